Source: an optimization exercise on an open RTL-to-GDS flow (aim: a short achievable clock period and few clock cycles). Production flows keep margins and buffers that such runs may drop.
Where RTL was checked, it was by simulation tests only, not by an equivalence proof against the original.
Runs are listed by start time; runs that overlapped did not see each other's results, and the first one shown may already differ from the original design.
The series may have gaps, and a smaller design here may also do less where the tests do not look.
Function not checked in run 3: the RTL went through the layout flow alone.

## flow/run.sh

```bash
#!/bin/bash
# synth_recipe.tcl (not shown) runs the flow's synth.tcl, then flattens the netlist and writes it again
# the make line also repeats each setting of config.mk as NAME=value (left out here)
make -C /OpenROAD-flow-scripts/flow DESIGN_CONFIG=/design/flow/config.mk WORK_HOME=/design/flow/orfs CLKGATE_MAP_FILE= SYNTH_SCRIPT=/design/flow/synth_recipe.tcl finish
```

## flow/config.mk

```make
export PLATFORM = sky130hd
export DESIGN_NAME = pipelineCore
export DESIGN_NICKNAME = pipelineCore
export VERILOG_FILES = /design/flow/design.v
export SDC_FILE = /design/flow/constraint.sdc
export NUM_CORES = 8
export LEC_CHECK = 0
export CAP_MARGIN = 20
export CORE_MARGIN = 2
export CORE_UTILIZATION = 40
export SLEW_MARGIN = 20
```

## flow/constraint.sdc

```tcl
create_clock -name core_clock -period 10.0 [get_ports {clk}]
set_input_delay 2.0000 -clock core_clock [delete_from_list [all_inputs] [get_ports {clk}]]
set_output_delay 2.0000 -clock core_clock [all_outputs]
set_load 0.01 [all_outputs]
```

## flow/design.v

```verilog
`default_nettype none
package isaPkg;
    typedef enum logic [5:0] {
        opAlu  = 6'h00,   
        opAddi = 6'h08,
        opLw   = 6'h23,
        opSw   = 6'h2b,
        opBeqz = 6'h04,
        opBltz = 6'h01,
        opJ    = 6'h02    
    } opcodeT;
    typedef enum logic [3:0] {
        aluAdd = 4'h0,
        aluSub = 4'h1,
        aluAnd = 4'h2,
        aluOr  = 4'h3,
        aluXor = 4'h4,
        aluSlt = 4'h5     
    } aluFuncT;
    typedef struct packed {
        opcodeT      opcode;
        logic [4:0]  rd;
        logic [4:0]  rs;
        logic [4:0]  rt;
        logic [6:0]  spare;   
        aluFuncT     func;
    } rTypeT;
    typedef struct packed {
        opcodeT      opcode;
        logic [4:0]  rd;      
        logic [4:0]  rs;
        logic [15:0] imm;
    } iTypeT;
    typedef union packed {
        rTypeT r;
        iTypeT i;
    } instrWordT;
    localparam instrWordT instrNop = '0;   
endpackage
`default_nettype wire
`default_nettype none
package corePkg;
    localparam int dataWidth    = 32;
    localparam int regAddrWidth = 5;
    localparam int numRegs      = 32;
    localparam int dataMemDepth     = 64;
    localparam int dataMemAddrWidth = $clog2(dataMemDepth);
    typedef enum logic [1:0] {
        fwdReg = 2'd0,   
        fwdEx  = 2'd1,   
        fwdMem = 2'd2,   
        fwdWb  = 2'd3    
    } fwdSelT;
endpackage
`default_nettype wire
`timescale 1ns/1ns
`default_nettype none
module fetchStage (
    input  wire logic                           clk,
    input  wire logic                           rstN,
    input  wire logic                           stall,
    input  wire logic                           redirect,
    input  wire logic [corePkg::dataWidth-1:0]  redirectTarget,
    output logic      [corePkg::dataWidth-1:0]  fetchAddr,
    input  wire isaPkg::instrWordT              fetchInstr,
    output isaPkg::instrWordT                   idInstr,
    output logic      [corePkg::dataWidth-1:0]  idPc
);
    logic [corePkg::dataWidth-1:0] pc;
    logic [corePkg::dataWidth-1:0] pcPlus4;
    assign pcPlus4   = pc + corePkg::dataWidth'(4);
    assign fetchAddr = pc;   
    always_ff @(posedge clk or negedge rstN) begin
        if (!rstN) begin
            pc      <= '0;
            idInstr <= isaPkg::instrNop;
            idPc    <= '0;
        end else if (redirect) begin
            pc      <= redirectTarget;
            idInstr <= isaPkg::instrNop;   
            idPc    <= pc;
        end else if (!stall) begin
            pc      <= pcPlus4;
            idInstr <= fetchInstr;
            idPc    <= pc;
        end
    end
endmodule
`default_nettype wire
`timescale 1ns/1ns
`default_nettype none
module registerFile (
    input  wire logic                              clk,
    input  wire logic                              rstN,
    input  wire logic [corePkg::regAddrWidth-1:0]  readAddrA,
    input  wire logic [corePkg::regAddrWidth-1:0]  readAddrB,
    output logic      [corePkg::dataWidth-1:0]     readDataA,
    output logic      [corePkg::dataWidth-1:0]     readDataB,
    input  wire logic                              writeEnable,
    input  wire logic [corePkg::regAddrWidth-1:0]  writeAddr,
    input  wire logic [corePkg::dataWidth-1:0]     writeData
);
    logic [corePkg::dataWidth-1:0] regs [1:corePkg::numRegs-1];   
    always_ff @(posedge clk or negedge rstN) begin
        if (!rstN) begin
            for (int i = 1; i < corePkg::numRegs; i++) begin
                regs[i] <= '0;
            end
        end else if (writeEnable && writeAddr != '0) begin
            regs[writeAddr] <= writeData;
        end
    end
    assign readDataA = (readAddrA == '0) ? '0 : regs[readAddrA];
    assign readDataB = (readAddrB == '0) ? '0 : regs[readAddrB];
endmodule
`default_nettype wire
`timescale 1ns/1ns
`default_nettype none
module hazardUnit (
    input  wire logic [corePkg::regAddrWidth-1:0]  idRs,
    input  wire logic [corePkg::regAddrWidth-1:0]  idRt,
    input  wire logic [corePkg::regAddrWidth-1:0]  exDest,
    input  wire logic                              exRegWrite,
    input  wire logic                              exMemRead,
    input  wire logic [corePkg::regAddrWidth-1:0]  memDest,
    input  wire logic                              memRegWrite,
    input  wire logic [corePkg::regAddrWidth-1:0]  wbDest,
    input  wire logic                              wbEnable,
    output corePkg::fwdSelT                        fwdSelA,
    output corePkg::fwdSelT                        fwdSelB,
    output logic                                   stall
);
    function automatic corePkg::fwdSelT pickSource(
        input logic [corePkg::regAddrWidth-1:0] src
    );
        pickSource = corePkg::fwdReg;
        if (src != '0) begin   
            if (exRegWrite && exDest == src) begin
                pickSource = corePkg::fwdEx;
            end else if (memRegWrite && memDest == src) begin
                pickSource = corePkg::fwdMem;
            end else if (wbEnable && wbDest == src) begin
                pickSource = corePkg::fwdWb;
            end
        end
    endfunction
    always_comb begin
        fwdSelA = pickSource(idRs);
        fwdSelB = pickSource(idRt);
    end
    assign stall = exMemRead && exDest != '0
                   && (exDest == idRs || exDest == idRt);
endmodule
`default_nettype wire
`timescale 1ns/1ns
`default_nettype none
module decodeStage (
    input  wire logic                              clk,
    input  wire logic                              rstN,
    input  wire isaPkg::instrWordT                 idInstr,
    input  wire logic [corePkg::dataWidth-1:0]     idPc,
    input  wire logic                              stall,
    input  wire corePkg::fwdSelT                   fwdSelA,
    input  wire corePkg::fwdSelT                   fwdSelB,
    input  wire logic [corePkg::dataWidth-1:0]     exAluResult,
    input  wire logic [corePkg::dataWidth-1:0]     memResult,
    input  wire logic [corePkg::dataWidth-1:0]     wbData,
    input  wire logic                              wbEnable,
    input  wire logic [corePkg::regAddrWidth-1:0]  wbDest,
    output logic      [corePkg::regAddrWidth-1:0]  idRs,
    output logic      [corePkg::regAddrWidth-1:0]  idRt,
    output logic                                   redirect,
    output logic      [corePkg::dataWidth-1:0]     redirectTarget,
    output isaPkg::aluFuncT                        exAluOp,
    output logic      [corePkg::dataWidth-1:0]     exOperandA,
    output logic      [corePkg::dataWidth-1:0]     exOperandB,
    output logic      [corePkg::dataWidth-1:0]     exStoreData,
    output logic      [corePkg::regAddrWidth-1:0]  exDest,
    output logic                                   exRegWrite,
    output logic                                   exMemRead,
    output logic                                   exMemWrite
);
    localparam int W = corePkg::dataWidth;
    isaPkg::opcodeT                    opcode;
    isaPkg::aluFuncT                   aluOp;
    logic [corePkg::regAddrWidth-1:0]  dest;
    logic                              regWrite, memRead, memWrite, useImm;
    logic [W-1:0]                      regDataA, regDataB, srcA, srcB;
    logic [W-1:0]                      immExt, branchOffset, jumpOffset;
    logic                              taken;
    function automatic logic [W-1:0] pickOperand(
        input corePkg::fwdSelT sel,
        input logic [W-1:0]    regVal,
        input logic [W-1:0]    exVal,
        input logic [W-1:0]    memVal,
        input logic [W-1:0]    wbVal
    );
        case (sel)
            corePkg::fwdEx:  pickOperand = exVal;
            corePkg::fwdMem: pickOperand = memVal;
            corePkg::fwdWb:  pickOperand = wbVal;
            default:         pickOperand = regVal;
        endcase
    endfunction
    assign opcode = idInstr.i.opcode;   
    assign idRs   = (opcode == isaPkg::opJ) ? '0 : idInstr.i.rs;
    assign idRt   = (opcode == isaPkg::opAlu) ? idInstr.r.rt :
                    (opcode == isaPkg::opSw)  ? idInstr.i.rd : '0;   
    always_comb begin
        aluOp    = isaPkg::aluAdd;   
        dest     = '0;
        regWrite = 1'b0;
        memRead  = 1'b0;
        memWrite = 1'b0;
        useImm   = 1'b1;
        case (opcode)
            isaPkg::opAlu: begin
                aluOp    = idInstr.r.func;
                dest     = idInstr.r.rd;
                regWrite = 1'b1;
                useImm   = 1'b0;
            end
            isaPkg::opAddi: begin
                dest     = idInstr.i.rd;
                regWrite = 1'b1;
            end
            isaPkg::opLw: begin
                dest     = idInstr.i.rd;
                regWrite = 1'b1;
                memRead  = 1'b1;
            end
            isaPkg::opSw:  memWrite = 1'b1;
            default:       ;   
        endcase
    end
    registerFile i_registerFile (
        .clk         (clk),
        .rstN        (rstN),
        .readAddrA   (idRs),
        .readAddrB   (idRt),
        .readDataA   (regDataA),
        .readDataB   (regDataB),
        .writeEnable (wbEnable),
        .writeAddr   (wbDest),
        .writeData   (wbData)
    );
    assign srcA = pickOperand(fwdSelA, regDataA, exAluResult, memResult, wbData);
    assign srcB = pickOperand(fwdSelB, regDataB, exAluResult, memResult, wbData);
    assign immExt       = {{(W-16){idInstr.i.imm[15]}}, idInstr.i.imm};
    assign branchOffset = {immExt[W-3:0], 2'b00};
    assign jumpOffset   = {{(W-28){idInstr.i.rd[4]}}, idInstr.i.rd, idInstr.i.rs,
                           idInstr.i.imm, 2'b00};   
    always_comb begin
        case (opcode)
            isaPkg::opBeqz: taken = (srcA == '0);   
            isaPkg::opBltz: taken = srcA[W-1];      
            isaPkg::opJ:    taken = 1'b1;
            default:        taken = 1'b0;
        endcase
    end
    assign redirect       = taken && !stall;   
    assign redirectTarget = idPc + ((opcode == isaPkg::opJ) ? jumpOffset : branchOffset);
    always_ff @(posedge clk or negedge rstN) begin
        if (!rstN) begin
            exAluOp    <= isaPkg::aluAdd;
            exDest     <= '0;
            exRegWrite <= 1'b0;
            exMemRead  <= 1'b0;
            exMemWrite <= 1'b0;
        end else begin
            exAluOp    <= stall ? isaPkg::aluAdd : aluOp;   
            exDest     <= stall ? '0 : dest;
            exRegWrite <= regWrite && !stall;
            exMemRead  <= memRead && !stall;
            exMemWrite <= memWrite && !stall;
        end
    end
    always_ff @(posedge clk) begin
        exOperandA  <= srcA;
        exOperandB  <= useImm ? immExt : srcB;
        exStoreData <= srcB;
    end
endmodule
`default_nettype wire
`timescale 1ns/1ns
`default_nettype none
module executeStage (
    input  wire logic                              clk,
    input  wire logic                              rstN,
    input  wire isaPkg::aluFuncT                   exAluOp,
    input  wire logic [corePkg::dataWidth-1:0]     exOperandA,
    input  wire logic [corePkg::dataWidth-1:0]     exOperandB,
    input  wire logic [corePkg::dataWidth-1:0]     exStoreData,
    input  wire logic [corePkg::regAddrWidth-1:0]  exDest,
    input  wire logic                              exRegWrite,
    input  wire logic                              exMemRead,
    input  wire logic                              exMemWrite,
    output logic      [corePkg::dataWidth-1:0]     exAluResult,
    output logic      [corePkg::dataWidth-1:0]     memAluOut,
    output logic      [corePkg::dataWidth-1:0]     memStoreData,
    output logic      [corePkg::regAddrWidth-1:0]  memDest,
    output logic                                   memRegWrite,
    output logic                                   memMemRead,
    output logic                                   memMemWrite
);
    always_comb begin
        case (exAluOp)
            isaPkg::aluSub: exAluResult = exOperandA - exOperandB;
            isaPkg::aluAnd: exAluResult = exOperandA & exOperandB;
            isaPkg::aluOr:  exAluResult = exOperandA | exOperandB;
            isaPkg::aluXor: exAluResult = exOperandA ^ exOperandB;
            isaPkg::aluSlt: exAluResult = {{(corePkg::dataWidth-1){1'b0}},
                                           $signed(exOperandA) < $signed(exOperandB)};
            default:        exAluResult = exOperandA + exOperandB;   
        endcase
    end
    always_ff @(posedge clk or negedge rstN) begin
        if (!rstN) begin
            memDest     <= '0;
            memRegWrite <= 1'b0;
            memMemRead  <= 1'b0;
            memMemWrite <= 1'b0;
        end else begin
            memDest     <= exDest;
            memRegWrite <= exRegWrite;
            memMemRead  <= exMemRead;
            memMemWrite <= exMemWrite;
        end
    end
    always_ff @(posedge clk) begin
        memAluOut    <= exAluResult;
        memStoreData <= exStoreData;
    end
endmodule
`default_nettype wire
`timescale 1ns/1ns
`default_nettype none
module memoryStage (
    input  wire logic                              clk,
    input  wire logic                              rstN,
    input  wire logic [corePkg::dataWidth-1:0]     memAluOut,
    input  wire logic [corePkg::dataWidth-1:0]     memStoreData,
    input  wire logic [corePkg::regAddrWidth-1:0]  memDest,
    input  wire logic                              memRegWrite,
    input  wire logic                              memMemRead,
    input  wire logic                              memMemWrite,
    output logic      [corePkg::dataWidth-1:0]     memResult,
    output logic                                   wbEnable,
    output logic      [corePkg::regAddrWidth-1:0]  wbDest,
    output logic      [corePkg::dataWidth-1:0]     wbData
);
    logic [corePkg::dataWidth-1:0]        dataMem [corePkg::dataMemDepth];
    logic [corePkg::dataMemAddrWidth-1:0] wordIdx;
    assign wordIdx = memAluOut[corePkg::dataMemAddrWidth+1:2];   
    always_ff @(posedge clk or negedge rstN) begin
        if (!rstN) begin
            for (int i = 0; i < corePkg::dataMemDepth; i++) begin
                dataMem[i] <= '0;
            end
        end else if (memMemWrite) begin
            dataMem[wordIdx] <= memStoreData;
        end
    end
    assign memResult = memMemRead ? dataMem[wordIdx] : memAluOut;   
    always_ff @(posedge clk or negedge rstN) begin
        if (!rstN) begin
            wbEnable <= 1'b0;
            wbDest   <= '0;
        end else begin
            wbEnable <= memRegWrite && memDest != '0;   
            wbDest   <= memDest;
        end
    end
    always_ff @(posedge clk) begin
        wbData <= memResult;
    end
endmodule
`default_nettype wire
`timescale 1ns/1ns
`default_nettype none
module pipelineCore (
    input  wire logic                              clk,
    input  wire logic                              rstN,
    output logic      [corePkg::dataWidth-1:0]     fetchAddr,
    input  wire isaPkg::instrWordT                 fetchInstr,
    output logic                                   wbEnable,
    output logic      [corePkg::regAddrWidth-1:0]  wbDest,
    output logic      [corePkg::dataWidth-1:0]     wbData
);
    isaPkg::instrWordT                 idInstr;
    logic [corePkg::dataWidth-1:0]     idPc, redirectTarget;
    logic                              stall, redirect;
    logic [corePkg::regAddrWidth-1:0]  idRs, idRt;
    corePkg::fwdSelT                   fwdSelA, fwdSelB;
    isaPkg::aluFuncT                   exAluOp;
    logic [corePkg::dataWidth-1:0]     exOperandA, exOperandB, exStoreData, exAluResult;
    logic [corePkg::regAddrWidth-1:0]  exDest;
    logic                              exRegWrite, exMemRead, exMemWrite;
    logic [corePkg::dataWidth-1:0]     memAluOut, memStoreData, memResult;
    logic [corePkg::regAddrWidth-1:0]  memDest;
    logic                              memRegWrite, memMemRead, memMemWrite;
    fetchStage i_fetchStage (
        .clk, .rstN, .stall, .redirect, .redirectTarget,
        .fetchAddr, .fetchInstr, .idInstr, .idPc
    );
    hazardUnit i_hazardUnit (
        .idRs, .idRt, .exDest, .exRegWrite, .exMemRead,
        .memDest, .memRegWrite, .wbDest, .wbEnable,
        .fwdSelA, .fwdSelB, .stall
    );
    decodeStage i_decodeStage (
        .clk, .rstN, .idInstr, .idPc, .stall,
        .fwdSelA, .fwdSelB,
        .exAluResult, .memResult, .wbData, .wbEnable, .wbDest,
        .idRs, .idRt, .redirect, .redirectTarget,
        .exAluOp, .exOperandA, .exOperandB, .exStoreData,
        .exDest, .exRegWrite, .exMemRead, .exMemWrite
    );
    executeStage i_executeStage (
        .clk, .rstN, .exAluOp, .exOperandA, .exOperandB, .exStoreData,
        .exDest, .exRegWrite, .exMemRead, .exMemWrite,
        .exAluResult, .memAluOut, .memStoreData,
        .memDest, .memRegWrite, .memMemRead, .memMemWrite
    );
    memoryStage i_memoryStage (
        .clk, .rstN, .memAluOut, .memStoreData,
        .memDest, .memRegWrite, .memMemRead, .memMemWrite,
        .memResult, .wbEnable, .wbDest, .wbData
    );
endmodule
`default_nettype wire
```

==> results of run 1 <==
worst reg2reg max path: cells and delay by family (launching register included):
| kind | cells | cell delay (ps) |
|---|---|---|
| multiplexers | 1 | 300 |
| flip-flops | 1 | 490 |
| AND/OR/NAND/NOR | 7 | 2990 |
| AO/OA/AOI/OAI | 7 | 3130 |
| buffers and inverters | 5 | 1580 |
cell families after synthesis:
kind of cell,after synthesis,share of synthesized area
AOI/OAI and AO/OA,2761,0.134
xor gates and xnor gates,57,0.00317
adders and majority gates,129,0.0104
buffers and inverters,1374,0.0332
DFF,3354,0.526
muxes,3158,0.225
and+or+nand+nor,2063,0.0684
through the flow:
stage,worst slack (ps),std cells
2_1_floorplan,5280,12900
3_3_place_gp,2120,17500
3_5_place_dp,2150,17500
4_1_cts,2150,18200
5_1_grt,1530,18200
6_report,1410,18200
layout make-up:
| cell class | instances | area share |
|---|---|---|
| Antenna cell | 50 | 0.000699 |
| Clock buffer | 534 | 0.0593 |
| Clock inverter | 127 | 0.00873 |
| Inverter | 141 | 0.00296 |
| Multi-Input combinational cell | 8168 | 0.399 |
| Sequential cell | 3354 | 0.464 |
| Tap cell | 5220 | 0.0365 |
| Timing Repair Buffer | 609 | 0.0288 |
path summary, 6_finish.rpt:
check	depth (start not counted)	to	slack, ps	startpoint
worst max register to register	20	i_fetchStage.pc[5]	1410	i_fetchStage.idInstr[26]
worst min register to register	0	i_executeStage.memStoreData[18]	300	i_decodeStage.exStoreData[18]
min in group asynchronous	1	i_memoryStage.dataMem[19][8]	920	rstN
worst min-delay path	0	i_executeStage.memStoreData[18]	300	i_decodeStage.exStoreData[18]
worst max-delay path	20	i_fetchStage.pc[5]	1410	i_fetchStage.idInstr[26]
max in group asynchronous	3	i_decodeStage.i_registerFile.regs[27][18]	6450	rstN
registers in the layout (all words and copies together), names as in the netlist:
name,cells
i_executeStage.memMemRead,1
i_decodeStage.exRegWrite,1
i_fetchStage.pc,32
i_executeStage.memMemWrite,1
i_decodeStage.exOperandB,32
i_decodeStage.exDest,5
i_decodeStage.exMemWrite,1
i_executeStage.memAluOut,32
i_memoryStage.wbDest,5
i_decodeStage.i_registerFile.regs,992
i_executeStage.memRegWrite,1
i_executeStage.memStoreData,32
i_fetchStage.idPc,32
i_decodeStage.exMemRead,1
i_memoryStage.wbEnable,1
i_executeStage.memDest,5
i_decodeStage.exStoreData,32
i_memoryStage.dataMem,2048
i_decodeStage.exAluOp,4
i_memoryStage.wbData,32
i_fetchStage.idInstr,32
i_decodeStage.exOperandA,32
cell usage after synthesis, drive strengths merged, types with 24 or more instances:
| library cell | n |
|---|---|
| nor3 | 146 |
| o22ai | 56 |
| a211o | 26 |
| inv | 139 |
| dfrtp | 3162 |
| ha | 126 |
| buf | 384 |
| a21oi | 269 |
| a211oi | 32 |
| nand2 | 470 |
| nor2 | 347 |
| a21o | 43 |
| nand3 | 230 |
| a221oi | 273 |
| nor4 | 88 |
| mux2 | 3078 |
| a22o | 288 |
| a32o | 51 |
| a222oi | 64 |
| nand4 | 289 |
| or4 | 24 |
| or3 | 26 |
| clkbuf | 849 |
| a2111oi | 66 |
| o211ai | 36 |
| mux2i | 78 |
| and3 | 203 |
| nor2b | 40 |
| a22oi | 1056 |
| and2 | 31 |
| nand2b | 32 |
| a31oi | 48 |
| xnor2 | 35 |
| a221o | 37 |
| o21ai | 173 |
| dfxtp | 192 |
layer usage:
metal / global-route usage / share of wire / vias to the layer above
met1: 0.483 / 0.37 / 67100
met2: 0.498 / 0.39 / 11400
li1: - / - / 48500
met3: 0.153 / 0.15 / 3257
met4: 0.221 / 0.080 / 54
met5: 0.00362 / 0.00085 / -
==> flow_metrics.env, run 1 <==
export IMPL_final_util=0.456
export IMPL_overflow=0
export IMPL_ys_seq_elements=3354
export IMPL_grt_pass1_vias=123000
export IMPL_cp_arrival_ps=9470
export IMPL_startpoint_type="register"
export IMPL_clock_sinks=3354
export IMPL_synth_top_cell_area_share=0.502
export IMPL_fin_area_um2=179000
export IMPL_ys_async_sr_fraction=0.943
export IMPL_vias_per_cell=7.16
export IMPL_cts_made_buffers=356
export IMPL_tns_ps=0
export IMPL_ios=104
export IMPL_syn_area_um2=158000
export IMPL_final_cell_mix="dfrtp_1 (3155), mux2_2 (3078), a22oi_1 (1056), buf_4 (480), nand2_1 (399)"
export IMPL_place_hpwl_um=451000
export IMPL_setup_viol_count_final=0
export IMPL_crit_family="compound AO/OA/AOI/OAI gates"
export IMPL_ys_warn_count=8
export IMPL_finalCriticalPeriod_ps=8590
export IMPL_max_cap_violations=0
export IMPL_end_kind="register"
export IMPL_track_usage=0.367
export IMPL_synth_edf_count=0
export IMPL_dr_total_vias=130000
export IMPL_clk_latency_ps=1020
export IMPL_drc=0
export IMPL_report_final_slew_viol_count=0
export IMPL_whs_ps=300
export IMPL_cpMostUsedCell="buf_4"
export IMPL_drive_gt1_frac=0.351
export IMPL_ctsResizeCount=0
export IMPL_skew_ps=59.1
export IMPL_outcome="finished clean"
export IMPL_synth_area_leaders="dfrtp_1 (50%), mux2_2 (22%), a22oi_1 (5.0%)"
export IMPL_cts_root_buffer="clkbuf_16"
export IMPL_die_height_um=632
export IMPL_multiInputGateArea_um2=71400
export IMPL_wl_per_cell_um=41.4
export IMPL_grt_pass1_wl_um=1030000
export IMPL_fin_crit_sh=0.859
export IMPL_worstPathCellList="or4b_1 -> o21ai_4 -> buf_4 -> nor2_2 -> buf_4 -> buf_4 -> a22oi_1 -> nand4_1 -> o32ai_1 -> o21ai_0 -> a211oi_1 -> nand4_1 -> nor4_1 -> nand4_1 -> a2111oi_4 -> buf_4 -> nor2_4 -> buf_4 -> mux2_2 -> o22a_1"
export IMPL_core_um2=393000
export IMPL_cts_max_path_buffers=4
export IMPL_htree_levels=5
export IMPL_std_cell_rows=230
export IMPL_worstHoldPathType="register to register"
export IMPL_routabilityCongestion=1.00
export IMPL_portBuffers=103
export IMPL_tightest_slew_ps=1370
export IMPL_synth_cells=12900
export IMPL_path_clk_slew_ps=60
export IMPL_max_slew_margin=0.0832
export IMPL_cp_slowest_cell="or4b_1"
export IMPL_regArea_um2=83100
export IMPL_syn2layout_area_growth_pct=13.5
export IMPL_cts_tree="built"
export IMPL_cp_max_fo=24
export IMPL_antenna_found_initial=81
export IMPL_die_area_um2=399000
export IMPL_floorplan_initialDensity=0.402
export IMPL_n_fill_cell=36000
export IMPL_required_ps=10880
export IMPL_grt_max_degree=160
export IMPL_post_cts_buffers=0
export IMPL_hold_buffers=0
export IMPL_ys_seq_area_frac=0.526
export IMPL_final_common_cell="dfrtp_1"
export IMPL_cp_buffers_inverters=5
export IMPL_rsz0062_at_grt="no"
export IMPL_synth_top_flop_cell="dfrtp_1"
export IMPL_firstDrtPassIters=14
export IMPL_worstSetupPathType="register to register"
export IMPL_synth_top_area_cell="dfrtp_1"
export IMPL_drt_first_iter_violations=21800
export IMPL_postPlaceCellArea_um2=167000
export IMPL_report_final_hold_viol_count=0
export IMPL_slowest_delay_ps=970
export IMPL_synth_cell_types=98
export IMPL_nets=12800
export IMPL_die_width_um=632
export IMPL_drt_total_wl_um=754000
export IMPL_max_freq_mhz=116
export IMPL_syn_area_per_cell_um2=12.2
export IMPL_postRouteAntennaNets=0
Testbench counts, summed over its fixed seeds: cycles 67,995.
Power of run 1 is not shown: the default activity estimate is doubtful for this run.
==> inputs of run 2 (changes only) <==
==> flow/design.v (replaced) <==
`default_nettype none
package isaPkg;
    typedef enum logic [5:0] {
        opAlu  = 6'h00,   
        opAddi = 6'h08,
        opLw   = 6'h23,
        opSw   = 6'h2b,
        opBeqz = 6'h04,
        opBltz = 6'h01,
        opJ    = 6'h02    
    } opcodeT;
    typedef enum logic [3:0] {
        aluAdd = 4'h0,
        aluSub = 4'h1,
        aluAnd = 4'h2,
        aluOr  = 4'h3,
        aluXor = 4'h4,
        aluSlt = 4'h5     
    } aluFuncT;
    typedef struct packed {
        opcodeT      opcode;
        logic [4:0]  rd;
        logic [4:0]  rs;
        logic [4:0]  rt;
        logic [6:0]  spare;   
        aluFuncT     func;
    } rTypeT;
    typedef struct packed {
        opcodeT      opcode;
        logic [4:0]  rd;      
        logic [4:0]  rs;
        logic [15:0] imm;
    } iTypeT;
    typedef union packed {
        rTypeT r;
        iTypeT i;
    } instrWordT;
    localparam instrWordT instrNop = '0;   
endpackage
`default_nettype wire
`default_nettype none
package corePkg;
    localparam int dataWidth    = 32;
    localparam int regAddrWidth = 5;
    localparam int numRegs      = 32;
    localparam int dataMemDepth     = 64;
    localparam int dataMemAddrWidth = $clog2(dataMemDepth);
    localparam int btbEntries  = 32;
    localparam int btbIdxWidth = $clog2(btbEntries);
    localparam int btbTagWidth = 5;    
    typedef struct packed {
        logic sub;      
        logic selSum;   
        logic selSlt;   
        logic selAnd;
        logic selOr;
        logic selXor;
        logic selLoad;  
    } aluCtlT;
endpackage
`default_nettype wire
`timescale 1ns/1ns
`default_nettype none
module fetchStage (
    input  wire logic                           clk,
    input  wire logic                           rstN,
    input  wire logic                           redirectE,
    input  wire logic [corePkg::dataWidth-1:0]  targetE,
    input  wire logic                           dirWrite,
    input  wire logic                           dirTaken,
    input  wire logic [11:2]                    dirPc,
    output logic      [corePkg::dataWidth-1:0]  fetchAddr,
    input  wire logic [31:0]                    fetchInstr,
    output logic                                dValid,
    output logic      [31:0]                    dInstr,
    output logic      [corePkg::dataWidth-1:0]  dPc,
    output logic                                dPredTaken,
    output logic      [corePkg::dataWidth-1:2]  dTarget
);
    localparam int W  = corePkg::dataWidth;
    localparam int N  = corePkg::btbEntries;
    localparam int IW = corePkg::btbIdxWidth;
    localparam int TW = corePkg::btbTagWidth;
    logic [W-1:0]   pc, pcNext;
    logic [W-1:2]   pcPlus4, targetJ, targetB, target;
    logic           dirValid [N];
    logic           dirBit   [N];
    logic [TW-1:0]  dirTag   [N];
    logic [IW-1:0]  rdIdx, wrIdx;
    logic           hit, hitTaken;
    logic [5:0]     opcode;
    logic           isJ, isBr, predTaken;
    assign fetchAddr = pc;   
    assign pcPlus4   = pc[W-1:2] + (W-2)'(1);
    assign rdIdx    = pc[IW+1:2];
    assign hit      = dirValid[rdIdx] && dirTag[rdIdx] == pc[IW+TW+1:IW+2];
    assign hitTaken = dirBit[rdIdx];
    assign opcode = fetchInstr[31:26];
    assign isJ    = opcode == isaPkg::opJ;
    assign isBr   = opcode == isaPkg::opBeqz || opcode == isaPkg::opBltz;
    prefixAdder #(.W(W-2)) i_addJ (
        .a   (pc[W-1:2]),
        .b   ({{(W-28){fetchInstr[25]}}, fetchInstr[25:0]}),
        .cin (1'b0),
        .sum (targetJ)
    );
    prefixAdder #(.W(W-2)) i_addB (
        .a   (pc[W-1:2]),
        .b   ({{(W-18){fetchInstr[15]}}, fetchInstr[15:0]}),
        .cin (1'b0),
        .sum (targetB)
    );
    assign target    = isJ ? targetJ : targetB;
    assign predTaken = isJ || (isBr && (hit ? hitTaken : fetchInstr[15]));
    always_comb begin
        if (redirectE)      pcNext = targetE;
        else if (predTaken) pcNext = {target, 2'b00};
        else                pcNext = {pcPlus4, 2'b00};
    end
    always_ff @(posedge clk or negedge rstN) begin
        if (!rstN) begin
            pc     <= '0;
            dValid <= 1'b0;
        end else begin
            pc     <= pcNext;
            dValid <= !redirectE;   
        end
    end
    always_ff @(posedge clk) begin
        dInstr     <= fetchInstr;
        dPc        <= pc;
        dPredTaken <= predTaken;
        dTarget    <= target;
    end
    assign wrIdx = dirPc[IW+1:2];
    always_ff @(posedge clk or negedge rstN) begin
        if (!rstN) begin
            for (int i = 0; i < N; i++) dirValid[i] <= 1'b0;
        end else if (dirWrite) begin
            dirValid[wrIdx] <= 1'b1;
        end
    end
    always_ff @(posedge clk) begin
        if (dirWrite) begin
            dirTag[wrIdx] <= dirPc[IW+TW+1:IW+2];
            dirBit[wrIdx] <= dirTaken;
        end
    end
endmodule
`default_nettype wire
`timescale 1ns/1ns
`default_nettype none
module registerFile (
    input  wire logic                              clk,
    input  wire logic                              rstN,
    input  wire logic [corePkg::regAddrWidth-1:0]  readAddrA,
    input  wire logic [corePkg::regAddrWidth-1:0]  readAddrB,
    input  wire logic [corePkg::regAddrWidth-1:0]  readAddrC,
    output logic      [corePkg::dataWidth-1:0]     readDataA,
    output logic      [corePkg::dataWidth-1:0]     readDataB,
    output logic      [corePkg::dataWidth-1:0]     readDataC,
    input  wire logic                              writeEnable,
    input  wire logic [corePkg::regAddrWidth-1:0]  writeAddr,
    input  wire logic [corePkg::dataWidth-1:0]     writeData
);
    logic [corePkg::dataWidth-1:0] regs    [corePkg::numRegs];
    logic [corePkg::numRegs-1:0]   written;
    always_ff @(posedge clk or negedge rstN) begin
        if (!rstN) begin
            written <= '0;
        end else if (writeEnable && writeAddr != '0) begin
            written[writeAddr] <= 1'b1;
        end
    end
    always_ff @(posedge clk) begin
        if (writeEnable && writeAddr != '0) begin
            regs[writeAddr] <= writeData;
        end
    end
    assign readDataA = written[readAddrA] ? regs[readAddrA] : '0;
    assign readDataB = written[readAddrB] ? regs[readAddrB] : '0;
    assign readDataC = written[readAddrC] ? regs[readAddrC] : '0;
endmodule
`default_nettype wire
`timescale 1ns/1ns
`default_nettype none
module hazardUnit (
    input  wire logic [corePkg::regAddrWidth-1:0]  srcA,
    input  wire logic [corePkg::regAddrWidth-1:0]  srcB,
    input  wire logic [corePkg::regAddrWidth-1:0]  srcC,
    input  wire logic [corePkg::regAddrWidth-1:0]  eDest,
    input  wire logic                              eRegWrite,    
    input  wire logic [corePkg::regAddrWidth-1:0]  wbDest,
    input  wire logic                              wbEnable,     
    output logic                                   fwdA,         
    output logic                                   fwdB,
    output logic                                   fwdC,
    output logic                                   bypA,         
    output logic                                   bypB,
    output logic                                   bypC
);
    assign fwdA = eRegWrite && eDest == srcA;
    assign fwdB = eRegWrite && eDest == srcB;
    assign fwdC = eRegWrite && eDest == srcC;
    assign bypA = wbEnable && wbDest == srcA;
    assign bypB = wbEnable && wbDest == srcB;
    assign bypC = wbEnable && wbDest == srcC;
endmodule
`default_nettype wire
`timescale 1ns/1ns
`default_nettype none
module decodeStage (
    input  wire logic                              clk,
    input  wire logic                              rstN,
    input  wire logic                              dValid,
    input  wire logic [31:0]                       dInstr,
    input  wire logic [corePkg::dataWidth-1:0]     dPc,
    input  wire logic                              dPredTaken,
    input  wire logic [corePkg::dataWidth-1:2]     dTarget,
    input  wire logic                              redirectE,
    input  wire logic                              wbEnable,
    input  wire logic [corePkg::regAddrWidth-1:0]  wbDest,
    input  wire logic [corePkg::dataWidth-1:0]     wbData,
    output logic                                   eValid,
    output logic                                   eRegWrite,
    output logic                                   eMemWrite,
    output logic                                   eIsBeqz,
    output logic                                   eIsBltz,
    output logic                                   eIsJ,
    output logic                                   ePredTaken,
    output logic      [corePkg::regAddrWidth-1:0]  eDest,
    output corePkg::aluCtlT                        eAluCtl,
    output logic      [corePkg::dataWidth-1:0]     eOpA,
    output logic      [corePkg::dataWidth-1:0]     eOpB,
    output logic      [corePkg::dataWidth-1:0]     eOpC,
    output logic                                   eAZero,
    output logic      [corePkg::dataMemAddrWidth-1:0] eMemIdx,
    output logic                                   eFwdA,
    output logic                                   eFwdB,
    output logic                                   eFwdC,
    output logic      [corePkg::dataWidth-1:2]     eTarget,
    output logic      [corePkg::dataWidth-1:2]     ePcPlus4,
    output logic      [11:2]                       ePc
);
    localparam int W = corePkg::dataWidth;
    logic [5:0]   opcode;
    logic [4:0]   rd, rs, rt;
    logic         isAlu, isAddi, isLw, isSw, isBeqz, isBltz, isJ;
    logic         useB, regWrite;
    logic [W-1:0] immExt;
    logic [W-1:2] pcPlus4;
    logic [7:0]   memAddr;
    logic [W-1:0] regA, regB, regC, valA, valB, valC;
    logic         fwdA, fwdB, fwdC, bypA, bypB, bypC;
    corePkg::aluCtlT aluCtl;
    assign opcode = dInstr[31:26];
    assign rd     = dInstr[25:21];
    assign rs     = dInstr[20:16];
    assign rt     = dInstr[15:11];
    assign isAlu  = opcode == isaPkg::opAlu;
    assign isAddi = opcode == isaPkg::opAddi;
    assign isLw   = opcode == isaPkg::opLw;
    assign isSw   = opcode == isaPkg::opSw;
    assign isBeqz = opcode == isaPkg::opBeqz;
    assign isBltz = opcode == isaPkg::opBltz;
    assign isJ    = opcode == isaPkg::opJ;
    assign useB     = isAlu;
    assign regWrite = (isAlu || isAddi || isLw) && rd != '0;
    always_comb begin
        aluCtl        = '0;
        aluCtl.selSum = 1'b1;   
        if (isLw) begin
            aluCtl.selSum  = 1'b0;
            aluCtl.selLoad = 1'b1;
        end else if (isAlu) begin
            case (dInstr[3:0])
                4'h1: aluCtl.sub = 1'b1;
                4'h2: begin aluCtl.selSum = 1'b0; aluCtl.selAnd = 1'b1; end
                4'h3: begin aluCtl.selSum = 1'b0; aluCtl.selOr  = 1'b1; end
                4'h4: begin aluCtl.selSum = 1'b0; aluCtl.selXor = 1'b1; end
                4'h5: begin aluCtl.selSum = 1'b0; aluCtl.selSlt = 1'b1; aluCtl.sub = 1'b1; end
                default: ;
            endcase
        end
    end
    registerFile i_registerFile (
        .clk         (clk),
        .rstN        (rstN),
        .readAddrA   (rs),
        .readAddrB   (rt),
        .readAddrC   (rd),
        .readDataA   (regA),
        .readDataB   (regB),
        .readDataC   (regC),
        .writeEnable (wbEnable),
        .writeAddr   (wbDest),
        .writeData   (wbData)
    );
    hazardUnit i_hazardUnit (
        .srcA      (rs),
        .srcB      (rt),
        .srcC      (rd),
        .eDest     (eDest),
        .eRegWrite (eRegWrite),
        .wbDest    (wbDest),
        .wbEnable  (wbEnable),
        .fwdA      (fwdA),
        .fwdB      (fwdB),
        .fwdC      (fwdC),
        .bypA      (bypA),
        .bypB      (bypB),
        .bypC      (bypC)
    );
    assign valA = bypA ? wbData : regA;
    assign valB = bypB ? wbData : regB;
    assign valC = bypC ? wbData : regC;
    assign immExt  = {{(W-16){dInstr[15]}}, dInstr[15:0]};
    assign pcPlus4 = dPc[W-1:2] + (W-2)'(1);
    assign memAddr = valA[7:0] + immExt[7:0];   
    always_ff @(posedge clk or negedge rstN) begin
        if (!rstN) begin
            eValid     <= 1'b0;
            eRegWrite  <= 1'b0;
            eMemWrite  <= 1'b0;
            eIsBeqz    <= 1'b0;
            eIsBltz    <= 1'b0;
            eIsJ       <= 1'b0;
            ePredTaken <= 1'b0;
            eDest      <= '0;
        end else if (!dValid || redirectE) begin
            eValid     <= 1'b0;   
            eRegWrite  <= 1'b0;
            eMemWrite  <= 1'b0;
            eIsBeqz    <= 1'b0;
            eIsBltz    <= 1'b0;
            eIsJ       <= 1'b0;
            ePredTaken <= 1'b0;
            eDest      <= '0;
        end else begin
            eValid     <= 1'b1;
            eRegWrite  <= regWrite;
            eMemWrite  <= isSw;
            eIsBeqz    <= isBeqz;
            eIsBltz    <= isBltz;
            eIsJ       <= isJ;
            ePredTaken <= dPredTaken;
            eDest      <= rd;
        end
    end
    always_ff @(posedge clk) begin
        eAluCtl  <= aluCtl;
        eOpA     <= valA;
        eOpB     <= useB ? valB : immExt;
        eOpC     <= valC;
        eAZero   <= valA == '0;
        eMemIdx  <= memAddr[7:2];
        eFwdA    <= fwdA;
        eFwdB    <= useB && fwdB;
        eFwdC    <= fwdC;
        eTarget  <= dTarget;
        ePcPlus4 <= pcPlus4;
        ePc      <= dPc[11:2];
    end
endmodule
`default_nettype wire
`timescale 1ns/1ns
`default_nettype none
module prefixAdder #(
    parameter int W = 32
) (
    input  wire logic [W-1:0] a,
    input  wire logic [W-1:0] b,
    input  wire logic         cin,
    output logic      [W-1:0] sum
);
    localparam int L = $clog2(W);
    logic [W-1:0] p, g;
    logic [W-1:0] gl [L+1];
    logic [W-1:0] pl [L+1];
    logic [W:0]   carry;
    assign p = a ^ b;
    assign g = a & b;
    always_comb begin
        gl[0]    = g;
        pl[0]    = p;
        gl[0][0] = g[0] | (p[0] & cin);
        for (int l = 1; l <= L; l++) begin
            for (int i = 0; i < W; i++) begin
                if (i >= (1 << (l - 1))) begin
                    gl[l][i] = gl[l-1][i] | (pl[l-1][i] & gl[l-1][i - (1 << (l - 1))]);
                    pl[l][i] = pl[l-1][i] & pl[l-1][i - (1 << (l - 1))];
                end else begin
                    gl[l][i] = gl[l-1][i];
                    pl[l][i] = pl[l-1][i];
                end
            end
        end
    end
    assign carry = {gl[L], cin};
    assign sum   = p ^ carry[W-1:0];
endmodule
module executeStage (
    input  wire logic                              clk,
    input  wire logic                              rstN,
    input  wire logic                              eValid,
    input  wire logic                              eRegWrite,
    input  wire logic                              eMemWrite,
    input  wire logic                              eIsBeqz,
    input  wire logic                              eIsBltz,
    input  wire logic                              eIsJ,
    input  wire logic                              ePredTaken,
    input  wire logic [corePkg::regAddrWidth-1:0]  eDest,
    input  wire corePkg::aluCtlT                   eAluCtl,
    input  wire logic [corePkg::dataWidth-1:0]     eOpA,
    input  wire logic [corePkg::dataWidth-1:0]     eOpB,
    input  wire logic [corePkg::dataWidth-1:0]     eOpC,
    input  wire logic                              eAZero,
    input  wire logic [corePkg::dataMemAddrWidth-1:0] eMemIdx,
    input  wire logic                              eFwdA,
    input  wire logic                              eFwdB,
    input  wire logic                              eFwdC,
    input  wire logic [corePkg::dataWidth-1:2]     eTarget,
    input  wire logic [corePkg::dataWidth-1:2]     ePcPlus4,
    input  wire logic [11:2]                       ePc,
    output logic                                   redirectE,
    output logic      [corePkg::dataWidth-1:0]     targetE,
    output logic                                   dirWrite,
    output logic                                   dirTaken,
    output logic      [11:2]                       dirPc,
    output logic                                   wbEnable,
    output logic      [corePkg::regAddrWidth-1:0]  wbDest,
    output logic      [corePkg::dataWidth-1:0]     wbData
);
    localparam int W = corePkg::dataWidth;
    logic [W-1:0] a, b, c, sum, loadData, result;
    logic [7:0]   fwdAddr;
    logic [corePkg::dataMemAddrWidth-1:0] memIdx;
    logic         slt, taken, aZero, aNeg;
    assign a = eFwdA ? wbData : eOpA;
    assign b = eFwdB ? wbData : eOpB;
    assign c = eFwdC ? wbData : eOpC;
    prefixAdder #(.W(W)) i_adder (
        .a   (a),
        .b   (eAluCtl.sub ? ~b : b),
        .cin (eAluCtl.sub),
        .sum (sum)
    );
    assign slt = (a[W-1] != b[W-1]) ? a[W-1] : sum[W-1];
    assign fwdAddr = wbData[7:0] + eOpB[7:0];
    assign memIdx  = eFwdA ? fwdAddr[7:2] : eMemIdx;
    memoryStage i_memoryStage (
        .clk         (clk),
        .rstN        (rstN),
        .wordIdx     (memIdx),
        .writeEnable (eValid && eMemWrite),
        .writeData   (c),
        .readData    (loadData)
    );
    assign result = ({W{eAluCtl.selSum}}  & sum)
                  | ({W{eAluCtl.selAnd}}  & (a & b))
                  | ({W{eAluCtl.selOr}}   & (a | b))
                  | ({W{eAluCtl.selXor}}  & (a ^ b))
                  | ({W{eAluCtl.selLoad}} & loadData)
                  | {{(W-1){1'b0}}, eAluCtl.selSlt && slt};
    assign aZero     = eFwdA ? wbData == '0 : eAZero;
    assign aNeg      = a[W-1];
    assign taken     = eIsJ || (eIsBeqz && aZero) || (eIsBltz && aNeg);
    assign redirectE = eValid && taken != ePredTaken;
    assign targetE   = {taken ? eTarget : ePcPlus4, 2'b00};
    assign dirWrite  = eValid && (eIsBeqz || eIsBltz);
    assign dirTaken  = taken;
    assign dirPc     = ePc;
    always_ff @(posedge clk or negedge rstN) begin
        if (!rstN) begin
            wbEnable <= 1'b0;
            wbDest   <= '0;
        end else begin
            wbEnable <= eRegWrite;
            wbDest   <= eDest;
        end
    end
    always_ff @(posedge clk) begin
        wbData <= result;
    end
endmodule
`default_nettype wire
`timescale 1ns/1ns
`default_nettype none
module memoryStage (
    input  wire logic                                  clk,
    input  wire logic                                  rstN,
    input  wire logic [corePkg::dataMemAddrWidth-1:0]  wordIdx,
    input  wire logic                                  writeEnable,
    input  wire logic [corePkg::dataWidth-1:0]         writeData,
    output logic      [corePkg::dataWidth-1:0]         readData
);
    logic [corePkg::dataWidth-1:0]    dataMem [corePkg::dataMemDepth];
    logic [corePkg::dataMemDepth-1:0] written;
    always_ff @(posedge clk or negedge rstN) begin
        if (!rstN) begin
            written <= '0;
        end else if (writeEnable) begin
            written[wordIdx] <= 1'b1;
        end
    end
    always_ff @(posedge clk) begin
        if (writeEnable) begin
            dataMem[wordIdx] <= writeData;
        end
    end
    assign readData = written[wordIdx] ? dataMem[wordIdx] : '0;
endmodule
`default_nettype wire
`timescale 1ns/1ns
`default_nettype none
module pipelineCore (
    input  wire logic                              clk,
    input  wire logic                              rstN,
    output logic      [corePkg::dataWidth-1:0]     fetchAddr,
    input  wire isaPkg::instrWordT                 fetchInstr,
    output logic                                   wbEnable,
    output logic      [corePkg::regAddrWidth-1:0]  wbDest,
    output logic      [corePkg::dataWidth-1:0]     wbData
);
    localparam int W = corePkg::dataWidth;
    logic                              dValid, dPredTaken;
    logic [31:0]                       dInstr;
    logic [W-1:0]                      dPc;
    logic [W-1:2]                      dTarget;
    logic                              redirectE;
    logic [W-1:0]                      targetE;
    logic                              dirWrite, dirTaken;
    logic [11:2]                       dirPc;
    logic                              eValid, eRegWrite, eMemWrite;
    logic                              eIsBeqz, eIsBltz, eIsJ;
    logic                              ePredTaken;
    logic [corePkg::regAddrWidth-1:0]  eDest;
    corePkg::aluCtlT                   eAluCtl;
    logic [W-1:0]                      eOpA, eOpB, eOpC;
    logic                              eAZero;
    logic [corePkg::dataMemAddrWidth-1:0] eMemIdx;
    logic                              eFwdA, eFwdB, eFwdC;
    logic [W-1:2]                      eTarget, ePcPlus4;
    logic [11:2]                       ePc;
    fetchStage i_fetchStage (
        .clk, .rstN, .redirectE, .targetE, .dirWrite, .dirTaken, .dirPc,
        .fetchAddr, .fetchInstr,
        .dValid, .dInstr, .dPc, .dPredTaken, .dTarget
    );
    decodeStage i_decodeStage (
        .clk, .rstN, .dValid, .dInstr, .dPc, .dPredTaken, .dTarget,
        .redirectE, .wbEnable, .wbDest, .wbData,
        .eValid, .eRegWrite, .eMemWrite, .eIsBeqz, .eIsBltz, .eIsJ,
        .ePredTaken, .eDest, .eAluCtl,
        .eOpA, .eOpB, .eOpC, .eAZero, .eMemIdx, .eFwdA, .eFwdB, .eFwdC,
        .eTarget, .ePcPlus4, .ePc
    );
    executeStage i_executeStage (
        .clk, .rstN, .eValid, .eRegWrite, .eMemWrite,
        .eIsBeqz, .eIsBltz, .eIsJ, .ePredTaken,
        .eDest, .eAluCtl, .eOpA, .eOpB, .eOpC, .eAZero, .eMemIdx,
        .eFwdA, .eFwdB, .eFwdC, .eTarget, .ePcPlus4, .ePc,
        .redirectE, .targetE, .dirWrite, .dirTaken, .dirPc,
        .wbEnable, .wbDest, .wbData
    );
endmodule
`default_nettype wire
==> flow/flow/run.sh (new file) <==
#!/bin/bash
set -o pipefail
export SETUP_SLACK_MARGIN=6.2
bash standard.sh > standard.log 2>&1
==> flow/standard.sh (new file) <==
#!/bin/bash
# synth_recipe.tcl (not shown) runs the flow's synth.tcl, then flattens the netlist and writes it again
# the make line also repeats each setting of config.mk as NAME=value (left out here)
make -C /OpenROAD-flow-scripts/flow DESIGN_CONFIG=/design/flow/config.mk WORK_HOME=/design/flow/orfs CLKGATE_MAP_FILE= SYNTH_SCRIPT=/design/flow/synth_recipe.tcl "${@:-finish}"
--- a/flow/config.mk
+++ b/flow/config.mk
@@ -6,6 +6,7 @@
 export NUM_CORES = 8
 export LEC_CHECK = 0
+export ABC_CLOCK_PERIOD_IN_PS = 2500
 export CAP_MARGIN = 20
 export CORE_MARGIN = 2
-export CORE_UTILIZATION = 40
+export CORE_UTILIZATION = 45
 export SLEW_MARGIN = 20
removed: flow/run.sh
==> flow_metrics.env, run 2 <==
export IMPL_ios=104
export IMPL_grt_pass1_wl_um=869000
export IMPL_cp_buffers_inverters=7
export IMPL_setup_viol_count_final=0
export IMPL_routabilityCongestion=0.913
export IMPL_end_kind="register"
export IMPL_reg2reg_from="i_executeStage.wbData[4]"
export IMPL_max_freq_mhz=233
export IMPL_path_clk_slew_ps=70
export IMPL_cts_root_buffer="clkbuf_16"
export IMPL_hold_buffers=0
export IMPL_synth_edf_count=3264
export IMPL_die_area_um2=386000
export IMPL_firstDrtPassIters=8
export IMPL_worstSetupPathType="register to register"
export IMPL_required_ps=10850
export IMPL_final_common_cell="edfxtp_1"
export IMPL_die_width_um=621
export IMPL_fin_crit_sh=0.430
export IMPL_largest_reg_flops=2048
export IMPL_worstPathCellList="buf_16 -> ha_4 -> and3b_2 -> a221oi_4 -> buf_12 -> and3_4 -> buf_12 -> buf_12 -> buf_16 -> buf_12 -> nand2_4 -> a311o_1 -> nand4_1 -> nand4_1 -> a211oi_4 -> buf_12 -> nand4_1 -> o2111ai_2"
export IMPL_std_cell_rows=226
export IMPL_core_um2=379000
export IMPL_synth_top_flop_cell="edfxtp_1"
export IMPL_synth_cells=11700
export IMPL_rsz0062_at_grt="yes"
export IMPL_startpoint_type="register"
export IMPL_skew_ps=126
export IMPL_report_final_hold_viol_count=0
export IMPL_slowest_delay_ps=520
export IMPL_drive_gt1_frac=0.256
export IMPL_worstHoldStart="i_fetchStage.dTarget[2]"
export IMPL_startpoint="i_executeStage.wbData[4]"
export IMPL_n_fill_cell=30000
export IMPL_synth_top_cell_area_share=0.571
export IMPL_grt_max_degree=112
export IMPL_floorplan_initialDensity=0.452
export IMPL_ys_warn_count=12
export IMPL_dr_total_vias=118000
export IMPL_outcome="finished clean"
export IMPL_top_register="i_executeStage.i_memoryStage.dataMem"
export IMPL_finalCriticalPeriod_ps=4300
export IMPL_die_height_um=621
export IMPL_track_usage=0.316
export IMPL_tns_ps=0
export IMPL_synth_most_common_cell="edfxtp_1"
export IMPL_antenna_found_initial=62
export IMPL_max_cap_violations=0
export IMPL_syn_area_um2=172000
export IMPL_place_hpwl_um=321000
export IMPL_crit_family="simple AND/OR/NAND/NOR gates"
export IMPL_vias_per_cell=6.69
export IMPL_grt_pass1_vias=112000
export IMPL_overflow=0
export IMPL_postRouteAntennaNets=0
export IMPL_htree_levels=5
export IMPL_reg_largest_list="i_executeStage.i_memoryStage.dataMem (2048), i_decodeStage.i_registerFile.regs (1024), i_fetchStage.dirTag (160)"
export IMPL_cts_max_path_buffers=4
export IMPL_clk_latency_ps=1030
export IMPL_cts_made_buffers=394
export IMPL_cts_tree="built"
export IMPL_syn_area_per_cell_um2=14.7
export IMPL_drt_total_wl_um=638000
export IMPL_syn2layout_area_growth_pct=19.4
export IMPL_cp_slowest_cell="nand4_1"
export IMPL_nets=12400
export IMPL_worstHoldPathType="register to register"
export IMPL_portBuffers=101
export IMPL_ys_seq_area_frac=0.633
export IMPL_ys_async_sr_fraction=0.0472
export IMPL_report_final_slew_viol_count=0
export IMPL_tightest_slew_ps=1180
export IMPL_netlist_top_cells_count="edfxtp_1 (3264), nand2_1 (1899), nand3_1 (1022)"
export IMPL_cp_arrival_ps=5150
export IMPL_clock_sinks=3749
export IMPL_drt_first_iter_violations=18400
export IMPL_wl_per_cell_um=36.2
export IMPL_final_cell_mix="edfxtp_1 (3264), nand2_1 (1873), mux4_2 (1014), nand3_1 (1014), mux2i_1 (484)"
export IMPL_synth_area_leaders="edfxtp_1 (57%), mux4_2 (13%), nand2_1 (4.2%)"
export IMPL_cp_max_fo=8
export IMPL_synth_top_area_cell="edfxtp_1"
export IMPL_max_slew_margin=0.210
export IMPL_drc=0
export IMPL_synth_cell_types=95
export IMPL_ys_seq_elements=3749
export IMPL_cpMostUsedCell="buf_12"
[run 2: changes by cell type after synthesis, sizes merged, moves of 792 or more]
| cell | previous run | this run |
|---|---|---|
| dfrtp | 3162 | 177 |
| a22oi | 1056 | 41 |
| nand2 | 470 | 1899 |
| mux2 | 3078 | 113 |
| edfxtp | 0 | 3264 |
| mux4 | 2 | 1020 |
| nand3 | 230 | 1022 |
[run 2: worst paths after layout]
kind,end,slack (ps),depth (start not counted)
worst min register to register,i_decodeStage.eTarget[2],330,0
worst min-delay path,i_decodeStage.eTarget[2],330,0
max in group asynchronous,i_executeStage.i_memoryStage.written[52],6990,3
worst max register to register,i_executeStage.wbData[27],5700,18
min in group asynchronous,i_decodeStage.i_registerFile.written[7],970,1
worst max-delay path,i_executeStage.wbData[27],5700,18
[run 2: layout make-up]
cell class                 count  area (µm²)  share of cell area
clock buffer                 546       10900              0.0533
multi-input combinational   6967       62100               0.303
sequential                  3749      109000               0.531
antenna                       33        82.6            0.000403
timing repair buffer         970       14200              0.0694
inverter                     141         572             0.00279
timing repair inverter         6        51.3            0.000250
tap                         5016        6280              0.0306
clock inverter               181        1850             0.00904
[run 2: per-stage QoR]
step | instance area [µm²] | std cells | hold WS, ps | utilization | setup WS (ps)
final | 205000 | 17600 | 326 | 0.540 | 5700
after global routing | 205000 | 17600 | 327 | 0.540 | 5710
after CTS | 201000 | 17400 | 326 | 0.531 | 5770
after detailed placement | 179000 | 16300 | 312 | 0.473 | 3450
after global placement | 179000 | 16300 | 311 | 0.473 | 3220
after floorplan | 173000 | 11700 | 310 | - | 5680
[run 2: logic make-up (layout without fill, tap and decap cells)]
group | count (synthesis) | after routing | synth area share
AO/OA/AOI/OAI | 1325 | 1325 | 0.0545
buffers and inverters | 987 | 1844 | 0.0250
flip-flops | 3749 | 3749 | 0.633
multiplexers | 1649 | 1649 | 0.172
adder cells (fa/ha/maj) | 166 | 166 | 0.0122
AND/OR/NAND/NOR | 3608 | 3616 | 0.0930
XOR/XNOR | 209 | 209 | 0.0107
other | 1 | 35 | 0.0000219
[run 2: repair_timing]
action,in CTS,in global routing
gates cloned,111,62
hold endpoints to repair,0,0
pin swaps,113,124
setup endpoints to repair,3220,2007
gates resized for setup,1059,316
setup buffers,290,97
[run 2: per-layer routing]
| metal | up-vias | part of all wire | wire, µm | track usage |
|---|---|---|---|---|
| met2 | 8688 | 0.44 | 282000 | 0.475 |
| met3 | 1731 | 0.13 | 85900 | 0.0931 |
| li1 | 47000 | - | - | - |
| met1 | 60400 | 0.36 | 229000 | 0.414 |
| met4 | 32 | 0.063 | 40400 | 0.169 |
| met5 | - | 0.00046 | 296 | 0 |
Testbench counts for the RTL of run 2, summed over its fixed seeds: cycles 61,529.
Power of run 2 is not shown: the default activity estimate is doubtful for this run.
==> inputs of run 3 (changes only) <==
--- a/flow/design.v
+++ b/flow/design.v
@@ -111,10 +111,11 @@
         .sum (targetB)
     );
-    assign target    = isJ ? targetJ : targetB;
     assign predTaken = isJ || (isBr && (hit ? hitTaken : fetchInstr[15]));
+    assign target    = ({(W-2){isJ}} & targetJ) | ({(W-2){!isJ}} & targetB);
     always_comb begin
-        if (redirectE)      pcNext = targetE;
-        else if (predTaken) pcNext = {target, 2'b00};
-        else                pcNext = {pcPlus4, 2'b00};
+        if (redirectE) pcNext = targetE;
+        else           pcNext = {({(W-2){isJ}} & targetJ)
+                               | ({(W-2){isBr && !isJ && predTaken}} & targetB)
+                               | ({(W-2){!predTaken}} & pcPlus4), 2'b00};
     end
     always_ff @(posedge clk or negedge rstN) begin
@@ -222,4 +223,5 @@
     input  wire logic [corePkg::regAddrWidth-1:0]  wbDest,
     input  wire logic [corePkg::dataWidth-1:0]     wbData,
+    input  wire logic                              wbZero,
     output logic                                   eValid,
     output logic                                   eRegWrite,
@@ -235,10 +237,9 @@
     output logic      [corePkg::dataWidth-1:0]     eOpC,
     output logic                                   eAZero,
-    output logic      [corePkg::dataMemAddrWidth-1:0] eMemIdx,
+    output logic      [corePkg::dataMemDepth-1:0]  eMemSel,
     output logic                                   eFwdA,
     output logic                                   eFwdB,
     output logic                                   eFwdC,
-    output logic      [corePkg::dataWidth-1:2]     eTarget,
-    output logic      [corePkg::dataWidth-1:2]     ePcPlus4,
+    output logic      [corePkg::dataWidth-1:2]     eRecover,
     output logic      [11:2]                       ePc
 );
@@ -250,5 +251,5 @@
     logic [W-1:0] immExt;
     logic [W-1:2] pcPlus4;
-    logic [7:0]   memAddr;
+    logic [corePkg::dataMemDepth-1:0] memSel;
     logic [W-1:0] regA, regB, regC, valA, valB, valC;
     logic         fwdA, fwdB, fwdC, bypA, bypB, bypC;
@@ -316,6 +317,10 @@
     assign valC = bypC ? wbData : regC;
     assign immExt  = {{(W-16){dInstr[15]}}, dInstr[15:0]};
+    sumDecode i_memDecode (
+        .base   (valA[7:0]),
+        .offset (dInstr[7:0]),
+        .sel    (memSel)
+    );
     assign pcPlus4 = dPc[W-1:2] + (W-2)'(1);
-    assign memAddr = valA[7:0] + immExt[7:0];   
     always_ff @(posedge clk or negedge rstN) begin
         if (!rstN) begin
@@ -353,11 +358,10 @@
         eOpB     <= useB ? valB : immExt;
         eOpC     <= valC;
-        eAZero   <= valA == '0;
-        eMemIdx  <= memAddr[7:2];
+        eAZero   <= bypA ? wbZero : regA == '0;
+        eMemSel  <= memSel;
         eFwdA    <= fwdA;
         eFwdB    <= useB && fwdB;
         eFwdC    <= fwdC;
-        eTarget  <= dTarget;
-        ePcPlus4 <= pcPlus4;
+        eRecover <= dPredTaken ? pcPlus4 : dTarget;   
         ePc      <= dPc[11:2];
     end
@@ -416,10 +420,9 @@
     input  wire logic [corePkg::dataWidth-1:0]     eOpC,
     input  wire logic                              eAZero,
-    input  wire logic [corePkg::dataMemAddrWidth-1:0] eMemIdx,
+    input  wire logic [corePkg::dataMemDepth-1:0]  eMemSel,
     input  wire logic                              eFwdA,
     input  wire logic                              eFwdB,
     input  wire logic                              eFwdC,
-    input  wire logic [corePkg::dataWidth-1:2]     eTarget,
-    input  wire logic [corePkg::dataWidth-1:2]     ePcPlus4,
+    input  wire logic [corePkg::dataWidth-1:2]     eRecover,
     input  wire logic [11:2]                       ePc,
     output logic                                   redirectE,
@@ -430,30 +433,36 @@
     output logic                                   wbEnable,
     output logic      [corePkg::regAddrWidth-1:0]  wbDest,
-    output logic      [corePkg::dataWidth-1:0]     wbData
+    output logic      [corePkg::dataWidth-1:0]     wbData,
+    output logic                                   wbZero        
 );
     localparam int W = corePkg::dataWidth;
-    logic [W-1:0] a, b, c, sum, loadData, result;
-    logic [7:0]   fwdAddr;
-    logic [corePkg::dataMemAddrWidth-1:0] memIdx;
-    logic         slt, taken, aZero, aNeg;
+    logic [W-1:0] a, b, c, bAdd, sum, loadData, result;
+    logic         slt, aZero, aNeg, sumZero, loadZero, resultZero;
+    logic [corePkg::dataMemDepth-1:0] fwdSel, memSel;
     assign a = eFwdA ? wbData : eOpA;
     assign b = eFwdB ? wbData : eOpB;
     assign c = eFwdC ? wbData : eOpC;
+    assign bAdd = eAluCtl.sub ? ~b : b;
     prefixAdder #(.W(W)) i_adder (
         .a   (a),
-        .b   (eAluCtl.sub ? ~b : b),
+        .b   (bAdd),
         .cin (eAluCtl.sub),
         .sum (sum)
     );
     assign slt = (a[W-1] != b[W-1]) ? a[W-1] : sum[W-1];
-    assign fwdAddr = wbData[7:0] + eOpB[7:0];
-    assign memIdx  = eFwdA ? fwdAddr[7:2] : eMemIdx;
+    sumDecode i_fwdDecode (
+        .base   (wbData[7:0]),
+        .offset (eOpB[7:0]),
+        .sel    (fwdSel)
+    );
+    assign memSel = eFwdA ? fwdSel : eMemSel;
     memoryStage i_memoryStage (
         .clk         (clk),
         .rstN        (rstN),
-        .wordIdx     (memIdx),
+        .sel         (memSel),
         .writeEnable (eValid && eMemWrite),
         .writeData   (c),
-        .readData    (loadData)
+        .readData    (loadData),
+        .readZero    (loadZero)
     );
     assign result = ({W{eAluCtl.selSum}}  & sum)
@@ -463,11 +472,24 @@
                   | ({W{eAluCtl.selLoad}} & loadData)
                   | {{(W-1){1'b0}}, eAluCtl.selSlt && slt};
-    assign aZero     = eFwdA ? wbData == '0 : eAZero;
+    always_comb begin
+        sumZero = 1'b1;
+        for (int i = 0; i < W; i++) begin
+            sumZero = sumZero & ((a[i] ^ bAdd[i]) == (i == 0 ? eAluCtl.sub : (a[i-1] | bAdd[i-1])));
+        end
+    end
+    assign resultZero = (eAluCtl.selSum  && sumZero)
+                     || (eAluCtl.selAnd  && (a & b) == '0)
+                     || (eAluCtl.selOr   && (a | b) == '0)
+                     || (eAluCtl.selXor  && a == b)
+                     || (eAluCtl.selLoad && loadZero)
+                     || (eAluCtl.selSlt  && !slt);
+    assign aZero     = eFwdA ? wbZero : eAZero;
     assign aNeg      = a[W-1];
-    assign taken     = eIsJ || (eIsBeqz && aZero) || (eIsBltz && aNeg);
-    assign redirectE = eValid && taken != ePredTaken;
-    assign targetE   = {taken ? eTarget : ePcPlus4, 2'b00};
+    assign redirectE = eValid && ((eIsBeqz && aZero != ePredTaken)
+                               || (eIsBltz && aNeg != ePredTaken)
+                               || (eIsJ && !ePredTaken));
+    assign targetE   = {eRecover, 2'b00};
     assign dirWrite  = eValid && (eIsBeqz || eIsBltz);
-    assign dirTaken  = taken;
+    assign dirTaken  = eIsBeqz ? aZero : aNeg;
     assign dirPc     = ePc;
     always_ff @(posedge clk or negedge rstN) begin
@@ -482,4 +504,5 @@
     always_ff @(posedge clk) begin
         wbData <= result;
+        wbZero <= resultZero;
     end
 endmodule
@@ -487,27 +510,71 @@
 `timescale 1ns/1ns
 `default_nettype none
+module sumDecode (
+    input  wire logic [7:0]                        base,
+    input  wire logic [7:0]                        offset,
+    output logic      [corePkg::dataMemDepth-1:0]  sel
+);
+    logic [5:0] x, cLow, cHigh;
+    logic       c2;
+    assign c2 = (base[1] & offset[1]) | ((base[1] ^ offset[1]) & base[0] & offset[0]);
+    always_comb begin
+        for (int j = 0; j < 6; j++) begin
+            x[j] = base[j+2] ^ offset[j+2];
+            if (j == 0) begin
+                cLow[j]  = c2;
+                cHigh[j] = c2;
+            end else begin
+                cLow[j]  = base[j+1] | offset[j+1];   
+                cHigh[j] = base[j+1] & offset[j+1];   
+            end
+        end
+        for (int k = 0; k < corePkg::dataMemDepth; k++) begin
+            sel[k] = 1'b1;
+            for (int j = 0; j < 6; j++) begin
+                if (j > 0 && k[j-1])
+                    sel[k] = sel[k] & ((x[j] ^ k[j]) == cHigh[j]);
+                else
+                    sel[k] = sel[k] & ((x[j] ^ k[j]) == cLow[j]);
+            end
+        end
+    end
+endmodule
 module memoryStage (
-    input  wire logic                                  clk,
-    input  wire logic                                  rstN,
-    input  wire logic [corePkg::dataMemAddrWidth-1:0]  wordIdx,
-    input  wire logic                                  writeEnable,
-    input  wire logic [corePkg::dataWidth-1:0]         writeData,
-    output logic      [corePkg::dataWidth-1:0]         readData
+    input  wire logic                              clk,
+    input  wire logic                              rstN,
+    input  wire logic [corePkg::dataMemDepth-1:0]  sel,
+    input  wire logic                              writeEnable,
+    input  wire logic [corePkg::dataWidth-1:0]     writeData,
+    output logic      [corePkg::dataWidth-1:0]     readData,
+    output logic                                   readZero      
 );
-    logic [corePkg::dataWidth-1:0]    dataMem [corePkg::dataMemDepth];
-    logic [corePkg::dataMemDepth-1:0] written;
+    localparam int D = corePkg::dataMemDepth;
+    logic [corePkg::dataWidth-1:0] dataMem [D];
+    logic [D-1:0]                  written, isZero;
     always_ff @(posedge clk or negedge rstN) begin
         if (!rstN) begin
             written <= '0;
-        end else if (writeEnable) begin
-            written[wordIdx] <= 1'b1;
+        end else begin
+            for (int k = 0; k < D; k++) begin
+                if (writeEnable && sel[k]) written[k] <= 1'b1;
+            end
         end
     end
     always_ff @(posedge clk) begin
-        if (writeEnable) begin
-            dataMem[wordIdx] <= writeData;
+        for (int k = 0; k < D; k++) begin
+            if (writeEnable && sel[k]) begin
+                dataMem[k] <= writeData;
+                isZero[k]  <= writeData == '0;
+            end
+        end
+    end
+    always_comb begin
+        readData = '0;
+        readZero = 1'b0;
+        for (int k = 0; k < D; k++) begin
+            readData = readData | ({corePkg::dataWidth{sel[k] && written[k]}} & dataMem[k]);
+            readZero = readZero | (sel[k] && (!written[k] || isZero[k]));
         end
     end
-    assign readData = written[wordIdx] ? dataMem[wordIdx] : '0;
 endmodule
 `default_nettype wire
@@ -538,8 +605,8 @@
     corePkg::aluCtlT                   eAluCtl;
     logic [W-1:0]                      eOpA, eOpB, eOpC;
-    logic                              eAZero;
-    logic [corePkg::dataMemAddrWidth-1:0] eMemIdx;
+    logic                              eAZero, wbZero;
+    logic [corePkg::dataMemDepth-1:0]  eMemSel;
     logic                              eFwdA, eFwdB, eFwdC;
-    logic [W-1:2]                      eTarget, ePcPlus4;
+    logic [W-1:2]                      eRecover;
     logic [11:2]                       ePc;
     fetchStage i_fetchStage (
@@ -550,17 +617,17 @@
     decodeStage i_decodeStage (
         .clk, .rstN, .dValid, .dInstr, .dPc, .dPredTaken, .dTarget,
-        .redirectE, .wbEnable, .wbDest, .wbData,
+        .redirectE, .wbEnable, .wbDest, .wbData, .wbZero,
         .eValid, .eRegWrite, .eMemWrite, .eIsBeqz, .eIsBltz, .eIsJ,
         .ePredTaken, .eDest, .eAluCtl,
-        .eOpA, .eOpB, .eOpC, .eAZero, .eMemIdx, .eFwdA, .eFwdB, .eFwdC,
-        .eTarget, .ePcPlus4, .ePc
+        .eOpA, .eOpB, .eOpC, .eAZero, .eMemSel, .eFwdA, .eFwdB, .eFwdC,
+        .eRecover, .ePc
     );
     executeStage i_executeStage (
         .clk, .rstN, .eValid, .eRegWrite, .eMemWrite,
         .eIsBeqz, .eIsBltz, .eIsJ, .ePredTaken,
-        .eDest, .eAluCtl, .eOpA, .eOpB, .eOpC, .eAZero, .eMemIdx,
-        .eFwdA, .eFwdB, .eFwdC, .eTarget, .ePcPlus4, .ePc,
+        .eDest, .eAluCtl, .eOpA, .eOpB, .eOpC, .eAZero, .eMemSel,
+        .eFwdA, .eFwdB, .eFwdC, .eRecover, .ePc,
         .redirectE, .targetE, .dirWrite, .dirTaken, .dirPc,
-        .wbEnable, .wbDest, .wbData
+        .wbEnable, .wbDest, .wbData, .wbZero
     );
 endmodule
==> flow/flow/run.sh (replaced) <==
#!/bin/bash
set -o pipefail
BASE="sky130_fd_sc_hd__probe_p_8 sky130_fd_sc_hd__probec_p_8 sky130_fd_sc_hd__lpflow_bleeder_1
sky130_fd_sc_hd__lpflow_clkbufkapwr_1 sky130_fd_sc_hd__lpflow_clkbufkapwr_16 sky130_fd_sc_hd__lpflow_clkbufkapwr_2
sky130_fd_sc_hd__lpflow_clkbufkapwr_4 sky130_fd_sc_hd__lpflow_clkbufkapwr_8 sky130_fd_sc_hd__lpflow_clkinvkapwr_1
sky130_fd_sc_hd__lpflow_clkinvkapwr_16 sky130_fd_sc_hd__lpflow_clkinvkapwr_2 sky130_fd_sc_hd__lpflow_clkinvkapwr_4
sky130_fd_sc_hd__lpflow_clkinvkapwr_8 sky130_fd_sc_hd__lpflow_decapkapwr_12 sky130_fd_sc_hd__lpflow_decapkapwr_3
sky130_fd_sc_hd__lpflow_decapkapwr_4 sky130_fd_sc_hd__lpflow_decapkapwr_6 sky130_fd_sc_hd__lpflow_decapkapwr_8
sky130_fd_sc_hd__lpflow_inputiso0n_1 sky130_fd_sc_hd__lpflow_inputiso0p_1 sky130_fd_sc_hd__lpflow_inputiso1n_1
sky130_fd_sc_hd__lpflow_inputiso1p_1 sky130_fd_sc_hd__lpflow_inputisolatch_1 sky130_fd_sc_hd__lpflow_isobufsrc_1
sky130_fd_sc_hd__lpflow_isobufsrc_16 sky130_fd_sc_hd__lpflow_isobufsrc_2 sky130_fd_sc_hd__lpflow_isobufsrc_4
sky130_fd_sc_hd__lpflow_isobufsrc_8 sky130_fd_sc_hd__lpflow_isobufsrckapwr_16 sky130_fd_sc_hd__lpflow_lsbuf_lh_hl_isowell_tap_1
sky130_fd_sc_hd__lpflow_lsbuf_lh_hl_isowell_tap_2 sky130_fd_sc_hd__lpflow_lsbuf_lh_hl_isowell_tap_4
sky130_fd_sc_hd__lpflow_lsbuf_lh_isowell_4 sky130_fd_sc_hd__lpflow_lsbuf_lh_isowell_tap_1
sky130_fd_sc_hd__lpflow_lsbuf_lh_isowell_tap_2 sky130_fd_sc_hd__lpflow_lsbuf_lh_isowell_tap_4"
SLOW="sky130_fd_sc_hd__nor4_* sky130_fd_sc_hd__nor4b_* sky130_fd_sc_hd__nor4bb_* sky130_fd_sc_hd__or4_*
sky130_fd_sc_hd__or4b_* sky130_fd_sc_hd__or4bb_* sky130_fd_sc_hd__o41a_* sky130_fd_sc_hd__o41ai_*
sky130_fd_sc_hd__a2111o_* sky130_fd_sc_hd__a2111oi_* sky130_fd_sc_hd__xor3_* sky130_fd_sc_hd__xnor3_*
sky130_fd_sc_hd__o32a_* sky130_fd_sc_hd__o32ai_* sky130_fd_sc_hd__o311a_* sky130_fd_sc_hd__o311ai_*
sky130_fd_sc_hd__o2111a_* sky130_fd_sc_hd__o2111ai_* sky130_fd_sc_hd__dlygate* sky130_fd_sc_hd__dlymetal*
sky130_fd_sc_hd__clkdlybuf*"
DONT_USE=$(echo $BASE $SLOW)
bash standard.sh SETUP_SLACK_MARGIN=6.3 "DONT_USE_CELLS=$DONT_USE" finish > standard.log 2>&1
--- a/flow/config.mk
+++ b/flow/config.mk
@@ -7,6 +7,6 @@
 export LEC_CHECK = 0
 export ABC_CLOCK_PERIOD_IN_PS = 2500
-export CAP_MARGIN = 20
+export CAP_MARGIN = 60
 export CORE_MARGIN = 2
 export CORE_UTILIZATION = 45
-export SLEW_MARGIN = 20
+export SLEW_MARGIN = 60
==> flow_metrics.env, run 3 <==
export IMPL_fin_crit_sh=0.416
export IMPL_cp_arrival_ps=5080
export IMPL_placedCellCount=15300
export IMPL_drive_gt1_frac=0.335
export IMPL_die_height_um=616
export IMPL_ys_async_sr_fraction=0.0461
export IMPL_whs_ps=367
export IMPL_drt_first_iter_violations=20500
export IMPL_die_area_um2=380000
export IMPL_cts_tree="built"
export IMPL_drt_total_wl_um=766000
export IMPL_cp_max_fo=11
export IMPL_syn2layout_area_growth_pct=23.0
export IMPL_floorplan_initialDensity=0.453
export IMPL_synth_area_leaders="edfxtp_1 (59%), mux4_2 (14%), dfxtp_1 (4.0%)"
export IMPL_startpoint_type="register"
export IMPL_required_ps=10920
export IMPL_ys_seq_area_frac=0.659
export IMPL_end_kind="register"
export IMPL_synth_top_area_cell="edfxtp_1"
export IMPL_largest_reg_flops=2048
export IMPL_firstDrtPassIters=7
export IMPL_endpoint="i_executeStage.wbData[5]"
export IMPL_routabilityCongestion=1.01
export IMPL_outcome="finished clean"
export IMPL_nets=11800
export IMPL_grt_pass1_vias=112000
export IMPL_setup_viol_count_final=0
export IMPL_grt_max_degree=58
export IMPL_worstHoldPathType="register to register"
export IMPL_std_cell_rows=224
export IMPL_finalCriticalPeriod_ps=4160
export IMPL_ios=104
export IMPL_startpoint="i_executeStage.wbData[4]"
export IMPL_max_slew_margin=0.493
export IMPL_multiInputGateArea_um2=60600
export IMPL_cts_made_buffers=404
export IMPL_ys_warn_count=14
export IMPL_postRouteAntennaNets=0
export IMPL_die_width_um=616
export IMPL_top_register="i_executeStage.i_memoryStage.dataMem"
export IMPL_cts_root_buffer="clkbuf_16"
export IMPL_cp_slowest_cell="dfxtp_4"
export IMPL_clock_sinks=3842
export IMPL_report_final_slew_viol_count=0
export IMPL_max_freq_mhz=241
export IMPL_drc=0
export IMPL_max_cap_violations=0
export IMPL_synth_edf_count=3328
export IMPL_htree_levels=5
export IMPL_track_usage=0.393
export IMPL_reg_largest_list="i_executeStage.i_memoryStage.dataMem (2048), i_decodeStage.i_registerFile.regs (1024), i_fetchStage.dirTag (160)"
export IMPL_worstSetupPathType="register to register"
export IMPL_synth_most_common_cell="edfxtp_1"
export IMPL_skew_ps=98.4
export IMPL_tns_ps=0
export IMPL_rsz0062_at_grt="yes"
export IMPL_place_hpwl_um=485000
export IMPL_final_cell_mix="edfxtp_1 (3328), mux4_2 (1032), a22oi_1 (651), clkbuf_16 (429), buf_1 (373)"
export IMPL_antenna_found_initial=55
export IMPL_cts_max_path_buffers=4
export IMPL_ff2ff_path_depth=15
export IMPL_netlist_top_cells_count="edfxtp_1 (3328), mux4_2 (1032), a22oi_1 (700)"
export IMPL_n_fill_cell=28900
export IMPL_wl_per_cell_um=45.2
export IMPL_synth_cell_types=78
export IMPL_path_clk_slew_ps=60
export IMPL_vias_per_cell=7.02
export IMPL_rrSetupSlack_ps=5840
export IMPL_final_common_cell="edfxtp_1"
export IMPL_core_um2=373000
export IMPL_r2r_end="i_executeStage.wbData[5]"
export IMPL_grt_pass1_wl_um=1010000
export IMPL_regArea_um2=111000
export IMPL_hold_buffers=0
export IMPL_synth_top_flop_cell="edfxtp_1"
export IMPL_syn_area_um2=169000
export IMPL_ys_seq_elements=3842
export IMPL_portBuffers=101
export IMPL_worstPathCellList="inv_4 -> ha_4 -> xor2_4 -> buf_6 -> nand3_4 -> buf_8 -> o21ai_4 -> and2_4 -> buf_16 -> a222oi_1 -> nand4_1 -> nor3_4 -> buf_6 -> nand4_1 -> a221o_1"
export IMPL_report_final_hold_viol_count=0
export IMPL_synth_top_cell_area_share=0.592
export IMPL_tightest_slew_ps=761
export IMPL_reg2reg_from="i_executeStage.wbData[4]"
export IMPL_overflow=0
export IMPL_syn_area_per_cell_um2=16.4
export IMPL_synth_cells=10300
export IMPL_dr_total_vias=119000
export IMPL_clk_latency_ps=1060
export IMPL_instances_no_fill=16900
export IMPL_slowest_delay_ps=530
## run 3: cell types whose count changed in the layout (fill, tap and decap cells not counted), sizes merged, moves of 61 or more
cell / previous run / this run
a211oi: 78 / 16
a222oi: 16 / 77
a22oi: 41 / 700
and2: 15 / 154
buf: 775 / 1404
edfxtp: 3264 / 3328
inv: 150 / 252
mux2i: 516 / 147
nand2: 1902 / 381
nand3: 1023 / 279
nand4: 36 / 273
nor2: 263 / 457
nor3: 48 / 125
## run 3: cell type report
cell class | count | area share
inverter | 231 | 0.00421
multi-input combinational | 5578 | 0.292
timing repair buffer | 1526 | 0.0728
clock buffer | 538 | 0.0534
clock inverter | 213 | 0.0105
antenna | 29 | 0.000350
tap | 4972 | 0.0300
sequential | 3842 | 0.537
## run 3: worst max-delay path: cells and delay by family, from the launching register on
family,cells,cell delay (ps)
compound gates,3,850
xor+xnor,1,190
fa+ha+maj,1,280
buf+inv,5,710
flops,1,530
simple gates,5,1390
## run 3: logic make-up after synthesis
logic type,after synthesis,share of synthesized area
muxes,1292,0.154
xor gates and xnor gates,263,0.0139
adders and majority gates,203,0.0151
DFF,3842,0.659
buffers and inverters,868,0.0203
other,1,0.0000222
AOI/OAI and AO/OA,1712,0.0743
and+or+nand+nor,2100,0.0637
## run 3: repair_timing
| item | in CTS | in global routing |
|---|---|---|
| pin swaps | 197 | 278 |
| resized for setup | 996 | 566 |
| setup buffers | 458 | 290 |
| gates cloned | 43 | 15 |
| setup endpoints to repair | 2032 | 339 |
## run 3: per-stage QoR
step                       util  instance area [µm²]  setup WS [ps]
final                     0.557               208000           5840
after global routing      0.557               207000           5870
after CTS                 0.543               203000           5980
after detailed placement  0.486               181000           4550
after global placement    0.472               176000           3330
after floorplan               -               169000           5630
## run 3: worst min-delay path by stage
stage                              startpoint                    to  depth (start not counted)
final                     i_fetchStage.dPc[3]  i_decodeStage.ePc[3]                          0
after global routing      i_fetchStage.dPc[3]  i_decodeStage.ePc[3]                          0
after CTS                 i_fetchStage.dPc[3]  i_decodeStage.ePc[3]                          0
after detailed placement  i_fetchStage.dPc[3]  i_decodeStage.ePc[3]                          0
after global placement    i_fetchStage.dPc[3]  i_decodeStage.ePc[3]                          0
after floorplan           i_fetchStage.dPc[3]  i_decodeStage.ePc[3]                          0
## run 3: metal layers
layer  wire length [µm]  GRT usage  vias to the layer above
met3             105000      0.119                     2538
met2             334000      0.588                    10300
li1                   -          -                    44700
met4              65600      0.263                       48
met1             260000      0.496                    61200
met5                581    0.00303                        -
Power of run 3 is not shown: the default activity estimate is doubtful for this run.
==> inputs of run 4 (changes only) <==
--- a/flow/design.v
+++ b/flow/design.v
@@ -67,4 +67,6 @@
     input  wire logic                           redirectE,
     input  wire logic [corePkg::dataWidth-1:0]  targetE,
+    input  wire logic                           redirectD,
+    input  wire logic [corePkg::dataWidth-1:0]  targetD,
     input  wire logic                           dirWrite,
     input  wire logic                           dirTaken,
@@ -82,18 +84,24 @@
     localparam int IW = corePkg::btbIdxWidth;
     localparam int TW = corePkg::btbTagWidth;
-    logic [W-1:0]   pc, pcNext;
+    logic [W-1:0]   pc, pcInv, pcOut, pcNext;
+    logic [11:2]    pcLook;
     logic [W-1:2]   pcPlus4, targetJ, targetB, target;
-    logic           dirValid [N];
-    logic           dirBit   [N];
+    logic [N-1:0]   dirValid, dirBit, match;
     logic [TW-1:0]  dirTag   [N];
-    logic [IW-1:0]  rdIdx, wrIdx;
-    logic           hit, hitTaken;
+    logic [IW-1:0]  wrIdx;
+    logic           lookTaken, lookNotTaken;
     logic [5:0]     opcode;
     logic           isJ, isBr, predTaken;
-    assign fetchAddr = pc;   
+    assign fetchAddr = pcOut;   
+    assign pc        = ~pcInv;
     assign pcPlus4   = pc[W-1:2] + (W-2)'(1);
-    assign rdIdx    = pc[IW+1:2];
-    assign hit      = dirValid[rdIdx] && dirTag[rdIdx] == pc[IW+TW+1:IW+2];
-    assign hitTaken = dirBit[rdIdx];
+    always_comb begin
+        for (int e = 0; e < N; e++) begin
+            match[e] = dirValid[e] && pcLook[IW+1:2] == IW'(e)
+                       && dirTag[e] == pcLook[IW+TW+1:IW+2];
+        end
+    end
+    assign lookTaken    = |(match & dirBit);
+    assign lookNotTaken = |(match & ~dirBit);
     assign opcode = fetchInstr[31:26];
     assign isJ    = opcode == isaPkg::opJ;
@@ -111,9 +119,9 @@
         .sum (targetB)
     );
-    assign predTaken = isJ || (isBr && (hit ? hitTaken : fetchInstr[15]));
+    assign predTaken = isJ || (isBr && (lookTaken || (!lookNotTaken && fetchInstr[15])));
     assign target    = ({(W-2){isJ}} & targetJ) | ({(W-2){!isJ}} & targetB);
     always_comb begin
-        if (redirectE) pcNext = targetE;
-        else           pcNext = {({(W-2){isJ}} & targetJ)
+        if (redirectE || redirectD) pcNext = redirectE ? targetE : targetD;
+        else                        pcNext = {({(W-2){isJ}} & targetJ)
                                | ({(W-2){isBr && !isJ && predTaken}} & targetB)
                                | ({(W-2){!predTaken}} & pcPlus4), 2'b00};
@@ -121,12 +129,17 @@
     always_ff @(posedge clk or negedge rstN) begin
         if (!rstN) begin
-            pc     <= '0;
+            pcOut  <= '0;
+            pcInv  <= '1;
             dValid <= 1'b0;
         end else begin
-            pc     <= pcNext;
-            dValid <= !redirectE;   
+            pcOut  <= pcNext;
+            pcInv  <= ~pcNext;
+            dValid <= !redirectE && !redirectD;   
         end
     end
     always_ff @(posedge clk) begin
+        pcLook <= pcNext[11:2];
+    end
+    always_ff @(posedge clk) begin
         dInstr     <= fetchInstr;
         dPc        <= pc;
@@ -137,5 +150,5 @@
     always_ff @(posedge clk or negedge rstN) begin
         if (!rstN) begin
-            for (int i = 0; i < N; i++) dirValid[i] <= 1'b0;
+            dirValid <= '0;
         end else if (dirWrite) begin
             dirValid[wrIdx] <= 1'b1;
@@ -159,12 +172,14 @@
     input  wire logic [corePkg::regAddrWidth-1:0]  readAddrC,
     output logic      [corePkg::dataWidth-1:0]     readDataA,
+    output logic                                   readZeroA,    
     output logic      [corePkg::dataWidth-1:0]     readDataB,
     output logic      [corePkg::dataWidth-1:0]     readDataC,
     input  wire logic                              writeEnable,
     input  wire logic [corePkg::regAddrWidth-1:0]  writeAddr,
-    input  wire logic [corePkg::dataWidth-1:0]     writeData
+    input  wire logic [corePkg::dataWidth-1:0]     writeData,
+    input  wire logic                              writeZero     
 );
     logic [corePkg::dataWidth-1:0] regs    [corePkg::numRegs];
-    logic [corePkg::numRegs-1:0]   written;
+    logic [corePkg::numRegs-1:0]   written, isZero;
     always_ff @(posedge clk or negedge rstN) begin
         if (!rstN) begin
@@ -176,8 +191,10 @@
     always_ff @(posedge clk) begin
         if (writeEnable && writeAddr != '0) begin
-            regs[writeAddr] <= writeData;
+            regs[writeAddr]   <= writeData;
+            isZero[writeAddr] <= writeZero;   
         end
     end
     assign readDataA = written[readAddrA] ? regs[readAddrA] : '0;
+    assign readZeroA = !written[readAddrA] || isZero[readAddrA];
     assign readDataB = written[readAddrB] ? regs[readAddrB] : '0;
     assign readDataC = written[readAddrC] ? regs[readAddrC] : '0;
@@ -224,4 +241,6 @@
     input  wire logic [corePkg::dataWidth-1:0]     wbData,
     input  wire logic                              wbZero,
+    output logic                                   redirectD,
+    output logic      [corePkg::dataWidth-1:0]     targetD,
     output logic                                   eValid,
     output logic                                   eRegWrite,
@@ -238,5 +257,8 @@
     output logic                                   eAZero,
     output logic      [corePkg::dataMemDepth-1:0]  eMemSel,
+    output logic      [95:0]                       eMemTable,
     output logic                                   eFwdA,
+    output logic                                   eFwdMem,
+    output logic                                   eFwdBr,
     output logic                                   eFwdB,
     output logic                                   eFwdC,
@@ -252,5 +274,7 @@
     logic [W-1:2] pcPlus4;
     logic [corePkg::dataMemDepth-1:0] memSel;
+    logic [95:0]  memTable;
     logic [W-1:0] regA, regB, regC, valA, valB, valC;
+    logic         regZeroA, zeroA, takenD, resolveD;
     logic         fwdA, fwdB, fwdC, bypA, bypB, bypC;
     corePkg::aluCtlT aluCtl;
@@ -292,9 +316,11 @@
         .readAddrC   (rd),
         .readDataA   (regA),
+        .readZeroA   (regZeroA),
         .readDataB   (regB),
         .readDataC   (regC),
         .writeEnable (wbEnable),
         .writeAddr   (wbDest),
-        .writeData   (wbData)
+        .writeData   (wbData),
+        .writeZero   (wbZero)
     );
     hazardUnit i_hazardUnit (
@@ -316,4 +342,9 @@
     assign valB = bypB ? wbData : regB;
     assign valC = bypC ? wbData : regC;
+    assign zeroA     = bypA ? wbZero : regZeroA;
+    assign takenD    = isBeqz ? zeroA : valA[W-1];
+    assign resolveD  = (isBeqz || isBltz) && !fwdA;
+    assign redirectD = dValid && resolveD && takenD != dPredTaken && !redirectE;
+    assign targetD   = {dPredTaken ? pcPlus4 : dTarget, 2'b00};
     assign immExt  = {{(W-16){dInstr[15]}}, dInstr[15:0]};
     sumDecode i_memDecode (
@@ -322,4 +353,8 @@
         .sel    (memSel)
     );
+    sumDecodePrep i_memPrep (
+        .offset (dInstr[7:0]),
+        .table_ (memTable)
+    );
     assign pcPlus4 = dPc[W-1:2] + (W-2)'(1);
     always_ff @(posedge clk or negedge rstN) begin
@@ -349,5 +384,5 @@
             eIsBltz    <= isBltz;
             eIsJ       <= isJ;
-            ePredTaken <= dPredTaken;
+            ePredTaken <= resolveD ? takenD : dPredTaken;
             eDest      <= rd;
         end
@@ -360,5 +395,8 @@
         eAZero   <= bypA ? wbZero : regA == '0;
         eMemSel  <= memSel;
+        eMemTable <= memTable;
         eFwdA    <= fwdA;
+        eFwdMem  <= fwdA && (isLw || isSw);   
+        eFwdBr   <= fwdA && (isBeqz || isBltz);   
         eFwdB    <= useB && fwdB;
         eFwdC    <= fwdC;
@@ -421,5 +459,8 @@
     input  wire logic                              eAZero,
     input  wire logic [corePkg::dataMemDepth-1:0]  eMemSel,
+    input  wire logic [95:0]                       eMemTable,
     input  wire logic                              eFwdA,
+    input  wire logic                              eFwdMem,      
+    input  wire logic                              eFwdBr,       
     input  wire logic                              eFwdB,
     input  wire logic                              eFwdC,
@@ -434,4 +475,6 @@
     output logic      [corePkg::regAddrWidth-1:0]  wbDest,
     output logic      [corePkg::dataWidth-1:0]     wbData,
+    output logic      [corePkg::regAddrWidth-1:0]  wbDestOut,     
+    output logic      [corePkg::dataWidth-1:0]     wbDataOut,
     output logic                                   wbZero        
 );
@@ -451,10 +494,10 @@
     );
     assign slt = (a[W-1] != b[W-1]) ? a[W-1] : sum[W-1];
-    sumDecode i_fwdDecode (
+    sumDecodeLook i_fwdDecode (
         .base   (wbData[7:0]),
-        .offset (eOpB[7:0]),
+        .table_ (eMemTable),
         .sel    (fwdSel)
     );
-    assign memSel = eFwdA ? fwdSel : eMemSel;
+    assign memSel = eFwdMem ? fwdSel : eMemSel;
     memoryStage i_memoryStage (
         .clk         (clk),
@@ -484,6 +527,6 @@
                      || (eAluCtl.selLoad && loadZero)
                      || (eAluCtl.selSlt  && !slt);
-    assign aZero     = eFwdA ? wbZero : eAZero;
-    assign aNeg      = a[W-1];
+    assign aZero     = eFwdBr ? wbZero : eAZero;
+    assign aNeg      = eFwdBr ? wbData[W-1] : eOpA[W-1];
     assign redirectE = eValid && ((eIsBeqz && aZero != ePredTaken)
                                || (eIsBltz && aNeg != ePredTaken)
@@ -495,12 +538,15 @@
     always_ff @(posedge clk or negedge rstN) begin
         if (!rstN) begin
-            wbEnable <= 1'b0;
-            wbDest   <= '0;
+            wbEnable  <= 1'b0;
+            wbDestOut <= '0;
+            wbDataOut <= '0;
         end else begin
-            wbEnable <= eRegWrite;
-            wbDest   <= eDest;
+            wbEnable  <= eRegWrite;
+            wbDestOut <= eDest;
+            wbDataOut <= result;
         end
     end
     always_ff @(posedge clk) begin
+        wbDest <= eDest;
         wbData <= result;
         wbZero <= resultZero;
@@ -540,4 +586,52 @@
     end
 endmodule
+module sumDecodePrep (
+    input  wire logic [7:0]  offset,
+    output logic      [95:0] table_
+);
+    always_comb begin
+        for (int k = 0; k < 2; k++) begin
+            for (int b = 0; b < 8; b++) begin
+                table_[k*8 + b] = ((b[2] ^ offset[2] ^ k[0]) ==
+                    ((b[1] & offset[1]) | ((b[1] ^ offset[1]) & b[0] & offset[0])));
+            end
+        end
+        for (int j = 1; j < 6; j++) begin
+            for (int kj = 0; kj < 2; kj++) begin
+                for (int kp = 0; kp < 2; kp++) begin
+                    for (int b = 0; b < 4; b++) begin
+                        table_[16 + (j-1)*16 + kj*8 + kp*4 + b] =
+                            ((b[1] ^ offset[j+2] ^ kj[0]) ==
+                             (kp[0] ? (b[0] & offset[j+1]) : (b[0] | offset[j+1])));
+                    end
+                end
+            end
+        end
+    end
+endmodule
+module sumDecodeLook (
+    input  wire logic [7:0]                        base,
+    input  wire logic [95:0]                       table_,
+    output logic      [corePkg::dataMemDepth-1:0]  sel
+);
+    logic [1:0] term0;
+    logic [3:0] term [1:5];   
+    always_comb begin
+        for (int k = 0; k < 2; k++) begin
+            term0[k] = table_[k*8 + base[2:0]];
+        end
+        for (int j = 1; j < 6; j++) begin
+            for (int c = 0; c < 4; c++) begin
+                term[j][c] = table_[16 + (j-1)*16 + c*4 + {base[j+2], base[j+1]}];
+            end
+        end
+        for (int k = 0; k < corePkg::dataMemDepth; k++) begin
+            sel[k] = term0[k[0]];
+            for (int j = 1; j < 6; j++) begin
+                sel[k] = sel[k] & term[j][{k[j], k[j-1]}];
+            end
+        end
+    end
+endmodule
 module memoryStage (
     input  wire logic                              clk,
@@ -590,4 +684,6 @@
     output logic      [corePkg::dataWidth-1:0]     wbData
 );
+    logic [corePkg::regAddrWidth-1:0]  wbDestInt;
+    logic [corePkg::dataWidth-1:0]     wbDataInt;
     localparam int W = corePkg::dataWidth;
     logic                              dValid, dPredTaken;
@@ -595,6 +691,6 @@
     logic [W-1:0]                      dPc;
     logic [W-1:2]                      dTarget;
-    logic                              redirectE;
-    logic [W-1:0]                      targetE;
+    logic                              redirectE, redirectD;
+    logic [W-1:0]                      targetE, targetD;
     logic                              dirWrite, dirTaken;
     logic [11:2]                       dirPc;
@@ -607,9 +703,10 @@
     logic                              eAZero, wbZero;
     logic [corePkg::dataMemDepth-1:0]  eMemSel;
-    logic                              eFwdA, eFwdB, eFwdC;
+    logic [95:0]                       eMemTable;
+    logic                              eFwdA, eFwdMem, eFwdBr, eFwdB, eFwdC;
     logic [W-1:2]                      eRecover;
     logic [11:2]                       ePc;
     fetchStage i_fetchStage (
-        .clk, .rstN, .redirectE, .targetE, .dirWrite, .dirTaken, .dirPc,
+        .clk, .rstN, .redirectE, .targetE, .redirectD, .targetD, .dirWrite, .dirTaken, .dirPc,
         .fetchAddr, .fetchInstr,
         .dValid, .dInstr, .dPc, .dPredTaken, .dTarget
@@ -617,8 +714,9 @@
     decodeStage i_decodeStage (
         .clk, .rstN, .dValid, .dInstr, .dPc, .dPredTaken, .dTarget,
-        .redirectE, .wbEnable, .wbDest, .wbData, .wbZero,
+        .redirectE, .wbEnable, .wbDest (wbDestInt), .wbData (wbDataInt), .wbZero,
+        .redirectD, .targetD,
         .eValid, .eRegWrite, .eMemWrite, .eIsBeqz, .eIsBltz, .eIsJ,
         .ePredTaken, .eDest, .eAluCtl,
-        .eOpA, .eOpB, .eOpC, .eAZero, .eMemSel, .eFwdA, .eFwdB, .eFwdC,
+        .eOpA, .eOpB, .eOpC, .eAZero, .eMemSel, .eMemTable, .eFwdA, .eFwdMem, .eFwdBr, .eFwdB, .eFwdC,
         .eRecover, .ePc
     );
@@ -626,8 +724,9 @@
         .clk, .rstN, .eValid, .eRegWrite, .eMemWrite,
         .eIsBeqz, .eIsBltz, .eIsJ, .ePredTaken,
-        .eDest, .eAluCtl, .eOpA, .eOpB, .eOpC, .eAZero, .eMemSel,
-        .eFwdA, .eFwdB, .eFwdC, .eRecover, .ePc,
+        .eDest, .eAluCtl, .eOpA, .eOpB, .eOpC, .eAZero, .eMemSel, .eMemTable,
+        .eFwdA, .eFwdMem, .eFwdBr, .eFwdB, .eFwdC, .eRecover, .ePc,
         .redirectE, .targetE, .dirWrite, .dirTaken, .dirPc,
-        .wbEnable, .wbDest, .wbData, .wbZero
+        .wbEnable, .wbDest (wbDestInt), .wbData (wbDataInt), .wbZero,
+        .wbDestOut (wbDest), .wbDataOut (wbData)
     );
 endmodule
==> flow/flow/run.sh (replaced) <==
#!/bin/bash
set -o pipefail
BASE="sky130_fd_sc_hd__probe_p_8 sky130_fd_sc_hd__probec_p_8 sky130_fd_sc_hd__lpflow_bleeder_1 sky130_fd_sc_hd__lpflow_clkbufkapwr_1 sky130_fd_sc_hd__lpflow_clkbufkapwr_16 sky130_fd_sc_hd__lpflow_clkbufkapwr_2 sky130_fd_sc_hd__lpflow_clkbufkapwr_4 sky130_fd_sc_hd__lpflow_clkbufkapwr_8 sky130_fd_sc_hd__lpflow_clkinvkapwr_1 sky130_fd_sc_hd__lpflow_clkinvkapwr_16 sky130_fd_sc_hd__lpflow_clkinvkapwr_2 sky130_fd_sc_hd__lpflow_clkinvkapwr_4 sky130_fd_sc_hd__lpflow_clkinvkapwr_8 sky130_fd_sc_hd__lpflow_decapkapwr_12 sky130_fd_sc_hd__lpflow_decapkapwr_3 sky130_fd_sc_hd__lpflow_decapkapwr_4 sky130_fd_sc_hd__lpflow_decapkapwr_6 sky130_fd_sc_hd__lpflow_decapkapwr_8 sky130_fd_sc_hd__lpflow_inputiso0n_1 sky130_fd_sc_hd__lpflow_inputiso0p_1 sky130_fd_sc_hd__lpflow_inputiso1n_1 sky130_fd_sc_hd__lpflow_inputiso1p_1 sky130_fd_sc_hd__lpflow_inputisolatch_1 sky130_fd_sc_hd__lpflow_isobufsrc_1 sky130_fd_sc_hd__lpflow_isobufsrc_16 sky130_fd_sc_hd__lpflow_isobufsrc_2 sky130_fd_sc_hd__lpflow_isobufsrc_4 sky130_fd_sc_hd__lpflow_isobufsrc_8 sky130_fd_sc_hd__lpflow_isobufsrckapwr_16 sky130_fd_sc_hd__lpflow_lsbuf_lh_hl_isowell_tap_1 sky130_fd_sc_hd__lpflow_lsbuf_lh_hl_isowell_tap_2 sky130_fd_sc_hd__lpflow_lsbuf_lh_hl_isowell_tap_4 sky130_fd_sc_hd__lpflow_lsbuf_lh_isowell_4 sky130_fd_sc_hd__lpflow_lsbuf_lh_isowell_tap_1 sky130_fd_sc_hd__lpflow_lsbuf_lh_isowell_tap_2 sky130_fd_sc_hd__lpflow_lsbuf_lh_isowell_tap_4"
SLOW="sky130_fd_sc_hd__nor4_* sky130_fd_sc_hd__nor4b_* sky130_fd_sc_hd__nor4bb_* sky130_fd_sc_hd__or4_* sky130_fd_sc_hd__or4b_* sky130_fd_sc_hd__or4bb_* sky130_fd_sc_hd__o41a_* sky130_fd_sc_hd__o41ai_* sky130_fd_sc_hd__a2111o_* sky130_fd_sc_hd__a2111oi_* sky130_fd_sc_hd__xor3_* sky130_fd_sc_hd__xnor3_* sky130_fd_sc_hd__o32a_* sky130_fd_sc_hd__o32ai_* sky130_fd_sc_hd__o311a_* sky130_fd_sc_hd__o311ai_* sky130_fd_sc_hd__o2111a_* sky130_fd_sc_hd__o2111ai_* sky130_fd_sc_hd__dlygate* sky130_fd_sc_hd__dlymetal* sky130_fd_sc_hd__clkdlybuf* sky130_fd_sc_hd__fa_* sky130_fd_sc_hd__ha_* sky130_fd_sc_hd__nor3_* sky130_fd_sc_hd__or3_* sky130_fd_sc_hd__a222oi_* sky130_fd_sc_hd__nor3b_* sky130_fd_sc_hd__or3b_* sky130_fd_sc_hd__a311o_* sky130_fd_sc_hd__a311oi_* sky130_fd_sc_hd__o221ai_* sky130_fd_sc_hd__o221a_*"
bash standard.sh SETUP_SLACK_MARGIN=6.3 "DONT_USE_CELLS=$BASE $SLOW" finish > standard.log 2>&1
==> flow_metrics.env, run 4 <==
export IMPL_r2r_end="i_executeStage.wbDataOut[10]"
export IMPL_clock_sinks=3981
export IMPL_overflow=0
export IMPL_startpoint="i_executeStage.wbData[0]"
export IMPL_cp_slowest_cell="a221o_2"
export IMPL_die_width_um=624
export IMPL_cts_root_buffer="clkbuf_16"
export IMPL_instances_no_fill=17400
export IMPL_n_fill_cell=29500
export IMPL_synthMuxAreaShare=0.151
export IMPL_tns_ps=0
export IMPL_floorplan_initialDensity=0.453
export IMPL_finalCriticalPeriod_ps=4240
export IMPL_clk_latency_ps=1080
export IMPL_routabilityCongestion=0.955
export IMPL_nets=12000
export IMPL_rsz0062_at_grt="yes"
export IMPL_synthSimpleGateAreaFrac=0.0642
export IMPL_regArea_um2=115000
export IMPL_cp_max_fo=32
export IMPL_drt_total_wl_um=722000
export IMPL_place_hpwl_um=428000
export IMPL_die_height_um=624
export IMPL_reg2reg_from="i_executeStage.wbData[0]"
export IMPL_ys_warn_count=16
export IMPL_max_freq_mhz=236
export IMPL_portBuffers=101
export IMPL_wl_per_cell_um=41.5
export IMPL_final_common_cell="edfxtp_1"
export IMPL_cts_max_path_buffers=4
export IMPL_report_final_slew_viol_count=0
export IMPL_synth_top_cell_area_share=0.583
export IMPL_required_ps=10840
export IMPL_ys_seq_elements=3981
export IMPL_synth_area_leaders="edfxtp_1 (58%), mux4_2 (13%), dfxtp_1 (4.4%)"
export IMPL_path_clk_slew_ps=60
export IMPL_top_register="i_executeStage.i_memoryStage.dataMem"
export IMPL_placedCellCount=15800
export IMPL_firstDrtPassIters=8
export IMPL_synth_top_flop_cell="edfxtp_1"
export IMPL_tightest_slew_ps=727
export IMPL_worstHoldPathType="register to register"
export IMPL_postRouteAntennaNets=0
export IMPL_vias_per_cell=6.97
export IMPL_endpoint="i_executeStage.wbDataOut[10]"
export IMPL_grt_max_degree=66
export IMPL_multiInputGateArea_um2=61600
export IMPL_ios=104
export IMPL_core_um2=383000
export IMPL_ff2ff_path_depth=14
export IMPL_max_cap_violations=0
export IMPL_grt_pass1_vias=115000
export IMPL_syn2layout_area_growth_pct=22.4
export IMPL_track_usage=0.362
export IMPL_slowest_delay_ps=630
export IMPL_netlist_top_cells_count="edfxtp_1 (3360), mux4_2 (1018), a22oi_1 (999)"
export IMPL_synth_cell_types=82
export IMPL_die_area_um2=390000
export IMPL_ys_seq_area_frac=0.662
export IMPL_cts_tree="built"
export IMPL_hold_buffers=0
export IMPL_setup_viol_count_final=0
export IMPL_cts_made_buffers=413
export IMPL_grt_pass1_wl_um=970000
export IMPL_skew_ps=132
export IMPL_synth_comb_area_leader="multiplexers"
export IMPL_drive_gt1_frac=0.330
export IMPL_syn_area_um2=173000
export IMPL_max_slew_margin=0.515
export IMPL_outcome="finished clean"
export IMPL_synth_cells=10700
export IMPL_synth_top_area_cell="edfxtp_1"
export IMPL_reg_largest_list="i_executeStage.i_memoryStage.dataMem (2048), i_decodeStage.i_registerFile.regs (1024), i_fetchStage.dirTag (160)"
export IMPL_drt_first_iter_violations=20600
export IMPL_ys_async_sr_fraction=0.0600
export IMPL_dr_total_vias=121000
export IMPL_startpoint_type="register"
export IMPL_cp_arrival_ps=5080
export IMPL_rrSetupSlack_ps=5760
export IMPL_synth_fa_ha_area_frac=0.00251
export IMPL_end_kind="register"
export IMPL_synth_xor_area_frac=0.0231
export IMPL_final_cell_mix="edfxtp_1 (3360), mux4_2 (1020), a22oi_1 (836), nor2_1 (469), clkbuf_16 (426)"
export IMPL_std_cell_rows=227
export IMPL_antenna_found_initial=48
export IMPL_cpMostUsedCell="nand4_1"
export IMPL_synth_edf_count=3360
export IMPL_synth_compound_area_frac=0.0780
export IMPL_htree_levels=5
export IMPL_largest_reg_flops=2048
export IMPL_worstSetupPathType="register to register"
export IMPL_drc=0
export IMPL_final_util=0.554
export IMPL_report_final_hold_viol_count=0
export IMPL_worstPathCellList="buf_12 -> buf_6 -> mux4_2 -> buf_1 -> mux2_4 -> buf_1 -> nand4_1 -> a21boi_4 -> buf_12 -> a22oi_2 -> nand4_1 -> nor2_1 -> nand4_1 -> a221o_2"
export IMPL_fin_crit_sh=0.424
export IMPL_whs_ps=382
export IMPL_syn_area_per_cell_um2=16.2
export IMPL_synth_most_common_cell="edfxtp_1"
run 4: changes by cell type after synthesis, sizes merged, moves of 81 or more:
| cell | previous run | this run |
|---|---|---|
| a21oi | 146 | 227 |
| nand4 | 273 | 375 |
| xnor2 | 157 | 357 |
| inv | 230 | 142 |
| nor3 | 125 | 0 |
| a22oi | 700 | 999 |
| nand3 | 278 | 100 |
| nor2 | 457 | 684 |
| and2 | 149 | 62 |
| ha | 201 | 0 |
run 4: worst max-delay path: cells and delay by family, from the launching register on:
kind            cells  cell delay [ps]
flops               1              350
simple gates        4             1010
compound gates      3             1070
mux                 2              850
buf+inv             5              680
run 4: worst min-delay path by stage:
stage | start | to | slack [ps] | cells after the start
final | i_fetchStage.dPc[8] | i_decodeStage.ePc[8] | 380 | 0
after global routing | i_fetchStage.dPc[7] | i_decodeStage.ePc[7] | 400 | 0
after CTS | i_fetchStage.dPc[8] | i_decodeStage.ePc[8] | 380 | 0
after detailed placement | i_fetchStage.dPc[8] | i_decodeStage.ePc[8] | 370 | 0
after global placement | i_fetchStage.dPc[8] | i_decodeStage.ePc[8] | 370 | 0
after floorplan | i_fetchStage.dInstr[3] | i_decodeStage.eMemTable[28] | 330 | 0
run 4: cells by family after synthesis:
family,count (synthesis)
AND/OR/NAND/NOR,2161
adder cells (fa/ha/maj),43
AO/OA/AOI/OAI,1922
multiplexers,1326
flip-flops,3981
XOR/XNOR,453
other,1
buffers and inverters,822
run 4: area by class of cell:
type	count	share of cell area
flip-flops and latches	3981	0.541
clock inverters	220	0.0104
inverters	149	0.00287
well taps	5038	0.0297
multi-input cells	5949	0.291
repair buffers	1483	0.0716
repair inverters	2	0.000189
diodes	30	0.000354
clock buffers	545	0.0528
run 4: per-stage QoR:
step                      setup slack, ps  area, µm²
after floorplan                      5200     174000
after global placement               3610     181000
after detailed placement             4450     186000
after CTS                            5920     209000
after global routing                 5730     212000
final                                5760     212000
run 4: layer usage:
metal | track usage | part of all wire
met1 | 0.453 | 0.33
met2 | 0.545 | 0.44
met3 | 0.102 | 0.14
met4 | 0.252 | 0.089
met5 | 0.00247 | 0.00043
run 4: what timing repair did:
item                                   in CTS  in global routing
setup endpoints to repair                 314                238
gates cloned                               53                  5
gates resized for setup                  1154                463
endpoints found under the hold margin       0                  0
setup buffers                             547                177
pin swaps                                 396                290
Testbench counts for the RTL of run 4, summed over its fixed seeds: cycles 61,134.
Power of run 4 is not shown: the default activity estimate is doubtful for this run.
==> inputs of run 5 (changes only) <==
==> flow/flow/run.sh (replaced) <==
#!/bin/bash
set -o pipefail
BASE="sky130_fd_sc_hd__probe_p_8 sky130_fd_sc_hd__probec_p_8 sky130_fd_sc_hd__lpflow_bleeder_1 sky130_fd_sc_hd__lpflow_clkbufkapwr_1 sky130_fd_sc_hd__lpflow_clkbufkapwr_16 sky130_fd_sc_hd__lpflow_clkbufkapwr_2 sky130_fd_sc_hd__lpflow_clkbufkapwr_4 sky130_fd_sc_hd__lpflow_clkbufkapwr_8 sky130_fd_sc_hd__lpflow_clkinvkapwr_1 sky130_fd_sc_hd__lpflow_clkinvkapwr_16 sky130_fd_sc_hd__lpflow_clkinvkapwr_2 sky130_fd_sc_hd__lpflow_clkinvkapwr_4 sky130_fd_sc_hd__lpflow_clkinvkapwr_8 sky130_fd_sc_hd__lpflow_decapkapwr_12 sky130_fd_sc_hd__lpflow_decapkapwr_3 sky130_fd_sc_hd__lpflow_decapkapwr_4 sky130_fd_sc_hd__lpflow_decapkapwr_6 sky130_fd_sc_hd__lpflow_decapkapwr_8 sky130_fd_sc_hd__lpflow_inputiso0n_1 sky130_fd_sc_hd__lpflow_inputiso0p_1 sky130_fd_sc_hd__lpflow_inputiso1n_1 sky130_fd_sc_hd__lpflow_inputiso1p_1 sky130_fd_sc_hd__lpflow_inputisolatch_1 sky130_fd_sc_hd__lpflow_isobufsrc_1 sky130_fd_sc_hd__lpflow_isobufsrc_16 sky130_fd_sc_hd__lpflow_isobufsrc_2 sky130_fd_sc_hd__lpflow_isobufsrc_4 sky130_fd_sc_hd__lpflow_isobufsrc_8 sky130_fd_sc_hd__lpflow_isobufsrckapwr_16 sky130_fd_sc_hd__lpflow_lsbuf_lh_hl_isowell_tap_1 sky130_fd_sc_hd__lpflow_lsbuf_lh_hl_isowell_tap_2 sky130_fd_sc_hd__lpflow_lsbuf_lh_hl_isowell_tap_4 sky130_fd_sc_hd__lpflow_lsbuf_lh_isowell_4 sky130_fd_sc_hd__lpflow_lsbuf_lh_isowell_tap_1 sky130_fd_sc_hd__lpflow_lsbuf_lh_isowell_tap_2 sky130_fd_sc_hd__lpflow_lsbuf_lh_isowell_tap_4"
SLOW="sky130_fd_sc_hd__nor4_* sky130_fd_sc_hd__nor4b_* sky130_fd_sc_hd__nor4bb_* sky130_fd_sc_hd__or4_* sky130_fd_sc_hd__or4b_* sky130_fd_sc_hd__or4bb_* sky130_fd_sc_hd__o41a_* sky130_fd_sc_hd__o41ai_* sky130_fd_sc_hd__a2111o_* sky130_fd_sc_hd__a2111oi_* sky130_fd_sc_hd__xor3_* sky130_fd_sc_hd__xnor3_* sky130_fd_sc_hd__o32a_* sky130_fd_sc_hd__o32ai_* sky130_fd_sc_hd__o311a_* sky130_fd_sc_hd__o311ai_* sky130_fd_sc_hd__o2111a_* sky130_fd_sc_hd__o2111ai_* sky130_fd_sc_hd__dlygate* sky130_fd_sc_hd__dlymetal* sky130_fd_sc_hd__clkdlybuf* sky130_fd_sc_hd__fa_* sky130_fd_sc_hd__ha_* sky130_fd_sc_hd__nor3_* sky130_fd_sc_hd__or3_* sky130_fd_sc_hd__a222oi_* sky130_fd_sc_hd__nor3b_* sky130_fd_sc_hd__or3b_* sky130_fd_sc_hd__a311o_* sky130_fd_sc_hd__a311oi_* sky130_fd_sc_hd__o221ai_* sky130_fd_sc_hd__o221a_* sky130_fd_sc_hd__maj3_*"
bash standard.sh SETUP_SLACK_MARGIN=6.3 "DONT_USE_CELLS=$BASE $SLOW" finish > standard.log 2>&1
==> flow_metrics.env, run 5 <==
export IMPL_n_fill_cell=29400
export IMPL_synth_cell_types=79
export IMPL_outcome="finished clean"
export IMPL_drive_gt1_frac=0.335
export IMPL_end_kind="register"
export IMPL_floorplan_initialDensity=0.452
export IMPL_largest_reg_flops=2048
export IMPL_core_um2=382000
export IMPL_r2r_end="i_executeStage.wbDataOut[22]"
export IMPL_drc=0
export IMPL_syn2layout_area_growth_pct=22.2
export IMPL_whs_ps=316
export IMPL_ys_warn_count=16
export IMPL_die_height_um=623
export IMPL_cts_max_path_buffers=4
export IMPL_tightest_slew_ps=703
export IMPL_die_area_um2=389000
export IMPL_htree_levels=5
export IMPL_hold_buffers=0
export IMPL_postRouteAntennaNets=0
export IMPL_antenna_found_initial=37
export IMPL_report_final_slew_viol_count=0
export IMPL_netlist_top_cells_count="edfxtp_1 (3360), a22oi_1 (1047), mux4_2 (1018)"
export IMPL_routabilityCongestion=0.953
export IMPL_syn_area_per_cell_um2=16.2
export IMPL_overflow=0
export IMPL_synth_area_leaders="edfxtp_1 (58%), mux4_2 (13%), a22oi_1 (4.6%)"
export IMPL_dr_total_vias=120000
export IMPL_max_cap_violations=0
export IMPL_reg2reg_from="i_executeStage.wbData[0]"
export IMPL_dp_slack_ps=4580
export IMPL_ff2ff_path_depth=13
export IMPL_setup_slack_ps=5770
export IMPL_grt_pass1_vias=113000
export IMPL_skew_ps=126
export IMPL_synth_most_common_cell="edfxtp_1"
export IMPL_synth_edf_count=3360
export IMPL_report_final_hold_viol_count=0
export IMPL_hold_path_depth=0
export IMPL_cp_max_fo=22
export IMPL_synth_top_flop_cell="edfxtp_1"
export IMPL_path_clk_slew_ps=60
export IMPL_max_slew_margin=0.526
export IMPL_top_register="i_executeStage.i_memoryStage.dataMem"
export IMPL_cts_made_buffers=404
export IMPL_drt_total_wl_um=713000
export IMPL_clock_sinks=3981
export IMPL_place_hpwl_um=424000
export IMPL_vias_per_cell=6.96
export IMPL_ys_async_sr_fraction=0.0600
export IMPL_tns_ps=0
export IMPL_worstHoldStart="i_fetchStage.dPc[7]"
export IMPL_cp_arrival_ps=5090
export IMPL_setup_viol_count_final=0
export IMPL_grt_max_degree=66
export IMPL_synth_top_cell_area_share=0.584
export IMPL_wl_per_cell_um=41.4
export IMPL_min_to="i_decodeStage.ePc[7]"
export IMPL_ys_seq_area_frac=0.664
export IMPL_synth_top_area_cell="edfxtp_1"
export IMPL_final_cell_mix="edfxtp_1 (3360), mux4_2 (1018), a22oi_1 (900), nor2_1 (450), clkbuf_16 (422)"
export IMPL_ios=104
export IMPL_std_cell_rows=227
export IMPL_max_freq_mhz=237
export IMPL_rrSetupSlack_ps=5770
export IMPL_firstDrtPassIters=12
export IMPL_cts_tree="built"
export IMPL_syn_area_um2=173000
export IMPL_final_common_cell="edfxtp_1"
export IMPL_die_width_um=623
export IMPL_drt_first_iter_violations=19700
export IMPL_finalCriticalPeriod_ps=4230
export IMPL_cts_root_buffer="clkbuf_16"
export IMPL_fin_crit_sh=0.423
export IMPL_required_ps=10860
export IMPL_grt_pass1_wl_um=954000
export IMPL_ys_seq_elements=3981
export IMPL_reg_largest_list="i_executeStage.i_memoryStage.dataMem (2048), i_decodeStage.i_registerFile.regs (1024), i_fetchStage.dirTag (160)"
export IMPL_track_usage=0.356
export IMPL_worstSetupPathType="register to register"
export IMPL_startpoint_type="register"
export IMPL_worstHoldPathType="register to register"
export IMPL_portBuffers=101
export IMPL_rsz0062_at_grt="yes"
export IMPL_synth_cells=10700
export IMPL_clk_latency_ps=1080
export IMPL_nets=11800
-- run 5: cell types whose count changed after synthesis, sizes merged, moves of 39 or more --
| cell | before | now |
|---|---|---|
| maj3 | 43 | 0 |
| and2 | 62 | 101 |
| o2bb2ai | 1 | 47 |
| clkbuf | 478 | 532 |
| a22oi | 999 | 1047 |
| and4 | 98 | 51 |
-- run 5: what timing repair did --
| action | in CTS | in global routing |
|---|---|---|
| endpoints found under the setup margin | 271 | 231 |
| pin swaps | 347 | 343 |
| setup buffers | 478 | 209 |
| gates cloned | 28 | 8 |
| gates resized for setup | 982 | 593 |
-- run 5: how the worst max path moves through the flow --
stage / slack, ps / start / end
final: 5770 / i_executeStage.wbData[0] / i_executeStage.wbDataOut[22]
after global routing: 5860 / i_executeStage.wbData[0] / i_executeStage.wbData[27]
after global placement: 4000 / i_decodeStage.eFwdA / i_executeStage.wbDataOut[20]
after CTS: 6040 / i_executeStage.wbData[0] / i_executeStage.wbData[0]
after detailed placement: 4580 / i_decodeStage.eFwdA / i_executeStage.wbDataOut[30]
after floorplan: 5420 / fetchInstr[15] / i_fetchStage.pcOut[31]
-- run 5: through the flow --
step	cell area (µm²)	cells	utilization
after floorplan	173000	10700	-
final	211000	17200	0.552
after global placement	180000	15500	0.471
after global routing	211000	17200	0.552
after detailed placement	185000	15700	0.485
after CTS	207000	17000	0.541
-- run 5: layer usage --
layer	wire, µm	vias to the layer above	track usage
li1	-	45500	-
met4	57700	16	0.223
met2	314000	10200	0.537
met3	100000	2595	0.107
met5	179	-	0.00185
met1	241000	61600	0.453
-- run 5: kinds of logic after synthesis --
group | count (synthesis) | synth area share
flip-flops | 3981 | 0.664
AND/OR/NAND/NOR | 2152 | 0.0639
AO/OA/AOI/OAI | 1915 | 0.0779
multiplexers | 1325 | 0.152
buffers and inverters | 833 | 0.0193
XOR/XNOR | 458 | 0.0235
other | 1 | 0.0000217
-- run 5: layout make-up --
| type | instances | area, µm² | share of cell area |
|---|---|---|---|
| Multi-Input combinational cell | 5885 | 61000 | 0.289 |
| Inverter | 123 | 508 | 0.00241 |
| Timing Repair Buffer | 1411 | 14600 | 0.0693 |
| Tap cell | 5038 | 6300 | 0.0299 |
| Clock inverter | 237 | 2560 | 0.0122 |
| Antenna cell | 42 | 105 | 0.000498 |
| Sequential cell | 3981 | 115000 | 0.544 |
| Clock buffer | 522 | 11000 | 0.0521 |
-- run 5: worst max-delay path: stages (launching register included) --
cell       delay (ps)
dfxtp_4           380
mux4_2            540
mux2_4            380
nand3_2           160
o2bb2ai_2         150
and2_4            290
buf_12            270
a22oi_1           210
nand4_1           280
nor2_2            240
nand4_1           500
nand2_1           320
o211ai_1          140
buf_6             170
Power of run 5 is not shown: the default activity estimate is doubtful for this run.
==> inputs of run 6 (changes only) <==
--- a/flow/design.v
+++ b/flow/design.v
@@ -68,4 +68,5 @@
     input  wire logic [corePkg::dataWidth-1:0]  targetE,
     input  wire logic                           redirectD,
+    input  wire logic                           stall,
     input  wire logic [corePkg::dataWidth-1:0]  targetD,
     input  wire logic                           dirWrite,
@@ -76,4 +77,5 @@
     output logic                                dValid,
     output logic      [31:0]                    dInstr,
+    output logic      [corePkg::numRegs-1:0]    dRsSel,
     output logic      [corePkg::dataWidth-1:0]  dPc,
     output logic                                dPredTaken,
@@ -88,5 +90,5 @@
     logic [W-1:2]   pcPlus4, targetJ, targetB, target;
     logic [N-1:0]   dirValid, dirBit, match;
-    logic [TW-1:0]  dirTag   [N];
+    logic [N-1:0][TW-1:0] dirTag;
     logic [IW-1:0]  wrIdx;
     logic           lookTaken, lookNotTaken;
@@ -107,24 +109,75 @@
     assign isJ    = opcode == isaPkg::opJ;
     assign isBr   = opcode == isaPkg::opBeqz || opcode == isaPkg::opBltz;
-    prefixAdder #(.W(W-2)) i_addJ (
-        .a   (pc[W-1:2]),
-        .b   ({{(W-28){fetchInstr[25]}}, fetchInstr[25:0]}),
+    logic [16:0] brLow;
+    logic [13:0] jLow;
+    logic [13:0] jMid0, jMid1;
+    logic [W-1:18] pcHi, pcHiInc, pcHiDec;
+    logic [W-1:28] pcTop, pcTopInc, pcTopDec;
+    logic          jCarry;
+    assign pcHi     = pc[W-1:18];
+    assign pcHiInc  = pcHi + 1'b1;
+    assign pcHiDec  = pcHi - 1'b1;
+    assign pcTop    = pc[W-1:28];
+    assign pcTopInc = pcTop + 1'b1;
+    assign pcTopDec = pcTop - 1'b1;
+    prefixAdder #(.W(17)) i_addB (
+        .a   ({1'b0, pc[17:2]}),
+        .b   ({1'b0, fetchInstr[15:0]}),
         .cin (1'b0),
-        .sum (targetJ)
+        .sum (brLow)
     );
-    prefixAdder #(.W(W-2)) i_addB (
-        .a   (pc[W-1:2]),
-        .b   ({{(W-18){fetchInstr[15]}}, fetchInstr[15:0]}),
+    always_comb begin
+        case ({fetchInstr[15], brLow[16]})
+            2'b01:   targetB[W-1:18] = pcHiInc;
+            2'b10:   targetB[W-1:18] = pcHiDec;
+            default: targetB[W-1:18] = pcHi;
+        endcase
+        targetB[17:2] = brLow[15:0];
+    end
+    prefixAdder #(.W(14)) i_addJLow (
+        .a   ({1'b0, pc[14:2]}),
+        .b   ({1'b0, fetchInstr[12:0]}),
+        .cin (1'b0),
+        .sum (jLow)
+    );
+    assign jCarry = jLow[13];
+    prefixAdder #(.W(14)) i_addJMid0 (
+        .a   ({1'b0, pc[27:15]}),
+        .b   ({1'b0, fetchInstr[25:13]}),
         .cin (1'b0),
-        .sum (targetB)
+        .sum (jMid0)
     );
+    prefixAdder #(.W(14)) i_addJMid1 (
+        .a   ({1'b0, pc[27:15]}),
+        .b   ({1'b0, fetchInstr[25:13]}),
+        .cin (1'b1),
+        .sum (jMid1)
+    );
+    always_comb begin
+        logic [13:0] mid;
+        mid = jCarry ? jMid1 : jMid0;
+        case ({fetchInstr[25], mid[13]})
+            2'b01:   targetJ[W-1:28] = pcTopInc;
+            2'b10:   targetJ[W-1:28] = pcTopDec;
+            default: targetJ[W-1:28] = pcTop;
+        endcase
+        targetJ[27:15] = mid[12:0];
+        targetJ[14:2]  = jLow[12:0];
+    end
     assign predTaken = isJ || (isBr && (lookTaken || (!lookNotTaken && fetchInstr[15])));
     assign target    = ({(W-2){isJ}} & targetJ) | ({(W-2){!isJ}} & targetB);
+    logic          early, useJ, useB;
+    logic [W-1:0]  pcOther;
+    assign early   = redirectE || redirectD || stall;
+    assign useJ    = !early && isJ;
+    assign useB    = !early && isBr && predTaken;
     always_comb begin
-        if (redirectE || redirectD) pcNext = redirectE ? targetE : targetD;
-        else                        pcNext = {({(W-2){isJ}} & targetJ)
-                               | ({(W-2){isBr && !isJ && predTaken}} & targetB)
-                               | ({(W-2){!predTaken}} & pcPlus4), 2'b00};
+        if (redirectE)      pcOther = targetE;
+        else if (redirectD) pcOther = targetD;
+        else if (stall)     pcOther = pc;
+        else                pcOther = {pcPlus4, 2'b00};
     end
+    assign pcNext = {({(W-2){useJ}} & targetJ) | ({(W-2){useB}} & targetB)
+                     | ({(W-2){!useJ && !useB}} & pcOther[W-1:2]), 2'b00};
     always_ff @(posedge clk or negedge rstN) begin
         if (!rstN) begin
@@ -135,5 +188,6 @@
             pcOut  <= pcNext;
             pcInv  <= ~pcNext;
-            dValid <= !redirectE && !redirectD;   
+            if (redirectE || redirectD) dValid <= 1'b0;   
+            else if (!stall)            dValid <= 1'b1;
         end
     end
@@ -142,5 +196,8 @@
     end
     always_ff @(posedge clk) begin
-        dInstr     <= fetchInstr;
+        if (!stall) begin
+            dInstr <= fetchInstr;
+            for (int i = 0; i < corePkg::numRegs; i++) dRsSel[i] <= fetchInstr[20:16] == 5'(i);
+        end
         dPc        <= pc;
         dPredTaken <= predTaken;
@@ -156,7 +213,9 @@
     end
     always_ff @(posedge clk) begin
-        if (dirWrite) begin
-            dirTag[wrIdx] <= dirPc[IW+TW+1:IW+2];
-            dirBit[wrIdx] <= dirTaken;
+        for (int e = 0; e < N; e++) begin
+            if (dirWrite && wrIdx == IW'(e)) begin
+                dirTag[e] <= dirPc[IW+TW+1:IW+2];
+                dirBit[e] <= dirTaken;
+            end
         end
     end
@@ -168,5 +227,5 @@
     input  wire logic                              clk,
     input  wire logic                              rstN,
-    input  wire logic [corePkg::regAddrWidth-1:0]  readAddrA,
+    input  wire logic [corePkg::numRegs-1:0]       readSelA,     
     input  wire logic [corePkg::regAddrWidth-1:0]  readAddrB,
     input  wire logic [corePkg::regAddrWidth-1:0]  readAddrC,
@@ -180,5 +239,5 @@
     input  wire logic                              writeZero     
 );
-    logic [corePkg::dataWidth-1:0] regs    [corePkg::numRegs];
+    logic [corePkg::numRegs-1:0][corePkg::dataWidth-1:0] regs;
     logic [corePkg::numRegs-1:0]   written, isZero;
     always_ff @(posedge clk or negedge rstN) begin
@@ -190,11 +249,19 @@
     end
     always_ff @(posedge clk) begin
-        if (writeEnable && writeAddr != '0) begin
-            regs[writeAddr]   <= writeData;
-            isZero[writeAddr] <= writeZero;   
+        for (int i = 1; i < corePkg::numRegs; i++) begin
+            if (writeEnable && writeAddr == 5'(i)) begin
+                regs[i]   <= writeData;
+                isZero[i] <= writeZero;   
+            end
+        end
+    end
+    always_comb begin
+        readDataA = '0;
+        readZeroA = 1'b0;
+        for (int i = 0; i < corePkg::numRegs; i++) begin
+            readDataA = readDataA | ({corePkg::dataWidth{readSelA[i] && written[i]}} & regs[i]);
+            readZeroA = readZeroA | (readSelA[i] && (!written[i] || isZero[i]));
         end
     end
-    assign readDataA = written[readAddrA] ? regs[readAddrA] : '0;
-    assign readZeroA = !written[readAddrA] || isZero[readAddrA];
     assign readDataB = written[readAddrB] ? regs[readAddrB] : '0;
     assign readDataC = written[readAddrC] ? regs[readAddrC] : '0;
@@ -233,4 +300,5 @@
     input  wire logic                              dValid,
     input  wire logic [31:0]                       dInstr,
+    input  wire logic [corePkg::numRegs-1:0]       dRsSel,       
     input  wire logic [corePkg::dataWidth-1:0]     dPc,
     input  wire logic                              dPredTaken,
@@ -240,5 +308,7 @@
     input  wire logic [corePkg::regAddrWidth-1:0]  wbDest,
     input  wire logic [corePkg::dataWidth-1:0]     wbData,
+    input  wire logic [corePkg::dataMemDepth-1:0]  nextMemSel,   
     input  wire logic                              wbZero,
+    output logic                                   stall,
     output logic                                   redirectD,
     output logic      [corePkg::dataWidth-1:0]     targetD,
@@ -257,7 +327,5 @@
     output logic                                   eAZero,
     output logic      [corePkg::dataMemDepth-1:0]  eMemSel,
-    output logic      [95:0]                       eMemTable,
     output logic                                   eFwdA,
-    output logic                                   eFwdMem,
     output logic                                   eFwdBr,
     output logic                                   eFwdB,
@@ -274,5 +342,4 @@
     logic [W-1:2] pcPlus4;
     logic [corePkg::dataMemDepth-1:0] memSel;
-    logic [95:0]  memTable;
     logic [W-1:0] regA, regB, regC, valA, valB, valC;
     logic         regZeroA, zeroA, takenD, resolveD;
@@ -312,5 +379,5 @@
         .clk         (clk),
         .rstN        (rstN),
-        .readAddrA   (rs),
+        .readSelA    (dRsSel),
         .readAddrB   (rt),
         .readAddrC   (rd),
@@ -348,4 +415,6 @@
     assign targetD   = {dPredTaken ? pcPlus4 : dTarget, 2'b00};
     assign immExt  = {{(W-16){dInstr[15]}}, dInstr[15:0]};
+    assign stall = dValid && (isLw || isSw) && fwdA
+                   && (eAluCtl.selLoad || eAluCtl.selSlt) && !redirectE;
     sumDecode i_memDecode (
         .base   (valA[7:0]),
@@ -353,8 +422,4 @@
         .sel    (memSel)
     );
-    sumDecodePrep i_memPrep (
-        .offset (dInstr[7:0]),
-        .table_ (memTable)
-    );
     assign pcPlus4 = dPc[W-1:2] + (W-2)'(1);
     always_ff @(posedge clk or negedge rstN) begin
@@ -368,5 +433,5 @@
             ePredTaken <= 1'b0;
             eDest      <= '0;
-        end else if (!dValid || redirectE) begin
+        end else if (!dValid || redirectE || stall) begin
             eValid     <= 1'b0;   
             eRegWrite  <= 1'b0;
@@ -394,8 +459,6 @@
         eOpC     <= valC;
         eAZero   <= bypA ? wbZero : regA == '0;
-        eMemSel  <= memSel;
-        eMemTable <= memTable;
+        eMemSel  <= fwdA ? nextMemSel : memSel;
         eFwdA    <= fwdA;
-        eFwdMem  <= fwdA && (isLw || isSw);   
         eFwdBr   <= fwdA && (isBeqz || isBltz);   
         eFwdB    <= useB && fwdB;
@@ -459,7 +522,7 @@
     input  wire logic                              eAZero,
     input  wire logic [corePkg::dataMemDepth-1:0]  eMemSel,
-    input  wire logic [95:0]                       eMemTable,
+    input  wire logic [7:0]                        nextOffset,   
+    output logic      [corePkg::dataMemDepth-1:0]  nextMemSel,   
     input  wire logic                              eFwdA,
-    input  wire logic                              eFwdMem,      
     input  wire logic                              eFwdBr,       
     input  wire logic                              eFwdB,
@@ -481,6 +544,7 @@
     localparam int W = corePkg::dataWidth;
     logic [W-1:0] a, b, c, bAdd, sum, loadData, result;
-    logic         slt, aZero, aNeg, sumZero, loadZero, resultZero;
-    logic [corePkg::dataMemDepth-1:0] fwdSel, memSel;
+    logic         slt, aZero, aNeg;
+    logic [7:0]   logicLow;
+    logic [corePkg::dataMemDepth-1:0] nextSelAdd, nextSelLogic;
     assign a = eFwdA ? wbData : eOpA;
     assign b = eFwdB ? wbData : eOpB;
@@ -494,18 +558,26 @@
     );
     assign slt = (a[W-1] != b[W-1]) ? a[W-1] : sum[W-1];
-    sumDecodeLook i_fwdDecode (
-        .base   (wbData[7:0]),
-        .table_ (eMemTable),
-        .sel    (fwdSel)
+    sumDecode3 i_nextAdd (
+        .a   (a[7:0]),
+        .b   (bAdd[7:0]),
+        .m   (nextOffset),
+        .cin (eAluCtl.sub),
+        .sel (nextSelAdd)
+    );
+    assign logicLow = eAluCtl.selAnd ? (a[7:0] & b[7:0]) :
+                      eAluCtl.selOr  ? (a[7:0] | b[7:0]) : (a[7:0] ^ b[7:0]);
+    sumDecode i_nextLogic (
+        .base   (logicLow),
+        .offset (nextOffset),
+        .sel    (nextSelLogic)
     );
-    assign memSel = eFwdMem ? fwdSel : eMemSel;
+    assign nextMemSel = eAluCtl.selSum ? nextSelAdd : nextSelLogic;
     memoryStage i_memoryStage (
         .clk         (clk),
         .rstN        (rstN),
-        .sel         (memSel),
+        .sel         (eMemSel),
         .writeEnable (eValid && eMemWrite),
         .writeData   (c),
-        .readData    (loadData),
-        .readZero    (loadZero)
+        .readData    (loadData)
     );
     assign result = ({W{eAluCtl.selSum}}  & sum)
@@ -515,16 +587,5 @@
                   | ({W{eAluCtl.selLoad}} & loadData)
                   | {{(W-1){1'b0}}, eAluCtl.selSlt && slt};
-    always_comb begin
-        sumZero = 1'b1;
-        for (int i = 0; i < W; i++) begin
-            sumZero = sumZero & ((a[i] ^ bAdd[i]) == (i == 0 ? eAluCtl.sub : (a[i-1] | bAdd[i-1])));
-        end
-    end
-    assign resultZero = (eAluCtl.selSum  && sumZero)
-                     || (eAluCtl.selAnd  && (a & b) == '0)
-                     || (eAluCtl.selOr   && (a | b) == '0)
-                     || (eAluCtl.selXor  && a == b)
-                     || (eAluCtl.selLoad && loadZero)
-                     || (eAluCtl.selSlt  && !slt);
+    assign wbZero = wbData == '0;
     assign aZero     = eFwdBr ? wbZero : eAZero;
     assign aNeg      = eFwdBr ? wbData[W-1] : eOpA[W-1];
@@ -550,5 +611,4 @@
         wbDest <= eDest;
         wbData <= result;
-        wbZero <= resultZero;
     end
 endmodule
@@ -586,51 +646,19 @@
     end
 endmodule
-module sumDecodePrep (
-    input  wire logic [7:0]  offset,
-    output logic      [95:0] table_
-);
-    always_comb begin
-        for (int k = 0; k < 2; k++) begin
-            for (int b = 0; b < 8; b++) begin
-                table_[k*8 + b] = ((b[2] ^ offset[2] ^ k[0]) ==
-                    ((b[1] & offset[1]) | ((b[1] ^ offset[1]) & b[0] & offset[0])));
-            end
-        end
-        for (int j = 1; j < 6; j++) begin
-            for (int kj = 0; kj < 2; kj++) begin
-                for (int kp = 0; kp < 2; kp++) begin
-                    for (int b = 0; b < 4; b++) begin
-                        table_[16 + (j-1)*16 + kj*8 + kp*4 + b] =
-                            ((b[1] ^ offset[j+2] ^ kj[0]) ==
-                             (kp[0] ? (b[0] & offset[j+1]) : (b[0] | offset[j+1])));
-                    end
-                end
-            end
-        end
-    end
-endmodule
-module sumDecodeLook (
-    input  wire logic [7:0]                        base,
-    input  wire logic [95:0]                       table_,
+module sumDecode3 (
+    input  wire logic [7:0]                        a,
+    input  wire logic [7:0]                        b,
+    input  wire logic [7:0]                        m,
+    input  wire logic                              cin,
     output logic      [corePkg::dataMemDepth-1:0]  sel
 );
-    logic [1:0] term0;
-    logic [3:0] term [1:5];   
-    always_comb begin
-        for (int k = 0; k < 2; k++) begin
-            term0[k] = table_[k*8 + base[2:0]];
-        end
-        for (int j = 1; j < 6; j++) begin
-            for (int c = 0; c < 4; c++) begin
-                term[j][c] = table_[16 + (j-1)*16 + c*4 + {base[j+2], base[j+1]}];
-            end
-        end
-        for (int k = 0; k < corePkg::dataMemDepth; k++) begin
-            sel[k] = term0[k[0]];
-            for (int j = 1; j < 6; j++) begin
-                sel[k] = sel[k] & term[j][{k[j], k[j-1]}];
-            end
-        end
-    end
+    logic [7:0] s, c;
+    assign s = a ^ b ^ m;
+    assign c = {(a[6:0] & b[6:0]) | (a[6:0] & m[6:0]) | (b[6:0] & m[6:0]), cin};
+    sumDecode i_decode (
+        .base   (s),
+        .offset (c),
+        .sel    (sel)
+    );
 endmodule
 module memoryStage (
@@ -640,10 +668,9 @@
     input  wire logic                              writeEnable,
     input  wire logic [corePkg::dataWidth-1:0]     writeData,
-    output logic      [corePkg::dataWidth-1:0]     readData,
-    output logic                                   readZero      
+    output logic      [corePkg::dataWidth-1:0]     readData
 );
     localparam int D = corePkg::dataMemDepth;
     logic [corePkg::dataWidth-1:0] dataMem [D];
-    logic [D-1:0]                  written, isZero;
+    logic [D-1:0]                  written;
     always_ff @(posedge clk or negedge rstN) begin
         if (!rstN) begin
@@ -657,16 +684,11 @@
     always_ff @(posedge clk) begin
         for (int k = 0; k < D; k++) begin
-            if (writeEnable && sel[k]) begin
-                dataMem[k] <= writeData;
-                isZero[k]  <= writeData == '0;
-            end
+            if (writeEnable && sel[k]) dataMem[k] <= writeData;
         end
     end
     always_comb begin
         readData = '0;
-        readZero = 1'b0;
         for (int k = 0; k < D; k++) begin
             readData = readData | ({corePkg::dataWidth{sel[k] && written[k]}} & dataMem[k]);
-            readZero = readZero | (sel[k] && (!written[k] || isZero[k]));
         end
     end
@@ -689,4 +711,5 @@
     logic                              dValid, dPredTaken;
     logic [31:0]                       dInstr;
+    logic [corePkg::numRegs-1:0]       dRsSel;
     logic [W-1:0]                      dPc;
     logic [W-1:2]                      dTarget;
@@ -702,21 +725,21 @@
     logic [W-1:0]                      eOpA, eOpB, eOpC;
     logic                              eAZero, wbZero;
-    logic [corePkg::dataMemDepth-1:0]  eMemSel;
-    logic [95:0]                       eMemTable;
-    logic                              eFwdA, eFwdMem, eFwdBr, eFwdB, eFwdC;
+    logic [corePkg::dataMemDepth-1:0]  eMemSel, nextMemSel;
+    logic                              eFwdA, eFwdBr, eFwdB, eFwdC;
+    logic                              stall;
     logic [W-1:2]                      eRecover;
     logic [11:2]                       ePc;
     fetchStage i_fetchStage (
-        .clk, .rstN, .redirectE, .targetE, .redirectD, .targetD, .dirWrite, .dirTaken, .dirPc,
+        .clk, .rstN, .redirectE, .targetE, .redirectD, .targetD, .stall, .dirWrite, .dirTaken, .dirPc,
         .fetchAddr, .fetchInstr,
-        .dValid, .dInstr, .dPc, .dPredTaken, .dTarget
+        .dValid, .dInstr, .dRsSel, .dPc, .dPredTaken, .dTarget
     );
     decodeStage i_decodeStage (
-        .clk, .rstN, .dValid, .dInstr, .dPc, .dPredTaken, .dTarget,
+        .clk, .rstN, .dValid, .dInstr, .dRsSel, .dPc, .dPredTaken, .dTarget,
         .redirectE, .wbEnable, .wbDest (wbDestInt), .wbData (wbDataInt), .wbZero,
-        .redirectD, .targetD,
+        .stall, .redirectD, .targetD, .nextMemSel,
         .eValid, .eRegWrite, .eMemWrite, .eIsBeqz, .eIsBltz, .eIsJ,
         .ePredTaken, .eDest, .eAluCtl,
-        .eOpA, .eOpB, .eOpC, .eAZero, .eMemSel, .eMemTable, .eFwdA, .eFwdMem, .eFwdBr, .eFwdB, .eFwdC,
+        .eOpA, .eOpB, .eOpC, .eAZero, .eMemSel, .eFwdA, .eFwdBr, .eFwdB, .eFwdC,
         .eRecover, .ePc
     );
@@ -724,6 +747,7 @@
         .clk, .rstN, .eValid, .eRegWrite, .eMemWrite,
         .eIsBeqz, .eIsBltz, .eIsJ, .ePredTaken,
-        .eDest, .eAluCtl, .eOpA, .eOpB, .eOpC, .eAZero, .eMemSel, .eMemTable,
-        .eFwdA, .eFwdMem, .eFwdBr, .eFwdB, .eFwdC, .eRecover, .ePc,
+        .eDest, .eAluCtl, .eOpA, .eOpB, .eOpC, .eAZero, .eMemSel,
+        .eFwdA, .eFwdBr, .eFwdB, .eFwdC, .eRecover, .ePc,
+        .nextOffset (dInstr[7:0]), .nextMemSel,
         .redirectE, .targetE, .dirWrite, .dirTaken, .dirPc,
         .wbEnable, .wbDest (wbDestInt), .wbData (wbDataInt), .wbZero,
==> flow/flow/run.sh (replaced) <==
#!/bin/bash
# Layout flow: the standard ORFS flow (standard.sh: the same scripts and
# synthesis script), with these changes to how the layout is made:
#  - slow cells (high transistor stacks, adder cells, delay cells) are added
#    to the platform's don't-use list, so mapping and repair use faster
#    gates; flip-flop choices are unaffected;
#  - after synthesis, buf_1 is also kept out, so timing repair does not
#    build long chains of the weakest buffer.
# Each step's full output goes to its own log here (synth.log, layout.log);
# ORFS's per-step logs stay in orfs/logs.
set -o pipefail
BASE="sky130_fd_sc_hd__probe_p_8 sky130_fd_sc_hd__probec_p_8 sky130_fd_sc_hd__lpflow_bleeder_1 sky130_fd_sc_hd__lpflow_clkbufkapwr_1 sky130_fd_sc_hd__lpflow_clkbufkapwr_16 sky130_fd_sc_hd__lpflow_clkbufkapwr_2 sky130_fd_sc_hd__lpflow_clkbufkapwr_4 sky130_fd_sc_hd__lpflow_clkbufkapwr_8 sky130_fd_sc_hd__lpflow_clkinvkapwr_1 sky130_fd_sc_hd__lpflow_clkinvkapwr_16 sky130_fd_sc_hd__lpflow_clkinvkapwr_2 sky130_fd_sc_hd__lpflow_clkinvkapwr_4 sky130_fd_sc_hd__lpflow_clkinvkapwr_8 sky130_fd_sc_hd__lpflow_decapkapwr_12 sky130_fd_sc_hd__lpflow_decapkapwr_3 sky130_fd_sc_hd__lpflow_decapkapwr_4 sky130_fd_sc_hd__lpflow_decapkapwr_6 sky130_fd_sc_hd__lpflow_decapkapwr_8 sky130_fd_sc_hd__lpflow_inputiso0n_1 sky130_fd_sc_hd__lpflow_inputiso0p_1 sky130_fd_sc_hd__lpflow_inputiso1n_1 sky130_fd_sc_hd__lpflow_inputiso1p_1 sky130_fd_sc_hd__lpflow_inputisolatch_1 sky130_fd_sc_hd__lpflow_isobufsrc_1 sky130_fd_sc_hd__lpflow_isobufsrc_16 sky130_fd_sc_hd__lpflow_isobufsrc_2 sky130_fd_sc_hd__lpflow_isobufsrc_4 sky130_fd_sc_hd__lpflow_isobufsrc_8 sky130_fd_sc_hd__lpflow_isobufsrckapwr_16 sky130_fd_sc_hd__lpflow_lsbuf_lh_hl_isowell_tap_1 sky130_fd_sc_hd__lpflow_lsbuf_lh_hl_isowell_tap_2 sky130_fd_sc_hd__lpflow_lsbuf_lh_hl_isowell_tap_4 sky130_fd_sc_hd__lpflow_lsbuf_lh_isowell_4 sky130_fd_sc_hd__lpflow_lsbuf_lh_isowell_tap_1 sky130_fd_sc_hd__lpflow_lsbuf_lh_isowell_tap_2 sky130_fd_sc_hd__lpflow_lsbuf_lh_isowell_tap_4"
SLOW="sky130_fd_sc_hd__nor4_* sky130_fd_sc_hd__nor4b_* sky130_fd_sc_hd__nor4bb_* sky130_fd_sc_hd__or4_* sky130_fd_sc_hd__or4b_* sky130_fd_sc_hd__or4bb_* sky130_fd_sc_hd__o41a_* sky130_fd_sc_hd__o41ai_* sky130_fd_sc_hd__a2111o_* sky130_fd_sc_hd__a2111oi_* sky130_fd_sc_hd__xor3_* sky130_fd_sc_hd__xnor3_* sky130_fd_sc_hd__o32a_* sky130_fd_sc_hd__o32ai_* sky130_fd_sc_hd__o311a_* sky130_fd_sc_hd__o311ai_* sky130_fd_sc_hd__o2111a_* sky130_fd_sc_hd__o2111ai_* sky130_fd_sc_hd__dlygate* sky130_fd_sc_hd__dlymetal* sky130_fd_sc_hd__clkdlybuf* sky130_fd_sc_hd__fa_* sky130_fd_sc_hd__ha_* sky130_fd_sc_hd__nor3_* sky130_fd_sc_hd__or3_* sky130_fd_sc_hd__a222oi_* sky130_fd_sc_hd__nor3b_* sky130_fd_sc_hd__or3b_* sky130_fd_sc_hd__a311o_* sky130_fd_sc_hd__a311oi_* sky130_fd_sc_hd__o221ai_* sky130_fd_sc_hd__o221a_* sky130_fd_sc_hd__maj3_* sky130_fd_sc_hd__a21o_* sky130_fd_sc_hd__a211o_* sky130_fd_sc_hd__a221o_* sky130_fd_sc_hd__a22o_* sky130_fd_sc_hd__a2bb2o_* sky130_fd_sc_hd__a31o_* sky130_fd_sc_hd__a32o_* sky130_fd_sc_hd__a41o_* sky130_fd_sc_hd__o21a_* sky130_fd_sc_hd__o211a_* sky130_fd_sc_hd__o21ba_* sky130_fd_sc_hd__o22a_* sky130_fd_sc_hd__o2bb2a_* sky130_fd_sc_hd__o31a_* sky130_fd_sc_hd__and4_* sky130_fd_sc_hd__and4b_* sky130_fd_sc_hd__and4bb_* sky130_fd_sc_hd__a41oi_*"
bash standard.sh SETUP_SLACK_MARGIN=6.3  "DONT_USE_CELLS=$BASE $SLOW" synth > synth.log 2>&1 || exit 1
bash standard.sh SETUP_SLACK_MARGIN=6.3  "DONT_USE_CELLS=$BASE $SLOW sky130_fd_sc_hd__buf_1" finish > layout.log 2>&1
==> flow_metrics.env, run 6 <==
export IMPL_syn_area_um2=166000
export IMPL_rrSetupSlack_ps=5920
export IMPL_drt_total_wl_um=726000
export IMPL_synth_area_leaders="edfxtp_1 (60%), mux4_2 (8.1%), a22oi_1 (7.1%)"
export IMPL_max_freq_mhz=245
export IMPL_max_slew_margin=0.487
export IMPL_skew_ps=115
export IMPL_track_usage=0.377
export IMPL_slowest_delay_ps=440
export IMPL_setup_viol_count_final=0
export IMPL_ys_warn_count=49
export IMPL_cts_root_buffer="clkbuf_16"
export IMPL_tightest_slew_ps=767
export IMPL_tns_ps=0
export IMPL_portBuffers=101
export IMPL_hold_path_depth=0
export IMPL_worstHoldPathType="register to register"
export IMPL_grt_max_degree=67
export IMPL_synth_cell_types=73
export IMPL_vias_per_cell=7.11
export IMPL_ios=104
export IMPL_ff2ff_path_depth=17
export IMPL_syn_area_per_cell_um2=14.9
export IMPL_drive_gt1_frac=0.261
export IMPL_grt_pass1_vias=114000
export IMPL_max_cap_violations=0
export IMPL_outcome="finished clean"
export IMPL_htree_levels=5
export IMPL_worstSetupPathType="register to register"
export IMPL_r2r_end="i_executeStage.wbDataOut[21]"
export IMPL_startpoint_type="register"
export IMPL_rsz0062_at_grt="yes"
export IMPL_dr_total_vias=121000
export IMPL_ys_seq_area_frac=0.676
export IMPL_final_cell_mix="edfxtp_1 (3327), a22oi_1 (1564), nor2_1 (677), nand2_1 (604), mux4_2 (596)"
export IMPL_firstDrtPassIters=8
export IMPL_worstPathCellList="buf_12 -> buf_16 -> bufbuf_16 -> nor2_4 -> buf_2 -> a21oi_1 -> o211ai_1 -> mux2i_2 -> inv_1 -> o31ai_4 -> o31ai_4 -> nand4b_1 -> and3_1 -> o211ai_2 -> buf_2 -> xnor2_2 -> o21ai_2"
export IMPL_path_clk_slew_ps=70
export IMPL_core_um2=368000
export IMPL_overflow=0
export IMPL_antenna_found_initial=67
export IMPL_floorplan_initialDensity=0.451
export IMPL_synth_edf_count=3327
export IMPL_ys_async_sr_fraction=0.0615
export IMPL_finalCriticalPeriod_ps=4080
export IMPL_netlist_top_cells_count="edfxtp_1 (3327), a22oi_1 (1571), nor2_1 (800)"
export IMPL_report_final_slew_viol_count=0
export IMPL_min_to="i_decodeStage.ePc[8]"
export IMPL_report_final_hold_viol_count=0
export IMPL_reg_largest_list="i_executeStage.i_memoryStage.dataMem (2048), i_decodeStage.i_registerFile.regs (992), i_fetchStage.dirTag (160)"
export IMPL_startpoint="i_decodeStage.eFwdA"
export IMPL_clk_latency_ps=1050
export IMPL_fin_area_um2=197000
export IMPL_cts_tree="built"
export IMPL_largest_reg_flops=2048
export IMPL_cp_buffers_inverters=6
export IMPL_die_height_um=612
export IMPL_end_kind="register"
export IMPL_std_cell_rows=223
export IMPL_final_common_cell="edfxtp_1"
export IMPL_synth_cells=11200
export IMPL_routabilityCongestion=0.962
export IMPL_die_area_um2=374000
export IMPL_synth_top_area_cell="edfxtp_1"
export IMPL_syn2layout_area_growth_pct=18.4
export IMPL_die_width_um=612
export IMPL_synth_most_common_cell="edfxtp_1"
export IMPL_wl_per_cell_um=42.6
export IMPL_reg2reg_from="i_decodeStage.eFwdA"
export IMPL_nets=11900
export IMPL_cp_max_fo=7
export IMPL_drc=0
export IMPL_grt_pass1_wl_um=968000
export IMPL_postPlaceCellArea_um2=178000
export IMPL_top_register="i_executeStage.i_memoryStage.dataMem"
export IMPL_synth_top_cell_area_share=0.601
export IMPL_ys_seq_elements=3886
export IMPL_synth_top_flop_cell="edfxtp_1"
export IMPL_worstHoldStart="i_fetchStage.dPc[8]"
export IMPL_cp_slowest_cell="o31ai_4"
export IMPL_clock_sinks=3886
export IMPL_cts_max_path_buffers=4
export IMPL_cts_made_buffers=402
export IMPL_place_hpwl_um=451000
export IMPL_crit_family="compound AO/OA/AOI/OAI gates"
export IMPL_required_ps=10810
export IMPL_drt_first_iter_violations=21900
export IMPL_postRouteAntennaNets=0
export IMPL_fin_crit_sh=0.408
export IMPL_cp_arrival_ps=4890
-- run 6: cell count changes in the layout (fill, tap and decap cells not counted), sizes merged, moves of 51 or more --
cell	delta
and4	-51
dfxtp	-62
inv	+96
buf	-362
mux4	-421
o21ai	+87
a22oi	+524
or2	-71
nand2	+222
and3	+66
nor2	+150
nand4	+129
-- run 6: area by class of cell --
type,instances,area [µm²]
Multi-Input combinational cell,6315,53600
Tap cell,4837,6050
Clock inverter,203,2150
Timing Repair Buffer,1010,10600
Fill cell,29500,171000
Sequential cell,3886,112000
Inverter,223,843
Antenna cell,42,105
Clock buffer,541,11000
-- run 6: repair_timing --
item,4_1_cts,5_1_grt
pin swaps,101,122
gates resized for setup,388,314
hold buffers,0,0
cloned,15,15
endpoints found under the hold margin,0,0
endpoints found under the setup margin,321,186
setup buffers,147,124
-- run 6: per-layer routing --
layer / track usage / share of wire / wire, µm
met4: 0.246 / 0.087 / 62800
met5: 0 / 0.00053 / 385
met2: 0.550 / 0.42 / 308000
met3: 0.120 / 0.15 / 110000
met1: 0.484 / 0.34 / 244000
-- run 6: per-stage QoR --
step                hold WS (ps)  cells  setup slack [ps]  utilization
floorplan                    358  11200              5530            -
global placement             367  15800              4400        0.470
detailed placement           364  16000              4660        0.483
CTS                          366  16900              6040        0.526
global route                 379  17000              5840        0.534
finish                       365  17100              5920        0.534
-- run 6: worst max path at each step --
stage,to,slack [ps],cells after the start
floorplan,i_fetchStage.pcInv[28],5530,14
detailed placement,i_fetchStage.pcOut[31],4660,15
CTS,i_executeStage.wbDataOut[31],6040,17
global placement,i_fetchStage.pcOut[31],4400,17
global route,i_executeStage.wbDataOut[25],5840,18
finish,i_executeStage.wbDataOut[21],5920,17
-- run 6: logic make-up after synthesis --
family	count (synthesis)	share of synthesized area
mux	912	0.102
other cells	1	0.0000226
xor+xnor	448	0.0236
compound gates	2382	0.100
simple gates	2571	0.0754
flops	3886	0.676
buf+inv	960	0.0227
-- run 6: worst register-to-register path, stage by stage, from the launching register on --
cell,delay [ps]
dfxtp_4,360
buf_12,130
buf_16,140
bufbuf_16,280
nor2_4,160
buf_2,140
a21oi_1,70
o211ai_1,220
mux2i_2,410
inv_1,160
o31ai_4,440
o31ai_4,80
nand4b_1,240
and3_1,220
o211ai_2,260
buf_2,190
xnor2_2,90
o21ai_2,330
Testbench counts for the RTL of run 6, summed over its fixed seeds: cycles 61,491.
Power of run 6 is not shown: the default activity estimate is doubtful for this run.
==> inputs of run 7 (changes only) <==
--- a/flow/design.v
+++ b/flow/design.v
@@ -154,14 +154,18 @@
         .sum (jMid1)
     );
+    logic [W-1:28] topIf0, topIf1;
     always_comb begin
-        logic [13:0] mid;
-        mid = jCarry ? jMid1 : jMid0;
-        case ({fetchInstr[25], mid[13]})
-            2'b01:   targetJ[W-1:28] = pcTopInc;
-            2'b10:   targetJ[W-1:28] = pcTopDec;
-            default: targetJ[W-1:28] = pcTop;
+        case ({fetchInstr[25], jMid0[13]})
+            2'b01:   topIf0 = pcTopInc;
+            2'b10:   topIf0 = pcTopDec;
+            default: topIf0 = pcTop;
         endcase
-        targetJ[27:15] = mid[12:0];
-        targetJ[14:2]  = jLow[12:0];
+        case ({fetchInstr[25], jMid1[13]})
+            2'b01:   topIf1 = pcTopInc;
+            2'b10:   topIf1 = pcTopDec;
+            default: topIf1 = pcTop;
+        endcase
+        targetJ[W-1:15] = jCarry ? {topIf1, jMid1[12:0]} : {topIf0, jMid0[12:0]};
+        targetJ[14:2]   = jLow[12:0];
     end
     assign predTaken = isJ || (isBr && (lookTaken || (!lookNotTaken && fetchInstr[15])));
==> flow_metrics.env, run 7 <==
export IMPL_routabilityCongestion=0.940
export IMPL_max_slew_margin=0.483
export IMPL_drive_gt1_frac=0.248
export IMPL_antenna_found_initial=42
export IMPL_portBuffers=101
export IMPL_path_clk_slew_ps=60
export IMPL_htree_levels=5
export IMPL_grt_pass1_wl_um=941000
export IMPL_ys_seq_area_frac=0.676
export IMPL_vias_per_cell=6.99
export IMPL_grt_pass1_vias=112000
export IMPL_drt_total_wl_um=702000
export IMPL_synth_edf_count=3327
export IMPL_cts_max_path_buffers=4
export IMPL_required_ps=10890
export IMPL_die_height_um=612
export IMPL_drc=0
export IMPL_rsz0062_at_grt="yes"
export IMPL_cts_made_buffers=400
export IMPL_setup_viol_count_final=0
export IMPL_final_cell_mix="edfxtp_1 (3327), a22oi_1 (1568), nor2_1 (654), mux4_2 (596), nand2_1 (584)"
export IMPL_nets=11700
export IMPL_end_kind="register"
export IMPL_floorplan_initialDensity=0.452
export IMPL_synth_most_common_cell="edfxtp_1"
export IMPL_clock_sinks=3886
export IMPL_startpoint_type="primary input"
export IMPL_ys_async_sr_fraction=0.0615
export IMPL_final_util=0.530
export IMPL_synth_area_leaders="edfxtp_1 (60%), mux4_2 (8.1%), a22oi_1 (7.1%)"
export IMPL_cp_max_fo=4
export IMPL_tns_ps=0
export IMPL_largest_reg_flops=2048
export IMPL_cts_root_buffer="clkbuf_16"
export IMPL_synth_top_area_cell="edfxtp_1"
export IMPL_ys_seq_elements=3886
export IMPL_track_usage=0.366
export IMPL_cp_arrival_ps=4670
export IMPL_reg_largest_list="i_executeStage.i_memoryStage.dataMem (2048), i_decodeStage.i_registerFile.regs (992), i_fetchStage.dirTag (160)"
export IMPL_syn2layout_area_growth_pct=17.3
export IMPL_synth_cell_types=72
export IMPL_firstDrtPassIters=8
export IMPL_worstHoldPathType="register to register"
export IMPL_ys_warn_count=49
export IMPL_overflow=0
export IMPL_std_cell_rows=223
export IMPL_final_common_cell="edfxtp_1"
export IMPL_max_freq_mhz=265
export IMPL_postRouteAntennaNets=0
export IMPL_skew_ps=104
export IMPL_ios=104
export IMPL_hold_buffers=0
export IMPL_synth_cells=11100
export IMPL_die_width_um=612
export IMPL_clk_latency_ps=1050
export IMPL_fin_crit_sh=0.378
export IMPL_place_hpwl_um=437000
export IMPL_report_final_hold_viol_count=0
export IMPL_report_final_slew_viol_count=0
export IMPL_core_um2=368000
export IMPL_die_area_um2=374000
export IMPL_outcome="finished clean"
export IMPL_netlist_top_cells_count="edfxtp_1 (3327), a22oi_1 (1573), nor2_1 (751)"
export IMPL_cts_tree="built"
export IMPL_dr_total_vias=118000
export IMPL_tightest_slew_ps=772
export IMPL_finalCriticalPeriod_ps=3780
export IMPL_synth_top_cell_area_share=0.601
export IMPL_syn_area_per_cell_um2=15.0
export IMPL_syn_area_um2=166000
export IMPL_synth_top_flop_cell="edfxtp_1"
export IMPL_wl_per_cell_um=41.5
export IMPL_worstSetupPathType="primary input to register"
export IMPL_max_cap_violations=0
export IMPL_n_fill_cell=29600
export IMPL_grt_max_degree=65
export IMPL_drt_first_iter_violations=20300
export IMPL_top_register="i_executeStage.i_memoryStage.dataMem"
==> run 7: cell count changes in the layout (fill, tap and decap cells not counted), sizes merged, moves of 13 or more <==
cell    delta
nor2      -47
inv       -18
and3      +23
nand2b    +15
o211ai    -17
buf       -78
nand2     -18
nand4b    +14
o21ai     -41
o31ai     -13
diode     -14
and3b     +14
mux2i     +21
==> run 7: metal layers <==
| layer | wire length (µm) | vias to the layer above | GRT usage |
|---|---|---|---|
| li1 | - | 45300 | - |
| met1 | 235000 | 59500 | 0.458 |
| met4 | 56200 | 32 | 0.231 |
| met5 | 233 | - | 0 |
| met3 | 102000 | 2747 | 0.115 |
| met2 | 308000 | 10600 | 0.554 |
==> run 7: final cells by class <==
type	count	area, µm²	share of cell area
multi-input cells	6277	53300	0.273
clock buffers	538	11000	0.0564
flip-flops and latches	3886	112000	0.576
diodes	28	70.1	0.000359
clock inverters	206	2090	0.0107
repair buffers	912	9350	0.0479
inverters	211	801	0.00410
well taps	4837	6050	0.0310
==> run 7: timing repair <==
action | CTS | global route
resized for setup | 233 | 235
endpoints found under the setup margin | 235 | 173
setup buffers | 87 | 119
pin swaps | 57 | 96
gates cloned | 4 | 5
==> run 7: worst paths after layout <==
kind	from	slack, ps	cells past startpoint	end
min in group asynchronous	rstN	850	1	i_fetchStage.dirValid[19]
worst min register to register	i_fetchStage.dPc[4]	380	0	i_decodeStage.ePc[4]
worst max register to register	i_decodeStage.i_registerFile.written[15]	6230	12	i_decodeStage.eAZero
worst min-delay path	i_fetchStage.dPc[4]	380	0	i_decodeStage.ePc[4]
worst max-delay path	fetchInstr[4]	6220	15	i_fetchStage.dTarget[26]
max in group asynchronous	rstN	7890	4	i_executeStage.wbDataOut[14]
==> run 7: critical path: stages <==
cell	delay, ps
buf_8	110
nand2b_4	140
a21bo_4	220
a31oi_4	180
a21oi_4	110
o211ai_1	320
a221oi_4	130
or2_4	290
a211oi_4	200
buf_6	170
o21ai_2	60
nand2_2	160
a21oi_4	90
mux2_4	320
a31oi_1	160
==> run 7: cell families after synthesis <==
kind of cell,after synthesis,share of synthesized area
AO/OA/AOI/OAI,2330,0.0986
XOR/XNOR,439,0.0232
AND/OR/NAND/NOR,2580,0.0772
other,1,0.0000226
flip-flops,3886,0.676
multiplexers,926,0.102
buffers and inverters,961,0.0230
==> run 7: stage by stage <==
step | hold WS, ps | setup WS [ps] | cells | cell area [µm²]
floorplan | 358 | 5770 | 11100 | 167000
global placement | 369 | 4330 | 15700 | 173000
detailed placement | 369 | 4970 | 15900 | 178000
CTS | 380 | 6290 | 16700 | 193000
global route | 385 | 6180 | 16900 | 195000
finish | 382 | 6220 | 16900 | 195000
Testbench counts for the RTL of run 7, summed over its fixed seeds: cycles 61,491.
Power of run 7 is not shown: the default activity estimate is doubtful for this run.
==> inputs of run 8 (changes only) <==
--- a/flow/design.v
+++ b/flow/design.v
@@ -69,4 +69,8 @@
     input  wire logic                           redirectD,
     input  wire logic                           stall,
+    input  wire logic                           hintValid,
+    input  wire logic [4:0]                     hintReg,
+    input  wire logic                           hintNeg,
+    input  wire logic                           hintZero,
     input  wire logic [corePkg::dataWidth-1:0]  targetD,
     input  wire logic                           dirWrite,
@@ -169,5 +173,9 @@
         targetJ[14:2]   = jLow[12:0];
     end
-    assign predTaken = isJ || (isBr && (lookTaken || (!lookNotTaken && fetchInstr[15])));
+    logic useHint, hintTaken;
+    assign useHint   = hintValid && isBr && fetchInstr[20:16] == hintReg;
+    assign hintTaken = opcode == isaPkg::opBltz ? hintNeg : hintZero;
+    assign predTaken = isJ || (isBr && (useHint ? hintTaken
+                                        : (lookTaken || (!lookNotTaken && fetchInstr[15]))));
     assign target    = ({(W-2){isJ}} & targetJ) | ({(W-2){!isJ}} & targetB);
     logic          early, useJ, useB;
@@ -315,4 +323,8 @@
     input  wire logic                              wbZero,
     output logic                                   stall,
+    output logic                                   hintValid,    
+    output logic      [corePkg::regAddrWidth-1:0]  hintReg,      
+    output logic                                   hintNeg,      
+    output logic                                   hintZero,     
     output logic                                   redirectD,
     output logic      [corePkg::dataWidth-1:0]     targetD,
@@ -419,4 +431,9 @@
     assign targetD   = {dPredTaken ? pcPlus4 : dTarget, 2'b00};
     assign immExt  = {{(W-16){dInstr[15]}}, dInstr[15:0]};
+    assign hintValid = dValid && isAddi && rd == rs && rd != '0
+                       && dInstr[15:0] == 16'd1 && !fwdA;
+    assign hintReg   = rd;
+    assign hintZero  = &valA;
+    assign hintNeg   = valA[W-1] && !hintZero;
     assign stall = dValid && (isLw || isSw) && fwdA
                    && (eAluCtl.selLoad || eAluCtl.selSlt) && !redirectE;
@@ -731,9 +748,10 @@
     logic [corePkg::dataMemDepth-1:0]  eMemSel, nextMemSel;
     logic                              eFwdA, eFwdBr, eFwdB, eFwdC;
-    logic                              stall;
+    logic                              stall, hintValid, hintNeg, hintZero;
+    logic [corePkg::regAddrWidth-1:0]  hintReg;
     logic [W-1:2]                      eRecover;
     logic [11:2]                       ePc;
     fetchStage i_fetchStage (
-        .clk, .rstN, .redirectE, .targetE, .redirectD, .targetD, .stall, .dirWrite, .dirTaken, .dirPc,
+        .clk, .rstN, .redirectE, .targetE, .redirectD, .targetD, .stall, .hintValid, .hintReg, .hintNeg, .hintZero, .dirWrite, .dirTaken, .dirPc,
         .fetchAddr, .fetchInstr,
         .dValid, .dInstr, .dRsSel, .dPc, .dPredTaken, .dTarget
@@ -742,5 +760,6 @@
         .clk, .rstN, .dValid, .dInstr, .dRsSel, .dPc, .dPredTaken, .dTarget,
         .redirectE, .wbEnable, .wbDest (wbDestInt), .wbData (wbDataInt), .wbZero,
-        .stall, .redirectD, .targetD, .nextMemSel,
+        .stall, .hintValid, .hintReg, .hintNeg, .hintZero,
+        .redirectD, .targetD, .nextMemSel,
         .eValid, .eRegWrite, .eMemWrite, .eIsBeqz, .eIsBltz, .eIsJ,
         .ePredTaken, .eDest, .eAluCtl,
==> flow_metrics.env, run 8 <==
export IMPL_worstHoldPathType="register to register"
export IMPL_largest_reg_flops=2048
export IMPL_ys_warn_count=49
export IMPL_ys_seq_area_frac=0.673
export IMPL_track_usage=0.410
export IMPL_drt_total_wl_um=785000
export IMPL_topRoutingLayerUsed="met5"
export IMPL_max_freq_mhz=229
export IMPL_synth_cell_types=64
export IMPL_synth_top_area_cell="edfxtp_1"
export IMPL_clk_latency_ps=1070
export IMPL_synth_most_common_cell="edfxtp_1"
export IMPL_ys_seq_elements=3886
export IMPL_fin_area_um2=200000
export IMPL_cts_root_buffer="clkbuf_16"
export IMPL_r2r_end="i_fetchStage.pcInv[23]"
export IMPL_setup_viol_count_final=0
export IMPL_overflow=0
export IMPL_die_width_um=613
export IMPL_startpoint_type="register"
export IMPL_drt_first_iter_violations=23500
export IMPL_synth_top_flop_cell="edfxtp_1"
export IMPL_rrSetupSlack_ps=5640
export IMPL_path_clk_slew_ps=60
export IMPL_route_met2_wl_um=339000
export IMPL_syn_area_um2=167000
export IMPL_synth_top_cell_area_share=0.599
export IMPL_clock_sinks=3886
export IMPL_report_final_slew_viol_count=0
export IMPL_die_area_um2=376000
export IMPL_synth_area_leaders="edfxtp_1 (60%), mux4_2 (8.1%), a22oi_1 (6.4%)"
export IMPL_vias_per_cell=7.17
export IMPL_tightest_slew_ps=707
export IMPL_wl_per_cell_um=45.1
export IMPL_ios=104
export IMPL_max_cap_violations=0
export IMPL_end_kind="register"
export IMPL_firstDrtPassIters=15
export IMPL_nets=12100
export IMPL_antenna_found_initial=63
export IMPL_grt_max_degree=65
export IMPL_outcome="finished clean"
export IMPL_place_hpwl_um=506000
export IMPL_rsz0062_at_grt="yes"
export IMPL_synth_edf_count=3327
export IMPL_required_ps=10920
export IMPL_grt_pass1_wl_um=1040000
export IMPL_syn2layout_area_growth_pct=19.6
export IMPL_grt_pass1_vias=117000
export IMPL_routabilityCongestion=1.06
export IMPL_wl_met1_um=259000
export IMPL_tns_ps=0
export IMPL_multiInputGateArea_um2=54500
export IMPL_worstHoldStart="i_fetchStage.dPc[10]"
export IMPL_reg_largest_list="i_executeStage.i_memoryStage.dataMem (2048), i_decodeStage.i_registerFile.regs (992), i_fetchStage.dirTag (160)"
export IMPL_synth_cells=11300
export IMPL_floorplan_initialDensity=0.452
export IMPL_max_slew_margin=0.528
export IMPL_core_um2=369000
export IMPL_cts_max_path_buffers=4
export IMPL_n_fill_cell=29400
export IMPL_worstSetupPathType="register to register"
export IMPL_ff2ff_path_depth=18
export IMPL_regArea_um2=113000
export IMPL_postRouteAntennaNets=0
export IMPL_cp_max_fo=7
export IMPL_cts_tree="built"
export IMPL_drc=0
export IMPL_cts_made_buffers=400
export IMPL_htree_levels=5
export IMPL_fin_crit_sh=0.436
export IMPL_skew_ps=155
export IMPL_min_to="i_decodeStage.ePc[10]"
export IMPL_portBuffers=101
export IMPL_reg2reg_from="i_decodeStage.i_registerFile.regs[629]"
export IMPL_top_register="i_executeStage.i_memoryStage.dataMem"
export IMPL_finalCriticalPeriod_ps=4360
export IMPL_cp_arrival_ps=5280
export IMPL_die_height_um=613
export IMPL_std_cell_rows=223
export IMPL_syn_area_per_cell_um2=14.8
export IMPL_drive_gt1_frac=0.270
export IMPL_hold_path_depth=0
export IMPL_final_common_cell="edfxtp_1"
export IMPL_postPlaceCellArea_um2=179000
export IMPL_netlist_top_cells_count="edfxtp_1 (3327), a22oi_1 (1419), nor2_1 (718)"
export IMPL_wl_met3_um=111000
export IMPL_dr_total_vias=125000
export IMPL_report_final_hold_viol_count=0
export IMPL_final_cell_mix="edfxtp_1 (3327), a22oi_1 (1404), nor2_1 (617), mux4_2 (599), nand2_1 (556)"
export IMPL_ys_async_sr_fraction=0.0615
==> run 8: cell types whose count changed after synthesis, sizes merged, moves of 30 or more <==
cell,delta
nor2,-32
nand3,+237
a32oi,+57
o21ai,+31
a22oi,-155
and3b,+44
xor2,-38
xnor2,+41
a21oi,-33
nand2,-30
clkbuf,+39
==> run 8: worst max path at each step <==
| stage | start | endpoint | cells past startpoint |
|---|---|---|---|
| after floorplan | fetchInstr[0] | i_fetchStage.pcOut[28] | 15 |
| after global placement | i_fetchStage.dRsSel[6] | i_fetchStage.pcOut[28] | 16 |
| after detailed placement | i_decodeStage.i_registerFile.written[30] | i_fetchStage.pcOut[28] | 16 |
| after CTS | i_decodeStage.eFwdB | i_executeStage.wbDataOut[25] | 17 |
| after global routing | fetchInstr[1] | i_fetchStage.pcInv[27] | 19 |
| final | i_decodeStage.i_registerFile.regs[629] | i_fetchStage.pcInv[23] | 18 |
==> run 8: final cells by class <==
cell class                 instances  share of cell area
timing repair buffer            1157              0.0598
tap                             4950              0.0310
inverter                         233             0.00440
antenna                           43            0.000539
clock buffer                     495              0.0541
sequential                      3886               0.564
multi-input combinational       6384               0.273
clock inverter                   245              0.0128
==> run 8: worst max-delay path: stages, from the launching register on <==
cell	delay [ps]
edfxtp_1	730
nand3_1	260
nand4_1	250
and3b_1	240
nand4bb_4	140
mux2_2	180
nand4_1	320
nor2_2	240
nand4_1	340
mux2_4	340
nand2_2	60
a21bo_4	280
nand2_8	100
nor2_4	40
buf_12	150
buf_6	120
buf_6	120
a22oi_2	210
nor2b_1	160
==> run 8: logic make-up (layout without fill, tap and decap cells) <==
family / count (synthesis) / count (layout) / share of synthesized area
XOR/XNOR: 442 / 442 / 0.0232
AND/OR/NAND/NOR: 2803 / 2806 / 0.0856
other: 1 / 45 / 0.0000225
buffers and inverters: 998 / 2130 / 0.0235
flip-flops: 3886 / 3886 / 0.673
multiplexers: 918 / 918 / 0.101
AO/OA/AOI/OAI: 2216 / 2216 / 0.0930
==> run 8: timing repair <==
item                                   CTS  global route
hold buffers                             0             0
setup buffers                          340            85
pin swaps                              137           116
resized for setup                      529           191
cloned                                  14             4
setup endpoints to repair              281           224
endpoints found under the hold margin    0             0
==> run 8: per-layer routing <==
| metal | vias up | global-route usage |
|---|---|---|
| met4 | 60 | 0.301 |
| met5 | - | 0.000129 |
| met1 | 63100 | 0.500 |
| li1 | 46300 | - |
| met3 | 3451 | 0.135 |
| met2 | 11800 | 0.608 |
==> run 8: through the flow <==
| stage | setup slack [ps] | util | std cells | hold WS, ps |
|---|---|---|---|---|
| after floorplan | 5330 | - | 11300 | 358 |
| after global placement | 3360 | 0.471 | 16000 | 357 |
| after detailed placement | 4170 | 0.485 | 16200 | 361 |
| after CTS | 5950 | 0.534 | 17200 | 370 |
| after global routing | 5760 | 0.540 | 17400 | 373 |
| final | 5640 | 0.540 | 17400 | 370 |
Testbench counts for the RTL of run 8, summed over its fixed seeds: cycles 60,673.
Power of run 8 is not shown: the default activity estimate is doubtful for this run.
==> inputs of run 9 (changes only) <==
--- a/flow/design.v
+++ b/flow/design.v
@@ -244,4 +244,5 @@
     output logic      [corePkg::dataWidth-1:0]     readDataA,
     output logic                                   readZeroA,    
+    output logic                                   readOnesA,    
     output logic      [corePkg::dataWidth-1:0]     readDataB,
     output logic      [corePkg::dataWidth-1:0]     readDataC,
@@ -249,8 +250,9 @@
     input  wire logic [corePkg::regAddrWidth-1:0]  writeAddr,
     input  wire logic [corePkg::dataWidth-1:0]     writeData,
-    input  wire logic                              writeZero     
+    input  wire logic                              writeZero,    
+    input  wire logic                              writeOnes     
 );
     logic [corePkg::numRegs-1:0][corePkg::dataWidth-1:0] regs;
-    logic [corePkg::numRegs-1:0]   written, isZero;
+    logic [corePkg::numRegs-1:0]   written, isZero, isOnes;
     always_ff @(posedge clk or negedge rstN) begin
         if (!rstN) begin
@@ -265,4 +267,5 @@
                 regs[i]   <= writeData;
                 isZero[i] <= writeZero;   
+                isOnes[i] <= writeOnes;   
             end
         end
@@ -271,7 +274,9 @@
         readDataA = '0;
         readZeroA = 1'b0;
+        readOnesA = 1'b0;
         for (int i = 0; i < corePkg::numRegs; i++) begin
             readDataA = readDataA | ({corePkg::dataWidth{readSelA[i] && written[i]}} & regs[i]);
             readZeroA = readZeroA | (readSelA[i] && (!written[i] || isZero[i]));
+            readOnesA = readOnesA | (readSelA[i] && written[i] && isOnes[i]);
         end
     end
@@ -340,6 +345,8 @@
     output logic      [corePkg::dataWidth-1:0]     eOpA,
     output logic      [corePkg::dataWidth-1:0]     eOpB,
+    output logic                                   eFwdAL,
     output logic      [corePkg::dataWidth-1:0]     eOpC,
     output logic                                   eAZero,
+    output logic                                   eFwdBL,
     output logic      [corePkg::dataMemDepth-1:0]  eMemSel,
     output logic                                   eFwdA,
@@ -354,10 +361,10 @@
     logic [4:0]   rd, rs, rt;
     logic         isAlu, isAddi, isLw, isSw, isBeqz, isBltz, isJ;
-    logic         useB, regWrite;
+    logic         useB, isLogic, regWrite;
     logic [W-1:0] immExt;
     logic [W-1:2] pcPlus4;
     logic [corePkg::dataMemDepth-1:0] memSel;
     logic [W-1:0] regA, regB, regC, valA, valB, valC;
-    logic         regZeroA, zeroA, takenD, resolveD;
+    logic         regZeroA, regOnesA, zeroA, takenD, resolveD;
     logic         fwdA, fwdB, fwdC, bypA, bypB, bypC;
     corePkg::aluCtlT aluCtl;
@@ -374,4 +381,5 @@
     assign isJ    = opcode == isaPkg::opJ;
     assign useB     = isAlu;
+    assign isLogic  = isAlu && (dInstr[3:0] == 4'h2 || dInstr[3:0] == 4'h3 || dInstr[3:0] == 4'h4);
     assign regWrite = (isAlu || isAddi || isLw) && rd != '0;
     always_comb begin
@@ -400,4 +408,5 @@
         .readDataA   (regA),
         .readZeroA   (regZeroA),
+        .readOnesA   (regOnesA),
         .readDataB   (regB),
         .readDataC   (regC),
@@ -405,5 +414,6 @@
         .writeAddr   (wbDest),
         .writeData   (wbData),
-        .writeZero   (wbZero)
+        .writeZero   (wbZero),
+        .writeOnes   (&wbData)
     );
     hazardUnit i_hazardUnit (
@@ -434,5 +444,5 @@
                        && dInstr[15:0] == 16'd1 && !fwdA;
     assign hintReg   = rd;
-    assign hintZero  = &valA;
+    assign hintZero  = bypA ? &wbData : regOnesA;   
     assign hintNeg   = valA[W-1] && !hintZero;
     assign stall = dValid && (isLw || isSw) && fwdA
@@ -481,7 +491,9 @@
         eAZero   <= bypA ? wbZero : regA == '0;
         eMemSel  <= fwdA ? nextMemSel : memSel;
-        eFwdA    <= fwdA;
-        eFwdBr   <= fwdA && (isBeqz || isBltz);   
-        eFwdB    <= useB && fwdB;
+        eFwdA    <= fwdA && !isLogic;
+        eFwdAL   <= fwdA && isLogic;
+        eFwdBr   <= fwdA && (isBeqz || isBltz);
+        eFwdB    <= useB && fwdB && !isLogic;
+        eFwdBL   <= useB && fwdB && isLogic;
         eFwdC    <= fwdC;
         eRecover <= dPredTaken ? pcPlus4 : dTarget;   
@@ -545,7 +557,9 @@
     input  wire logic [7:0]                        nextOffset,   
     output logic      [corePkg::dataMemDepth-1:0]  nextMemSel,   
-    input  wire logic                              eFwdA,
+    input  wire logic                              eFwdA,        
+    input  wire logic                              eFwdAL,       
     input  wire logic                              eFwdBr,       
-    input  wire logic                              eFwdB,
+    input  wire logic                              eFwdB,        
+    input  wire logic                              eFwdBL,       
     input  wire logic                              eFwdC,
     input  wire logic [corePkg::dataWidth-1:2]     eRecover,
@@ -564,10 +578,12 @@
 );
     localparam int W = corePkg::dataWidth;
-    logic [W-1:0] a, b, c, bAdd, sum, loadData, result;
+    logic [W-1:0] a, b, aL, bL, c, bAdd, sum, loadData, result;
     logic         slt, aZero, aNeg;
     logic [7:0]   logicLow;
     logic [corePkg::dataMemDepth-1:0] nextSelAdd, nextSelLogic;
-    assign a = eFwdA ? wbData : eOpA;
-    assign b = eFwdB ? wbData : eOpB;
+    assign a  = eFwdA  ? wbData : eOpA;
+    assign b  = eFwdB  ? wbData : eOpB;
+    assign aL = eFwdAL ? wbData : eOpA;
+    assign bL = eFwdBL ? wbData : eOpB;
     assign c = eFwdC ? wbData : eOpC;
     assign bAdd = eAluCtl.sub ? ~b : b;
@@ -586,6 +602,6 @@
         .sel (nextSelAdd)
     );
-    assign logicLow = eAluCtl.selAnd ? (a[7:0] & b[7:0]) :
-                      eAluCtl.selOr  ? (a[7:0] | b[7:0]) : (a[7:0] ^ b[7:0]);
+    assign logicLow = eAluCtl.selAnd ? (aL[7:0] & bL[7:0]) :
+                      eAluCtl.selOr  ? (aL[7:0] | bL[7:0]) : (aL[7:0] ^ bL[7:0]);
     sumDecode i_nextLogic (
         .base   (logicLow),
@@ -603,7 +619,7 @@
     );
     assign result = ({W{eAluCtl.selSum}}  & sum)
-                  | ({W{eAluCtl.selAnd}}  & (a & b))
-                  | ({W{eAluCtl.selOr}}   & (a | b))
-                  | ({W{eAluCtl.selXor}}  & (a ^ b))
+                  | ({W{eAluCtl.selAnd}}  & (aL & bL))
+                  | ({W{eAluCtl.selOr}}   & (aL | bL))
+                  | ({W{eAluCtl.selXor}}  & (aL ^ bL))
                   | ({W{eAluCtl.selLoad}} & loadData)
                   | {{(W-1){1'b0}}, eAluCtl.selSlt && slt};
@@ -747,5 +763,5 @@
     logic                              eAZero, wbZero;
     logic [corePkg::dataMemDepth-1:0]  eMemSel, nextMemSel;
-    logic                              eFwdA, eFwdBr, eFwdB, eFwdC;
+    logic                              eFwdA, eFwdAL, eFwdBr, eFwdB, eFwdBL, eFwdC;
     logic                              stall, hintValid, hintNeg, hintZero;
     logic [corePkg::regAddrWidth-1:0]  hintReg;
@@ -764,5 +780,5 @@
         .eValid, .eRegWrite, .eMemWrite, .eIsBeqz, .eIsBltz, .eIsJ,
         .ePredTaken, .eDest, .eAluCtl,
-        .eOpA, .eOpB, .eOpC, .eAZero, .eMemSel, .eFwdA, .eFwdBr, .eFwdB, .eFwdC,
+        .eOpA, .eOpB, .eOpC, .eAZero, .eMemSel, .eFwdA, .eFwdAL, .eFwdBr, .eFwdB, .eFwdBL, .eFwdC,
         .eRecover, .ePc
     );
@@ -771,5 +787,5 @@
         .eIsBeqz, .eIsBltz, .eIsJ, .ePredTaken,
         .eDest, .eAluCtl, .eOpA, .eOpB, .eOpC, .eAZero, .eMemSel,
-        .eFwdA, .eFwdBr, .eFwdB, .eFwdC, .eRecover, .ePc,
+        .eFwdA, .eFwdAL, .eFwdBr, .eFwdB, .eFwdBL, .eFwdC, .eRecover, .ePc,
         .nextOffset (dInstr[7:0]), .nextMemSel,
         .redirectE, .targetE, .dirWrite, .dirTaken, .dirPc,
==> flow_metrics.env, run 9 <==
export IMPL_routabilityCongestion=0.951
export IMPL_finalCriticalPeriod_ps=4120
export IMPL_synth_top_area_cell="edfxtp_1"
export IMPL_max_freq_mhz=243
export IMPL_cp_arrival_ps=4940
export IMPL_crit_family="compound AO/OA/AOI/OAI gates"
export IMPL_reg_largest_list="i_executeStage.i_memoryStage.dataMem (2048), i_decodeStage.i_registerFile.regs (992), i_fetchStage.dirTag (160)"
export IMPL_ys_warn_count=50
export IMPL_syn_area_um2=168000
export IMPL_die_area_um2=377000
export IMPL_fin_crit_sh=0.412
export IMPL_final_cell_mix="edfxtp_1 (3358), a22oi_1 (1607), nor2_1 (717), mux4_2 (579), nand2_1 (570)"
export IMPL_largest_reg_flops=2048
export IMPL_report_final_slew_viol_count=0
export IMPL_vias_per_cell=7.00
export IMPL_synth_most_common_cell="edfxtp_1"
export IMPL_worstSetupPathType="primary input to register"
export IMPL_die_height_um=614
export IMPL_antenna_found_initial=34
export IMPL_max_cap_violations=0
export IMPL_core_um2=372000
export IMPL_tightest_slew_ps=725
export IMPL_dr_total_vias=120000
export IMPL_drive_gt1_frac=0.233
export IMPL_top_register="i_executeStage.i_memoryStage.dataMem"
export IMPL_report_final_hold_viol_count=0
export IMPL_cts_made_buffers=400
export IMPL_final_common_cell="edfxtp_1"
export IMPL_netlist_top_cells_count="edfxtp_1 (3358), a22oi_1 (1608), nor2_1 (804)"
export IMPL_synth_edf_count=3358
export IMPL_startpoint_type="primary input"
export IMPL_synth_top_cell_area_share=0.602
export IMPL_cts_tree="built"
export IMPL_ios=104
export IMPL_clock_sinks=3919
export IMPL_grtUsageMet1=0.456
export IMPL_grt_max_degree=66
export IMPL_groute_layer_met2_usage=0.552
export IMPL_drt_first_iter_violations=21000
export IMPL_slowest_delay_ps=350
export IMPL_ys_seq_elements=3919
export IMPL_hold_buffers=0
export IMPL_cp_max_fo=5
export IMPL_grt_busiest_layer="met2"
export IMPL_overflow=0
export IMPL_startpoint="fetchInstr[1]"
export IMPL_clk_latency_ps=1060
export IMPL_required_ps=10820
export IMPL_synth_cell_types=65
export IMPL_place_hpwl_um=445000
export IMPL_die_width_um=614
export IMPL_worstHoldPathType="register to register"
export IMPL_cp_slowest_cell="mux2_4"
export IMPL_firstDrtPassIters=7
export IMPL_tns_ps=0
export IMPL_reg2reg_from="i_fetchStage.dInstr[12]"
export IMPL_synth_top_flop_cell="edfxtp_1"
export IMPL_cts_max_path_buffers=4
export IMPL_syn_area_per_cell_um2=14.8
export IMPL_postRouteAntennaNets=0
export IMPL_drt_total_wl_um=709000
export IMPL_floorplan_initialDensity=0.451
export IMPL_n_fill_cell=30200
export IMPL_end_kind="register"
export IMPL_skew_ps=108
export IMPL_syn2layout_area_growth_pct=16.5
export IMPL_synth_area_leaders="edfxtp_1 (60%), mux4_2 (7.8%), a22oi_1 (7.2%)"
export IMPL_path_clk_slew_ps=60
export IMPL_ys_async_sr_fraction=0.0610
export IMPL_worstHoldStart="i_fetchStage.dPc[4]"
export IMPL_worstPathCellList="buf_2 -> nor2b_1 -> o21ai_1 -> a21oi_2 -> o21ai_2 -> a211oi_4 -> buf_6 -> nand2_4 -> a31oi_4 -> o21ai_2 -> a21oi_4 -> mux2i_4 -> mux2_4 -> a221oi_4 -> o2bb2ai_1"
export IMPL_outcome="finished clean"
export IMPL_cpMostUsedCell="o21ai_2"
export IMPL_synth_cells=11300
export IMPL_cp_buffers_inverters=2
export IMPL_grt_pass1_vias=113000
export IMPL_max_slew_margin=0.517
export IMPL_grt_pass1_wl_um=952000
export IMPL_rsz0062_at_grt="yes"
export IMPL_setup_viol_count_final=0
export IMPL_wl_per_cell_um=41.5
export IMPL_cts_root_buffer="clkbuf_16"
export IMPL_std_cell_rows=224
export IMPL_grt_use_met3=0.107
export IMPL_ys_seq_area_frac=0.676
export IMPL_drc=0
export IMPL_whs_ps=379
export IMPL_htree_levels=5
export IMPL_nets=11800
export IMPL_track_usage=0.364
export IMPL_portBuffers=101
==> run 9: cell types whose count changed after synthesis, sizes merged, moves of 20 or more <==
cell,delta
a22oi,+189
a21oi,+25
mux2i,+44
a211oi,+28
nor2,+85
and3b,-64
edfxtp,+31
mux4,-20
xnor2,-25
nand4bb,-29
buf,+22
a221oi,+29
nand3,-277
a32oi,-52
==> run 9: path summary, 6_finish.rpt <==
check,to,slack (ps),cells after the start
setup / recovery,i_fetchStage.pcOut[29],5880,15
hold / removal,i_decodeStage.ePc[4],380,0
setup reg to reg,i_decodeStage.eOpB[14],6200,10
hold reg to reg,i_decodeStage.ePc[4],380,0
max in group asynchronous,i_decodeStage.i_registerFile.written[19],7740,4
min in group asynchronous,i_fetchStage.dirValid[7],870,1
==> run 9: kinds of logic (layout without fill, tap and decap cells) <==
group                  Yosys count  after routing  synth area share
buffers and inverters         1028           1835            0.0239
AND/OR/NAND/NOR               2520           2521            0.0736
XOR/XNOR                       434            434            0.0227
other                            1             21         0.0000224
multiplexers                   942            942             0.101
flip-flops                    3919           3919             0.676
AO/OA/AOI/OAI                 2449           2450             0.103
==> run 9: stage by stage <==
| stage | utilization | area [µm²] | setup WS, ps | std cells |
|---|---|---|---|---|
| final | 0.526 | 195000 | 5880 | 17100 |
| after floorplan | - | 168000 | 5270 | 11300 |
| after global routing | 0.526 | 195000 | 5840 | 17100 |
| after CTS | 0.521 | 193000 | 5980 | 17000 |
| after global placement | 0.469 | 174000 | 4060 | 16000 |
| after detailed placement | 0.481 | 179000 | 4200 | 16200 |
==> run 9: metal layers <==
| metal | wire length, µm | vias to the layer above |
|---|---|---|
| li1 | - | 45700 |
| met3 | 101000 | 2964 |
| met4 | 60100 | 20 |
| met1 | 238000 | 60300 |
| met2 | 311000 | 10700 |
| met5 | 123 | - |
==> run 9: layout make-up <==
class / instances / area (µm²) / area share
multi-input cells: 6349 / 52800 / 0.270
repair buffers: 868 / 8980 / 0.0460
clock buffers: 525 / 10800 / 0.0554
clock inverters: 210 / 2210 / 0.0113
diodes: 19 / 47.5 / 0.000243
inverters: 232 / 881 / 0.00451
well taps: 4972 / 6220 / 0.0318
flip-flops and latches: 3919 / 113000 / 0.580
==> run 9: worst reg2reg max path, delay by kind of cell (launching register included) <==
family | cells | cell delay (ps)
AO/OA/AOI/OAI | 3 | 1000
buffers and inverters | 4 | 1280
AND/OR/NAND/NOR | 1 | 70
multiplexers | 2 | 940
flip-flops | 1 | 360
==> run 9: repair_timing <==
action,4_1_cts,5_1_grt
gates cloned,5,8
setup buffers,75,79
pin swaps,61,58
endpoints found under the setup margin,278,201
gates resized for setup,268,197
Testbench counts for the RTL of run 9, summed over its fixed seeds: cycles 60,673.
Power of run 9 is not shown: the default activity estimate is doubtful for this run.
==> inputs of run 10 (changes only) <==
--- a/flow/design.v
+++ b/flow/design.v
@@ -69,8 +69,4 @@
     input  wire logic                           redirectD,
     input  wire logic                           stall,
-    input  wire logic                           hintValid,
-    input  wire logic [4:0]                     hintReg,
-    input  wire logic                           hintNeg,
-    input  wire logic                           hintZero,
     input  wire logic [corePkg::dataWidth-1:0]  targetD,
     input  wire logic                           dirWrite,
@@ -173,9 +169,5 @@
         targetJ[14:2]   = jLow[12:0];
     end
-    logic useHint, hintTaken;
-    assign useHint   = hintValid && isBr && fetchInstr[20:16] == hintReg;
-    assign hintTaken = opcode == isaPkg::opBltz ? hintNeg : hintZero;
-    assign predTaken = isJ || (isBr && (useHint ? hintTaken
-                                        : (lookTaken || (!lookNotTaken && fetchInstr[15]))));
+    assign predTaken = isJ || (isBr && (lookTaken || (!lookNotTaken && fetchInstr[15])));
     assign target    = ({(W-2){isJ}} & targetJ) | ({(W-2){!isJ}} & targetB);
     logic          early, useJ, useB;
@@ -244,5 +236,4 @@
     output logic      [corePkg::dataWidth-1:0]     readDataA,
     output logic                                   readZeroA,    
-    output logic                                   readOnesA,    
     output logic      [corePkg::dataWidth-1:0]     readDataB,
     output logic      [corePkg::dataWidth-1:0]     readDataC,
@@ -250,9 +241,8 @@
     input  wire logic [corePkg::regAddrWidth-1:0]  writeAddr,
     input  wire logic [corePkg::dataWidth-1:0]     writeData,
-    input  wire logic                              writeZero,    
-    input  wire logic                              writeOnes     
+    input  wire logic                              writeZero     
 );
     logic [corePkg::numRegs-1:0][corePkg::dataWidth-1:0] regs;
-    logic [corePkg::numRegs-1:0]   written, isZero, isOnes;
+    logic [corePkg::numRegs-1:0]   written, isZero;
     always_ff @(posedge clk or negedge rstN) begin
         if (!rstN) begin
@@ -267,5 +257,4 @@
                 regs[i]   <= writeData;
                 isZero[i] <= writeZero;   
-                isOnes[i] <= writeOnes;   
             end
         end
@@ -274,9 +263,7 @@
         readDataA = '0;
         readZeroA = 1'b0;
-        readOnesA = 1'b0;
         for (int i = 0; i < corePkg::numRegs; i++) begin
             readDataA = readDataA | ({corePkg::dataWidth{readSelA[i] && written[i]}} & regs[i]);
             readZeroA = readZeroA | (readSelA[i] && (!written[i] || isZero[i]));
-            readOnesA = readOnesA | (readSelA[i] && written[i] && isOnes[i]);
         end
     end
@@ -328,8 +315,4 @@
     input  wire logic                              wbZero,
     output logic                                   stall,
-    output logic                                   hintValid,    
-    output logic      [corePkg::regAddrWidth-1:0]  hintReg,      
-    output logic                                   hintNeg,      
-    output logic                                   hintZero,     
     output logic                                   redirectD,
     output logic      [corePkg::dataWidth-1:0]     targetD,
@@ -345,12 +328,12 @@
     output logic      [corePkg::dataWidth-1:0]     eOpA,
     output logic      [corePkg::dataWidth-1:0]     eOpB,
-    output logic                                   eFwdAL,
     output logic      [corePkg::dataWidth-1:0]     eOpC,
     output logic                                   eAZero,
-    output logic                                   eFwdBL,
     output logic      [corePkg::dataMemDepth-1:0]  eMemSel,
     output logic                                   eFwdA,
+    output logic                                   eFwdAL,
     output logic                                   eFwdBr,
     output logic                                   eFwdB,
+    output logic                                   eFwdBL,
     output logic                                   eFwdC,
     output logic      [corePkg::dataWidth-1:2]     eRecover,
@@ -366,5 +349,5 @@
     logic [corePkg::dataMemDepth-1:0] memSel;
     logic [W-1:0] regA, regB, regC, valA, valB, valC;
-    logic         regZeroA, regOnesA, zeroA, takenD, resolveD;
+    logic         regZeroA, zeroA, takenD, resolveD;
     logic         fwdA, fwdB, fwdC, bypA, bypB, bypC;
     corePkg::aluCtlT aluCtl;
@@ -408,5 +391,4 @@
         .readDataA   (regA),
         .readZeroA   (regZeroA),
-        .readOnesA   (regOnesA),
         .readDataB   (regB),
         .readDataC   (regC),
@@ -414,6 +396,5 @@
         .writeAddr   (wbDest),
         .writeData   (wbData),
-        .writeZero   (wbZero),
-        .writeOnes   (&wbData)
+        .writeZero   (wbZero)
     );
     hazardUnit i_hazardUnit (
@@ -441,9 +422,4 @@
     assign targetD   = {dPredTaken ? pcPlus4 : dTarget, 2'b00};
     assign immExt  = {{(W-16){dInstr[15]}}, dInstr[15:0]};
-    assign hintValid = dValid && isAddi && rd == rs && rd != '0
-                       && dInstr[15:0] == 16'd1 && !fwdA;
-    assign hintReg   = rd;
-    assign hintZero  = bypA ? &wbData : regOnesA;   
-    assign hintNeg   = valA[W-1] && !hintZero;
     assign stall = dValid && (isLw || isSw) && fwdA
                    && (eAluCtl.selLoad || eAluCtl.selSlt) && !redirectE;
@@ -764,10 +740,9 @@
     logic [corePkg::dataMemDepth-1:0]  eMemSel, nextMemSel;
     logic                              eFwdA, eFwdAL, eFwdBr, eFwdB, eFwdBL, eFwdC;
-    logic                              stall, hintValid, hintNeg, hintZero;
-    logic [corePkg::regAddrWidth-1:0]  hintReg;
+    logic                              stall;
     logic [W-1:2]                      eRecover;
     logic [11:2]                       ePc;
     fetchStage i_fetchStage (
-        .clk, .rstN, .redirectE, .targetE, .redirectD, .targetD, .stall, .hintValid, .hintReg, .hintNeg, .hintZero, .dirWrite, .dirTaken, .dirPc,
+        .clk, .rstN, .redirectE, .targetE, .redirectD, .targetD, .stall, .dirWrite, .dirTaken, .dirPc,
         .fetchAddr, .fetchInstr,
         .dValid, .dInstr, .dRsSel, .dPc, .dPredTaken, .dTarget
@@ -776,6 +751,5 @@
         .clk, .rstN, .dValid, .dInstr, .dRsSel, .dPc, .dPredTaken, .dTarget,
         .redirectE, .wbEnable, .wbDest (wbDestInt), .wbData (wbDataInt), .wbZero,
-        .stall, .hintValid, .hintReg, .hintNeg, .hintZero,
-        .redirectD, .targetD, .nextMemSel,
+        .stall, .redirectD, .targetD, .nextMemSel,
         .eValid, .eRegWrite, .eMemWrite, .eIsBeqz, .eIsBltz, .eIsJ,
         .ePredTaken, .eDest, .eAluCtl,
==> flow_metrics.env, run 10 <==
export IMPL_outcome="finished clean"
export IMPL_synth_top_cell_area_share=0.600
export IMPL_track_usage=0.370
export IMPL_ios=104
export IMPL_synth_comb_area_leader="multiplexers"
export IMPL_setup_slack_ps=6010
export IMPL_portBuffers=101
export IMPL_netlist_top_cells_count="edfxtp_1 (3327), a22oi_1 (1620), nor2_1 (758)"
export IMPL_drive_gt1_frac=0.245
export IMPL_regArea_um2=112000
export IMPL_setup_viol_count_final=0
export IMPL_die_width_um=613
export IMPL_grt_pass1_wl_um=953000
export IMPL_n_fill_cell=29800
export IMPL_instances_no_fill=17100
export IMPL_path_clk_slew_ps=60
export IMPL_fin_crit_sh=0.399
export IMPL_min_to="i_decodeStage.ePc[6]"
export IMPL_ff2ff_path_depth=18
export IMPL_drt_total_wl_um=709000
export IMPL_synth_cells=11200
export IMPL_cts_tree="built"
export IMPL_startpoint_type="primary input"
export IMPL_cts_root_buffer="clkbuf_16"
export IMPL_multiInputGateArea_um2=53200
export IMPL_wl_per_cell_um=41.6
export IMPL_report_final_hold_viol_count=0
export IMPL_ys_async_sr_fraction=0.0615
export IMPL_cp_arrival_ps=4870
export IMPL_synth_top_area_cell="edfxtp_1"
export IMPL_finalCriticalPeriod_ps=3990
export IMPL_synthSimpleGateAreaFrac=0.0734
export IMPL_clk_latency_ps=1030
export IMPL_final_common_cell="edfxtp_1"
export IMPL_die_area_um2=375000
export IMPL_vias_per_cell=7.00
export IMPL_max_freq_mhz=251
export IMPL_antenna_found_initial=40
export IMPL_reg2reg_from="i_decodeStage.eFwdB"
export IMPL_final_cell_mix="edfxtp_1 (3327), a22oi_1 (1619), nor2_1 (647), nand2_1 (627), mux4_2 (596)"
export IMPL_worstHoldPathType="register to register"
export IMPL_place_hpwl_um=436000
export IMPL_syn2layout_area_growth_pct=17.3
export IMPL_grt_pass1_vias=113000
export IMPL_worstHoldStart="i_fetchStage.dPc[6]"
export IMPL_synth_edf_count=3327
export IMPL_clock_sinks=3888
export IMPL_routabilityCongestion=0.943
export IMPL_floorplan_initialDensity=0.452
export IMPL_drt_first_iter_violations=21500
export IMPL_synth_most_common_cell="edfxtp_1"
export IMPL_firstDrtPassIters=6
export IMPL_synth_area_leaders="edfxtp_1 (60%), mux4_2 (8.1%), a22oi_1 (7.3%)"
export IMPL_tns_ps=0
export IMPL_hold_buffers=0
export IMPL_reg_largest_list="i_executeStage.i_memoryStage.dataMem (2048), i_decodeStage.i_registerFile.regs (992), i_fetchStage.dirTag (160)"
export IMPL_skew_ps=83.0
export IMPL_hold_path_depth=0
export IMPL_placedCellCount=16100
export IMPL_ys_seq_elements=3888
export IMPL_top_register="i_executeStage.i_memoryStage.dataMem"
export IMPL_syn_area_per_cell_um2=14.9
export IMPL_synth_xor_area_frac=0.0232
export IMPL_worstSetupPathType="primary input to register"
export IMPL_overflow=0
export IMPL_synth_fa_ha_area_frac=0
export IMPL_max_cap_violations=0
export IMPL_drc=0
export IMPL_end_kind="register"
export IMPL_max_slew_margin=0.472
export IMPL_ys_seq_area_frac=0.674
export IMPL_tightest_slew_ps=792
export IMPL_report_final_slew_viol_count=0
export IMPL_synth_cell_types=73
export IMPL_r2r_end="i_executeStage.wbDataOut[0]"
export IMPL_synth_compound_area_frac=0.102
export IMPL_synth_top_flop_cell="edfxtp_1"
export IMPL_ys_warn_count=49
export IMPL_rrSetupSlack_ps=6050
export IMPL_core_um2=369000
export IMPL_htree_levels=5
export IMPL_nets=11800
export IMPL_grt_max_degree=67
export IMPL_dp_slack_ps=4690
export IMPL_synthMuxAreaShare=0.103
export IMPL_postRouteAntennaNets=0
export IMPL_die_height_um=613
export IMPL_required_ps=10880
export IMPL_cts_max_path_buffers=4
export IMPL_dr_total_vias=119000
export IMPL_syn_area_um2=167000
export IMPL_std_cell_rows=223
export IMPL_cp_max_fo=5
export IMPL_rsz0062_at_grt="yes"
export IMPL_largest_reg_flops=2048
export IMPL_cts_made_buffers=398
## run 10: cell families after synthesis
family	count (synthesis)
AO/OA/AOI/OAI	2419
XOR/XNOR	441
buffers and inverters	1010
flip-flops	3888
multiplexers	942
other	1
AND/OR/NAND/NOR	2514
## run 10: worst max-delay path by stage
| stage | from | to |
|---|---|---|
| final | fetchInstr[1] | i_fetchStage.pcOut[31] |
| after global routing | fetchInstr[1] | i_fetchStage.pcOut[31] |
| after CTS | i_decodeStage.eFwdB | i_executeStage.wbDataOut[0] |
| after detailed placement | fetchInstr[0] | i_fetchStage.pcInv[30] |
| after global placement | i_executeStage.wbData[23] | i_fetchStage.pcInv[18] |
| after floorplan | fetchInstr[6] | i_fetchStage.pcOut[31] |
## run 10: area by class of cell
type / count / area share
Clock buffer: 540 / 0.0562
Antenna cell: 20 / 0.000256
Clock inverter: 200 / 0.0106
Sequential cell: 3888 / 0.575
Multi-Input combinational cell: 6320 / 0.272
Tap cell: 4950 / 0.0317
Inverter: 230 / 0.00448
Timing Repair Buffer: 918 / 0.0490
## run 10: layer usage
layer | vias to the layer above | track usage | wire (µm)
met5 | - | 0 | 229
met4 | 34 | 0.240 | 60100
met3 | 2957 | 0.112 | 104000
met2 | 11100 | 0.559 | 310000
met1 | 59900 | 0.464 | 235000
li1 | 45500 | - | -
## run 10: metrics by stage
| step | util | instance area [µm²] | hold slack (ps) |
|---|---|---|---|
| after detailed placement | 0.483 | 178000 | 392 |
| after global routing | 0.530 | 195000 | 394 |
| after global placement | 0.470 | 173000 | 390 |
| final | 0.530 | 195000 | 392 |
| after CTS | 0.525 | 194000 | 386 |
| after floorplan | - | 167000 | 358 |
## run 10: repair_timing
action	in CTS	in global routing
endpoints found under the setup margin	286	193
gates cloned	10	11
pin swaps	106	85
resized for setup	328	194
setup buffers	140	60
## run 10: worst max-delay path: stages
cell	delay, ps
buf_12	110
nor2b_4	130
a211oi_4	70
o31ai_4	330
a31oi_4	150
a221oi_2	270
buf_6	160
and3b_2	230
a21oi_4	200
nand3_4	160
nor2_4	180
a21oi_4	70
nor2_1	220
a21oi_2	100
o22ai_2	160
a2bb2oi_2	190
o21bai_1	140
Testbench counts for the RTL of run 10, summed over its fixed seeds: cycles 61,491.
Power of run 10 is not shown: the default activity estimate is doubtful for this run.

[separate check: timing with driven ports]
The results above use ideal ports. As a check the final layouts listed here were re-extracted and re-timed, cells and wires unchanged. Step 1 assumes that a clkbuf_16 drives the clock port and a buf_2 every other input. Step 2 also shifts input and output timing later by t, the mid clock arrival at the registers, as if the neighbouring blocks saw the same clock. Three values: ideal, step 1, step 2; two values: the first two.
run | shift t [ns] | slack for setup (ns) | worst data-port slew with drivers (ns)
run 1 | 1.094 | 1.410 / 1.410 / 1.410 | 0.13
run 2 | 1.082 | 5.700 / 5.700 / 5.144 | 0.16
run 3 | 1.138 | 5.844 / 5.844 / 5.061 | 0.08
run 4 | 1.143 | 5.765 / 5.765 / 4.725 | 0.13
run 5 | 1.137 | 5.773 / 5.773 / 5.032 | 0.12
run 6 | 1.092 | 5.919 / 5.919 / 4.992 | 0.15
run 7 | 1.093 | 6.222 / 6.188 / 5.193 | 0.17
run 8 | 1.121 | 5.640 / 5.640 / 4.749 | 0.15
run 9 | 1.109 | 5.883 / 5.930 / 4.821 | 0.09
run 10 | 1.114 | 6.012 / 6.046 / 4.973 | 0.08
After both steps setup and hold are still met in every run listed. For run 9, which loses most, drivers alone change the setup slack by +0.047 ns; drivers and shift together by -1.062 ns.
